What follows belongs to an exercise in optimizing a design on an open flow for small area and few clock cycles per item; a production flow would make more cautious choices.
The RTL was checked by simulation tests, not by an equivalence proof against the original design.
Runs are listed by start time; runs that overlapped did not see each other's results, and the first one shown may already differ from the original design.
Not every run is shown, and edits may drop behaviour that the tests do not exercise.

`run.sh`:
```
#!/bin/bash
# synth_recipe.tcl (not shown) runs the flow's synth.tcl, then flattens the netlist and writes it again
# the make line also repeats each setting of config.mk as NAME=value (left out here)
make -C /OpenROAD-flow-scripts/flow DESIGN_CONFIG=/design/flow/config.mk WORK_HOME=/design/flow/orfs CLKGATE_MAP_FILE= SYNTH_SCRIPT=/design/flow/synth_recipe.tcl finish
```
`config.mk`:
```
export PLATFORM = sky130hd
export DESIGN_NAME = rotate_vertices_about_pivot_top
export DESIGN_NICKNAME = rotate_vertices_about_pivot_top
export VERILOG_FILES = /design/flow/design.v
export SDC_FILE = /design/flow/constraint.sdc
export NUM_CORES = 4
export LEC_CHECK = 0
export CAP_MARGIN = 20
export CORE_MARGIN = 2
export CORE_UTILIZATION = 40
export SLEW_MARGIN = 20
```
`constraint.sdc`:
```
create_clock -name core_clock -period 11.0 [get_ports {clk}]
set_input_delay 2.2000 -clock core_clock [delete_from_list [all_inputs] [get_ports {clk}]]
set_output_delay 2.2000 -clock core_clock [all_outputs]
set_load 0.01 [all_outputs]
```
`design.v`:
```
package rvp_pkg;
    localparam int TRIG_FRAC_BITS = 14;
    localparam int TRIG_W         = TRIG_FRAC_BITS + 2;
    localparam int ANGLE_W        = 9;
    localparam int CFG_ADDR_W     = 2;
    localparam int TABLE_IDX_W    = 7;
    localparam logic [CFG_ADDR_W-1:0] REG_ANGLE   = 2'd0;
    localparam logic [CFG_ADDR_W-1:0] REG_PIVOT_X = 2'd1;
    localparam logic [CFG_ADDR_W-1:0] REG_PIVOT_Y = 2'd2;
    localparam logic [ANGLE_W-1:0] FULL_TURN      = 9'd360;
    localparam logic [ANGLE_W-1:0] THREE_QUARTERS = 9'd270;
    localparam logic [ANGLE_W-1:0] HALF_TURN      = 9'd180;
    localparam logic [ANGLE_W-1:0] QUARTER_TURN   = 9'd90;
    localparam logic [TABLE_IDX_W-1:0] RIGHT_ANGLE = 7'd90;
    localparam logic signed [TRIG_W-1:0] TRIG_ONE = TRIG_W'(1 << TRIG_FRAC_BITS);
    typedef struct packed {
        logic signed [TRIG_W-1:0] sin_q;
        logic signed [TRIG_W-1:0] cos_q;
    } trig_t;
    function automatic logic [TRIG_W-2:0] sine_table(input logic [TABLE_IDX_W-1:0] d);
        logic [TRIG_W-2:0] v;
        case (d)
            7'd0: v = 15'd0;
            7'd1: v = 15'd286;
            7'd2: v = 15'd572;
            7'd3: v = 15'd857;
            7'd4: v = 15'd1143;
            7'd5: v = 15'd1428;
            7'd6: v = 15'd1713;
            7'd7: v = 15'd1997;
            7'd8: v = 15'd2280;
            7'd9: v = 15'd2563;
            7'd10: v = 15'd2845;
            7'd11: v = 15'd3126;
            7'd12: v = 15'd3406;
            7'd13: v = 15'd3686;
            7'd14: v = 15'd3964;
            7'd15: v = 15'd4240;
            7'd16: v = 15'd4516;
            7'd17: v = 15'd4790;
            7'd18: v = 15'd5063;
            7'd19: v = 15'd5334;
            7'd20: v = 15'd5604;
            7'd21: v = 15'd5872;
            7'd22: v = 15'd6138;
            7'd23: v = 15'd6402;
            7'd24: v = 15'd6664;
            7'd25: v = 15'd6924;
            7'd26: v = 15'd7182;
            7'd27: v = 15'd7438;
            7'd28: v = 15'd7692;
            7'd29: v = 15'd7943;
            7'd30: v = 15'd8192;
            7'd31: v = 15'd8438;
            7'd32: v = 15'd8682;
            7'd33: v = 15'd8923;
            7'd34: v = 15'd9162;
            7'd35: v = 15'd9397;
            7'd36: v = 15'd9630;
            7'd37: v = 15'd9860;
            7'd38: v = 15'd10087;
            7'd39: v = 15'd10311;
            7'd40: v = 15'd10531;
            7'd41: v = 15'd10749;
            7'd42: v = 15'd10963;
            7'd43: v = 15'd11174;
            7'd44: v = 15'd11381;
            7'd45: v = 15'd11585;
            7'd46: v = 15'd11786;
            7'd47: v = 15'd11982;
            7'd48: v = 15'd12176;
            7'd49: v = 15'd12365;
            7'd50: v = 15'd12551;
            7'd51: v = 15'd12733;
            7'd52: v = 15'd12911;
            7'd53: v = 15'd13085;
            7'd54: v = 15'd13255;
            7'd55: v = 15'd13421;
            7'd56: v = 15'd13583;
            7'd57: v = 15'd13741;
            7'd58: v = 15'd13894;
            7'd59: v = 15'd14044;
            7'd60: v = 15'd14189;
            7'd61: v = 15'd14330;
            7'd62: v = 15'd14466;
            7'd63: v = 15'd14598;
            7'd64: v = 15'd14726;
            7'd65: v = 15'd14849;
            7'd66: v = 15'd14968;
            7'd67: v = 15'd15082;
            7'd68: v = 15'd15191;
            7'd69: v = 15'd15296;
            7'd70: v = 15'd15396;
            7'd71: v = 15'd15491;
            7'd72: v = 15'd15582;
            7'd73: v = 15'd15668;
            7'd74: v = 15'd15749;
            7'd75: v = 15'd15826;
            7'd76: v = 15'd15897;
            7'd77: v = 15'd15964;
            7'd78: v = 15'd16026;
            7'd79: v = 15'd16083;
            7'd80: v = 15'd16135;
            7'd81: v = 15'd16182;
            7'd82: v = 15'd16225;
            7'd83: v = 15'd16262;
            7'd84: v = 15'd16294;
            7'd85: v = 15'd16322;
            7'd86: v = 15'd16344;
            7'd87: v = 15'd16362;
            7'd88: v = 15'd16374;
            7'd89: v = 15'd16382;
            7'd90: v = 15'd16384;
            default: v = 15'd0;
        endcase
        sine_table = v;
    endfunction
    function automatic trig_t trig_from_angle(input logic [ANGLE_W-1:0] angle);
        logic [ANGLE_W-1:0]         a;
        logic [ANGLE_W-1:0]         rem;
        logic [1:0]                 quad;
        logic [TABLE_IDX_W-1:0]     r;
        logic signed [TRIG_W-1:0]   sr;
        logic signed [TRIG_W-1:0]   cr;
        trig_t                      t;
        a = (angle >= FULL_TURN) ? angle - FULL_TURN : angle;
        if (a >= THREE_QUARTERS)
        begin
            quad = 2'd3;
            rem  = a - THREE_QUARTERS;
        end
        else if (a >= HALF_TURN)
        begin
            quad = 2'd2;
            rem  = a - HALF_TURN;
        end
        else if (a >= QUARTER_TURN)
        begin
            quad = 2'd1;
            rem  = a - QUARTER_TURN;
        end
        else
        begin
            quad = 2'd0;
            rem  = a;
        end
        r  = rem[TABLE_IDX_W-1:0];
        sr = signed'({1'b0, sine_table(r)});
        cr = signed'({1'b0, sine_table(RIGHT_ANGLE - r)});
        unique case (quad)
            2'd0:
            begin
                t.sin_q = sr;
                t.cos_q = cr;
            end
            2'd1:
            begin
                t.sin_q = cr;
                t.cos_q = -sr;
            end
            2'd2:
            begin
                t.sin_q = -sr;
                t.cos_q = -cr;
            end
            default:
            begin
                t.sin_q = -cr;
                t.cos_q = sr;
            end
        endcase
        trig_from_angle = t;
    endfunction
endpackage
module rvp_rotate #(
    parameter int COORD_BITS = 16
) (
    input  logic                         clk,
    input  logic                         rst_n,
    input  logic                         in_valid,
    output logic                         in_ready,
    input  logic signed [COORD_BITS-1:0] vertex_x,
    input  logic signed [COORD_BITS-1:0] vertex_y,
    input  logic                         first_in,
    input  rvp_pkg::trig_t               trig,
    input  logic signed [COORD_BITS-1:0] pivot_x,
    input  logic signed [COORD_BITS-1:0] pivot_y,
    output logic                         out_valid,
    input  logic                         out_ready,
    output logic signed [COORD_BITS-1:0] rot_x,
    output logic signed [COORD_BITS-1:0] rot_y,
    output logic                         first_out
);
    localparam int DIFF_W = COORD_BITS + 1;
    localparam int PROD_W = COORD_BITS + 1 + rvp_pkg::TRIG_W;
    localparam int SUM_W  = PROD_W + 1 + 1;
    localparam int HALF   = 1 << (rvp_pkg::TRIG_FRAC_BITS - 1);
    function automatic logic signed [COORD_BITS-1:0] round_sat(
        input logic signed [SUM_W-1:0] num
    );
        logic signed [SUM_W-1:0]    adj;
        logic signed [SUM_W-1:0]    q;
        logic [SUM_W-COORD_BITS:0]  hi;
        adj = num[SUM_W-1] ? SUM_W'(HALF - 1) : SUM_W'(HALF);
        q   = (num + adj) >>> rvp_pkg::TRIG_FRAC_BITS;
        hi  = q[SUM_W-1:COORD_BITS-1];
        if ((&hi) || (~|hi))
            round_sat = q[COORD_BITS-1:0];
        else if (q[SUM_W-1])
            round_sat = {1'b1, {(COORD_BITS-1){1'b0}}};
        else
            round_sat = {1'b0, {(COORD_BITS-1){1'b1}}};
    endfunction
    logic                         v1_reg, v2_reg, v3_reg;
    logic                         adv1, adv2, adv3;
    logic signed [COORD_BITS-1:0] vx1_reg, vy1_reg;
    logic                         first1_reg, first2_reg, first3_reg;
    logic signed [PROD_W-1:0]     cdx_reg, sdy_reg, sdx_reg, cdy_reg;
    logic signed [PROD_W-1:0]     cdx_next, sdy_next, sdx_next, cdy_next;
    logic signed [COORD_BITS-1:0] rx_reg, ry_reg, rx_next, ry_next;
    logic signed [DIFF_W-1:0]     dx, dy;
    logic signed [PROD_W-1:0]     dx_e, dy_e, sin_e, cos_e;
    logic signed [rvp_pkg::TRIG_W-1:0] sin_c, cos_c;
    logic signed [SUM_W-1:0]      sum_x, sum_y;
    logic signed [SUM_W-1:0]      piv_x_term, piv_y_term;
    assign adv3     = !v3_reg || out_ready;
    assign adv2     = !v2_reg || adv3;
    assign adv1     = !v1_reg || adv2;
    assign in_ready = adv1;
    assign sin_c = trig.sin_q;
    assign cos_c = trig.cos_q;
    always_comb
    begin
        dx       = DIFF_W'(vx1_reg) - DIFF_W'(pivot_x);
        dy       = DIFF_W'(vy1_reg) - DIFF_W'(pivot_y);
        dx_e     = PROD_W'(dx);
        dy_e     = PROD_W'(dy);
        sin_e    = PROD_W'(sin_c);
        cos_e    = PROD_W'(cos_c);
        cdx_next = cos_e * dx_e;
        sdy_next = sin_e * dy_e;
        sdx_next = sin_e * dx_e;
        cdy_next = cos_e * dy_e;
    end
    always_comb
    begin
        piv_x_term = SUM_W'(pivot_x) <<< rvp_pkg::TRIG_FRAC_BITS;
        piv_y_term = SUM_W'(pivot_y) <<< rvp_pkg::TRIG_FRAC_BITS;
        sum_x      = SUM_W'(cdx_reg) - SUM_W'(sdy_reg) + piv_x_term;
        sum_y      = SUM_W'(sdx_reg) + SUM_W'(cdy_reg) + piv_y_term;
        rx_next    = round_sat(sum_x);
        ry_next    = round_sat(sum_y);
    end
    always_ff @(posedge clk or negedge rst_n)
    begin
        if (!rst_n)
        begin
            v1_reg <= 1'b0;
            v2_reg <= 1'b0;
            v3_reg <= 1'b0;
        end
        else
        begin
            if (adv1)
                v1_reg <= in_valid;
            if (adv2)
                v2_reg <= v1_reg;
            if (adv3)
                v3_reg <= v2_reg;
        end
    end
    always_ff @(posedge clk)
    begin
        if (adv1 && in_valid)
        begin
            vx1_reg    <= vertex_x;
            vy1_reg    <= vertex_y;
            first1_reg <= first_in;
        end
        if (adv2 && v1_reg)
        begin
            cdx_reg    <= cdx_next;
            sdy_reg    <= sdy_next;
            sdx_reg    <= sdx_next;
            cdy_reg    <= cdy_next;
            first2_reg <= first1_reg;
        end
        if (adv3 && v2_reg)
        begin
            rx_reg     <= rx_next;
            ry_reg     <= ry_next;
            first3_reg <= first2_reg;
        end
    end
    assign out_valid = v3_reg;
    assign rot_x     = rx_reg;
    assign rot_y     = ry_reg;
    assign first_out = first3_reg;
endmodule
module rotate_vertices_about_pivot_top #(
    parameter int COORD_BITS = 16
) (
    input  logic                                   clk,
    input  logic                                   rst_n,
    input  logic                                   cfg_we,
    input  logic [rvp_pkg::CFG_ADDR_W-1:0]         cfg_addr,
    input  logic [((COORD_BITS > 9) ? COORD_BITS : 9)-1:0] cfg_data,
    input  logic                                   s_tvalid,
    output logic                                   s_tready,
    input  logic [((2*COORD_BITS+7)/8)*8-1:0]      s_tdata,
    input  logic [0:0]                             s_tuser,
    output logic                                   m_tvalid,
    input  logic                                   m_tready,
    output logic [((6*COORD_BITS+7)/8)*8-1:0]      m_tdata
);
    localparam int M_W = ((6*COORD_BITS+7)/8)*8;
    rvp_pkg::trig_t               trig_reg;
    logic signed [COORD_BITS-1:0] pivot_x_reg, pivot_y_reg;
    logic                         rot_valid, rot_ready, rot_first;
    logic signed [COORD_BITS-1:0] rot_x, rot_y;
    logic                         m_valid_reg;
    logic signed [COORD_BITS-1:0] rx_out_reg, ry_out_reg;
    logic signed [COORD_BITS-1:0] box_min_x_reg, box_min_y_reg;
    logic signed [COORD_BITS-1:0] box_max_x_reg, box_max_y_reg;
    logic signed [COORD_BITS-1:0] box_min_x_next, box_min_y_next;
    logic signed [COORD_BITS-1:0] box_max_x_next, box_max_y_next;
    logic                         load;
    always_ff @(posedge clk or negedge rst_n)
    begin
        if (!rst_n)
        begin
            trig_reg.sin_q <= '0;
            trig_reg.cos_q <= rvp_pkg::TRIG_ONE;
            pivot_x_reg    <= '0;
            pivot_y_reg    <= '0;
        end
        else if (cfg_we)
        begin
            if (cfg_addr == rvp_pkg::REG_ANGLE)
                trig_reg <= rvp_pkg::trig_from_angle(cfg_data[rvp_pkg::ANGLE_W-1:0]);
            if (cfg_addr == rvp_pkg::REG_PIVOT_X)
                pivot_x_reg <= cfg_data[COORD_BITS-1:0];
            if (cfg_addr == rvp_pkg::REG_PIVOT_Y)
                pivot_y_reg <= cfg_data[COORD_BITS-1:0];
        end
    end
    rvp_rotate #(
        .COORD_BITS (COORD_BITS)
    ) u_rotate (
        .clk       (clk),
        .rst_n     (rst_n),
        .in_valid  (s_tvalid),
        .in_ready  (s_tready),
        .vertex_x  (s_tdata[COORD_BITS-1:0]),
        .vertex_y  (s_tdata[2*COORD_BITS-1:COORD_BITS]),
        .first_in  (s_tuser[0]),
        .trig      (trig_reg),
        .pivot_x   (pivot_x_reg),
        .pivot_y   (pivot_y_reg),
        .out_valid (rot_valid),
        .out_ready (rot_ready),
        .rot_x     (rot_x),
        .rot_y     (rot_y),
        .first_out (rot_first)
    );
    assign rot_ready = !m_valid_reg || m_tready;
    assign load      = rot_valid && rot_ready;
    always_comb
    begin
        if (rot_first)
        begin
            box_min_x_next = rot_x;
            box_max_x_next = rot_x;
            box_min_y_next = rot_y;
            box_max_y_next = rot_y;
        end
        else
        begin
            box_min_x_next = (rot_x < box_min_x_reg) ? rot_x : box_min_x_reg;
            box_max_x_next = (rot_x > box_max_x_reg) ? rot_x : box_max_x_reg;
            box_min_y_next = (rot_y < box_min_y_reg) ? rot_y : box_min_y_reg;
            box_max_y_next = (rot_y > box_max_y_reg) ? rot_y : box_max_y_reg;
        end
    end
    always_ff @(posedge clk or negedge rst_n)
    begin
        if (!rst_n)
        begin
            m_valid_reg   <= 1'b0;
            box_min_x_reg <= '0;
            box_min_y_reg <= '0;
            box_max_x_reg <= '0;
            box_max_y_reg <= '0;
        end
        else
        begin
            if (rot_ready)
                m_valid_reg <= rot_valid;
            if (load)
            begin
                box_min_x_reg <= box_min_x_next;
                box_min_y_reg <= box_min_y_next;
                box_max_x_reg <= box_max_x_next;
                box_max_y_reg <= box_max_y_next;
            end
        end
    end
    always_ff @(posedge clk)
    begin
        if (load)
        begin
            rx_out_reg <= rot_x;
            ry_out_reg <= rot_y;
        end
    end
    assign m_tvalid = m_valid_reg;
    assign m_tdata  = M_W'({box_max_y_reg, box_max_x_reg, box_min_y_reg, box_min_x_reg,
                            ry_out_reg, rx_out_reg});
endmodule
```
==> notes.md, run 1 <==
CP delay by family, top compound AO/OA/AOI/OAI gates; Fin. Hold Viols 0; Initial DRC Count around 3900; Mapped Area 67900 um2; final worst path period share 0.957; Fmax approximately 95 MHz; antenna violations before repair 6; Vias 51949; Period minus WS final about 11 ns; Core Region 169000 um2; vias in the first global route 54673; sequential fraction of the synthesis area 0.151; top_reg_cell synth edfxtp_1; Netlist cell types 110; die area between 150000 and 200000 um2; fin area 74600 um2; global-route wire length before repair 322 mm; share of cells above drive strength 1 0.0687; Data required, critical path 11.34 ns; latest clock arrival within the worst-skew pair around 0.63 ns; met3 Use GR 0.0273; fill count 16173; Clock Path Buffers 3; worst path bufs/invs 6; Max stage delay on crit path 0.72 ns; area of the multi-input gates between 50000 and 60000 um2; port buffer count 153; Final Skew 0.0357 ns; final wirelength 204 mm; top cell type's share of synthesized area 0.338; most frequent cell after synthesis inv_1; Finished Layout Cells 9717; Worst-path clk slew ~0.070 ns; Commonest cells post-synth inv_1 (1526), fa_1 (1146), nand2_1 (724), ha_1 (580), and2_1 (422); DRT Pass-1 Iters 6; Max Transition Viols Final 0; grt ovf 0; setup_tns 0 ns; Chip Width 416 um; # rows about 150; P&R area growth vs syn 9.82%; status finished clean; cell taking the most area after synthesis fa_1; crit path launch type flip-flop; Inserted Clock Buffers 45; number of synthesized flops with an enable pin 231; worst slew pin tran 1.17 ns; Sequential Area 10300 um2; CTS tree done; final net count 9243; Post-route DRC 0; total I/O pin count ~150; GRT met2 Usage 0.393; slew margin rel. 0.220; pin count of the biggest net entering global routing 80; post-synthesis cell count between 7000 and 8000; Antenna Violating Nets Remaining 0; CP max FO 4; placed insts 9625; hpwl dp 162 mm; Initial Util 0.402; routed length per placed instance 21.0 um; Total GRT Usage 0.240; ys async rst share 0.364; gr busiest metal met2; Setup Viol. Count Final 0; CP Class reg2reg; vias per cell 5.35; top post-synthesis cells by area fa_1 (34%), ha_1 (11%), edfxtp_1 (10%); CP endpoint kind flip-flop; met1 Usage GRT 0.326; Synth Register Bits 363; maxcap violations 0; RSZ-0062 raised after global routing no; Syn Area/Cell about 9 um2; hold_buf cts 0; H-tree levels 2; CTS root buf clkbuf_16; post-placement cell area 72800 um2; DIE HEIGHT between 400 and 500 um; min-delay worst type reg2reg; YS warnings 2; CTS Sinks 363; syn nets between 9000 and 10000; Slowest-stage cell, CP fa_2; GP Congestion 0.925; CP Data Arrival Time roughly 11 ns
cell type report:
type,instances,area share
clock buffers,66,0.0187
well taps,2218,0.0372
flip-flops and latches,363,0.137
inverters,1530,0.0770
clock inverters,18,0.00285
multi-input cells,5125,0.681
repair buffers,396,0.0459
diodes,1,0.0000335
final timing paths:
kind	depth (start not counted)	to	startpoint	slack, ns
max	40	u_rotate.sdx_reg[32]	pivot_x_reg[2]	0.47
min	0	u_rotate.first3_reg	u_rotate.first2_reg	0.42
max reg2reg	40	u_rotate.sdx_reg[32]	pivot_x_reg[2]	0.47
min reg2reg	0	u_rotate.first3_reg	u_rotate.first2_reg	0.42
max in group asynchronous	2	pivot_x_reg[9]	rst_n	7.92
min in group asynchronous	1	box_min_y_reg[1]	rst_n	1.68
kinds of logic (layout without fill, tap and decap cells):
kind of cell | count (synthesis) | count (layout) | share of synthesized area
adder cells (fa/ha/maj) | 1726 | 1726 | 0.445
XOR/XNOR | 276 | 276 | 0.0359
flip-flops | 363 | 363 | 0.151
AO/OA/AOI/OAI | 1069 | 1069 | 0.105
AND/OR/NAND/NOR | 1978 | 1978 | 0.145
buffers and inverters | 1874 | 2010 | 0.106
other | 0 | 1 | 0
multiplexers | 76 | 76 | 0.0131
layout by cell type, fill, tap and decap left out, types with 50 or more instances in the layout:
| master | count |
|---|---|
| xnor2_1 | 211 |
| a21o_1 | 91 |
| clkdlybuf4s50_1 | 152 |
| nor2b_1 | 138 |
| clkbuf_16 | 51 |
| mux2_2 | 57 |
| o21ai_0 | 229 |
| ha_1 | 580 |
| nand3_1 | 86 |
| a21oi_1 | 252 |
| and2_1 | 420 |
| xor2_1 | 50 |
| edfxtp_1 | 231 |
| inv_1 | 1526 |
| buf_4 | 236 |
| nor2_1 | 260 |
| dfrtp_1 | 121 |
| nor3_1 | 83 |
| nand2b_1 | 85 |
| nand2_1 | 724 |
| fa_1 | 1145 |
repair_timing:
item	CTS	global route
endpoints found under the setup margin	3	24
pin swaps	0	4
setup buffers	0	7
gates resized for setup	3	29
cloned	0	0
stage by stage:
step | utilization | hold WS [ns] | setup WS (ns)
2_1_floorplan | - | 0.400 | 1.44
5_1_grt | 0.441 | 0.428 | 0.0101
3_5_place_dp | 0.431 | 0.407 | 0.0225
4_1_cts | 0.440 | 0.421 | 0.0946
3_3_place_gp | 0.431 | 0.406 | 0.115
6_report | 0.441 | 0.419 | 0.470
metal layers:
layer	wire length (um)	vias up
met3	12500	307
met5	19	-
met2	95100	1712
li1	-	23420
met4	8760	4
met1	87600	26506
Testbench counts, summed over its fixed seeds: cycles 12,624, items 12,288.
Power of run 1 is not shown: default switching activity piles up to over one toggle a cycle in this logic, so the estimate is an artifact.
==> run 2, diff against run 1 <==
==> design.v (replaced) <==
package rvp_pkg;
    localparam int ANGLE_W    = 9;
    localparam int CFG_ADDR_W = 2;
    localparam logic [CFG_ADDR_W-1:0] REG_ANGLE   = 2'd0;
    localparam logic [CFG_ADDR_W-1:0] REG_PIVOT_X = 2'd1;
    localparam logic [CFG_ADDR_W-1:0] REG_PIVOT_Y = 2'd2;
    typedef struct packed {
        logic [1:0] quad;
        logic       swap;
        logic [5:0] m;
    } angle_t;
    function automatic angle_t fold_angle(input logic [ANGLE_W-1:0] angle);
        logic [ANGLE_W-1:0] a;
        logic [ANGLE_W-1:0] rem;
        angle_t             t;
        a = (angle >= 9'd360) ? angle - 9'd360 : angle;
        if (a >= 9'd270)
        begin
            t.quad = 2'd3;
            rem    = a - 9'd270;
        end
        else if (a >= 9'd180)
        begin
            t.quad = 2'd2;
            rem    = a - 9'd180;
        end
        else if (a >= 9'd90)
        begin
            t.quad = 2'd1;
            rem    = a - 9'd90;
        end
        else
        begin
            t.quad = 2'd0;
            rem    = a;
        end
        t.swap = (rem > 9'd45);
        t.m    = t.swap ? 6'(9'd90 - rem) : rem[5:0];
        fold_angle = t;
    endfunction
    function automatic logic [33:0] quarter_turn(
        input logic [16:0] dx,
        input logic [16:0] dy,
        input logic [1:0]  quad
    );
        logic [16:0] pt, qt;
        unique case (quad)
            2'd0:
            begin
                pt = dx;
                qt = dy;
            end
            2'd1:
            begin
                pt = ~dy;
                qt = dx;
            end
            2'd2:
            begin
                pt = ~dx;
                qt = ~dy;
            end
            default:
            begin
                pt = dy;
                qt = ~dx;
            end
        endcase
        quarter_turn = {qt, pt};
    endfunction
    function automatic logic [29:0] trig_values(input angle_t angle);
        logic [13:0] s_lo;
        logic [14:0] s_hi;
        s_lo = sin_lo(angle.m);
        s_hi = sin_hi(angle.m);
        trig_values = angle.swap ? {s_hi, 15'(s_lo)} : {15'(s_lo), s_hi};
    endfunction
    function automatic logic signed [15:0] round_sat(input logic [17:0] hi, input logic lo_zero);
        logic signed [17:0] h;
        logic               dec;
        logic signed [18:0] q;
        h   = hi;
        dec = lo_zero && (h <= 18'sd0);
        q   = 19'(h) - 19'(dec);
        if (q > 19'sd32767)
            round_sat = 16'sh7fff;
        else if (q < -19'sd32768)
            round_sat = 16'sh8000;
        else
            round_sat = q[15:0];
    endfunction
    function automatic logic [13:0] sin_lo(input logic [5:0] m);
        logic [13:0] v;
        case (m)
            6'd0: v = 14'd0;
            6'd1: v = 14'd286;
            6'd2: v = 14'd572;
            6'd3: v = 14'd857;
            6'd4: v = 14'd1143;
            6'd5: v = 14'd1428;
            6'd6: v = 14'd1713;
            6'd7: v = 14'd1997;
            6'd8: v = 14'd2280;
            6'd9: v = 14'd2563;
            6'd10: v = 14'd2845;
            6'd11: v = 14'd3126;
            6'd12: v = 14'd3406;
            6'd13: v = 14'd3686;
            6'd14: v = 14'd3964;
            6'd15: v = 14'd4240;
            6'd16: v = 14'd4516;
            6'd17: v = 14'd4790;
            6'd18: v = 14'd5063;
            6'd19: v = 14'd5334;
            6'd20: v = 14'd5604;
            6'd21: v = 14'd5872;
            6'd22: v = 14'd6138;
            6'd23: v = 14'd6402;
            6'd24: v = 14'd6664;
            6'd25: v = 14'd6924;
            6'd26: v = 14'd7182;
            6'd27: v = 14'd7438;
            6'd28: v = 14'd7692;
            6'd29: v = 14'd7943;
            6'd30: v = 14'd8192;
            6'd31: v = 14'd8438;
            6'd32: v = 14'd8682;
            6'd33: v = 14'd8923;
            6'd34: v = 14'd9162;
            6'd35: v = 14'd9397;
            6'd36: v = 14'd9630;
            6'd37: v = 14'd9860;
            6'd38: v = 14'd10087;
            6'd39: v = 14'd10311;
            6'd40: v = 14'd10531;
            6'd41: v = 14'd10749;
            6'd42: v = 14'd10963;
            6'd43: v = 14'd11174;
            6'd44: v = 14'd11381;
            6'd45: v = 14'd11585;
            default: v = 14'd11585;
        endcase
        sin_lo = v;
    endfunction
    function automatic logic [14:0] sin_hi(input logic [5:0] m);
        logic [14:0] v;
        case (m)
            6'd0: v = 15'd16384;
            6'd1: v = 15'd16382;
            6'd2: v = 15'd16374;
            6'd3: v = 15'd16362;
            6'd4: v = 15'd16344;
            6'd5: v = 15'd16322;
            6'd6: v = 15'd16294;
            6'd7: v = 15'd16262;
            6'd8: v = 15'd16225;
            6'd9: v = 15'd16182;
            6'd10: v = 15'd16135;
            6'd11: v = 15'd16083;
            6'd12: v = 15'd16026;
            6'd13: v = 15'd15964;
            6'd14: v = 15'd15897;
            6'd15: v = 15'd15826;
            6'd16: v = 15'd15749;
            6'd17: v = 15'd15668;
            6'd18: v = 15'd15582;
            6'd19: v = 15'd15491;
            6'd20: v = 15'd15396;
            6'd21: v = 15'd15296;
            6'd22: v = 15'd15191;
            6'd23: v = 15'd15082;
            6'd24: v = 15'd14968;
            6'd25: v = 15'd14849;
            6'd26: v = 15'd14726;
            6'd27: v = 15'd14598;
            6'd28: v = 15'd14466;
            6'd29: v = 15'd14330;
            6'd30: v = 15'd14189;
            6'd31: v = 15'd14044;
            6'd32: v = 15'd13894;
            6'd33: v = 15'd13741;
            6'd34: v = 15'd13583;
            6'd35: v = 15'd13421;
            6'd36: v = 15'd13255;
            6'd37: v = 15'd13085;
            6'd38: v = 15'd12911;
            6'd39: v = 15'd12733;
            6'd40: v = 15'd12551;
            6'd41: v = 15'd12365;
            6'd42: v = 15'd12176;
            6'd43: v = 15'd11982;
            6'd44: v = 15'd11786;
            6'd45: v = 15'd11585;
            default: v = 15'd11585;
        endcase
        sin_hi = v;
    endfunction
endpackage
module rvp_rotate (
    input  logic [16:0]        pt,
    input  logic [16:0]        qt,
    input  logic [15:0]        pivot_x_n,
    input  logic [15:0]        pivot_y_n,
    input  logic [1:0]         quad,
    input  logic [14:0]        cos_v,
    input  logic [14:0]        sin_v,
    input  logic [14:0]        sum_v,
    output logic [17:0]        hi_x,
    output logic               lo_zero_x,
    output logic [17:0]        hi_y,
    output logic               lo_zero_y
);
    localparam int W = 32;
    logic [14:0] k_x, k_y, nk_x, nk_y;
    logic [15:0] npiv_x, npiv_y;
    logic [16:0] m00, m01, m10, m11;
    logic [14:0] nrow_x [16];
    logic [14:0] nrow_y [16];
    logic [14:0] nlast_x, nlast_y;
    logic [W-1:0] sum_x, sum_y;
    logic [481:0] t_x;
    logic [W-1:0] nca_x, ncb_x;
    logic [481:0] t_y;
    logic [W-1:0] nca_y, ncb_y;
    always_comb
    begin
        unique case (quad)
            2'd0:
            begin
                k_x = sin_v;
                k_y = '0;
            end
            2'd1:
            begin
                k_x = sum_v;
                k_y = sin_v;
            end
            2'd2:
            begin
                k_x = cos_v;
                k_y = sum_v;
            end
            default:
            begin
                k_x = '0;
                k_y = cos_v;
            end
        endcase
        m00 = ~pt & ~qt;
        m01 = ~pt & qt;
        m10 = pt & ~qt;
        m11 = pt & qt;
        nk_x   = ~k_x;
        nk_y   = ~k_y;
        npiv_x = {~pivot_x_n[15], pivot_x_n[14:0]};
        npiv_y = {~pivot_y_n[15], pivot_y_n[14:0]};
    end
    for (genvar k = 0; k < 16; k++)
    begin : g_row
        for (genvar i = 0; i < 15; i++)
        begin : g_bit
            rvp_sel_n u_sel_x (
                .sa (m11[k]), .a (cos_v[i]),
                .sb (m00[k]), .b (sin_v[i]),
                .sc (m10[k]), .c (sum_v[i]),
                .y  (nrow_x[k][i])
            );
            rvp_sel_n u_sel_y (
                .sa (m01[k]), .a (cos_v[i]),
                .sb (m10[k]), .b (sin_v[i]),
                .sc (m11[k]), .c (sum_v[i]),
                .y  (nrow_y[k][i])
            );
        end
    end
    for (genvar i = 0; i < 15; i++)
    begin : g_last
        rvp_sel u_sel_x (
            .sa (m11[16]), .a (cos_v[i]),
            .sb (m00[16]), .b (sin_v[i]),
            .sc (m10[16]), .c (sum_v[i]),
            .y  (nlast_x[i])
        );
        rvp_sel u_sel_y (
            .sa (m01[16]), .a (cos_v[i]),
            .sb (m10[16]), .b (sin_v[i]),
            .sc (m11[16]), .c (sum_v[i]),
            .y  (nlast_y[i])
        );
    end
    rvp_fa1 u_x_2 (.a(nk_x[12]), .b(nrow_x[0][12]), .s(t_x[0]), .co(t_x[1]));
    rvp_ha u_x_4 (.a(nk_x[13]), .b(nrow_x[0][13]), .s(t_x[2]), .co(t_x[3]));
    rvp_fa u_x_6 (.a(nrow_x[1][12]), .b(nrow_x[2][11]), .c(nrow_x[3][10]), .s(t_x[4]), .co(t_x[5]));
    rvp_fa u_x_8 (.a(nk_x[14]), .b(npiv_x[0]), .c(nrow_x[0][14]), .s(t_x[6]), .co(t_x[7]));
    rvp_fa u_x_10 (.a(nrow_x[1][13]), .b(nrow_x[2][12]), .c(nrow_x[3][11]), .s(t_x[8]), .co(t_x[9]));
    rvp_fa u_x_12 (.a(nrow_x[4][10]), .b(nrow_x[5][9]), .c(nrow_x[6][8]), .s(t_x[10]), .co(t_x[11]));
    rvp_fa u_x_14 (.a(npiv_x[1]), .b(nrow_x[1][14]), .c(nrow_x[2][13]), .s(t_x[12]), .co(t_x[13]));
    rvp_fa u_x_16 (.a(nrow_x[3][12]), .b(nrow_x[4][11]), .c(nrow_x[5][10]), .s(t_x[14]), .co(t_x[15]));
    rvp_fa u_x_18 (.a(nrow_x[6][9]), .b(nrow_x[7][8]), .c(nrow_x[8][7]), .s(t_x[16]), .co(t_x[17]));
    rvp_ha u_x_20 (.a(npiv_x[2]), .b(nrow_x[2][14]), .s(t_x[18]), .co(t_x[19]));
    rvp_fa u_x_22 (.a(nrow_x[3][13]), .b(nrow_x[4][12]), .c(nrow_x[5][11]), .s(t_x[20]), .co(t_x[21]));
    rvp_fa u_x_24 (.a(nrow_x[6][10]), .b(nrow_x[7][9]), .c(nrow_x[8][8]), .s(t_x[22]), .co(t_x[23]));
    rvp_fa1 u_x_26 (.a(nrow_x[9][7]), .b(nrow_x[10][6]), .s(t_x[24]), .co(t_x[25]));
    rvp_fa u_x_28 (.a(npiv_x[3]), .b(nrow_x[3][14]), .c(nrow_x[4][13]), .s(t_x[26]), .co(t_x[27]));
    rvp_fa u_x_30 (.a(nrow_x[5][12]), .b(nrow_x[6][11]), .c(nrow_x[7][10]), .s(t_x[28]), .co(t_x[29]));
    rvp_fa u_x_32 (.a(nrow_x[8][9]), .b(nrow_x[9][8]), .c(nrow_x[10][7]), .s(t_x[30]), .co(t_x[31]));
    rvp_fa u_x_34 (.a(npiv_x[4]), .b(nrow_x[4][14]), .c(nrow_x[5][13]), .s(t_x[32]), .co(t_x[33]));
    rvp_fa u_x_36 (.a(nrow_x[6][12]), .b(nrow_x[7][11]), .c(nrow_x[8][10]), .s(t_x[34]), .co(t_x[35]));
    rvp_fa u_x_38 (.a(npiv_x[5]), .b(nrow_x[5][14]), .c(nrow_x[6][13]), .s(t_x[36]), .co(t_x[37]));
    rvp_fa1 u_x_40 (.a(nk_x[8]), .b(nrow_x[0][8]), .s(t_x[38]), .co(t_x[39]));
    rvp_fa u_x_42 (.a(nk_x[9]), .b(nrow_x[0][9]), .c(nrow_x[1][8]), .s(t_x[40]), .co(t_x[41]));
    rvp_fa1 u_x_44 (.a(nrow_x[2][7]), .b(nrow_x[3][6]), .s(t_x[42]), .co(t_x[43]));
    rvp_fa u_x_46 (.a(nk_x[10]), .b(nrow_x[0][10]), .c(nrow_x[1][9]), .s(t_x[44]), .co(t_x[45]));
    rvp_fa u_x_48 (.a(nrow_x[2][8]), .b(nrow_x[3][7]), .c(nrow_x[4][6]), .s(t_x[46]), .co(t_x[47]));
    rvp_fa1 u_x_50 (.a(nrow_x[5][5]), .b(nrow_x[6][4]), .s(t_x[48]), .co(t_x[49]));
    rvp_fa u_x_52 (.a(nk_x[11]), .b(nrow_x[0][11]), .c(nrow_x[1][10]), .s(t_x[50]), .co(t_x[51]));
    rvp_fa u_x_54 (.a(nrow_x[2][9]), .b(nrow_x[3][8]), .c(nrow_x[4][7]), .s(t_x[52]), .co(t_x[53]));
    rvp_fa u_x_56 (.a(nrow_x[5][6]), .b(nrow_x[6][5]), .c(nrow_x[7][4]), .s(t_x[54]), .co(t_x[55]));
    rvp_fa1 u_x_58 (.a(nrow_x[8][3]), .b(nrow_x[9][2]), .s(t_x[56]), .co(t_x[57]));
    rvp_fa u_x_60 (.a(t_x[0]), .b(nrow_x[1][11]), .c(nrow_x[2][10]), .s(t_x[58]), .co(t_x[59]));
    rvp_fa u_x_62 (.a(nrow_x[3][9]), .b(nrow_x[4][8]), .c(nrow_x[5][7]), .s(t_x[60]), .co(t_x[61]));
    rvp_fa u_x_64 (.a(nrow_x[6][6]), .b(nrow_x[7][5]), .c(nrow_x[8][4]), .s(t_x[62]), .co(t_x[63]));
    rvp_fa u_x_66 (.a(nrow_x[9][3]), .b(nrow_x[10][2]), .c(nrow_x[11][1]), .s(t_x[64]), .co(t_x[65]));
    rvp_fa u_x_68 (.a(t_x[1]), .b(t_x[2]), .c(t_x[4]), .s(t_x[66]), .co(t_x[67]));
    rvp_fa u_x_70 (.a(nrow_x[4][9]), .b(nrow_x[5][8]), .c(nrow_x[6][7]), .s(t_x[68]), .co(t_x[69]));
    rvp_fa u_x_72 (.a(nrow_x[7][6]), .b(nrow_x[8][5]), .c(nrow_x[9][4]), .s(t_x[70]), .co(t_x[71]));
    rvp_fa u_x_74 (.a(nrow_x[10][3]), .b(nrow_x[11][2]), .c(nrow_x[12][1]), .s(t_x[72]), .co(t_x[73]));
    rvp_fa u_x_76 (.a(t_x[3]), .b(t_x[5]), .c(t_x[6]), .s(t_x[74]), .co(t_x[75]));
    rvp_fa u_x_78 (.a(t_x[8]), .b(t_x[10]), .c(nrow_x[7][7]), .s(t_x[76]), .co(t_x[77]));
    rvp_fa u_x_80 (.a(nrow_x[8][6]), .b(nrow_x[9][5]), .c(nrow_x[10][4]), .s(t_x[78]), .co(t_x[79]));
    rvp_fa u_x_82 (.a(nrow_x[11][3]), .b(nrow_x[12][2]), .c(nrow_x[13][1]), .s(t_x[80]), .co(t_x[81]));
    rvp_fa u_x_84 (.a(t_x[7]), .b(t_x[9]), .c(t_x[11]), .s(t_x[82]), .co(t_x[83]));
    rvp_fa u_x_86 (.a(t_x[12]), .b(t_x[14]), .c(t_x[16]), .s(t_x[84]), .co(t_x[85]));
    rvp_fa u_x_88 (.a(nrow_x[9][6]), .b(nrow_x[10][5]), .c(nrow_x[11][4]), .s(t_x[86]), .co(t_x[87]));
    rvp_fa u_x_90 (.a(nrow_x[12][3]), .b(nrow_x[13][2]), .c(nrow_x[14][1]), .s(t_x[88]), .co(t_x[89]));
    rvp_fa u_x_92 (.a(t_x[13]), .b(t_x[15]), .c(t_x[17]), .s(t_x[90]), .co(t_x[91]));
    rvp_fa u_x_94 (.a(t_x[18]), .b(t_x[20]), .c(t_x[22]), .s(t_x[92]), .co(t_x[93]));
    rvp_fa u_x_96 (.a(t_x[24]), .b(nrow_x[11][5]), .c(nrow_x[12][4]), .s(t_x[94]), .co(t_x[95]));
    rvp_fa u_x_98 (.a(nrow_x[13][3]), .b(nrow_x[14][2]), .c(nrow_x[15][1]), .s(t_x[96]), .co(t_x[97]));
    rvp_fa u_x_100 (.a(t_x[19]), .b(t_x[21]), .c(t_x[23]), .s(t_x[98]), .co(t_x[99]));
    rvp_fa u_x_102 (.a(t_x[25]), .b(t_x[26]), .c(t_x[28]), .s(t_x[100]), .co(t_x[101]));
    rvp_fa u_x_104 (.a(t_x[30]), .b(nrow_x[11][6]), .c(nrow_x[12][5]), .s(t_x[102]), .co(t_x[103]));
    rvp_fa u_x_106 (.a(nrow_x[13][4]), .b(nrow_x[14][3]), .c(nrow_x[15][2]), .s(t_x[104]), .co(t_x[105]));
    rvp_fa u_x_108 (.a(t_x[27]), .b(t_x[29]), .c(t_x[31]), .s(t_x[106]), .co(t_x[107]));
    rvp_fa u_x_110 (.a(t_x[32]), .b(t_x[34]), .c(nrow_x[9][9]), .s(t_x[108]), .co(t_x[109]));
    rvp_fa u_x_112 (.a(nrow_x[10][8]), .b(nrow_x[11][7]), .c(nrow_x[12][6]), .s(t_x[110]), .co(t_x[111]));
    rvp_fa u_x_114 (.a(nrow_x[13][5]), .b(nrow_x[14][4]), .c(nrow_x[15][3]), .s(t_x[112]), .co(t_x[113]));
    rvp_fa u_x_116 (.a(t_x[33]), .b(t_x[35]), .c(t_x[36]), .s(t_x[114]), .co(t_x[115]));
    rvp_fa u_x_118 (.a(nrow_x[7][12]), .b(nrow_x[8][11]), .c(nrow_x[9][10]), .s(t_x[116]), .co(t_x[117]));
    rvp_fa u_x_120 (.a(nrow_x[10][9]), .b(nrow_x[11][8]), .c(nrow_x[12][7]), .s(t_x[118]), .co(t_x[119]));
    rvp_fa u_x_122 (.a(nrow_x[13][6]), .b(nrow_x[14][5]), .c(nrow_x[15][4]), .s(t_x[120]), .co(t_x[121]));
    rvp_fa u_x_124 (.a(t_x[37]), .b(npiv_x[6]), .c(nrow_x[6][14]), .s(t_x[122]), .co(t_x[123]));
    rvp_fa u_x_126 (.a(nrow_x[7][13]), .b(nrow_x[8][12]), .c(nrow_x[9][11]), .s(t_x[124]), .co(t_x[125]));
    rvp_fa u_x_128 (.a(nrow_x[10][10]), .b(nrow_x[11][9]), .c(nrow_x[12][8]), .s(t_x[126]), .co(t_x[127]));
    rvp_fa u_x_130 (.a(nrow_x[13][7]), .b(nrow_x[14][6]), .c(nrow_x[15][5]), .s(t_x[128]), .co(t_x[129]));
    rvp_fa u_x_132 (.a(npiv_x[7]), .b(nrow_x[7][14]), .c(nrow_x[8][13]), .s(t_x[130]), .co(t_x[131]));
    rvp_fa u_x_134 (.a(nrow_x[9][12]), .b(nrow_x[10][11]), .c(nrow_x[11][10]), .s(t_x[132]), .co(t_x[133]));
    rvp_fa u_x_136 (.a(nrow_x[12][9]), .b(nrow_x[13][8]), .c(nrow_x[14][7]), .s(t_x[134]), .co(t_x[135]));
    rvp_fa u_x_138 (.a(npiv_x[8]), .b(nrow_x[8][14]), .c(nrow_x[9][13]), .s(t_x[136]), .co(t_x[137]));
    rvp_fa u_x_140 (.a(nrow_x[10][12]), .b(nrow_x[11][11]), .c(nrow_x[12][10]), .s(t_x[138]), .co(t_x[139]));
    rvp_fa u_x_142 (.a(npiv_x[9]), .b(nrow_x[9][14]), .c(nrow_x[10][13]), .s(t_x[140]), .co(t_x[141]));
    rvp_fa1 u_x_144 (.a(nk_x[5]), .b(nrow_x[0][5]), .s(t_x[142]), .co(t_x[143]));
    rvp_fa u_x_146 (.a(nk_x[6]), .b(nrow_x[0][6]), .c(nrow_x[1][5]), .s(t_x[144]), .co(t_x[145]));
    rvp_fa1 u_x_148 (.a(nrow_x[2][4]), .b(nrow_x[3][3]), .s(t_x[146]), .co(t_x[147]));
    rvp_fa u_x_150 (.a(nk_x[7]), .b(nrow_x[0][7]), .c(nrow_x[1][6]), .s(t_x[148]), .co(t_x[149]));
    rvp_fa u_x_152 (.a(nrow_x[2][5]), .b(nrow_x[3][4]), .c(nrow_x[4][3]), .s(t_x[150]), .co(t_x[151]));
    rvp_fa1 u_x_154 (.a(nrow_x[5][2]), .b(nrow_x[6][1]), .s(t_x[152]), .co(t_x[153]));
    rvp_fa u_x_156 (.a(t_x[38]), .b(nrow_x[1][7]), .c(nrow_x[2][6]), .s(t_x[154]), .co(t_x[155]));
    rvp_fa u_x_158 (.a(nrow_x[3][5]), .b(nrow_x[4][4]), .c(nrow_x[5][3]), .s(t_x[156]), .co(t_x[157]));
    rvp_fa u_x_160 (.a(nrow_x[6][2]), .b(nrow_x[7][1]), .c(nrow_x[8][0]), .s(t_x[158]), .co(t_x[159]));
    rvp_fa u_x_162 (.a(t_x[39]), .b(t_x[40]), .c(t_x[42]), .s(t_x[160]), .co(t_x[161]));
    rvp_fa u_x_164 (.a(nrow_x[4][5]), .b(nrow_x[5][4]), .c(nrow_x[6][3]), .s(t_x[162]), .co(t_x[163]));
    rvp_fa u_x_166 (.a(nrow_x[7][2]), .b(nrow_x[8][1]), .c(nrow_x[9][0]), .s(t_x[164]), .co(t_x[165]));
    rvp_fa u_x_168 (.a(t_x[41]), .b(t_x[43]), .c(t_x[44]), .s(t_x[166]), .co(t_x[167]));
    rvp_fa u_x_170 (.a(t_x[46]), .b(t_x[48]), .c(nrow_x[7][3]), .s(t_x[168]), .co(t_x[169]));
    rvp_fa u_x_172 (.a(nrow_x[8][2]), .b(nrow_x[9][1]), .c(nrow_x[10][0]), .s(t_x[170]), .co(t_x[171]));
    rvp_fa u_x_174 (.a(t_x[45]), .b(t_x[47]), .c(t_x[49]), .s(t_x[172]), .co(t_x[173]));
    rvp_fa u_x_176 (.a(t_x[50]), .b(t_x[52]), .c(t_x[54]), .s(t_x[174]), .co(t_x[175]));
    rvp_fa u_x_178 (.a(t_x[56]), .b(nrow_x[10][1]), .c(nrow_x[11][0]), .s(t_x[176]), .co(t_x[177]));
    rvp_fa u_x_180 (.a(t_x[51]), .b(t_x[53]), .c(t_x[55]), .s(t_x[178]), .co(t_x[179]));
    rvp_fa u_x_182 (.a(t_x[57]), .b(t_x[58]), .c(t_x[60]), .s(t_x[180]), .co(t_x[181]));
    rvp_fa u_x_184 (.a(t_x[62]), .b(t_x[64]), .c(nrow_x[12][0]), .s(t_x[182]), .co(t_x[183]));
    rvp_fa u_x_186 (.a(t_x[59]), .b(t_x[61]), .c(t_x[63]), .s(t_x[184]), .co(t_x[185]));
    rvp_fa u_x_188 (.a(t_x[65]), .b(t_x[66]), .c(t_x[68]), .s(t_x[186]), .co(t_x[187]));
    rvp_fa u_x_190 (.a(t_x[70]), .b(t_x[72]), .c(nrow_x[13][0]), .s(t_x[188]), .co(t_x[189]));
    rvp_fa u_x_192 (.a(t_x[67]), .b(t_x[69]), .c(t_x[71]), .s(t_x[190]), .co(t_x[191]));
    rvp_fa u_x_194 (.a(t_x[73]), .b(t_x[74]), .c(t_x[76]), .s(t_x[192]), .co(t_x[193]));
    rvp_fa u_x_196 (.a(t_x[78]), .b(t_x[80]), .c(nrow_x[14][0]), .s(t_x[194]), .co(t_x[195]));
    rvp_fa u_x_198 (.a(t_x[75]), .b(t_x[77]), .c(t_x[79]), .s(t_x[196]), .co(t_x[197]));
    rvp_fa u_x_200 (.a(t_x[81]), .b(t_x[82]), .c(t_x[84]), .s(t_x[198]), .co(t_x[199]));
    rvp_fa u_x_202 (.a(t_x[86]), .b(t_x[88]), .c(nrow_x[15][0]), .s(t_x[200]), .co(t_x[201]));
    rvp_fa u_x_204 (.a(t_x[83]), .b(t_x[85]), .c(t_x[87]), .s(t_x[202]), .co(t_x[203]));
    rvp_fa u_x_206 (.a(t_x[89]), .b(t_x[90]), .c(t_x[92]), .s(t_x[204]), .co(t_x[205]));
    rvp_fa u_x_208 (.a(t_x[94]), .b(t_x[96]), .c(nlast_x[0]), .s(t_x[206]), .co(t_x[207]));
    rvp_fa u_x_210 (.a(t_x[91]), .b(t_x[93]), .c(t_x[95]), .s(t_x[208]), .co(t_x[209]));
    rvp_fa u_x_212 (.a(t_x[97]), .b(t_x[98]), .c(t_x[100]), .s(t_x[210]), .co(t_x[211]));
    rvp_fa u_x_214 (.a(t_x[102]), .b(t_x[104]), .c(nlast_x[1]), .s(t_x[212]), .co(t_x[213]));
    rvp_fa u_x_216 (.a(t_x[99]), .b(t_x[101]), .c(t_x[103]), .s(t_x[214]), .co(t_x[215]));
    rvp_fa u_x_218 (.a(t_x[105]), .b(t_x[106]), .c(t_x[108]), .s(t_x[216]), .co(t_x[217]));
    rvp_fa u_x_220 (.a(t_x[110]), .b(t_x[112]), .c(nlast_x[2]), .s(t_x[218]), .co(t_x[219]));
    rvp_fa u_x_222 (.a(t_x[107]), .b(t_x[109]), .c(t_x[111]), .s(t_x[220]), .co(t_x[221]));
    rvp_fa u_x_224 (.a(t_x[113]), .b(t_x[114]), .c(t_x[116]), .s(t_x[222]), .co(t_x[223]));
    rvp_fa u_x_226 (.a(t_x[118]), .b(t_x[120]), .c(nlast_x[3]), .s(t_x[224]), .co(t_x[225]));
    rvp_fa u_x_228 (.a(t_x[115]), .b(t_x[117]), .c(t_x[119]), .s(t_x[226]), .co(t_x[227]));
    rvp_fa u_x_230 (.a(t_x[121]), .b(t_x[122]), .c(t_x[124]), .s(t_x[228]), .co(t_x[229]));
    rvp_fa u_x_232 (.a(t_x[126]), .b(t_x[128]), .c(nlast_x[4]), .s(t_x[230]), .co(t_x[231]));
    rvp_fa u_x_234 (.a(t_x[123]), .b(t_x[125]), .c(t_x[127]), .s(t_x[232]), .co(t_x[233]));
    rvp_fa u_x_236 (.a(t_x[129]), .b(t_x[130]), .c(t_x[132]), .s(t_x[234]), .co(t_x[235]));
    rvp_fa u_x_238 (.a(t_x[134]), .b(nrow_x[15][6]), .c(nlast_x[5]), .s(t_x[236]), .co(t_x[237]));
    rvp_fa u_x_240 (.a(t_x[131]), .b(t_x[133]), .c(t_x[135]), .s(t_x[238]), .co(t_x[239]));
    rvp_fa u_x_242 (.a(t_x[136]), .b(t_x[138]), .c(nrow_x[13][9]), .s(t_x[240]), .co(t_x[241]));
    rvp_fa u_x_244 (.a(nrow_x[14][8]), .b(nrow_x[15][7]), .c(nlast_x[6]), .s(t_x[242]), .co(t_x[243]));
    rvp_fa u_x_246 (.a(t_x[137]), .b(t_x[139]), .c(t_x[140]), .s(t_x[244]), .co(t_x[245]));
    rvp_fa u_x_248 (.a(nrow_x[11][12]), .b(nrow_x[12][11]), .c(nrow_x[13][10]), .s(t_x[246]), .co(t_x[247]));
    rvp_fa u_x_250 (.a(nrow_x[14][9]), .b(nrow_x[15][8]), .c(nlast_x[7]), .s(t_x[248]), .co(t_x[249]));
    rvp_fa u_x_252 (.a(t_x[141]), .b(npiv_x[10]), .c(nrow_x[10][14]), .s(t_x[250]), .co(t_x[251]));
    rvp_fa u_x_254 (.a(nrow_x[11][13]), .b(nrow_x[12][12]), .c(nrow_x[13][11]), .s(t_x[252]), .co(t_x[253]));
    rvp_fa u_x_256 (.a(nrow_x[14][10]), .b(nrow_x[15][9]), .c(nlast_x[8]), .s(t_x[254]), .co(t_x[255]));
    rvp_fa u_x_258 (.a(npiv_x[11]), .b(nrow_x[11][14]), .c(nrow_x[12][13]), .s(t_x[256]), .co(t_x[257]));
    rvp_fa u_x_260 (.a(nrow_x[13][12]), .b(nrow_x[14][11]), .c(nrow_x[15][10]), .s(t_x[258]), .co(t_x[259]));
    rvp_fa u_x_262 (.a(npiv_x[12]), .b(nrow_x[12][14]), .c(nrow_x[13][13]), .s(t_x[260]), .co(t_x[261]));
    rvp_fa1 u_x_264 (.a(nk_x[3]), .b(nrow_x[0][3]), .s(t_x[262]), .co(t_x[263]));
    rvp_fa u_x_266 (.a(nk_x[4]), .b(nrow_x[0][4]), .c(nrow_x[1][3]), .s(t_x[264]), .co(t_x[265]));
    rvp_fa1 u_x_268 (.a(nrow_x[2][2]), .b(nrow_x[3][1]), .s(t_x[266]), .co(t_x[267]));
    rvp_fa u_x_270 (.a(t_x[142]), .b(nrow_x[1][4]), .c(nrow_x[2][3]), .s(t_x[268]), .co(t_x[269]));
    rvp_fa u_x_272 (.a(nrow_x[3][2]), .b(nrow_x[4][1]), .c(nrow_x[5][0]), .s(t_x[270]), .co(t_x[271]));
    rvp_fa u_x_274 (.a(t_x[143]), .b(t_x[144]), .c(t_x[146]), .s(t_x[272]), .co(t_x[273]));
    rvp_fa u_x_276 (.a(nrow_x[4][2]), .b(nrow_x[5][1]), .c(nrow_x[6][0]), .s(t_x[274]), .co(t_x[275]));
    rvp_fa u_x_278 (.a(t_x[145]), .b(t_x[147]), .c(t_x[148]), .s(t_x[276]), .co(t_x[277]));
    rvp_fa u_x_280 (.a(t_x[150]), .b(t_x[152]), .c(nrow_x[7][0]), .s(t_x[278]), .co(t_x[279]));
    rvp_fa u_x_282 (.a(t_x[149]), .b(t_x[151]), .c(t_x[153]), .s(t_x[280]), .co(t_x[281]));
    rvp_fa u_x_284 (.a(t_x[154]), .b(t_x[156]), .c(t_x[158]), .s(t_x[282]), .co(t_x[283]));
    rvp_fa u_x_286 (.a(t_x[155]), .b(t_x[157]), .c(t_x[159]), .s(t_x[284]), .co(t_x[285]));
    rvp_fa u_x_288 (.a(t_x[160]), .b(t_x[162]), .c(t_x[164]), .s(t_x[286]), .co(t_x[287]));
    rvp_fa u_x_290 (.a(t_x[161]), .b(t_x[163]), .c(t_x[165]), .s(t_x[288]), .co(t_x[289]));
    rvp_fa u_x_292 (.a(t_x[166]), .b(t_x[168]), .c(t_x[170]), .s(t_x[290]), .co(t_x[291]));
    rvp_fa u_x_294 (.a(t_x[167]), .b(t_x[169]), .c(t_x[171]), .s(t_x[292]), .co(t_x[293]));
    rvp_fa u_x_296 (.a(t_x[172]), .b(t_x[174]), .c(t_x[176]), .s(t_x[294]), .co(t_x[295]));
    rvp_fa u_x_298 (.a(t_x[173]), .b(t_x[175]), .c(t_x[177]), .s(t_x[296]), .co(t_x[297]));
    rvp_fa u_x_300 (.a(t_x[178]), .b(t_x[180]), .c(t_x[182]), .s(t_x[298]), .co(t_x[299]));
    rvp_fa u_x_302 (.a(t_x[179]), .b(t_x[181]), .c(t_x[183]), .s(t_x[300]), .co(t_x[301]));
    rvp_fa u_x_304 (.a(t_x[184]), .b(t_x[186]), .c(t_x[188]), .s(t_x[302]), .co(t_x[303]));
    rvp_fa u_x_306 (.a(t_x[185]), .b(t_x[187]), .c(t_x[189]), .s(t_x[304]), .co(t_x[305]));
    rvp_fa u_x_308 (.a(t_x[190]), .b(t_x[192]), .c(t_x[194]), .s(t_x[306]), .co(t_x[307]));
    rvp_fa u_x_310 (.a(t_x[191]), .b(t_x[193]), .c(t_x[195]), .s(t_x[308]), .co(t_x[309]));
    rvp_fa u_x_312 (.a(t_x[196]), .b(t_x[198]), .c(t_x[200]), .s(t_x[310]), .co(t_x[311]));
    rvp_fa u_x_314 (.a(t_x[197]), .b(t_x[199]), .c(t_x[201]), .s(t_x[312]), .co(t_x[313]));
    rvp_fa u_x_316 (.a(t_x[202]), .b(t_x[204]), .c(t_x[206]), .s(t_x[314]), .co(t_x[315]));
    rvp_fa u_x_318 (.a(t_x[203]), .b(t_x[205]), .c(t_x[207]), .s(t_x[316]), .co(t_x[317]));
    rvp_fa u_x_320 (.a(t_x[208]), .b(t_x[210]), .c(t_x[212]), .s(t_x[318]), .co(t_x[319]));
    rvp_fa u_x_322 (.a(t_x[209]), .b(t_x[211]), .c(t_x[213]), .s(t_x[320]), .co(t_x[321]));
    rvp_fa u_x_324 (.a(t_x[214]), .b(t_x[216]), .c(t_x[218]), .s(t_x[322]), .co(t_x[323]));
    rvp_fa u_x_326 (.a(t_x[215]), .b(t_x[217]), .c(t_x[219]), .s(t_x[324]), .co(t_x[325]));
    rvp_fa u_x_328 (.a(t_x[220]), .b(t_x[222]), .c(t_x[224]), .s(t_x[326]), .co(t_x[327]));
    rvp_fa u_x_330 (.a(t_x[221]), .b(t_x[223]), .c(t_x[225]), .s(t_x[328]), .co(t_x[329]));
    rvp_fa u_x_332 (.a(t_x[226]), .b(t_x[228]), .c(t_x[230]), .s(t_x[330]), .co(t_x[331]));
    rvp_fa u_x_334 (.a(t_x[227]), .b(t_x[229]), .c(t_x[231]), .s(t_x[332]), .co(t_x[333]));
    rvp_fa u_x_336 (.a(t_x[232]), .b(t_x[234]), .c(t_x[236]), .s(t_x[334]), .co(t_x[335]));
    rvp_fa u_x_338 (.a(t_x[233]), .b(t_x[235]), .c(t_x[237]), .s(t_x[336]), .co(t_x[337]));
    rvp_fa u_x_340 (.a(t_x[238]), .b(t_x[240]), .c(t_x[242]), .s(t_x[338]), .co(t_x[339]));
    rvp_fa u_x_342 (.a(t_x[239]), .b(t_x[241]), .c(t_x[243]), .s(t_x[340]), .co(t_x[341]));
    rvp_fa u_x_344 (.a(t_x[244]), .b(t_x[246]), .c(t_x[248]), .s(t_x[342]), .co(t_x[343]));
    rvp_fa u_x_346 (.a(t_x[245]), .b(t_x[247]), .c(t_x[249]), .s(t_x[344]), .co(t_x[345]));
    rvp_fa u_x_348 (.a(t_x[250]), .b(t_x[252]), .c(t_x[254]), .s(t_x[346]), .co(t_x[347]));
    rvp_fa u_x_350 (.a(t_x[251]), .b(t_x[253]), .c(t_x[255]), .s(t_x[348]), .co(t_x[349]));
    rvp_fa u_x_352 (.a(t_x[256]), .b(t_x[258]), .c(nlast_x[9]), .s(t_x[350]), .co(t_x[351]));
    rvp_fa u_x_354 (.a(t_x[257]), .b(t_x[259]), .c(t_x[260]), .s(t_x[352]), .co(t_x[353]));
    rvp_fa u_x_356 (.a(nrow_x[14][12]), .b(nrow_x[15][11]), .c(nlast_x[10]), .s(t_x[354]), .co(t_x[355]));
    rvp_fa u_x_358 (.a(t_x[261]), .b(npiv_x[13]), .c(nrow_x[13][14]), .s(t_x[356]), .co(t_x[357]));
    rvp_fa u_x_360 (.a(nrow_x[14][13]), .b(nrow_x[15][12]), .c(nlast_x[11]), .s(t_x[358]), .co(t_x[359]));
    rvp_fa u_x_362 (.a(npiv_x[14]), .b(nrow_x[14][14]), .c(nrow_x[15][13]), .s(t_x[360]), .co(t_x[361]));
    assign t_x[362] = ~npiv_x[15];
    assign t_x[363] = npiv_x[15];
    rvp_fa1 u_x_366 (.a(nk_x[2]), .b(nrow_x[0][2]), .s(t_x[364]), .co(t_x[365]));
    rvp_fa u_x_368 (.a(t_x[262]), .b(nrow_x[1][2]), .c(nrow_x[2][1]), .s(t_x[366]), .co(t_x[367]));
    rvp_fa u_x_370 (.a(t_x[263]), .b(t_x[264]), .c(t_x[266]), .s(t_x[368]), .co(t_x[369]));
    rvp_fa u_x_372 (.a(t_x[265]), .b(t_x[267]), .c(t_x[268]), .s(t_x[370]), .co(t_x[371]));
    rvp_fa u_x_374 (.a(t_x[269]), .b(t_x[271]), .c(t_x[272]), .s(t_x[372]), .co(t_x[373]));
    rvp_fa u_x_376 (.a(t_x[273]), .b(t_x[275]), .c(t_x[276]), .s(t_x[374]), .co(t_x[375]));
    rvp_fa u_x_378 (.a(t_x[277]), .b(t_x[279]), .c(t_x[280]), .s(t_x[376]), .co(t_x[377]));
    rvp_fa u_x_380 (.a(t_x[281]), .b(t_x[283]), .c(t_x[284]), .s(t_x[378]), .co(t_x[379]));
    rvp_fa u_x_382 (.a(t_x[285]), .b(t_x[287]), .c(t_x[288]), .s(t_x[380]), .co(t_x[381]));
    rvp_fa u_x_384 (.a(t_x[289]), .b(t_x[291]), .c(t_x[292]), .s(t_x[382]), .co(t_x[383]));
    rvp_fa u_x_386 (.a(t_x[293]), .b(t_x[295]), .c(t_x[296]), .s(t_x[384]), .co(t_x[385]));
    rvp_fa u_x_388 (.a(t_x[297]), .b(t_x[299]), .c(t_x[300]), .s(t_x[386]), .co(t_x[387]));
    rvp_fa u_x_390 (.a(t_x[301]), .b(t_x[303]), .c(t_x[304]), .s(t_x[388]), .co(t_x[389]));
    rvp_fa u_x_392 (.a(t_x[305]), .b(t_x[307]), .c(t_x[308]), .s(t_x[390]), .co(t_x[391]));
    rvp_fa u_x_394 (.a(t_x[309]), .b(t_x[311]), .c(t_x[312]), .s(t_x[392]), .co(t_x[393]));
    rvp_fa u_x_396 (.a(t_x[313]), .b(t_x[315]), .c(t_x[316]), .s(t_x[394]), .co(t_x[395]));
    rvp_fa u_x_398 (.a(t_x[317]), .b(t_x[319]), .c(t_x[320]), .s(t_x[396]), .co(t_x[397]));
    rvp_fa u_x_400 (.a(t_x[321]), .b(t_x[323]), .c(t_x[324]), .s(t_x[398]), .co(t_x[399]));
    rvp_fa u_x_402 (.a(t_x[325]), .b(t_x[327]), .c(t_x[328]), .s(t_x[400]), .co(t_x[401]));
    rvp_fa u_x_404 (.a(t_x[329]), .b(t_x[331]), .c(t_x[332]), .s(t_x[402]), .co(t_x[403]));
    rvp_fa u_x_406 (.a(t_x[333]), .b(t_x[335]), .c(t_x[336]), .s(t_x[404]), .co(t_x[405]));
    rvp_fa u_x_408 (.a(t_x[337]), .b(t_x[339]), .c(t_x[340]), .s(t_x[406]), .co(t_x[407]));
    rvp_fa u_x_410 (.a(t_x[341]), .b(t_x[343]), .c(t_x[344]), .s(t_x[408]), .co(t_x[409]));
    rvp_fa u_x_412 (.a(t_x[345]), .b(t_x[347]), .c(t_x[348]), .s(t_x[410]), .co(t_x[411]));
    rvp_fa u_x_414 (.a(t_x[349]), .b(t_x[351]), .c(t_x[352]), .s(t_x[412]), .co(t_x[413]));
    rvp_fa u_x_416 (.a(t_x[353]), .b(t_x[355]), .c(t_x[356]), .s(t_x[414]), .co(t_x[415]));
    rvp_fa u_x_418 (.a(t_x[357]), .b(t_x[359]), .c(t_x[360]), .s(t_x[416]), .co(t_x[417]));
    rvp_fa u_x_420 (.a(t_x[361]), .b(t_x[362]), .c(nrow_x[15][14]), .s(t_x[418]), .co(t_x[419]));
    assign t_x[420] = ~t_x[363];
    assign t_x[421] = t_x[363];
    rvp_fa1 u_x_424 (.a(nk_x[1]), .b(nrow_x[0][1]), .s(t_x[422]), .co(t_x[423]));
    rvp_fa u_x_426 (.a(t_x[364]), .b(nrow_x[1][1]), .c(nrow_x[2][0]), .s(t_x[424]), .co(t_x[425]));
    rvp_fa u_x_428 (.a(t_x[365]), .b(t_x[366]), .c(nrow_x[3][0]), .s(t_x[426]), .co(t_x[427]));
    rvp_fa u_x_430 (.a(t_x[367]), .b(t_x[368]), .c(nrow_x[4][0]), .s(t_x[428]), .co(t_x[429]));
    rvp_fa u_x_432 (.a(t_x[369]), .b(t_x[370]), .c(t_x[270]), .s(t_x[430]), .co(t_x[431]));
    rvp_fa u_x_434 (.a(t_x[371]), .b(t_x[372]), .c(t_x[274]), .s(t_x[432]), .co(t_x[433]));
    rvp_fa u_x_436 (.a(t_x[373]), .b(t_x[374]), .c(t_x[278]), .s(t_x[434]), .co(t_x[435]));
    rvp_fa u_x_438 (.a(t_x[375]), .b(t_x[376]), .c(t_x[282]), .s(t_x[436]), .co(t_x[437]));
    rvp_fa u_x_440 (.a(t_x[377]), .b(t_x[378]), .c(t_x[286]), .s(t_x[438]), .co(t_x[439]));
    rvp_fa u_x_442 (.a(t_x[379]), .b(t_x[380]), .c(t_x[290]), .s(t_x[440]), .co(t_x[441]));
    rvp_fa u_x_444 (.a(t_x[381]), .b(t_x[382]), .c(t_x[294]), .s(t_x[442]), .co(t_x[443]));
    rvp_fa u_x_446 (.a(t_x[383]), .b(t_x[384]), .c(t_x[298]), .s(t_x[444]), .co(t_x[445]));
    rvp_fa u_x_448 (.a(t_x[385]), .b(t_x[386]), .c(t_x[302]), .s(t_x[446]), .co(t_x[447]));
    rvp_fa u_x_450 (.a(t_x[387]), .b(t_x[388]), .c(t_x[306]), .s(t_x[448]), .co(t_x[449]));
    rvp_fa u_x_452 (.a(t_x[389]), .b(t_x[390]), .c(t_x[310]), .s(t_x[450]), .co(t_x[451]));
    rvp_fa u_x_454 (.a(t_x[391]), .b(t_x[392]), .c(t_x[314]), .s(t_x[452]), .co(t_x[453]));
    rvp_fa u_x_456 (.a(t_x[393]), .b(t_x[394]), .c(t_x[318]), .s(t_x[454]), .co(t_x[455]));
    rvp_fa u_x_458 (.a(t_x[395]), .b(t_x[396]), .c(t_x[322]), .s(t_x[456]), .co(t_x[457]));
    rvp_fa u_x_460 (.a(t_x[397]), .b(t_x[398]), .c(t_x[326]), .s(t_x[458]), .co(t_x[459]));
    rvp_fa u_x_462 (.a(t_x[399]), .b(t_x[400]), .c(t_x[330]), .s(t_x[460]), .co(t_x[461]));
    rvp_fa u_x_464 (.a(t_x[401]), .b(t_x[402]), .c(t_x[334]), .s(t_x[462]), .co(t_x[463]));
    rvp_fa u_x_466 (.a(t_x[403]), .b(t_x[404]), .c(t_x[338]), .s(t_x[464]), .co(t_x[465]));
    rvp_fa u_x_468 (.a(t_x[405]), .b(t_x[406]), .c(t_x[342]), .s(t_x[466]), .co(t_x[467]));
    rvp_fa u_x_470 (.a(t_x[407]), .b(t_x[408]), .c(t_x[346]), .s(t_x[468]), .co(t_x[469]));
    rvp_fa u_x_472 (.a(t_x[409]), .b(t_x[410]), .c(t_x[350]), .s(t_x[470]), .co(t_x[471]));
    rvp_fa u_x_474 (.a(t_x[411]), .b(t_x[412]), .c(t_x[354]), .s(t_x[472]), .co(t_x[473]));
    rvp_fa u_x_476 (.a(t_x[413]), .b(t_x[414]), .c(t_x[358]), .s(t_x[474]), .co(t_x[475]));
    rvp_fa u_x_478 (.a(t_x[415]), .b(t_x[416]), .c(nlast_x[12]), .s(t_x[476]), .co(t_x[477]));
    rvp_fa u_x_480 (.a(t_x[417]), .b(t_x[418]), .c(nlast_x[13]), .s(t_x[478]), .co(t_x[479]));
    rvp_fa u_x_482 (.a(t_x[419]), .b(t_x[420]), .c(nlast_x[14]), .s(t_x[480]), .co(t_x[481]));
    assign nca_x = {t_x[481], t_x[479], t_x[477], t_x[475], t_x[473], t_x[471], t_x[469], t_x[467], t_x[465], t_x[463], t_x[461], t_x[459], t_x[457], t_x[455], t_x[453], t_x[451], t_x[449], t_x[447], t_x[445], t_x[443], t_x[441], t_x[439], t_x[437], t_x[435], t_x[433], t_x[431], t_x[429], t_x[427], t_x[425], t_x[423], t_x[422], nk_x[0]};
    assign ncb_x = {t_x[421], t_x[480], t_x[478], t_x[476], t_x[474], t_x[472], t_x[470], t_x[468], t_x[466], t_x[464], t_x[462], t_x[460], t_x[458], t_x[456], t_x[454], t_x[452], t_x[450], t_x[448], t_x[446], t_x[444], t_x[442], t_x[440], t_x[438], t_x[436], t_x[434], t_x[432], t_x[430], t_x[428], t_x[426], t_x[424], nrow_x[1][0], nrow_x[0][0]};
    assign sum_x = (~nca_x) + (~ncb_x);
    rvp_fa1 u_y_2 (.a(nk_y[12]), .b(nrow_y[0][12]), .s(t_y[0]), .co(t_y[1]));
    rvp_ha u_y_4 (.a(nk_y[13]), .b(nrow_y[0][13]), .s(t_y[2]), .co(t_y[3]));
    rvp_fa u_y_6 (.a(nrow_y[1][12]), .b(nrow_y[2][11]), .c(nrow_y[3][10]), .s(t_y[4]), .co(t_y[5]));
    rvp_fa u_y_8 (.a(nk_y[14]), .b(npiv_y[0]), .c(nrow_y[0][14]), .s(t_y[6]), .co(t_y[7]));
    rvp_fa u_y_10 (.a(nrow_y[1][13]), .b(nrow_y[2][12]), .c(nrow_y[3][11]), .s(t_y[8]), .co(t_y[9]));
    rvp_fa u_y_12 (.a(nrow_y[4][10]), .b(nrow_y[5][9]), .c(nrow_y[6][8]), .s(t_y[10]), .co(t_y[11]));
    rvp_fa u_y_14 (.a(npiv_y[1]), .b(nrow_y[1][14]), .c(nrow_y[2][13]), .s(t_y[12]), .co(t_y[13]));
    rvp_fa u_y_16 (.a(nrow_y[3][12]), .b(nrow_y[4][11]), .c(nrow_y[5][10]), .s(t_y[14]), .co(t_y[15]));
    rvp_fa u_y_18 (.a(nrow_y[6][9]), .b(nrow_y[7][8]), .c(nrow_y[8][7]), .s(t_y[16]), .co(t_y[17]));
    rvp_ha u_y_20 (.a(npiv_y[2]), .b(nrow_y[2][14]), .s(t_y[18]), .co(t_y[19]));
    rvp_fa u_y_22 (.a(nrow_y[3][13]), .b(nrow_y[4][12]), .c(nrow_y[5][11]), .s(t_y[20]), .co(t_y[21]));
    rvp_fa u_y_24 (.a(nrow_y[6][10]), .b(nrow_y[7][9]), .c(nrow_y[8][8]), .s(t_y[22]), .co(t_y[23]));
    rvp_fa1 u_y_26 (.a(nrow_y[9][7]), .b(nrow_y[10][6]), .s(t_y[24]), .co(t_y[25]));
    rvp_fa u_y_28 (.a(npiv_y[3]), .b(nrow_y[3][14]), .c(nrow_y[4][13]), .s(t_y[26]), .co(t_y[27]));
    rvp_fa u_y_30 (.a(nrow_y[5][12]), .b(nrow_y[6][11]), .c(nrow_y[7][10]), .s(t_y[28]), .co(t_y[29]));
    rvp_fa u_y_32 (.a(nrow_y[8][9]), .b(nrow_y[9][8]), .c(nrow_y[10][7]), .s(t_y[30]), .co(t_y[31]));
    rvp_fa u_y_34 (.a(npiv_y[4]), .b(nrow_y[4][14]), .c(nrow_y[5][13]), .s(t_y[32]), .co(t_y[33]));
    rvp_fa u_y_36 (.a(nrow_y[6][12]), .b(nrow_y[7][11]), .c(nrow_y[8][10]), .s(t_y[34]), .co(t_y[35]));
    rvp_fa u_y_38 (.a(npiv_y[5]), .b(nrow_y[5][14]), .c(nrow_y[6][13]), .s(t_y[36]), .co(t_y[37]));
    rvp_fa1 u_y_40 (.a(nk_y[8]), .b(nrow_y[0][8]), .s(t_y[38]), .co(t_y[39]));
    rvp_fa u_y_42 (.a(nk_y[9]), .b(nrow_y[0][9]), .c(nrow_y[1][8]), .s(t_y[40]), .co(t_y[41]));
    rvp_fa1 u_y_44 (.a(nrow_y[2][7]), .b(nrow_y[3][6]), .s(t_y[42]), .co(t_y[43]));
    rvp_fa u_y_46 (.a(nk_y[10]), .b(nrow_y[0][10]), .c(nrow_y[1][9]), .s(t_y[44]), .co(t_y[45]));
    rvp_fa u_y_48 (.a(nrow_y[2][8]), .b(nrow_y[3][7]), .c(nrow_y[4][6]), .s(t_y[46]), .co(t_y[47]));
    rvp_fa1 u_y_50 (.a(nrow_y[5][5]), .b(nrow_y[6][4]), .s(t_y[48]), .co(t_y[49]));
    rvp_fa u_y_52 (.a(nk_y[11]), .b(nrow_y[0][11]), .c(nrow_y[1][10]), .s(t_y[50]), .co(t_y[51]));
    rvp_fa u_y_54 (.a(nrow_y[2][9]), .b(nrow_y[3][8]), .c(nrow_y[4][7]), .s(t_y[52]), .co(t_y[53]));
    rvp_fa u_y_56 (.a(nrow_y[5][6]), .b(nrow_y[6][5]), .c(nrow_y[7][4]), .s(t_y[54]), .co(t_y[55]));
    rvp_fa1 u_y_58 (.a(nrow_y[8][3]), .b(nrow_y[9][2]), .s(t_y[56]), .co(t_y[57]));
    rvp_fa u_y_60 (.a(t_y[0]), .b(nrow_y[1][11]), .c(nrow_y[2][10]), .s(t_y[58]), .co(t_y[59]));
    rvp_fa u_y_62 (.a(nrow_y[3][9]), .b(nrow_y[4][8]), .c(nrow_y[5][7]), .s(t_y[60]), .co(t_y[61]));
    rvp_fa u_y_64 (.a(nrow_y[6][6]), .b(nrow_y[7][5]), .c(nrow_y[8][4]), .s(t_y[62]), .co(t_y[63]));
    rvp_fa u_y_66 (.a(nrow_y[9][3]), .b(nrow_y[10][2]), .c(nrow_y[11][1]), .s(t_y[64]), .co(t_y[65]));
    rvp_fa u_y_68 (.a(t_y[1]), .b(t_y[2]), .c(t_y[4]), .s(t_y[66]), .co(t_y[67]));
    rvp_fa u_y_70 (.a(nrow_y[4][9]), .b(nrow_y[5][8]), .c(nrow_y[6][7]), .s(t_y[68]), .co(t_y[69]));
    rvp_fa u_y_72 (.a(nrow_y[7][6]), .b(nrow_y[8][5]), .c(nrow_y[9][4]), .s(t_y[70]), .co(t_y[71]));
    rvp_fa u_y_74 (.a(nrow_y[10][3]), .b(nrow_y[11][2]), .c(nrow_y[12][1]), .s(t_y[72]), .co(t_y[73]));
    rvp_fa u_y_76 (.a(t_y[3]), .b(t_y[5]), .c(t_y[6]), .s(t_y[74]), .co(t_y[75]));
    rvp_fa u_y_78 (.a(t_y[8]), .b(t_y[10]), .c(nrow_y[7][7]), .s(t_y[76]), .co(t_y[77]));
    rvp_fa u_y_80 (.a(nrow_y[8][6]), .b(nrow_y[9][5]), .c(nrow_y[10][4]), .s(t_y[78]), .co(t_y[79]));
    rvp_fa u_y_82 (.a(nrow_y[11][3]), .b(nrow_y[12][2]), .c(nrow_y[13][1]), .s(t_y[80]), .co(t_y[81]));
    rvp_fa u_y_84 (.a(t_y[7]), .b(t_y[9]), .c(t_y[11]), .s(t_y[82]), .co(t_y[83]));
    rvp_fa u_y_86 (.a(t_y[12]), .b(t_y[14]), .c(t_y[16]), .s(t_y[84]), .co(t_y[85]));
    rvp_fa u_y_88 (.a(nrow_y[9][6]), .b(nrow_y[10][5]), .c(nrow_y[11][4]), .s(t_y[86]), .co(t_y[87]));
    rvp_fa u_y_90 (.a(nrow_y[12][3]), .b(nrow_y[13][2]), .c(nrow_y[14][1]), .s(t_y[88]), .co(t_y[89]));
    rvp_fa u_y_92 (.a(t_y[13]), .b(t_y[15]), .c(t_y[17]), .s(t_y[90]), .co(t_y[91]));
    rvp_fa u_y_94 (.a(t_y[18]), .b(t_y[20]), .c(t_y[22]), .s(t_y[92]), .co(t_y[93]));
    rvp_fa u_y_96 (.a(t_y[24]), .b(nrow_y[11][5]), .c(nrow_y[12][4]), .s(t_y[94]), .co(t_y[95]));
    rvp_fa u_y_98 (.a(nrow_y[13][3]), .b(nrow_y[14][2]), .c(nrow_y[15][1]), .s(t_y[96]), .co(t_y[97]));
    rvp_fa u_y_100 (.a(t_y[19]), .b(t_y[21]), .c(t_y[23]), .s(t_y[98]), .co(t_y[99]));
    rvp_fa u_y_102 (.a(t_y[25]), .b(t_y[26]), .c(t_y[28]), .s(t_y[100]), .co(t_y[101]));
    rvp_fa u_y_104 (.a(t_y[30]), .b(nrow_y[11][6]), .c(nrow_y[12][5]), .s(t_y[102]), .co(t_y[103]));
    rvp_fa u_y_106 (.a(nrow_y[13][4]), .b(nrow_y[14][3]), .c(nrow_y[15][2]), .s(t_y[104]), .co(t_y[105]));
    rvp_fa u_y_108 (.a(t_y[27]), .b(t_y[29]), .c(t_y[31]), .s(t_y[106]), .co(t_y[107]));
    rvp_fa u_y_110 (.a(t_y[32]), .b(t_y[34]), .c(nrow_y[9][9]), .s(t_y[108]), .co(t_y[109]));
    rvp_fa u_y_112 (.a(nrow_y[10][8]), .b(nrow_y[11][7]), .c(nrow_y[12][6]), .s(t_y[110]), .co(t_y[111]));
    rvp_fa u_y_114 (.a(nrow_y[13][5]), .b(nrow_y[14][4]), .c(nrow_y[15][3]), .s(t_y[112]), .co(t_y[113]));
    rvp_fa u_y_116 (.a(t_y[33]), .b(t_y[35]), .c(t_y[36]), .s(t_y[114]), .co(t_y[115]));
    rvp_fa u_y_118 (.a(nrow_y[7][12]), .b(nrow_y[8][11]), .c(nrow_y[9][10]), .s(t_y[116]), .co(t_y[117]));
    rvp_fa u_y_120 (.a(nrow_y[10][9]), .b(nrow_y[11][8]), .c(nrow_y[12][7]), .s(t_y[118]), .co(t_y[119]));
    rvp_fa u_y_122 (.a(nrow_y[13][6]), .b(nrow_y[14][5]), .c(nrow_y[15][4]), .s(t_y[120]), .co(t_y[121]));
    rvp_fa u_y_124 (.a(t_y[37]), .b(npiv_y[6]), .c(nrow_y[6][14]), .s(t_y[122]), .co(t_y[123]));
    rvp_fa u_y_126 (.a(nrow_y[7][13]), .b(nrow_y[8][12]), .c(nrow_y[9][11]), .s(t_y[124]), .co(t_y[125]));
    rvp_fa u_y_128 (.a(nrow_y[10][10]), .b(nrow_y[11][9]), .c(nrow_y[12][8]), .s(t_y[126]), .co(t_y[127]));
    rvp_fa u_y_130 (.a(nrow_y[13][7]), .b(nrow_y[14][6]), .c(nrow_y[15][5]), .s(t_y[128]), .co(t_y[129]));
    rvp_fa u_y_132 (.a(npiv_y[7]), .b(nrow_y[7][14]), .c(nrow_y[8][13]), .s(t_y[130]), .co(t_y[131]));
    rvp_fa u_y_134 (.a(nrow_y[9][12]), .b(nrow_y[10][11]), .c(nrow_y[11][10]), .s(t_y[132]), .co(t_y[133]));
    rvp_fa u_y_136 (.a(nrow_y[12][9]), .b(nrow_y[13][8]), .c(nrow_y[14][7]), .s(t_y[134]), .co(t_y[135]));
    rvp_fa u_y_138 (.a(npiv_y[8]), .b(nrow_y[8][14]), .c(nrow_y[9][13]), .s(t_y[136]), .co(t_y[137]));
    rvp_fa u_y_140 (.a(nrow_y[10][12]), .b(nrow_y[11][11]), .c(nrow_y[12][10]), .s(t_y[138]), .co(t_y[139]));
    rvp_fa u_y_142 (.a(npiv_y[9]), .b(nrow_y[9][14]), .c(nrow_y[10][13]), .s(t_y[140]), .co(t_y[141]));
    rvp_fa1 u_y_144 (.a(nk_y[5]), .b(nrow_y[0][5]), .s(t_y[142]), .co(t_y[143]));
    rvp_fa u_y_146 (.a(nk_y[6]), .b(nrow_y[0][6]), .c(nrow_y[1][5]), .s(t_y[144]), .co(t_y[145]));
    rvp_fa1 u_y_148 (.a(nrow_y[2][4]), .b(nrow_y[3][3]), .s(t_y[146]), .co(t_y[147]));
    rvp_fa u_y_150 (.a(nk_y[7]), .b(nrow_y[0][7]), .c(nrow_y[1][6]), .s(t_y[148]), .co(t_y[149]));
    rvp_fa u_y_152 (.a(nrow_y[2][5]), .b(nrow_y[3][4]), .c(nrow_y[4][3]), .s(t_y[150]), .co(t_y[151]));
    rvp_fa1 u_y_154 (.a(nrow_y[5][2]), .b(nrow_y[6][1]), .s(t_y[152]), .co(t_y[153]));
    rvp_fa u_y_156 (.a(t_y[38]), .b(nrow_y[1][7]), .c(nrow_y[2][6]), .s(t_y[154]), .co(t_y[155]));
    rvp_fa u_y_158 (.a(nrow_y[3][5]), .b(nrow_y[4][4]), .c(nrow_y[5][3]), .s(t_y[156]), .co(t_y[157]));
    rvp_fa u_y_160 (.a(nrow_y[6][2]), .b(nrow_y[7][1]), .c(nrow_y[8][0]), .s(t_y[158]), .co(t_y[159]));
    rvp_fa u_y_162 (.a(t_y[39]), .b(t_y[40]), .c(t_y[42]), .s(t_y[160]), .co(t_y[161]));
    rvp_fa u_y_164 (.a(nrow_y[4][5]), .b(nrow_y[5][4]), .c(nrow_y[6][3]), .s(t_y[162]), .co(t_y[163]));
    rvp_fa u_y_166 (.a(nrow_y[7][2]), .b(nrow_y[8][1]), .c(nrow_y[9][0]), .s(t_y[164]), .co(t_y[165]));
    rvp_fa u_y_168 (.a(t_y[41]), .b(t_y[43]), .c(t_y[44]), .s(t_y[166]), .co(t_y[167]));
    rvp_fa u_y_170 (.a(t_y[46]), .b(t_y[48]), .c(nrow_y[7][3]), .s(t_y[168]), .co(t_y[169]));
    rvp_fa u_y_172 (.a(nrow_y[8][2]), .b(nrow_y[9][1]), .c(nrow_y[10][0]), .s(t_y[170]), .co(t_y[171]));
    rvp_fa u_y_174 (.a(t_y[45]), .b(t_y[47]), .c(t_y[49]), .s(t_y[172]), .co(t_y[173]));
    rvp_fa u_y_176 (.a(t_y[50]), .b(t_y[52]), .c(t_y[54]), .s(t_y[174]), .co(t_y[175]));
    rvp_fa u_y_178 (.a(t_y[56]), .b(nrow_y[10][1]), .c(nrow_y[11][0]), .s(t_y[176]), .co(t_y[177]));
    rvp_fa u_y_180 (.a(t_y[51]), .b(t_y[53]), .c(t_y[55]), .s(t_y[178]), .co(t_y[179]));
    rvp_fa u_y_182 (.a(t_y[57]), .b(t_y[58]), .c(t_y[60]), .s(t_y[180]), .co(t_y[181]));
    rvp_fa u_y_184 (.a(t_y[62]), .b(t_y[64]), .c(nrow_y[12][0]), .s(t_y[182]), .co(t_y[183]));
    rvp_fa u_y_186 (.a(t_y[59]), .b(t_y[61]), .c(t_y[63]), .s(t_y[184]), .co(t_y[185]));
    rvp_fa u_y_188 (.a(t_y[65]), .b(t_y[66]), .c(t_y[68]), .s(t_y[186]), .co(t_y[187]));
    rvp_fa u_y_190 (.a(t_y[70]), .b(t_y[72]), .c(nrow_y[13][0]), .s(t_y[188]), .co(t_y[189]));
    rvp_fa u_y_192 (.a(t_y[67]), .b(t_y[69]), .c(t_y[71]), .s(t_y[190]), .co(t_y[191]));
    rvp_fa u_y_194 (.a(t_y[73]), .b(t_y[74]), .c(t_y[76]), .s(t_y[192]), .co(t_y[193]));
    rvp_fa u_y_196 (.a(t_y[78]), .b(t_y[80]), .c(nrow_y[14][0]), .s(t_y[194]), .co(t_y[195]));
    rvp_fa u_y_198 (.a(t_y[75]), .b(t_y[77]), .c(t_y[79]), .s(t_y[196]), .co(t_y[197]));
    rvp_fa u_y_200 (.a(t_y[81]), .b(t_y[82]), .c(t_y[84]), .s(t_y[198]), .co(t_y[199]));
    rvp_fa u_y_202 (.a(t_y[86]), .b(t_y[88]), .c(nrow_y[15][0]), .s(t_y[200]), .co(t_y[201]));
    rvp_fa u_y_204 (.a(t_y[83]), .b(t_y[85]), .c(t_y[87]), .s(t_y[202]), .co(t_y[203]));
    rvp_fa u_y_206 (.a(t_y[89]), .b(t_y[90]), .c(t_y[92]), .s(t_y[204]), .co(t_y[205]));
    rvp_fa u_y_208 (.a(t_y[94]), .b(t_y[96]), .c(nlast_y[0]), .s(t_y[206]), .co(t_y[207]));
    rvp_fa u_y_210 (.a(t_y[91]), .b(t_y[93]), .c(t_y[95]), .s(t_y[208]), .co(t_y[209]));
    rvp_fa u_y_212 (.a(t_y[97]), .b(t_y[98]), .c(t_y[100]), .s(t_y[210]), .co(t_y[211]));
    rvp_fa u_y_214 (.a(t_y[102]), .b(t_y[104]), .c(nlast_y[1]), .s(t_y[212]), .co(t_y[213]));
    rvp_fa u_y_216 (.a(t_y[99]), .b(t_y[101]), .c(t_y[103]), .s(t_y[214]), .co(t_y[215]));
    rvp_fa u_y_218 (.a(t_y[105]), .b(t_y[106]), .c(t_y[108]), .s(t_y[216]), .co(t_y[217]));
    rvp_fa u_y_220 (.a(t_y[110]), .b(t_y[112]), .c(nlast_y[2]), .s(t_y[218]), .co(t_y[219]));
    rvp_fa u_y_222 (.a(t_y[107]), .b(t_y[109]), .c(t_y[111]), .s(t_y[220]), .co(t_y[221]));
    rvp_fa u_y_224 (.a(t_y[113]), .b(t_y[114]), .c(t_y[116]), .s(t_y[222]), .co(t_y[223]));
    rvp_fa u_y_226 (.a(t_y[118]), .b(t_y[120]), .c(nlast_y[3]), .s(t_y[224]), .co(t_y[225]));
    rvp_fa u_y_228 (.a(t_y[115]), .b(t_y[117]), .c(t_y[119]), .s(t_y[226]), .co(t_y[227]));
    rvp_fa u_y_230 (.a(t_y[121]), .b(t_y[122]), .c(t_y[124]), .s(t_y[228]), .co(t_y[229]));
    rvp_fa u_y_232 (.a(t_y[126]), .b(t_y[128]), .c(nlast_y[4]), .s(t_y[230]), .co(t_y[231]));
    rvp_fa u_y_234 (.a(t_y[123]), .b(t_y[125]), .c(t_y[127]), .s(t_y[232]), .co(t_y[233]));
    rvp_fa u_y_236 (.a(t_y[129]), .b(t_y[130]), .c(t_y[132]), .s(t_y[234]), .co(t_y[235]));
    rvp_fa u_y_238 (.a(t_y[134]), .b(nrow_y[15][6]), .c(nlast_y[5]), .s(t_y[236]), .co(t_y[237]));
    rvp_fa u_y_240 (.a(t_y[131]), .b(t_y[133]), .c(t_y[135]), .s(t_y[238]), .co(t_y[239]));
    rvp_fa u_y_242 (.a(t_y[136]), .b(t_y[138]), .c(nrow_y[13][9]), .s(t_y[240]), .co(t_y[241]));
    rvp_fa u_y_244 (.a(nrow_y[14][8]), .b(nrow_y[15][7]), .c(nlast_y[6]), .s(t_y[242]), .co(t_y[243]));
    rvp_fa u_y_246 (.a(t_y[137]), .b(t_y[139]), .c(t_y[140]), .s(t_y[244]), .co(t_y[245]));
    rvp_fa u_y_248 (.a(nrow_y[11][12]), .b(nrow_y[12][11]), .c(nrow_y[13][10]), .s(t_y[246]), .co(t_y[247]));
    rvp_fa u_y_250 (.a(nrow_y[14][9]), .b(nrow_y[15][8]), .c(nlast_y[7]), .s(t_y[248]), .co(t_y[249]));
    rvp_fa u_y_252 (.a(t_y[141]), .b(npiv_y[10]), .c(nrow_y[10][14]), .s(t_y[250]), .co(t_y[251]));
    rvp_fa u_y_254 (.a(nrow_y[11][13]), .b(nrow_y[12][12]), .c(nrow_y[13][11]), .s(t_y[252]), .co(t_y[253]));
    rvp_fa u_y_256 (.a(nrow_y[14][10]), .b(nrow_y[15][9]), .c(nlast_y[8]), .s(t_y[254]), .co(t_y[255]));
    rvp_fa u_y_258 (.a(npiv_y[11]), .b(nrow_y[11][14]), .c(nrow_y[12][13]), .s(t_y[256]), .co(t_y[257]));
    rvp_fa u_y_260 (.a(nrow_y[13][12]), .b(nrow_y[14][11]), .c(nrow_y[15][10]), .s(t_y[258]), .co(t_y[259]));
    rvp_fa u_y_262 (.a(npiv_y[12]), .b(nrow_y[12][14]), .c(nrow_y[13][13]), .s(t_y[260]), .co(t_y[261]));
    rvp_fa1 u_y_264 (.a(nk_y[3]), .b(nrow_y[0][3]), .s(t_y[262]), .co(t_y[263]));
    rvp_fa u_y_266 (.a(nk_y[4]), .b(nrow_y[0][4]), .c(nrow_y[1][3]), .s(t_y[264]), .co(t_y[265]));
    rvp_fa1 u_y_268 (.a(nrow_y[2][2]), .b(nrow_y[3][1]), .s(t_y[266]), .co(t_y[267]));
    rvp_fa u_y_270 (.a(t_y[142]), .b(nrow_y[1][4]), .c(nrow_y[2][3]), .s(t_y[268]), .co(t_y[269]));
    rvp_fa u_y_272 (.a(nrow_y[3][2]), .b(nrow_y[4][1]), .c(nrow_y[5][0]), .s(t_y[270]), .co(t_y[271]));
    rvp_fa u_y_274 (.a(t_y[143]), .b(t_y[144]), .c(t_y[146]), .s(t_y[272]), .co(t_y[273]));
    rvp_fa u_y_276 (.a(nrow_y[4][2]), .b(nrow_y[5][1]), .c(nrow_y[6][0]), .s(t_y[274]), .co(t_y[275]));
    rvp_fa u_y_278 (.a(t_y[145]), .b(t_y[147]), .c(t_y[148]), .s(t_y[276]), .co(t_y[277]));
    rvp_fa u_y_280 (.a(t_y[150]), .b(t_y[152]), .c(nrow_y[7][0]), .s(t_y[278]), .co(t_y[279]));
    rvp_fa u_y_282 (.a(t_y[149]), .b(t_y[151]), .c(t_y[153]), .s(t_y[280]), .co(t_y[281]));
    rvp_fa u_y_284 (.a(t_y[154]), .b(t_y[156]), .c(t_y[158]), .s(t_y[282]), .co(t_y[283]));
    rvp_fa u_y_286 (.a(t_y[155]), .b(t_y[157]), .c(t_y[159]), .s(t_y[284]), .co(t_y[285]));
    rvp_fa u_y_288 (.a(t_y[160]), .b(t_y[162]), .c(t_y[164]), .s(t_y[286]), .co(t_y[287]));
    rvp_fa u_y_290 (.a(t_y[161]), .b(t_y[163]), .c(t_y[165]), .s(t_y[288]), .co(t_y[289]));
    rvp_fa u_y_292 (.a(t_y[166]), .b(t_y[168]), .c(t_y[170]), .s(t_y[290]), .co(t_y[291]));
    rvp_fa u_y_294 (.a(t_y[167]), .b(t_y[169]), .c(t_y[171]), .s(t_y[292]), .co(t_y[293]));
    rvp_fa u_y_296 (.a(t_y[172]), .b(t_y[174]), .c(t_y[176]), .s(t_y[294]), .co(t_y[295]));
    rvp_fa u_y_298 (.a(t_y[173]), .b(t_y[175]), .c(t_y[177]), .s(t_y[296]), .co(t_y[297]));
    rvp_fa u_y_300 (.a(t_y[178]), .b(t_y[180]), .c(t_y[182]), .s(t_y[298]), .co(t_y[299]));
    rvp_fa u_y_302 (.a(t_y[179]), .b(t_y[181]), .c(t_y[183]), .s(t_y[300]), .co(t_y[301]));
    rvp_fa u_y_304 (.a(t_y[184]), .b(t_y[186]), .c(t_y[188]), .s(t_y[302]), .co(t_y[303]));
    rvp_fa u_y_306 (.a(t_y[185]), .b(t_y[187]), .c(t_y[189]), .s(t_y[304]), .co(t_y[305]));
    rvp_fa u_y_308 (.a(t_y[190]), .b(t_y[192]), .c(t_y[194]), .s(t_y[306]), .co(t_y[307]));
    rvp_fa u_y_310 (.a(t_y[191]), .b(t_y[193]), .c(t_y[195]), .s(t_y[308]), .co(t_y[309]));
    rvp_fa u_y_312 (.a(t_y[196]), .b(t_y[198]), .c(t_y[200]), .s(t_y[310]), .co(t_y[311]));
    rvp_fa u_y_314 (.a(t_y[197]), .b(t_y[199]), .c(t_y[201]), .s(t_y[312]), .co(t_y[313]));
    rvp_fa u_y_316 (.a(t_y[202]), .b(t_y[204]), .c(t_y[206]), .s(t_y[314]), .co(t_y[315]));
    rvp_fa u_y_318 (.a(t_y[203]), .b(t_y[205]), .c(t_y[207]), .s(t_y[316]), .co(t_y[317]));
    rvp_fa u_y_320 (.a(t_y[208]), .b(t_y[210]), .c(t_y[212]), .s(t_y[318]), .co(t_y[319]));
    rvp_fa u_y_322 (.a(t_y[209]), .b(t_y[211]), .c(t_y[213]), .s(t_y[320]), .co(t_y[321]));
    rvp_fa u_y_324 (.a(t_y[214]), .b(t_y[216]), .c(t_y[218]), .s(t_y[322]), .co(t_y[323]));
    rvp_fa u_y_326 (.a(t_y[215]), .b(t_y[217]), .c(t_y[219]), .s(t_y[324]), .co(t_y[325]));
    rvp_fa u_y_328 (.a(t_y[220]), .b(t_y[222]), .c(t_y[224]), .s(t_y[326]), .co(t_y[327]));
    rvp_fa u_y_330 (.a(t_y[221]), .b(t_y[223]), .c(t_y[225]), .s(t_y[328]), .co(t_y[329]));
    rvp_fa u_y_332 (.a(t_y[226]), .b(t_y[228]), .c(t_y[230]), .s(t_y[330]), .co(t_y[331]));
    rvp_fa u_y_334 (.a(t_y[227]), .b(t_y[229]), .c(t_y[231]), .s(t_y[332]), .co(t_y[333]));
    rvp_fa u_y_336 (.a(t_y[232]), .b(t_y[234]), .c(t_y[236]), .s(t_y[334]), .co(t_y[335]));
    rvp_fa u_y_338 (.a(t_y[233]), .b(t_y[235]), .c(t_y[237]), .s(t_y[336]), .co(t_y[337]));
    rvp_fa u_y_340 (.a(t_y[238]), .b(t_y[240]), .c(t_y[242]), .s(t_y[338]), .co(t_y[339]));
    rvp_fa u_y_342 (.a(t_y[239]), .b(t_y[241]), .c(t_y[243]), .s(t_y[340]), .co(t_y[341]));
    rvp_fa u_y_344 (.a(t_y[244]), .b(t_y[246]), .c(t_y[248]), .s(t_y[342]), .co(t_y[343]));
    rvp_fa u_y_346 (.a(t_y[245]), .b(t_y[247]), .c(t_y[249]), .s(t_y[344]), .co(t_y[345]));
    rvp_fa u_y_348 (.a(t_y[250]), .b(t_y[252]), .c(t_y[254]), .s(t_y[346]), .co(t_y[347]));
    rvp_fa u_y_350 (.a(t_y[251]), .b(t_y[253]), .c(t_y[255]), .s(t_y[348]), .co(t_y[349]));
    rvp_fa u_y_352 (.a(t_y[256]), .b(t_y[258]), .c(nlast_y[9]), .s(t_y[350]), .co(t_y[351]));
    rvp_fa u_y_354 (.a(t_y[257]), .b(t_y[259]), .c(t_y[260]), .s(t_y[352]), .co(t_y[353]));
    rvp_fa u_y_356 (.a(nrow_y[14][12]), .b(nrow_y[15][11]), .c(nlast_y[10]), .s(t_y[354]), .co(t_y[355]));
    rvp_fa u_y_358 (.a(t_y[261]), .b(npiv_y[13]), .c(nrow_y[13][14]), .s(t_y[356]), .co(t_y[357]));
    rvp_fa u_y_360 (.a(nrow_y[14][13]), .b(nrow_y[15][12]), .c(nlast_y[11]), .s(t_y[358]), .co(t_y[359]));
    rvp_fa u_y_362 (.a(npiv_y[14]), .b(nrow_y[14][14]), .c(nrow_y[15][13]), .s(t_y[360]), .co(t_y[361]));
    assign t_y[362] = ~npiv_y[15];
    assign t_y[363] = npiv_y[15];
    rvp_fa1 u_y_366 (.a(nk_y[2]), .b(nrow_y[0][2]), .s(t_y[364]), .co(t_y[365]));
    rvp_fa u_y_368 (.a(t_y[262]), .b(nrow_y[1][2]), .c(nrow_y[2][1]), .s(t_y[366]), .co(t_y[367]));
    rvp_fa u_y_370 (.a(t_y[263]), .b(t_y[264]), .c(t_y[266]), .s(t_y[368]), .co(t_y[369]));
    rvp_fa u_y_372 (.a(t_y[265]), .b(t_y[267]), .c(t_y[268]), .s(t_y[370]), .co(t_y[371]));
    rvp_fa u_y_374 (.a(t_y[269]), .b(t_y[271]), .c(t_y[272]), .s(t_y[372]), .co(t_y[373]));
    rvp_fa u_y_376 (.a(t_y[273]), .b(t_y[275]), .c(t_y[276]), .s(t_y[374]), .co(t_y[375]));
    rvp_fa u_y_378 (.a(t_y[277]), .b(t_y[279]), .c(t_y[280]), .s(t_y[376]), .co(t_y[377]));
    rvp_fa u_y_380 (.a(t_y[281]), .b(t_y[283]), .c(t_y[284]), .s(t_y[378]), .co(t_y[379]));
    rvp_fa u_y_382 (.a(t_y[285]), .b(t_y[287]), .c(t_y[288]), .s(t_y[380]), .co(t_y[381]));
    rvp_fa u_y_384 (.a(t_y[289]), .b(t_y[291]), .c(t_y[292]), .s(t_y[382]), .co(t_y[383]));
    rvp_fa u_y_386 (.a(t_y[293]), .b(t_y[295]), .c(t_y[296]), .s(t_y[384]), .co(t_y[385]));
    rvp_fa u_y_388 (.a(t_y[297]), .b(t_y[299]), .c(t_y[300]), .s(t_y[386]), .co(t_y[387]));
    rvp_fa u_y_390 (.a(t_y[301]), .b(t_y[303]), .c(t_y[304]), .s(t_y[388]), .co(t_y[389]));
    rvp_fa u_y_392 (.a(t_y[305]), .b(t_y[307]), .c(t_y[308]), .s(t_y[390]), .co(t_y[391]));
    rvp_fa u_y_394 (.a(t_y[309]), .b(t_y[311]), .c(t_y[312]), .s(t_y[392]), .co(t_y[393]));
    rvp_fa u_y_396 (.a(t_y[313]), .b(t_y[315]), .c(t_y[316]), .s(t_y[394]), .co(t_y[395]));
    rvp_fa u_y_398 (.a(t_y[317]), .b(t_y[319]), .c(t_y[320]), .s(t_y[396]), .co(t_y[397]));
    rvp_fa u_y_400 (.a(t_y[321]), .b(t_y[323]), .c(t_y[324]), .s(t_y[398]), .co(t_y[399]));
    rvp_fa u_y_402 (.a(t_y[325]), .b(t_y[327]), .c(t_y[328]), .s(t_y[400]), .co(t_y[401]));
    rvp_fa u_y_404 (.a(t_y[329]), .b(t_y[331]), .c(t_y[332]), .s(t_y[402]), .co(t_y[403]));
    rvp_fa u_y_406 (.a(t_y[333]), .b(t_y[335]), .c(t_y[336]), .s(t_y[404]), .co(t_y[405]));
    rvp_fa u_y_408 (.a(t_y[337]), .b(t_y[339]), .c(t_y[340]), .s(t_y[406]), .co(t_y[407]));
    rvp_fa u_y_410 (.a(t_y[341]), .b(t_y[343]), .c(t_y[344]), .s(t_y[408]), .co(t_y[409]));
    rvp_fa u_y_412 (.a(t_y[345]), .b(t_y[347]), .c(t_y[348]), .s(t_y[410]), .co(t_y[411]));
    rvp_fa u_y_414 (.a(t_y[349]), .b(t_y[351]), .c(t_y[352]), .s(t_y[412]), .co(t_y[413]));
    rvp_fa u_y_416 (.a(t_y[353]), .b(t_y[355]), .c(t_y[356]), .s(t_y[414]), .co(t_y[415]));
    rvp_fa u_y_418 (.a(t_y[357]), .b(t_y[359]), .c(t_y[360]), .s(t_y[416]), .co(t_y[417]));
    rvp_fa u_y_420 (.a(t_y[361]), .b(t_y[362]), .c(nrow_y[15][14]), .s(t_y[418]), .co(t_y[419]));
    assign t_y[420] = ~t_y[363];
    assign t_y[421] = t_y[363];
    rvp_fa1 u_y_424 (.a(nk_y[1]), .b(nrow_y[0][1]), .s(t_y[422]), .co(t_y[423]));
    rvp_fa u_y_426 (.a(t_y[364]), .b(nrow_y[1][1]), .c(nrow_y[2][0]), .s(t_y[424]), .co(t_y[425]));
    rvp_fa u_y_428 (.a(t_y[365]), .b(t_y[366]), .c(nrow_y[3][0]), .s(t_y[426]), .co(t_y[427]));
    rvp_fa u_y_430 (.a(t_y[367]), .b(t_y[368]), .c(nrow_y[4][0]), .s(t_y[428]), .co(t_y[429]));
    rvp_fa u_y_432 (.a(t_y[369]), .b(t_y[370]), .c(t_y[270]), .s(t_y[430]), .co(t_y[431]));
    rvp_fa u_y_434 (.a(t_y[371]), .b(t_y[372]), .c(t_y[274]), .s(t_y[432]), .co(t_y[433]));
    rvp_fa u_y_436 (.a(t_y[373]), .b(t_y[374]), .c(t_y[278]), .s(t_y[434]), .co(t_y[435]));
    rvp_fa u_y_438 (.a(t_y[375]), .b(t_y[376]), .c(t_y[282]), .s(t_y[436]), .co(t_y[437]));
    rvp_fa u_y_440 (.a(t_y[377]), .b(t_y[378]), .c(t_y[286]), .s(t_y[438]), .co(t_y[439]));
    rvp_fa u_y_442 (.a(t_y[379]), .b(t_y[380]), .c(t_y[290]), .s(t_y[440]), .co(t_y[441]));
    rvp_fa u_y_444 (.a(t_y[381]), .b(t_y[382]), .c(t_y[294]), .s(t_y[442]), .co(t_y[443]));
    rvp_fa u_y_446 (.a(t_y[383]), .b(t_y[384]), .c(t_y[298]), .s(t_y[444]), .co(t_y[445]));
    rvp_fa u_y_448 (.a(t_y[385]), .b(t_y[386]), .c(t_y[302]), .s(t_y[446]), .co(t_y[447]));
    rvp_fa u_y_450 (.a(t_y[387]), .b(t_y[388]), .c(t_y[306]), .s(t_y[448]), .co(t_y[449]));
    rvp_fa u_y_452 (.a(t_y[389]), .b(t_y[390]), .c(t_y[310]), .s(t_y[450]), .co(t_y[451]));
    rvp_fa u_y_454 (.a(t_y[391]), .b(t_y[392]), .c(t_y[314]), .s(t_y[452]), .co(t_y[453]));
    rvp_fa u_y_456 (.a(t_y[393]), .b(t_y[394]), .c(t_y[318]), .s(t_y[454]), .co(t_y[455]));
    rvp_fa u_y_458 (.a(t_y[395]), .b(t_y[396]), .c(t_y[322]), .s(t_y[456]), .co(t_y[457]));
    rvp_fa u_y_460 (.a(t_y[397]), .b(t_y[398]), .c(t_y[326]), .s(t_y[458]), .co(t_y[459]));
    rvp_fa u_y_462 (.a(t_y[399]), .b(t_y[400]), .c(t_y[330]), .s(t_y[460]), .co(t_y[461]));
    rvp_fa u_y_464 (.a(t_y[401]), .b(t_y[402]), .c(t_y[334]), .s(t_y[462]), .co(t_y[463]));
    rvp_fa u_y_466 (.a(t_y[403]), .b(t_y[404]), .c(t_y[338]), .s(t_y[464]), .co(t_y[465]));
    rvp_fa u_y_468 (.a(t_y[405]), .b(t_y[406]), .c(t_y[342]), .s(t_y[466]), .co(t_y[467]));
    rvp_fa u_y_470 (.a(t_y[407]), .b(t_y[408]), .c(t_y[346]), .s(t_y[468]), .co(t_y[469]));
    rvp_fa u_y_472 (.a(t_y[409]), .b(t_y[410]), .c(t_y[350]), .s(t_y[470]), .co(t_y[471]));
    rvp_fa u_y_474 (.a(t_y[411]), .b(t_y[412]), .c(t_y[354]), .s(t_y[472]), .co(t_y[473]));
    rvp_fa u_y_476 (.a(t_y[413]), .b(t_y[414]), .c(t_y[358]), .s(t_y[474]), .co(t_y[475]));
    rvp_fa u_y_478 (.a(t_y[415]), .b(t_y[416]), .c(nlast_y[12]), .s(t_y[476]), .co(t_y[477]));
    rvp_fa u_y_480 (.a(t_y[417]), .b(t_y[418]), .c(nlast_y[13]), .s(t_y[478]), .co(t_y[479]));
    rvp_fa u_y_482 (.a(t_y[419]), .b(t_y[420]), .c(nlast_y[14]), .s(t_y[480]), .co(t_y[481]));
    assign nca_y = {t_y[481], t_y[479], t_y[477], t_y[475], t_y[473], t_y[471], t_y[469], t_y[467], t_y[465], t_y[463], t_y[461], t_y[459], t_y[457], t_y[455], t_y[453], t_y[451], t_y[449], t_y[447], t_y[445], t_y[443], t_y[441], t_y[439], t_y[437], t_y[435], t_y[433], t_y[431], t_y[429], t_y[427], t_y[425], t_y[423], t_y[422], nk_y[0]};
    assign ncb_y = {t_y[421], t_y[480], t_y[478], t_y[476], t_y[474], t_y[472], t_y[470], t_y[468], t_y[466], t_y[464], t_y[462], t_y[460], t_y[458], t_y[456], t_y[454], t_y[452], t_y[450], t_y[448], t_y[446], t_y[444], t_y[442], t_y[440], t_y[438], t_y[436], t_y[434], t_y[432], t_y[430], t_y[428], t_y[426], t_y[424], nrow_y[1][0], nrow_y[0][0]};
    assign sum_y = (~nca_y) + (~ncb_y);
    assign hi_x      = sum_x[W-1:14];
    assign lo_zero_x = (sum_x[13:0] == 14'd0);
    assign hi_y      = sum_y[W-1:14];
    assign lo_zero_y = (sum_y[13:0] == 14'd0);
endmodule
module rvp_sel_n (
    input  logic sa, a,
    input  logic sb, b,
    input  logic sc, c,
    output logic y
);
    assign y = ~((sa & a) | (sb & b) | (sc & c));
endmodule
module rvp_sel (
    input  logic sa, a,
    input  logic sb, b,
    input  logic sc, c,
    output logic y
);
    assign y = (sa & a) | (sb & b) | (sc & c);
endmodule
module rvp_fa (
    input  logic a,
    input  logic b,
    input  logic c,
    output logic s,
    output logic co
);
    assign s  = a ^ b ^ c;
    assign co = (a & b) | (a & c) | (b & c);
endmodule
module rvp_ha (
    input  logic a,
    input  logic b,
    output logic s,
    output logic co
);
    assign s  = a ^ b;
    assign co = a & b;
endmodule
module rvp_fa1 (
    input  logic a,
    input  logic b,
    output logic s,
    output logic co
);
    assign s  = ~(a ^ b);
    assign co = a | b;
endmodule
module rvp_sub (
    input  logic [15:0] a,
    input  logic [15:0] nb,
    output logic [16:0] d
);
    logic [16:0] c;
    assign d[0] = ~(a[0] ^ nb[0]);
    assign c[1] = a[0] | nb[0];
    for (genvar i = 1; i < 16; i++)
    begin : g_bit
        rvp_fa u_fa (.a(a[i]), .b(nb[i]), .c(c[i]), .s(d[i]), .co(c[i+1]));
    end
    assign d[16] = a[15] ^ nb[15] ^ c[16];
endmodule
module rotate_vertices_about_pivot_top #(
    parameter int COORD_BITS = 16
) (
    input  logic                                   clk,
    input  logic                                   rst_n,
    input  logic                                   cfg_we,
    input  logic [rvp_pkg::CFG_ADDR_W-1:0]         cfg_addr,
    input  logic [((COORD_BITS > 9) ? COORD_BITS : 9)-1:0] cfg_data,
    input  logic                                   s_tvalid,
    output logic                                   s_tready,
    input  logic [((2*COORD_BITS+7)/8)*8-1:0]      s_tdata,
    input  logic [0:0]                             s_tuser,
    output logic                                   m_tvalid,
    input  logic                                   m_tready,
    output logic [((6*COORD_BITS+7)/8)*8-1:0]      m_tdata
);
    localparam int M_W = ((6*COORD_BITS+7)/8)*8;
    rvp_pkg::angle_t              angle_reg;
    logic [15:0]                  pivot_x_n_reg, pivot_y_n_reg;
    logic                         v1_reg, first1_reg;
    logic [16:0]                  pt_reg, qt_reg;
    logic [16:0]                  dx, dy;
    logic                         m_valid_reg, first_out_reg;
    logic [17:0]                  hx_out_reg, hy_out_reg;
    logic                         zx_out_reg, zy_out_reg;
    logic [14:0]                  trig_cos_reg, trig_sin_reg, trig_sum_reg;
    logic [14:0]                  cos_v, sin_v;
    logic [17:0]                  hi_x, hi_y;
    logic                         lo_zero_x, lo_zero_y;
    logic signed [15:0]           rx_out, ry_out;
    logic                         adv1, adv2, take;
    logic signed [15:0]           box_min_x_reg, box_min_y_reg;
    logic signed [15:0]           box_max_x_reg, box_max_y_reg;
    logic signed [15:0]           box_min_x_next, box_min_y_next;
    logic signed [15:0]           box_max_x_next, box_max_y_next;
    always_ff @(posedge clk or negedge rst_n)
    begin
        if (!rst_n)
        begin
            angle_reg     <= '0;
            pivot_x_n_reg <= '1;
            pivot_y_n_reg <= '1;
        end
        else if (cfg_we)
        begin
            if (cfg_addr == rvp_pkg::REG_ANGLE)
                angle_reg <= rvp_pkg::fold_angle(cfg_data[rvp_pkg::ANGLE_W-1:0]);
            if (cfg_addr == rvp_pkg::REG_PIVOT_X)
                pivot_x_n_reg <= ~cfg_data[15:0];
            if (cfg_addr == rvp_pkg::REG_PIVOT_Y)
                pivot_y_n_reg <= ~cfg_data[15:0];
        end
    end
    assign take     = m_valid_reg && m_tready;
    assign adv2     = !m_valid_reg || m_tready;
    assign adv1     = !v1_reg || adv2;
    assign s_tready = adv1;
    always_ff @(posedge clk or negedge rst_n)
    begin
        if (!rst_n)
        begin
            v1_reg      <= 1'b0;
            m_valid_reg <= 1'b0;
        end
        else
        begin
            if (adv1)
                v1_reg <= s_tvalid;
            if (adv2)
                m_valid_reg <= v1_reg;
        end
    end
    always_ff @(posedge clk)
    begin
        if (adv1 && s_tvalid)
        begin
            {qt_reg, pt_reg} <= rvp_pkg::quarter_turn(dx, dy, angle_reg.quad);
            first1_reg       <= s_tuser[0];
        end
        if (adv2 && v1_reg)
        begin
            hx_out_reg    <= hi_x;
            zx_out_reg    <= lo_zero_x;
            hy_out_reg    <= hi_y;
            zy_out_reg    <= lo_zero_y;
            first_out_reg <= first1_reg;
        end
    end
    assign {sin_v, cos_v} = rvp_pkg::trig_values(angle_reg);
    always_ff @(posedge clk)
    begin
        trig_cos_reg <= cos_v;
        trig_sin_reg <= sin_v;
        trig_sum_reg <= cos_v + sin_v;
    end
    rvp_sub u_sub_x (.a(s_tdata[15:0]),  .nb(pivot_x_n_reg), .d(dx));
    rvp_sub u_sub_y (.a(s_tdata[31:16]), .nb(pivot_y_n_reg), .d(dy));
    rvp_rotate u_rotate (
        .pt        (pt_reg),
        .qt        (qt_reg),
        .pivot_x_n (pivot_x_n_reg),
        .pivot_y_n (pivot_y_n_reg),
        .quad      (angle_reg.quad),
        .cos_v     (trig_cos_reg),
        .sin_v     (trig_sin_reg),
        .sum_v     (trig_sum_reg),
        .hi_x      (hi_x),
        .lo_zero_x (lo_zero_x),
        .hi_y      (hi_y),
        .lo_zero_y (lo_zero_y)
    );
    assign rx_out = rvp_pkg::round_sat(hx_out_reg, zx_out_reg);
    assign ry_out = rvp_pkg::round_sat(hy_out_reg, zy_out_reg);
    always_comb
    begin
        if (first_out_reg)
        begin
            box_min_x_next = rx_out;
            box_max_x_next = rx_out;
            box_min_y_next = ry_out;
            box_max_y_next = ry_out;
        end
        else
        begin
            box_min_x_next = (rx_out < box_min_x_reg) ? rx_out : box_min_x_reg;
            box_max_x_next = (rx_out > box_max_x_reg) ? rx_out : box_max_x_reg;
            box_min_y_next = (ry_out < box_min_y_reg) ? ry_out : box_min_y_reg;
            box_max_y_next = (ry_out > box_max_y_reg) ? ry_out : box_max_y_reg;
        end
    end
    always_ff @(posedge clk or negedge rst_n)
    begin
        if (!rst_n)
        begin
            box_min_x_reg <= '0;
            box_min_y_reg <= '0;
            box_max_x_reg <= '0;
            box_max_y_reg <= '0;
        end
        else if (take)
        begin
            box_min_x_reg <= box_min_x_next;
            box_min_y_reg <= box_min_y_next;
            box_max_x_reg <= box_max_x_next;
            box_max_y_reg <= box_max_y_next;
        end
    end
    assign m_tvalid = m_valid_reg;
    assign m_tdata  = M_W'({box_max_y_next, box_max_x_next, box_min_y_next, box_min_x_next,
                            ry_out, rx_out});
endmodule
--- a/config.mk
+++ b/config.mk
@@ -6,6 +6,10 @@
 export NUM_CORES = 4
 export LEC_CHECK = 0
 export CAP_MARGIN = 20
+export CELL_PAD_IN_SITES_DETAIL_PLACEMENT = 1
+export CELL_PAD_IN_SITES_GLOBAL_PLACEMENT = 1
 export CORE_MARGIN = 2
 export CORE_UTILIZATION = 40
+export PLACE_DENSITY = 0.5
 export SLEW_MARGIN = 20
+export SYNTH_HIERARCHICAL = 1
==> run 2 against run 1 <==
Net effect:
- still clean on timing, DRC and antenna
- final cell count is 49% lower
- sequential cell count is 137 lower
- area after synthesis is 48% lower
- worst setup slack better by 0.51 ns
- critical path type is now reg2out
- critical endpoint is now m_tdata[48]
- largest cell class unchanged
- highest routed layer unchanged
==> notes.md, run 2 <==
status finished clean; Syn Area/Cell 9.98 um2; pre-CTS WS 1.16 ns; Period minus WS final 10.02 ns; Mapped Area 35000 um2; DIE HEIGHT 300 um; slew margin rel. 0.163; Fin. Hold Viols 0; hold_buf cts 0; reg2reg start qt_reg[1]; ys async rst share 0.473; routed length per placed instance 31.8 um; Antenna Violating Nets Remaining 0; crit path to m_tdata[48]; post-synthesis cell count about 3500; Vias 34928; Inserted Clock Buffers 29; setup_tns 0 ns; CP endpoint kind output port; port buffer count 153; # rows 108; hpwl dp around 110 mm; total I/O pin count ~150; final worst path period share 0.911; final wirelength 156 mm; Finished Layout Cells 4911; vias per cell 7.11; worst slew pin tran 1.26 ns; cell taking the most area after synthesis fa_1; RSZ-0062 raised after global routing no; syn nets 4244; most frequent cell after synthesis a222oi_1; P&R area growth vs syn 13.9%; number of synthesized flops with an enable pin 74; Data required, critical path approximately 9 ns; final hold slack approximately 0.44 ns; Commonest cells post-synth a222oi_1 (511), fa_1 (481), inv_1 (383), a21oi_1 (207), ha_1 (195); R2R depth 19; top_reg_cell synth dfrtp_1; Worst Setup SP hy_out_reg[8]; vias in the first global route between 30000 and 40000; CTS Sinks 226; Worst-path clk slew 0.06 ns; Max Transition Viols Final 0; most frequent cells in the layout a222oi_1 (511), fa_1 (481), inv_1 (383); H-tree levels 1; Final WS setup just under 1 ns; Netlist cell types 99; fill count around 9700; Synth Register Bits 226; maxcap violations 0; antenna violations before repair 3; top cell type's share of synthesized area 0.275; most common cell after layout, fill and taps aside a222oi_1; Setup Viol. Count Final 0; Sequential Area 5850 um2; CP Data Arrival Time 7.82 ns; Chip Width 300 um; Initial DRC Count 6283; Post-route DRC 0; R2R Setup Slk between 3 and 4 ns; YS warnings 10; area of the multi-input gates about 27000 um2; min-delay worst type reg2reg; CP Class reg2out; Core Region 86800 um2; top post-synthesis cells by area fa_1 (27%), a222oi_1 (15%), ha_1 (7.0%); grt ovf 0; Initial Util 0.404; final net count 4465; post-CTS sizing 0; latest clock arrival within the worst-skew pair 0.59 ns; Total GRT Usage 0.339; Clock Path Buffers 3; share of cells above drive strength 1 0.103; sequential fraction of the synthesis area 0.167; CP max FO 29; global-route wire length before repair 236 mm; Final Skew 0.0310 ns; crit path launch type flip-flop; GP Congestion 0.907; post-CTS setup buffers 0; pin count of the biggest net entering global routing 81; placed insts 4854; DRT Pass-1 Iters 17; CTS root buf clkbuf_16; R2R Path End hx_out_reg[15]; Fmax between 90 and 100 MHz; die area 90000 um2; CTS tree done
==> run 2: cell type report <==
type                            count  area share
Antenna cell                        1   0.0000627
Sequential cell                   226       0.147
Inverter                          385      0.0362
Clock buffer                       35      0.0192
Tap cell                         1155      0.0362
Clock inverter                     18     0.00696
Timing Repair Buffer              303      0.0677
Multi-Input combinational cell   2788       0.687
==> run 2: critical path, cell delays in order, from the launching register on <==
cell             delay, ns
edfxtp_1              0.45
or4_1                 0.58
nor4_2                0.33
a31oi_1               0.13
nor2b_1               0.13
ha_1                  0.22
ha_1                  0.29
nand3_1               0.19
o22a_1                0.26
o21ai_1               0.62
o21ai_0               0.20
buf_4                 0.22
ha_1                  0.30
a21o_1                0.18
a21o_1                0.16
a21o_1                0.18
a21o_1                0.18
a21o_1                0.17
a2111oi_0             0.92
a221o_1               0.34
a31oi_4               0.11
buf_16                0.31
mux2_2                0.24
clkdlybuf4s50_1       0.54
==> run 2: layer usage <==
layer	wire, um	vias to the layer above	share of wire	global-route usage
met2	71500	2533	0.46	0.550
met3	17100	633	0.11	0.0767
met4	6860	4	0.044	0.145
met1	60800	17557	0.39	0.434
li1	-	14201	-	-
met5	49	-	0.00031	0
==> run 2: worst min path at each step <==
stage                     cells after the start       start       endpoint
final                                         0  first1_reg  first_out_reg
after global routing                          0  first1_reg  first_out_reg
after CTS                                     0  first1_reg  first_out_reg
after detailed placement                      0  first1_reg  first_out_reg
after global placement                        0  first1_reg  first_out_reg
after floorplan                               0  first1_reg  first_out_reg
==> run 2: cell families after synthesis <==
logic type,count (synthesis),share of synthesized area
AO/OA/AOI/OAI,1190,0.269
XOR/XNOR,128,0.0328
adder cells (fa/ha/maj),676,0.344
buffers and inverters,498,0.0543
flip-flops,226,0.167
multiplexers,122,0.0378
AND/OR/NAND/NOR,672,0.0953
==> run 2: per-module statistics from Yosys (local to each module, per instance) <==
module | flip-flops and latches | cells | area, um2 | copies in the design
rvp_fa | 0 | 1 | 20.0 | 478
rvp_ha | 0 | 1 | 12.5 | 4
rvp_sub | 0 | 6 | 51.3 | 2
rvp_fa1 | 0 | 5 | 27.5 | 26
rvp_sel | 0 | 2 | 13.8 | 30
rvp_rotate | 0 | 738 | 4760 | 1
rvp_sel_n | 0 | 1 | 10.0 | 480
rotate_vertices_about_pivot_top | 226 | 1610 | 14600 | 1
==> run 2: through the flow <==
step	cell area (um2)	util
2_1_floorplan	35000	-
5_1_grt	39900	0.460
4_1_cts	39800	0.459
3_3_place_gp	38800	0.447
6_report	39900	0.460
3_5_place_dp	38800	0.447
Testbench counts for the RTL of run 2, summed over its fixed seeds: cycles 12,528, items 12,288.
Power of run 2 is left out for the same reason.
==> run 3, diff against run 2 <==
--- a/design.v
+++ b/design.v
@@ -75,13 +75,11 @@
         s_hi = sin_hi(angle.m);
         trig_values = angle.swap ? {s_hi, 15'(s_lo)} : {15'(s_lo), s_hi};
     endfunction
-    function automatic logic signed [15:0] round_sat(input logic [17:0] hi, input logic lo_zero);
+    function automatic logic signed [15:0] round_sat(input logic [17:0] hi, input logic dec);
         logic signed [17:0] h;
-        logic               dec;
         logic signed [18:0] q;
-        h   = hi;
-        dec = lo_zero && (h <= 18'sd0);
-        q   = 19'(h) - 19'(dec);
+        h = hi;
+        q = 19'(h) - 19'(dec);
         if (q > 19'sd32767)
             round_sat = 16'sh7fff;
         else if (q < -19'sd32768)
@@ -206,9 +204,9 @@
     input  logic [14:0]        sin_v,
     input  logic [14:0]        sum_v,
     output logic [17:0]        hi_x,
-    output logic               lo_zero_x,
+    output logic               dec_x,
     output logic [17:0]        hi_y,
-    output logic               lo_zero_y
+    output logic               dec_y
 );
     localparam int W = 32;
     logic [14:0] k_x, k_y, nk_x, nk_y;
@@ -780,10 +778,10 @@
     assign nca_y = {t_y[481], t_y[479], t_y[477], t_y[475], t_y[473], t_y[471], t_y[469], t_y[467], t_y[465], t_y[463], t_y[461], t_y[459], t_y[457], t_y[455], t_y[453], t_y[451], t_y[449], t_y[447], t_y[445], t_y[443], t_y[441], t_y[439], t_y[437], t_y[435], t_y[433], t_y[431], t_y[429], t_y[427], t_y[425], t_y[423], t_y[422], nk_y[0]};
     assign ncb_y = {t_y[421], t_y[480], t_y[478], t_y[476], t_y[474], t_y[472], t_y[470], t_y[468], t_y[466], t_y[464], t_y[462], t_y[460], t_y[458], t_y[456], t_y[454], t_y[452], t_y[450], t_y[448], t_y[446], t_y[444], t_y[442], t_y[440], t_y[438], t_y[436], t_y[434], t_y[432], t_y[430], t_y[428], t_y[426], t_y[424], nrow_y[1][0], nrow_y[0][0]};
     assign sum_y = (~nca_y) + (~ncb_y);
-    assign hi_x      = sum_x[W-1:14];
-    assign lo_zero_x = (sum_x[13:0] == 14'd0);
-    assign hi_y      = sum_y[W-1:14];
-    assign lo_zero_y = (sum_y[13:0] == 14'd0);
+    assign hi_x  = sum_x[W-1:14];
+    assign dec_x = (sum_x[13:0] == 14'd0) && (sum_x[W-1] || (hi_x == 18'd0));
+    assign hi_y  = sum_y[W-1:14];
+    assign dec_y = (sum_y[13:0] == 14'd0) && (sum_y[W-1] || (hi_y == 18'd0));
 endmodule
 module rvp_sel_n (
     input  logic sa, a,
@@ -867,11 +865,11 @@
     logic [16:0]                  dx, dy;
     logic                         m_valid_reg, first_out_reg;
     logic [17:0]                  hx_out_reg, hy_out_reg;
-    logic                         zx_out_reg, zy_out_reg;
-    logic [14:0]                  trig_cos_reg, trig_sin_reg, trig_sum_reg;
+    logic                         dec_x_out_reg, dec_y_out_reg;
+    logic [14:0]                  trig_sum_reg;
     logic [14:0]                  cos_v, sin_v;
     logic [17:0]                  hi_x, hi_y;
-    logic                         lo_zero_x, lo_zero_y;
+    logic                         dec_x, dec_y;
     logic signed [15:0]           rx_out, ry_out;
     logic                         adv1, adv2, take;
     logic signed [15:0]           box_min_x_reg, box_min_y_reg;
@@ -925,17 +923,15 @@
         if (adv2 && v1_reg)
         begin
             hx_out_reg    <= hi_x;
-            zx_out_reg    <= lo_zero_x;
+            dec_x_out_reg    <= dec_x;
             hy_out_reg    <= hi_y;
-            zy_out_reg    <= lo_zero_y;
+            dec_y_out_reg    <= dec_y;
             first_out_reg <= first1_reg;
         end
     end
     assign {sin_v, cos_v} = rvp_pkg::trig_values(angle_reg);
     always_ff @(posedge clk)
     begin
-        trig_cos_reg <= cos_v;
-        trig_sin_reg <= sin_v;
         trig_sum_reg <= cos_v + sin_v;
     end
     rvp_sub u_sub_x (.a(s_tdata[15:0]),  .nb(pivot_x_n_reg), .d(dx));
@@ -946,16 +942,16 @@
         .pivot_x_n (pivot_x_n_reg),
         .pivot_y_n (pivot_y_n_reg),
         .quad      (angle_reg.quad),
-        .cos_v     (trig_cos_reg),
-        .sin_v     (trig_sin_reg),
+        .cos_v     (cos_v),
+        .sin_v     (sin_v),
         .sum_v     (trig_sum_reg),
         .hi_x      (hi_x),
-        .lo_zero_x (lo_zero_x),
+        .dec_x     (dec_x),
         .hi_y      (hi_y),
-        .lo_zero_y (lo_zero_y)
+        .dec_y     (dec_y)
     );
-    assign rx_out = rvp_pkg::round_sat(hx_out_reg, zx_out_reg);
-    assign ry_out = rvp_pkg::round_sat(hy_out_reg, zy_out_reg);
+    assign rx_out = rvp_pkg::round_sat(hx_out_reg, dec_x_out_reg);
+    assign ry_out = rvp_pkg::round_sat(hy_out_reg, dec_y_out_reg);
     always_comb
     begin
         if (first_out_reg)
==> flow/run.sh (new file) <==
#!/bin/bash
# The standard layout (standard.sh), with the ports buffered by the smallest
# buffer cell instead of the one buffer_ports picks by default. Every input
# and output port still gets its own buffer.
set -euo pipefail
export BUFFER_PORTS_ARGS="-buffer_cell sky130_fd_sc_hd__buf_1"
bash standard.sh > standard.log 2>&1
==> standard.sh (new file) <==
#!/bin/bash
# synth_recipe.tcl (not shown) runs the flow's synth.tcl, then flattens the netlist and writes it again
# the make line also repeats each setting of config.mk as NAME=value (left out here)
make -C /OpenROAD-flow-scripts/flow DESIGN_CONFIG=/design/flow/config.mk WORK_HOME=/design/flow/orfs CLKGATE_MAP_FILE= SYNTH_SCRIPT=/design/flow/synth_recipe.tcl "${@:-finish}"
removed: run.sh
==> run 3 against run 2 <==
Net effect:
- die area down 2.4%
- design area down 4.7%
- critical path depth up 6
- non-clock buffer count up 28
- core utilization down 1.2 points
- sequential cell count down 30
- routed wire length down 2.3%
- sequential share of layout area down 0.86 points
==> notes.md, run 3 <==
status finished clean; top post-synthesis cells by area fa_1 (28%), a222oi_1 (15%), ha_1 (7.2%); post-synthesis cell count between 3000 and 4000; CTS Sinks 196; hold_buf cts 0; setup_tns 0 ns; most common cell after layout, fill and taps aside a222oi_1; Max Transition Viols Final 0; global-route wire length before repair approximately 230 mm; min-delay worst type reg2reg; CP Class reg2reg; final wirelength about 150 mm; final net count roughly 4400; routed length per placed instance 31.7 um; hpwl dp 107 mm; R2R depth 29; antenna violations before repair 1; Clock Path Buffers 2; latest clock arrival within the worst-skew pair 0.55 ns; H-tree levels 4; P&R area growth vs syn 11.3%; placed insts 4786; Inserted Clock Buffers 17; Max stage delay on crit path 0.74 ns; most frequent cells in the layout a222oi_1 (510), fa_1 (481), inv_1 (381); cell taking the most area after synthesis fa_1; vias per cell 7.11; CP endpoint kind flip-flop; Commonest cells post-synth a222oi_1 (510), fa_1 (481), inv_1 (381), ha_1 (196), a21oi_1 (188); Initial DRC Count 6397; pin count of the biggest net entering global routing 66; post-CTS setup buffers 0; YS warnings 10; Worst-path clk slew 0.08 ns; Chip Width a little under 300 um; # rows 107; top_reg_cell synth dfrtp_1; Fmax between 100 and 150 MHz; Fin. Hold Viols 0; top cell type's share of synthesized area 0.282; CTS tree done; syn nets 4152; Initial Util 0.403; share of cells above drive strength 1 0.114; Final Skew between 0.02 and 0.025 ns; DRT Pass-1 Iters 22; Period minus WS final around 10 ns; CP max FO 20; ys async rst share 0.546; Slowest-stage cell, CP ha_1; met1 Usage GRT 0.442; CP Data Arrival Time 10.28 ns; Antenna Violating Nets Remaining 0; Syn Area/Cell about 10 um2; vias in the first global route 36254; post-CTS sizing 0; Setup Viol. Count Final 0; grt ovf 0; Post-route DRC 0; Post-Route Utilization 0.448; sequential fraction of the synthesis area 0.153; Finished Layout Cells 4821; number of synthesized flops with an enable pin 74; CTS root buf clkbuf_16; die area just under 90000 um2; maxcap violations 0; port buffer count 153; GP Congestion 0.952; Vias 34294; worst hold stages 0; Synth Register Bits just under 200; slew margin rel. 0.213; final worst path period share 0.904; Core Region 84900 um2; GRT met2 Usage 0.539; CP most frequent cell fa_1; Netlist cell types 104; Data required, critical path 11.33 ns; Final WS setup 1.05 ns; total I/O pin count 154; RSZ-0062 raised after global routing no; pre-CTS WS 1.22 ns; Mapped Area approximately 34000 um2; DIE HEIGHT 296 um; crit path launch type flip-flop; met3 Use GR 0.0878; most frequent cell after synthesis a222oi_1; gr busiest metal met2; Total GRT Usage 0.343; worst slew pin tran 1.16 ns
## run 3: cell count changes after synthesis, sizes merged, moves of 8 or more
cell / previous run / this run
mux2: 71 / 82
o311ai: 13 / 3
o21ai: 186 / 201
nor3: 63 / 25
nand2b: 30 / 17
a21oi: 208 / 190
a221oi: 7 / 15
dfxtp: 45 / 15
nor2: 173 / 184
nand3: 45 / 24
mux2i: 51 / 59
## run 3: routing by layer
layer	share of wire	vias to the layer above
met1	0.39	17441
met5	0.000085	-
li1	-	13932
met2	0.45	2415
met4	0.048	2
met3	0.11	504
## run 3: area by class of cell
type	instances	area [um2]
clock inverter	14	123
timing repair buffer	331	1960
fill	9688	46800
clock buffer	18	429
inverter	383	1440
sequential	196	5250
tap	1144	1430
antenna	1	2.50
multi-input combinational	2734	27400
## run 3: worst paths after layout
path | start | endpoint | slack (ns)
worst max-delay path | angle_reg[1] | dec_x_out_reg | 1.05
max in group asynchronous | rst_n | angle_reg[7] | 7.68
worst max register to register | angle_reg[1] | dec_x_out_reg | 1.05
min in group asynchronous | rst_n | box_max_x_reg[2] | 1.73
worst min-delay path | first1_reg | first_out_reg | 0.43
worst min register to register | first1_reg | first_out_reg | 0.43
## run 3: through the flow
step | cell area [um2] | hold WS, ns
5_1_grt | 38100 | 0.439
4_1_cts | 38000 | 0.428
6_report | 38100 | 0.427
2_1_floorplan | 34200 | 0.400
3_5_place_dp | 37500 | 0.406
3_3_place_gp | 37500 | 0.406
## run 3: critical path: cells and delay by family, from the launching register on
family,cells,cell delay [ns]
buffers and inverters,5,1.16
multiplexers,1,0.40
AND/OR/NAND/NOR,4,0.65
XOR/XNOR,1,0.19
adder cells (fa/ha/maj),9,4.43
flip-flops,1,0.36
AO/OA/AOI/OAI,9,2.51
## run 3: cells by family after synthesis
group | after synthesis | share of synthesized area
AO/OA/AOI/OAI | 1168 | 0.270
adder cells (fa/ha/maj) | 677 | 0.353
buffers and inverters | 489 | 0.0548
multiplexers | 142 | 0.0458
AND/OR/NAND/NOR | 616 | 0.0882
flip-flops | 196 | 0.153
XOR/XNOR | 131 | 0.0344
## run 3: modules after synthesis, one instance, submodules excluded
module / cells / copies in the design / area [um2] / flip-flops and latches
rvp_sub: 6 / 2 / 51.3 / 0
rvp_fa1: 5 / 26 / 27.5 / 0
rvp_fa: 1 / 478 / 20.0 / 0
rvp_ha: 1 / 4 / 12.5 / 0
rvp_sel: 2 / 30 / 13.8 / 0
rvp_rotate: 708 / 1 / 4630 / 0
rotate_vertices_about_pivot_top: 1547 / 1 / 13900 / 196
rvp_sel_n: 1 / 480 / 10.0 / 0
Testbench counts for the RTL of run 3, summed over its fixed seeds: cycles 12,528, items 12,288.
Power of run 3 is left out for the same reason.
==> run 4, diff against run 3 <==
--- a/design.v
+++ b/design.v
@@ -203,9 +203,9 @@
     input  logic [14:0]        cos_v,
     input  logic [14:0]        sin_v,
     input  logic [14:0]        sum_v,
-    output logic [17:0]        hi_x,
+    output logic [17:0]        hi_n_x,
     output logic               dec_x,
-    output logic [17:0]        hi_y,
+    output logic [17:0]        hi_n_y,
     output logic               dec_y
 );
     localparam int W = 32;
@@ -215,11 +215,13 @@
     logic [14:0] nrow_x [16];
     logic [14:0] nrow_y [16];
     logic [14:0] nlast_x, nlast_y;
-    logic [W-1:0] sum_x, sum_y;
+    logic [W-1:0] nsum_x, nsum_y;
     logic [481:0] t_x;
     logic [W-1:0] nca_x, ncb_x;
+    logic [W:0] nsum2_x;
     logic [481:0] t_y;
     logic [W-1:0] nca_y, ncb_y;
+    logic [W:0] nsum2_y;
     always_comb
     begin
         unique case (quad)
@@ -531,7 +533,8 @@
     rvp_fa u_x_482 (.a(t_x[419]), .b(t_x[420]), .c(nlast_x[14]), .s(t_x[480]), .co(t_x[481]));
     assign nca_x = {t_x[481], t_x[479], t_x[477], t_x[475], t_x[473], t_x[471], t_x[469], t_x[467], t_x[465], t_x[463], t_x[461], t_x[459], t_x[457], t_x[455], t_x[453], t_x[451], t_x[449], t_x[447], t_x[445], t_x[443], t_x[441], t_x[439], t_x[437], t_x[435], t_x[433], t_x[431], t_x[429], t_x[427], t_x[425], t_x[423], t_x[422], nk_x[0]};
     assign ncb_x = {t_x[421], t_x[480], t_x[478], t_x[476], t_x[474], t_x[472], t_x[470], t_x[468], t_x[466], t_x[464], t_x[462], t_x[460], t_x[458], t_x[456], t_x[454], t_x[452], t_x[450], t_x[448], t_x[446], t_x[444], t_x[442], t_x[440], t_x[438], t_x[436], t_x[434], t_x[432], t_x[430], t_x[428], t_x[426], t_x[424], nrow_x[1][0], nrow_x[0][0]};
-    assign sum_x = (~nca_x) + (~ncb_x);
+    assign nsum2_x = {nca_x, 1'b1} + {ncb_x, 1'b1};
+    assign nsum_x = nsum2_x[W:1];
     rvp_fa1 u_y_2 (.a(nk_y[12]), .b(nrow_y[0][12]), .s(t_y[0]), .co(t_y[1]));
     rvp_ha u_y_4 (.a(nk_y[13]), .b(nrow_y[0][13]), .s(t_y[2]), .co(t_y[3]));
     rvp_fa u_y_6 (.a(nrow_y[1][12]), .b(nrow_y[2][11]), .c(nrow_y[3][10]), .s(t_y[4]), .co(t_y[5]));
@@ -777,11 +780,12 @@
     rvp_fa u_y_482 (.a(t_y[419]), .b(t_y[420]), .c(nlast_y[14]), .s(t_y[480]), .co(t_y[481]));
     assign nca_y = {t_y[481], t_y[479], t_y[477], t_y[475], t_y[473], t_y[471], t_y[469], t_y[467], t_y[465], t_y[463], t_y[461], t_y[459], t_y[457], t_y[455], t_y[453], t_y[451], t_y[449], t_y[447], t_y[445], t_y[443], t_y[441], t_y[439], t_y[437], t_y[435], t_y[433], t_y[431], t_y[429], t_y[427], t_y[425], t_y[423], t_y[422], nk_y[0]};
     assign ncb_y = {t_y[421], t_y[480], t_y[478], t_y[476], t_y[474], t_y[472], t_y[470], t_y[468], t_y[466], t_y[464], t_y[462], t_y[460], t_y[458], t_y[456], t_y[454], t_y[452], t_y[450], t_y[448], t_y[446], t_y[444], t_y[442], t_y[440], t_y[438], t_y[436], t_y[434], t_y[432], t_y[430], t_y[428], t_y[426], t_y[424], nrow_y[1][0], nrow_y[0][0]};
-    assign sum_y = (~nca_y) + (~ncb_y);
-    assign hi_x  = sum_x[W-1:14];
-    assign dec_x = (sum_x[13:0] == 14'd0) && (sum_x[W-1] || (hi_x == 18'd0));
-    assign hi_y  = sum_y[W-1:14];
-    assign dec_y = (sum_y[13:0] == 14'd0) && (sum_y[W-1] || (hi_y == 18'd0));
+    assign nsum2_y = {nca_y, 1'b1} + {ncb_y, 1'b1};
+    assign nsum_y = nsum2_y[W:1];
+    assign hi_n_x = nsum_x[W-1:14];
+    assign dec_x  = (&nsum_x[13:0]) && (!nsum_x[W-1] || (&hi_n_x));
+    assign hi_n_y = nsum_y[W-1:14];
+    assign dec_y  = (&nsum_y[13:0]) && (!nsum_y[W-1] || (&hi_n_y));
 endmodule
 module rvp_sel_n (
     input  logic sa, a,
@@ -864,11 +868,11 @@
     logic [16:0]                  pt_reg, qt_reg;
     logic [16:0]                  dx, dy;
     logic                         m_valid_reg, first_out_reg;
-    logic [17:0]                  hx_out_reg, hy_out_reg;
+    logic [17:0]                  hx_n_out_reg, hy_n_out_reg;
     logic                         dec_x_out_reg, dec_y_out_reg;
     logic [14:0]                  trig_sum_reg;
     logic [14:0]                  cos_v, sin_v;
-    logic [17:0]                  hi_x, hi_y;
+    logic [17:0]                  hi_n_x, hi_n_y;
     logic                         dec_x, dec_y;
     logic signed [15:0]           rx_out, ry_out;
     logic                         adv1, adv2, take;
@@ -922,9 +926,9 @@
         end
         if (adv2 && v1_reg)
         begin
-            hx_out_reg    <= hi_x;
+            hx_n_out_reg  <= hi_n_x;
             dec_x_out_reg    <= dec_x;
-            hy_out_reg    <= hi_y;
+            hy_n_out_reg  <= hi_n_y;
             dec_y_out_reg    <= dec_y;
             first_out_reg <= first1_reg;
         end
@@ -945,13 +949,13 @@
         .cos_v     (cos_v),
         .sin_v     (sin_v),
         .sum_v     (trig_sum_reg),
-        .hi_x      (hi_x),
+        .hi_n_x    (hi_n_x),
         .dec_x     (dec_x),
-        .hi_y      (hi_y),
+        .hi_n_y    (hi_n_y),
         .dec_y     (dec_y)
     );
-    assign rx_out = rvp_pkg::round_sat(hx_out_reg, dec_x_out_reg);
-    assign ry_out = rvp_pkg::round_sat(hy_out_reg, dec_y_out_reg);
+    assign rx_out = rvp_pkg::round_sat(~hx_n_out_reg, dec_x_out_reg);
+    assign ry_out = rvp_pkg::round_sat(~hy_n_out_reg, dec_y_out_reg);
     always_comb
     begin
         if (first_out_reg)
--- a/config.mk
+++ b/config.mk
@@ -5,11 +5,12 @@
 export SDC_FILE = /design/flow/constraint.sdc
 export NUM_CORES = 4
 export LEC_CHECK = 0
-export CAP_MARGIN = 20
+export CAP_MARGIN = 10
 export CELL_PAD_IN_SITES_DETAIL_PLACEMENT = 1
 export CELL_PAD_IN_SITES_GLOBAL_PLACEMENT = 1
 export CORE_MARGIN = 2
 export CORE_UTILIZATION = 40
+export CTS_BUF_LIST = sky130_fd_sc_hd__clkbuf_4 sky130_fd_sc_hd__clkbuf_8
 export PLACE_DENSITY = 0.5
-export SLEW_MARGIN = 20
+export SLEW_MARGIN = 10
 export SYNTH_HIERARCHICAL = 1
==> run 4 against run 3 <==
Net effect:
- via count is 0.82% lower
- worst setup slack worse by 0.16 ns
- largest cell class unchanged
- routed wire length increased by 1.0%
- critical endpoint is now dec_y_out_reg
- core utilization shrank 0.64 points
- count of clock-buffer cells in the layout is 1 lower
- critical path type unchanged
- register-to-register slack worse by 0.16 ns
- clock skew increased by 0.015 ns
- critical path depth is 1 lower
==> notes.md, run 4 <==
status finished clean; Antenna Violating Nets Remaining 0; Final Skew 0.0357 ns; latest clock arrival within the worst-skew pair 0.63 ns; most frequent cells in the layout a222oi_1 (510), fa_1 (481), inv_1 (271); global-route wire length before repair 229 mm; Syn Area/Cell 10.2 um2; worst slew pin tran 1.42 ns; Max stage delay on crit path 0.92 ns; P&R area growth vs syn 9.91%; Slowest-stage cell, CP mux2i_4; ys async rst share 0.546; CP max FO 19; Initial Util 0.402; Worst-path clk slew 0.13 ns; top post-synthesis cells by area fa_1 (28%), a222oi_1 (15%), ha_1 (7.2%); YS warnings 10; most frequent cell after synthesis a222oi_1; DIE HEIGHT 296 um; share of cells above drive strength 1 0.109; CP Class reg2reg; syn nets a little over 4000; die area 87600 um2; min-delay worst type reg2reg; Netlist cell types 107; antenna violations before repair 2; final wirelength 154 mm; maxcap violations 0; GP Congestion 0.954; Data required, critical path about 11 ns; Synth Register Bits roughly 200; post-CTS sizing 0; Final WS setup about 0.90 ns; Total GRT Usage 0.347; Vias 34014; final worst path period share 0.918; hpwl dp 109 mm; routed length per placed instance 32.7 um; Max Transition Viols Final 0; Setup Viol. Count Final 0; final net count 4291; cell taking the most area after synthesis fa_1; grt ovf 0; pre-CTS WS 1.31 ns; port buffer count 153; Mapped Area 34100 um2; CP delay by family, top adder cells; H-tree levels 4; Post-route DRC 0; crit path launch type flip-flop; Inserted Clock Buffers 17; CTS Sinks 196; setup_tns 0 ns; Commonest cells post-synth a222oi_1 (510), fa_1 (481), inv_1 (271), nand2_1 (219), o21ai_0 (216); top_reg_cell synth dfrtp_1; sequential fraction of the synthesis area 0.154; total I/O pin count 154; Chip Width 296 um; vias per cell 7.21; Period minus WS final 10.10 ns; CTS tree done; vias in the first global route 36194; RSZ-0062 raised after global routing no; Core Region between 80000 and 90000 um2; CP endpoint kind flip-flop; slew margin rel. 0.0516; most common cell after layout, fill and taps aside a222oi_1; post-synthesis cell count roughly 3300; worst path bufs/invs 3; CP Data Arrival Time 10.45 ns; number of synthesized flops with an enable pin 74; CTS root buf clkbuf_8; pin count of the biggest net entering global routing 67; Initial DRC Count 6460; Fmax 99.0 MHz; top cell type's share of synthesized area 0.283; DRT Pass-1 Iters 13; post-CTS setup buffers 0; Fin. Hold Viols 0; hold_buf cts 0; Clock Path Buffers 2; # rows 107
==> run 4: final cells by class <==
| class | count | area (um2) |
|---|---|---|
| Fill cell | 9480 | 47300 |
| Multi-Input combinational cell | 2779 | 27800 |
| Sequential cell | 196 | 5250 |
| Timing Repair Buffer | 293 | 1640 |
| Tap cell | 1144 | 1430 |
| Inverter | 271 | 1020 |
| Clock buffer | 17 | 234 |
| Clock inverter | 15 | 116 |
| Antenna cell | 1 | 2.50 |
==> run 4: logic make-up (layout without fill, tap and decap cells) <==
logic type / Yosys count / count (layout) / share of synthesized area
AO/OA/AOI/OAI: 1170 / 1170 / 0.275
adder cells (fa/ha/maj): 677 / 677 / 0.355
AND/OR/NAND/NOR: 668 / 668 / 0.0972
buffers and inverters: 373 / 596 / 0.0418
flip-flops: 196 / 196 / 0.154
multiplexers: 141 / 141 / 0.0452
XOR/XNOR: 123 / 123 / 0.0325
other: 0 / 1 / 0
==> run 4: Yosys stat by module, one instance, submodules excluded <==
module,cells inside,area (um2)
rotate_vertices_about_pivot_top,1540,14000
rvp_rotate,644,4470
rvp_sub,6,51.3
rvp_fa1,5,27.5
rvp_fa,1,20.0
rvp_sel,2,13.8
rvp_ha,1,12.5
rvp_sel_n,1,10.0
==> run 4: final timing paths <==
kind                              start          endpoint  slack [ns]  depth (start not counted)
setup / recovery           angle_reg[1]     dec_y_out_reg        0.90                         28
hold / removal               first1_reg     first_out_reg        0.45                          0
setup reg to reg           angle_reg[1]     dec_y_out_reg        0.90                         28
hold reg to reg              first1_reg     first_out_reg        0.45                          0
max in group asynchronous         rst_n  box_min_x_reg[0]        8.04                          2
min in group asynchronous         rst_n      angle_reg[0]        1.65                          1
==> run 4: per-stage QoR <==
step	instance area [um2]	cells	hold WS (ns)	util
finish	37500	4716	0.450	0.442
CTS	37400	4715	0.441	0.442
global route	37500	4716	0.467	0.442
floorplan	34100	3348	0.400	-
global placement	37100	4683	0.417	0.438
detailed placement	37100	4683	0.430	0.438
==> run 4: routing by layer <==
| metal | GRT usage | part of all wire | vias to the layer above |
|---|---|---|---|
| li1 | - | - | 13792 |
| met4 | 0.171 | 0.050 | 4 |
| met5 | 0.0116 | 0.00084 | - |
| met2 | 0.556 | 0.45 | 2435 |
| met3 | 0.0851 | 0.11 | 530 |
| met1 | 0.437 | 0.38 | 17253 |
Testbench counts for the RTL of run 4, summed over its fixed seeds: cycles 12,528, items 12,288.
Power of run 4 is left out for the same reason.

-- re-timing with driven ports --
In the flow no input, the clock included, has a driving cell. The finished layouts below were timed again as built, in two steps.
Step 1 sets driving cells, clkbuf_16 on the clock port and buf_2 on the other inputs (assumed; they add their load-dependent delay and slew).
Step 2 times the ports against the registers' clock, not the clock port: input delays grow and output delays shrink by t, the midpoint of the rising clock arrivals with the driver on.
Three values: ideal, step 1, step 2; two values: the first two.
run	t (ns)	slack for setup (ns)	slew at the worst register clock pin (ns)
run 1	0.685	0.470 / 0.470 / 0.470	0.07 / 0.07
run 2	0.645	0.976 / 0.901 / 1.144	0.06 / 0.06
run 3	0.609	1.054 / 1.054 / 1.054	0.10 / 0.10
run 4	0.685	0.899 / 0.899 / 0.899	0.13 / 0.13
After both steps setup and hold are still met in every run listed.
